Context: an optimization exercise on an open-source flow, tuned for small area and a short achievable clock period. The choices shown serve that exercise and are no tape-out recipe. RTL that was checked went through simulation tests only; none was proved equivalent to the original. Order is by start time. A run may have started before the one above it ended, and the first run may already hold edits. Not every run is shown, and edits may drop behaviour that the tests do not exercise. For runs 3 to 12, 14, 16, 17, 19 and 22, only the layout was checked, not whether the RTL still works.

==> design.v <==
package conv_pkg;
   localparam int LANE_W = 8;
   typedef enum logic [1:0] {
      IDLE  = 2'd0,
      RUN   = 2'd1,
      DRAIN = 2'd2
   } state_e;
   function automatic logic [31:0] ceil_div(input logic [31:0] num, input logic [31:0] den);
      ceil_div = (num + den - 32'd1) / den;
   endfunction
endpackage
module conv_out_fifo #(
   parameter int WIDTH = 66,
   parameter int DEPTH = 16,
   localparam int AW = $clog2(DEPTH)
) (
   input  logic             clk,
   input  logic             reset,
   input  logic             push_i,
   input  logic [WIDTH-1:0] wrData_i,
   input  logic             pop_i,
   output logic [WIDTH-1:0] rdData_o,
   output logic             full_o,
   output logic             empty_o,
   output logic [AW:0]      count_o
);
   logic [WIDTH-1:0] mem [DEPTH];
   logic [AW-1:0]    wrPtr_q;
   logic [AW-1:0]    rdPtr_q;
   logic [AW:0]      count_q;
   logic             doPush;
   logic             doPop;
   assign doPush   = push_i && !full_o;
   assign doPop    = pop_i && !empty_o;
   assign full_o   = (count_q == (AW+1)'(DEPTH));
   assign empty_o  = (count_q == '0);
   assign count_o  = count_q;
   assign rdData_o = empty_o ? '0 : mem[rdPtr_q];
   always_ff @(posedge clk or negedge reset) begin
      if (!reset) begin
         wrPtr_q <= '0;
         rdPtr_q <= '0;
         count_q <= '0;
      end else begin
         if (doPush) wrPtr_q <= wrPtr_q + AW'(1);
         if (doPop)  rdPtr_q <= rdPtr_q + AW'(1);
         case ({doPush, doPop})
            2'b10:   count_q <= count_q + (AW+1)'(1);
            2'b01:   count_q <= count_q - (AW+1)'(1);
            default: count_q <= count_q;
         endcase
      end
   end
   always_ff @(posedge clk) begin
      if (doPush) mem[wrPtr_q] <= wrData_i;
   end
endmodule
import conv_pkg::*;
module conv_output_stream #(
   parameter int LANES      = 8,
   parameter int DIM_W      = 16,
   parameter int FIFO_DEPTH = 16
) (
   input  logic                    clk,
   input  logic                    reset,
   input  logic                    start,
   input  logic [DIM_W-1:0]        In_Channel,
   input  logic [DIM_W-1:0]        Matrix_Col,
   input  logic [DIM_W-1:0]        Matrix_Row,
   input  logic [LANE_W*LANES-1:0] sData,
   input  logic                    sValid,
   output logic                    sReady,
   output logic [LANE_W*LANES-1:0] mData_payload,
   output logic                    mData_valid,
   input  logic                    mData_ready,
   output logic                    mData_last,
   output logic                    mData_rowEnd,
   output logic                    layer_done
);
   localparam int DATA_W = LANE_W * LANES;
   localparam int FIFO_W = DATA_W + 2;
   localparam int CNT_W  = $clog2(FIFO_DEPTH) + 1;
   conv_pkg::state_e  state_q, state_d;
   logic [DIM_W-1:0]  groups_q, groups_d;
   logic [DIM_W-1:0]  rem_q, rem_d;
   logic [DIM_W-1:0]  cols_q, cols_d;
   logic [DIM_W-1:0]  rows_q, rows_d;
   logic [DIM_W-1:0]  grpCnt_q, grpCnt_d;
   logic [DIM_W-1:0]  colCnt_q, colCnt_d;
   logic [DIM_W-1:0]  rowCnt_q, rowCnt_d;
   logic              layerDone_q, layerDone_d;
   logic              accept;
   logic              lastGroup;
   logic              lastCol;
   logic              lastRow;
   logic              beatRowEnd;
   logic              beatLast;
   logic [DATA_W-1:0] beatData;
   logic [LANE_W-1:0] laneVal;
   logic              fifoFull;
   logic              fifoEmpty;
   logic [CNT_W-1:0]  fifoCount;
   logic [FIFO_W-1:0] fifoRdData;
   assign sReady     = (state_q == RUN) && !fifoFull;
   assign accept     = sValid && sReady;
   assign lastGroup  = (grpCnt_q == groups_q - DIM_W'(1));
   assign lastCol    = (colCnt_q == cols_q - DIM_W'(1));
   assign lastRow    = (rowCnt_q == rows_q - DIM_W'(1));
   assign beatRowEnd = lastGroup && lastCol;
   assign beatLast   = beatRowEnd && lastRow;
   assign layer_done = layerDone_q;
   always_ff @(posedge clk or negedge reset) begin
      if (!reset) begin
         state_q     <= IDLE;
         groups_q    <= '0;
         rem_q       <= '0;
         cols_q      <= '0;
         rows_q      <= '0;
         grpCnt_q    <= '0;
         colCnt_q    <= '0;
         rowCnt_q    <= '0;
         layerDone_q <= 1'b0;
      end else begin
         state_q     <= state_d;
         groups_q    <= groups_d;
         rem_q       <= rem_d;
         cols_q      <= cols_d;
         rows_q      <= rows_d;
         grpCnt_q    <= grpCnt_d;
         colCnt_q    <= colCnt_d;
         rowCnt_q    <= rowCnt_d;
         layerDone_q <= layerDone_d;
      end
   end
   always_comb begin
      state_d     = state_q;
      groups_d    = groups_q;
      rem_d       = rem_q;
      cols_d      = cols_q;
      rows_d      = rows_q;
      grpCnt_d    = grpCnt_q;
      colCnt_d    = colCnt_q;
      rowCnt_d    = rowCnt_q;
      layerDone_d = 1'b0;
      case (state_q)
         IDLE: begin
            if (start) begin
               if ((In_Channel == '0) || (Matrix_Col == '0) || (Matrix_Row == '0)) begin
                  layerDone_d = 1'b1;
               end else begin
                  state_d  = RUN;
                  groups_d = DIM_W'((32'(In_Channel) + 32'(LANES) - 32'd1) / 32'(LANES));
                  rem_d    = DIM_W'(32'(In_Channel) % 32'(LANES));
                  cols_d   = Matrix_Col;
                  rows_d   = Matrix_Row;
                  grpCnt_d = '0;
                  colCnt_d = '0;
                  rowCnt_d = '0;
               end
            end
         end
         RUN: begin
            if (accept) begin
               if (!lastGroup) begin
                  grpCnt_d = grpCnt_q + DIM_W'(1);
               end else begin
                  grpCnt_d = '0;
                  if (!lastCol) begin
                     colCnt_d = colCnt_q + DIM_W'(1);
                  end else begin
                     colCnt_d = '0;
                     if (!lastRow) begin
                        rowCnt_d = rowCnt_q + DIM_W'(1);
                     end else begin
                        rowCnt_d = '0;
                        state_d  = DRAIN;
                     end
                  end
               end
            end
         end
         DRAIN: begin
            if (fifoCount == '0) begin
               state_d     = IDLE;
               layerDone_d = 1'b1;
            end
         end
         default: state_d = IDLE;
      endcase
   end
   always_comb begin
      beatData = '0;
      laneVal  = '0;
      for (int i = 0; i < LANES; i++) begin
         laneVal = sData[i*LANE_W +: LANE_W];
         laneVal = laneVal;
         if (lastGroup && (rem_q != '0) && (rem_q <= DIM_W'(i))) laneVal = '0;
         beatData[i*LANE_W +: LANE_W] = laneVal;
      end
   end
   conv_out_fifo #(
      .WIDTH (FIFO_W),
      .DEPTH (FIFO_DEPTH)
   ) u_fifo (
      .clk      (clk),
      .reset    (reset),
      .push_i   (accept),
      .wrData_i ({beatLast, beatRowEnd, beatData}),
      .pop_i    (mData_valid && mData_ready),
      .rdData_o (fifoRdData),
      .full_o   (fifoFull),
      .empty_o  (fifoEmpty),
      .count_o  (fifoCount)
   );
   assign mData_valid = !fifoEmpty;
   assign {mData_last, mData_rowEnd, mData_payload} = fifoRdData;
endmodule
==> run.sh <==
#!/bin/bash
# synth_recipe.tcl (not shown) runs the flow's synth.tcl, then flattens the netlist and writes it again
# the make line also repeats each setting of config.mk as NAME=value (left out here)
make -C /OpenROAD-flow-scripts/flow DESIGN_CONFIG=/design/flow/config.mk WORK_HOME=/design/flow/orfs CLKGATE_MAP_FILE= SYNTH_SCRIPT=/design/flow/synth_recipe.tcl finish
==> config.mk <==
export PLATFORM = sky130hd
export DESIGN_NAME = conv_output_stream
export DESIGN_NICKNAME = conv_output_stream
export VERILOG_FILES = /design/flow/design.v
export SDC_FILE = /design/flow/constraint.sdc
export NUM_CORES = 4
export LEC_CHECK = 0
export CAP_MARGIN = 20
export CORE_MARGIN = 2
export CORE_UTILIZATION = 45
export SLEW_MARGIN = 20
==> constraint.sdc <==
create_clock -name core_clock -period 5.0 [get_ports {clk}]
set_input_delay 1.0000 -clock core_clock [delete_from_list [all_inputs] [get_ports {clk}]]
set_output_delay 1.0000 -clock core_clock [all_outputs]
set_load 0.01 [all_outputs]
==> flow_metrics.tcl, run 1 <==
set metrics [dict create \
    layout_commonest_cell "edfxtp_1" \
    period_share_pct 94.70 \
    drc 0 \
    finalMaxSlewViolations 0 \
    grt_pass1_vias 25800 \
    layout.nets 2892 \
    antenna_found_initial 6 \
    portBuffers 185 \
    endpoint_kind "primary output" \
    arrival_ns 3.74 \
    async_reset_ff_share_pct 9.666 \
    grt_pass1_wl_mm 166.4 \
    status "no timing/DRC/antenna violations" \
    synth_compound_area_share_pct 2.422 \
    grt_start_max_net_pins 74 \
    fp-row-count 119 \
    ant_nets 0 \
    clkSinkCount 1169 \
    htreeDepth 3 \
    fin_util_pct 52.86 \
    cp_max_fo 43 \
    maxCapViolCount 0 \
    synth_cells 2535 \
    min_period_ns 4.735 \
    ys_seq_area_share_pct 71.88 \
    synth_nets 2668 \
    worstSetupPathType "reg -> out" \
    cts.clk_slew.worst_paths_ns 0.07 \
    clock_latency_ns 0.70 \
    die_h_um 330.8 \
    worstPathCellList "buf_4 -> mux4_2 -> mux4_2 -> and2_1 -> clkdlybuf4s50_1" \
    grt.overflow.total 0 \
    grt.total_usage_pct 20.73 \
    ys_types 74 \
    dieWidth_um 330.8 \
    via_per_inst 5.849 \
    vias 24850 \
    synth_edf_count 1056 \
    setup_viol 0 \
    first_iter_violations 2408 \
    core_um2 105600 \
    drt-total-wl_mm 112.3 \
    yosysTopAreaCell "edfxtp_1" \
    first_pass_iters 5 \
    muxShareOfSynthArea_pct 15.88 \
    syn-cell-area_um2 48050 \
    cts_tree "done" \
    slew-limit-headroom_pct 32.73 \
    ios 186 \
    required_ns 4.00 \
    setup.worst_path.start_class "register" \
    hold_violations 0 \
    cts_setup_buffers 0 \
    die_area_um2 109400 \
    synthXorXnorAreaFrac_pct 1.531 \
    fin_setup_tns_ns 0 \
    dp_hpwl_mm 62.16 \
    cts_hold_buf 0 \
    wl_per_cell_um 26.42 \
    yosysWarnings 2 \
    fillerInstances 8190 \
    cts-resized-gates 0 \
    synth_simple_gate_area_share_pct 6.359 \
    synth_area_leaders "edfxtp_1 66%, mux4_2 15%, dfrtp_1 5.9%" \
    crit_top_cell "mux4_2" \
    initial_core_util_pct 45.51 \
    grt_setup_unrepaired "false" \
    area_growth_pct 16.13 \
    avgSynthCellArea_um2 18.95 \
    slowest_delay_ns 0.91 \
    root_buffer "clkbuf_16" \
    synth_fa_ha_area_share_pct 0.4323 \
    slowest_stage "dfrtp_4" \
    critPathTopFamily "buffers and inverters" \
    synth_comb_area_leader "multiplexers" \
    synth_seq_cells 1169 \
    hp-class "in -> async" \
    ctsLongestPathBuffers 3 \
    tightestPinTransition_ns 1.007 \
    fmax_mhz 211.2 \
    gp_congestion 0.8471 \
    synth_ff_type "edfxtp_1" \
    cts_buffers 114 \
    synth.top_cell.area_share_pct 66.00 \
    path_buf_inv 2 \
    finClkSkew_ns 0.03421 \
    mostFrequentLayoutCells "1056 x edfxtp_1, 330 x mux4_2, 184 x clkdlybuf4s50_1" \
    drive_above_1_share_pct 21.42 \
]
==> cell families (layout without fill, tap and decap cells) <==
family | after synthesis | in the layout
adder cells (fa/ha/maj) | 16 | 16
XOR/XNOR | 84 | 84
AO/OA/AOI/OAI | 175 | 175
AND/OR/NAND/NOR | 562 | 562
buffers and inverters | 180 | 502
other | 0 | 1
multiplexers | 349 | 349
flip-flops | 1169 | 1169
==> layout make-up <==
class / instances / area, µm² / area share [%]
flip-flops and latches: 1169 / 34550 / 61.93
multi-input cells: 1186 / 12880 / 23.09
clock buffers: 144 / 3092 / 5.541
repair buffers: 247 / 2665 / 4.776
well taps: 1391 / 1740 / 3.119
clock inverters: 70 / 706.9 / 1.267
inverters: 41 / 153.9 / 0.2758
diodes: 1 / 2.502 / 0.004485
==> Yosys cell counts (6+ instances only) <==
| cell type | n |
|---|---|
| nor2_1 | 56 |
| o211ai_1 | 23 |
| dfrtp_1 | 113 |
| a21oi_1 | 26 |
| or3_1 | 23 |
| nand2_1 | 151 |
| clkbuf_1 | 100 |
| buf_1 | 29 |
| xnor2_1 | 41 |
| nor3_1 | 23 |
| a22oi_1 | 16 |
| and2_1 | 115 |
| nand3_1 | 31 |
| o2111ai_1 | 7 |
| nand2b_1 | 10 |
| mux4_2 | 330 |
| inv_1 | 41 |
| and4_1 | 6 |
| edfxtp_1 | 1056 |
| a211oi_1 | 11 |
| nor4_1 | 29 |
| ha_1 | 15 |
| mux2_2 | 7 |
| nand4_1 | 21 |
| nor3b_1 | 6 |
| and3_1 | 25 |
| xor2_1 | 43 |
| or4_1 | 8 |
| mux2i_1 | 12 |
| nor2b_1 | 28 |
| o21ai_0 | 51 |
==> flip-flops by register name, summed over array words and instances (netlist names), 2 cells and up <==
signal	flops
rows_q	16
colCnt_q	16
u_fifo.count_q	5
u_fifo.wrPtr_q	4
cols_q	16
groups_q	14
grpCnt_q	16
rem_q	3
u_fifo.mem	1056
rowCnt_q	16
u_fifo.rdPtr_q	4
state_q	2
==> metal layers <==
layer  wire [µm]  vias to the layer above  GRT usage (%)  part of all wire, %
li1            -                    10750              -                    -
met3        6870                      131          3.324                  6.1
met4        1876                        6          4.830                  1.7
met5          40                        -              0                0.036
met2       55420                      806          34.09                   49
met1       48060                    13160          29.31                   43
==> path summary, 6_finish.rpt <==
kind                                    from            endpoint  slack, ns  cells after the start
max in group asynchronous              reset   u_fifo.rdPtr_q[3]       3.37                      2
max reg2reg                      groups_q[7]  u_fifo.mem[14][25]       0.73                      8
min                                    reset        grpCnt_q[13]       0.46                      1
min reg2reg                u_fifo.count_q[4]   u_fifo.count_q[4]       0.50                      1
max                        u_fifo.rdPtr_q[1]   mData_payload[56]       0.26                      5
min in group core_clock    u_fifo.count_q[4]   u_fifo.count_q[4]       0.50                      1
==> metrics by stage <==
stage / hold slack (ns) / setup WS (ns) / instances / area, µm²
after floorplan: 0.4548 / 1.311 / 2535 / 48050
after global placement: 0.4849 / 0.6184 / 4034 / 51970
after detailed placement: 0.4909 / 0.3951 / 4034 / 51980
after CTS: 0.4423 / 0.1561 / 4248 / 55780
after global routing: 0.5209 / 0.08102 / 4249 / 55800
final: 0.4585 / 0.2649 / 4249 / 55800
Power of run 1 is not shown: the default activity estimate is doubtful for this run.
==> run 2: changes to the inputs <==
==> design.v (replaced) <==
package conv_pkg;
   localparam int LANE_W = 8;
   typedef enum logic [1:0] {
      IDLE  = 2'd0,
      RUN   = 2'd1,
      DRAIN = 2'd2
   } state_e;
   function automatic logic [31:0] ceil_div(input logic [31:0] num, input logic [31:0] den);
      ceil_div = (num + den - 32'd1) / den;
   endfunction
endpackage
module conv_out_fifo #(
   parameter int WIDTH = 65,
   parameter int DEPTH = 16,
   localparam int SD   = DEPTH - 1,
   localparam int PW   = $clog2(SD),
   localparam int CW   = $clog2(DEPTH) + 1
) (
   input  logic             clk,
   input  logic             reset,
   input  logic             push_i,      
   input  logic [WIDTH-1:0] wrData_i,
   input  logic             ready_i,     
   output logic [WIDTH-1:0] rdData_o,
   output logic             valid_o,
   output logic [CW-1:0]    count_o,
   output logic [CW-1:0]    count_d_o
);
   logic [WIDTH-1:0] mem [SD];
   logic [WIDTH-1:0] head_q;
   logic [PW-1:0]    wrPtr_q, rdPtr_q;
   logic [CW-1:0]    count_q, count_d;
   logic             valid_q;
   logic             cnt0, cnt1, notFull;
   logic             pop;
   logic             headTakesIn;
   assign cnt0    = (count_q == CW'(0));
   assign cnt1    = (count_q == CW'(1));
   assign notFull = (count_q != CW'(DEPTH));
   assign pop     = ready_i && valid_q;
   assign headTakesIn = cnt0 || (cnt1 && ready_i);
   always_comb begin
      count_d = count_q;
      case ({push_i, pop})
         2'b10:   count_d = count_q + CW'(1);
         2'b01:   count_d = count_q - CW'(1);
         default: count_d = count_q;
      endcase
   end
   always_ff @(posedge clk or negedge reset) begin
      if (!reset) begin
         wrPtr_q <= '0;
         rdPtr_q <= '0;
         count_q <= '0;
         valid_q <= 1'b0;
      end else begin
         if (push_i && !headTakesIn)
            wrPtr_q <= (wrPtr_q == PW'(SD - 1)) ? '0 : wrPtr_q + PW'(1);
         if (pop && !cnt0 && !cnt1)
            rdPtr_q <= (rdPtr_q == PW'(SD - 1)) ? '0 : rdPtr_q + PW'(1);
         count_q <= count_d;
         valid_q <= (count_d != CW'(0));
      end
   end
   always_ff @(posedge clk) begin
      if (notFull) mem[wrPtr_q] <= wrData_i;
      if (headTakesIn)  head_q <= wrData_i;
      else if (ready_i) head_q <= mem[rdPtr_q];
   end
   assign rdData_o  = head_q;
   assign valid_o   = valid_q;
   assign count_o   = count_q;
   assign count_d_o = count_d;
endmodule
import conv_pkg::*;
module conv_output_stream #(
   parameter int LANES      = 8,
   parameter int DIM_W      = 16,
   parameter int FIFO_DEPTH = 16
) (
   input  logic                    clk,
   input  logic                    reset,
   input  logic                    start,
   input  logic [DIM_W-1:0]        In_Channel,
   input  logic [DIM_W-1:0]        Matrix_Col,
   input  logic [DIM_W-1:0]        Matrix_Row,
   input  logic [LANE_W*LANES-1:0] sData,
   input  logic                    sValid,
   output logic                    sReady,
   output logic [LANE_W*LANES-1:0] mData_payload,
   output logic                    mData_valid,
   input  logic                    mData_ready,
   output logic                    mData_last,
   output logic                    mData_rowEnd,
   output logic                    layer_done
);
   localparam int DATA_W = LANE_W * LANES;
   localparam int FIFO_W = DATA_W + 1;
   localparam int CNT_W  = $clog2(FIFO_DEPTH) + 1;
   localparam int LW     = $clog2(LANES);
   localparam int GRP_W  = DIM_W - LW;
   logic              run_q, drain_q;
   logic              sReady_q, last_q, layerDone_q;
   logic [GRP_W-1:0]  grpCnt_q, grpInit_q;
   logic [LW-1:0]     rem_q;
   logic [DIM_W-1:0]  colCnt_q, colInit_q;
   logic [DIM_W-1:0]  rowCnt_q;
   logic              accept;
   logic              lastGroup;
   logic              lastCol;
   logic              lastRow;
   logic              runEnd;
   logic              dimZero;
   logic              beatRowEnd;
   logic [DATA_W-1:0] beatData;
   logic [LANE_W-1:0] laneVal;
   logic              run_d, drain_d;
   logic [CNT_W-1:0]  fifoCount, fifoCount_d;
   logic [FIFO_W-1:0] fifoRdData;
   assign sReady     = sReady_q;
   assign accept     = sValid && sReady_q;
   assign lastGroup  = (rem_q == '0) ? (grpCnt_q == GRP_W'(1)) : (grpCnt_q == '0);
   assign lastCol    = (colCnt_q == DIM_W'(1));
   assign lastRow    = (rowCnt_q == DIM_W'(1));
   assign beatRowEnd = lastGroup && lastCol;
   assign runEnd     = accept && beatRowEnd && lastRow;
   assign dimZero    = (In_Channel == '0) || (Matrix_Col == '0) || (Matrix_Row == '0);
   assign layer_done = layerDone_q;
   assign mData_last = last_q;
   assign run_d   = run_q ? !runEnd : (!drain_q && start && !dimZero);
   assign drain_d = drain_q ? (fifoCount != '0) : (run_q && runEnd);
   always_ff @(posedge clk or negedge reset) begin
      if (!reset) begin
         run_q       <= 1'b0;
         drain_q     <= 1'b0;
         sReady_q    <= 1'b0;
         last_q      <= 1'b0;
         layerDone_q <= 1'b0;
         grpCnt_q    <= '0;
         grpInit_q   <= '0;
         rem_q       <= '0;
         colCnt_q    <= '0;
         colInit_q   <= '0;
         rowCnt_q    <= '0;
      end else begin
         run_q       <= run_d;
         drain_q     <= drain_d;
         sReady_q    <= run_d && (fifoCount_d != CNT_W'(FIFO_DEPTH));
         last_q      <= drain_d && (fifoCount_d == CNT_W'(1));
         layerDone_q <= (!run_q && !drain_q && start && dimZero) ||
                        (drain_q && (fifoCount == '0));
         if (!run_q && !drain_q && start && !dimZero) begin
            grpCnt_q  <= In_Channel[DIM_W-1:LW];
            grpInit_q <= In_Channel[DIM_W-1:LW];
            rem_q     <= In_Channel[LW-1:0];
            colCnt_q  <= Matrix_Col;
            colInit_q <= Matrix_Col;
            rowCnt_q  <= Matrix_Row;
         end else if (accept) begin
            if (!lastGroup) begin
               grpCnt_q <= grpCnt_q - GRP_W'(1);
            end else begin
               grpCnt_q <= grpInit_q;
               if (!lastCol) begin
                  colCnt_q <= colCnt_q - DIM_W'(1);
               end else begin
                  colCnt_q <= colInit_q;
                  rowCnt_q <= rowCnt_q - DIM_W'(1);
               end
            end
         end
      end
   end
   always_comb begin
      beatData = '0;
      laneVal  = '0;
      for (int i = 0; i < LANES; i++) begin
         laneVal = sData[i*LANE_W +: LANE_W];
         laneVal = laneVal;
         if (lastGroup && (rem_q != '0) && (rem_q <= LW'(i))) laneVal = '0;
         beatData[i*LANE_W +: LANE_W] = laneVal;
      end
   end
   conv_out_fifo #(
      .WIDTH (FIFO_W),
      .DEPTH (FIFO_DEPTH)
   ) u_fifo (
      .clk       (clk),
      .reset     (reset),
      .push_i    (accept),
      .wrData_i  ({beatRowEnd, beatData}),
      .ready_i   (mData_ready),
      .rdData_o  (fifoRdData),
      .valid_o   (mData_valid),
      .count_o   (fifoCount),
      .count_d_o (fifoCount_d)
   );
   assign {mData_rowEnd, mData_payload} = fifoRdData;
endmodule
==> run 2 against run 1 <==
  * Setup slack better by 0.96 ns
  * Core utilization rose by 0.097 points
  * Wire length shrank 4.4%
  * Sequential share of layout area rose by 1.4 points
  * Design area decreased by 4.8%
  * Synthesized cell count is 2.6% lower
  * Clock skew is 0.0052 ns lower
  * First-iteration DRC count up 2.7%
  * Fmax increased by 26%
  * Die area decreased by 4.9%
  * Critical endpoint is now u_fifo.mem[3][32]
  * Largest cell class unchanged
==> flow_metrics.tcl, run 2 <==
set metrics [dict create \
    clkSinkCount 1136 \
    async_reset_ff_share_pct 8.451 \
    slew-limit-headroom_pct 23.85 \
    cts.clk_slew.worst_paths_ns 0.06 \
    worstSetupPathType "reg -> reg" \
    synth_compound_area_share_pct 3.421 \
    syn-cell-area_um2 45640 \
    synth_simple_gate_area_share_pct 5.217 \
    slowest_stage "a21oi_2" \
    gp_congestion 0.8615 \
    arrival_ns 4.07 \
    wl_per_cell_um 25.95 \
    antenna_found_initial 1 \
    synth_edf_count 1040 \
    cts_setup_buffers 0 \
    avgSynthCellArea_um2 18.49 \
    setup_viol 0 \
    tightestPinTransition_ns 1.142 \
    grt.total_usage_pct 20.73 \
    synth_seq_cells 1136 \
    drt-total-wl_mm 107.3 \
    final-seq-area_um2 33650 \
    layout.nets 2811 \
    dieWidth_um 322.5 \
    hold_violations 0 \
    fmax_mhz 265.2 \
    grt_start_max_net_pins 122 \
    drc 0 \
    area_growth_pct 16.36 \
    first_pass_iters 8 \
    yosysWarnings 2 \
    drive_above_1_share_pct 20.40 \
    ys_seq_area_share_pct 73.69 \
    yosysTopAreaCell "edfxtp_1" \
    ys_types 67 \
    synthTopCellsByCount "1040 x edfxtp_1, 260 x mux4_2, 231 x nand2_1, 112 x o21ai_0, 96 x dfrtp_1" \
    required_ns 5.30 \
    status "no timing/DRC/antenna violations" \
    min_period_ns 3.771 \
    root_buffer "clkbuf_16" \
    synth_comb_area_leader "multiplexers" \
    htreeDepth 3 \
    period_share_pct 75.43 \
    muxShareOfSynthArea_pct 15.35 \
    via_per_inst 5.761 \
    mostFrequentLayoutCells "1040 x edfxtp_1, 260 x mux4_2, 230 x nand2_1" \
    fin_setup_tns_ns 0 \
    synth_cells 2469 \
    clock_latency_ns 0.69 \
    setup.worst_path.start_class "register" \
    synthXorXnorAreaFrac_pct 0.3070 \
    layout_commonest_cell "edfxtp_1" \
    synth.most_common_cell "edfxtp_1" \
    worstPathCellList "or4_1 -> nor4_4 -> buf_4 -> nand3b_1 -> buf_4 -> a21oi_2 -> nor2_1" \
    fillerInstances 7794 \
    slowest_delay_ns 0.82 \
    ant_nets 0 \
    finalMaxSlewViolations 0 \
    synth.top_cell.area_share_pct 68.42 \
    first_iter_violations 2472 \
    synth_area_leaders "edfxtp_1 68%, mux4_2 13%, dfrtp_1 5.3%" \
    fp-row-count 116 \
    cts_buffers 113 \
    synth_ff_type "edfxtp_1" \
    dp_hpwl_mm 57.93 \
    cts-resized-gates 0 \
    cts_hold_buf 0 \
    synth_nets 2598 \
    core_um2 100300 \
    largest_reg_flops 975 \
    initial_core_util_pct 45.51 \
    cp_max_fo 16 \
    endpoint_kind "register" \
    maxCapViolCount 0 \
    grt_setup_unrepaired "false" \
    synth_fa_ha_area_share_pct 0.3290 \
    grt_pass1_wl_mm 158.5 \
    num_antenna_cells 0 \
    ios 186 \
    grt_pass1_vias 24160 \
    ctsLongestPathBuffers 3 \
    finClkSkew_ns 0.02901 \
    die_h_um 322.5 \
    cts_tree "done" \
    multi_input_area_um2 11400 \
    reg_top3 "u_fifo.mem x975, u_fifo.head_q x65" \
    grt.overflow.total 0 \
    portBuffers 185 \
    die_area_um2 104000 \
    hp-class "in -> async" \
    vias 23830 \
    crit_top_cell "buf_4" \
    top_register "u_fifo.mem" \
]
[run 2: metrics by stage]
stage / util [%] / hold slack (ns) / setup slack [ns] / instance area, µm² / instances
2_1_floorplan: - / 0.4374 / 0.5450 / 45670 / 2469
3_3_place_gp: 49.22 / 0.4590 / 1.328 / 49360 / 3923
3_5_place_dp: 49.22 / 0.4589 / 1.241 / 49360 / 3923
4_1_cts: 52.93 / 0.4517 / 1.220 / 53080 / 4135
5_1_grt: 52.95 / 0.4998 / 1.023 / 53110 / 4136
6_report: 52.95 / 0.4647 / 1.229 / 53110 / 4136
[run 2: cell families after synthesis]
kind of cell	count (synthesis)
flip-flops	1136
multiplexers	370
AO/OA/AOI/OAI	253
buffers and inverters	197
adder cells (fa/ha/maj)	12
AND/OR/NAND/NOR	485
XOR/XNOR	16
[run 2: final timing paths]
path	start	to	slack (ns)	cells after the start
setup / recovery	grpCnt_q[6]	u_fifo.mem[3][32]	1.23	7
hold / removal	reset	rowCnt_q[6]	0.46	1
setup reg to reg	grpCnt_q[6]	u_fifo.mem[3][32]	1.23	7
hold reg to reg	grpInit_q[7]	grpInit_q[7]	0.48	2
max in group asynchronous	reset	u_fifo.wrPtr_q[3]	3.58	2
min in group core_clock	grpInit_q[7]	grpInit_q[7]	0.48	2
[run 2: per-layer routing]
metal	part of all wire, %	GRT usage [%]
met2	49	33.94
met4	2.3	5.524
met1	42	29.15
met3	6.2	3.290
met5	0.011	0
[run 2: final cells by class]
type                       instances  share of cell area (%)
clock inverter                    83                   1.489
clock buffer                     129                   5.518
timing repair buffer             243                   4.599
tap                             1357                   3.197
sequential                      1136                   63.36
multi-input combinational       1136                   21.47
inverter                          52                  0.3675
[run 2: worst max-delay path, delay by kind of cell (launching register included)]
| kind | cells | cell delay [ns] |
|---|---|---|
| DFF | 1 | 0.45 |
| buffers and inverters | 2 | 0.46 |
| and+or+nand+nor | 4 | 1.63 |
| AOI/OAI and AO/OA | 1 | 0.82 |
Power of run 2 is not shown: the default activity estimate is doubtful for this run.
==> run 3: changes to the inputs <==
--- a/design.v
+++ b/design.v
@@ -35,4 +35,6 @@
    logic             pop;
    logic             headTakesIn;
+   logic [SD-1:0]    rdSel;
+   logic [WIDTH-1:0] memRd;
    assign cnt0    = (count_q == CW'(0));
    assign cnt1    = (count_q == CW'(1));
@@ -63,8 +65,15 @@
       end
    end
+   always_comb begin
+      memRd = '0;
+      for (int i = 0; i < SD; i++) begin
+         rdSel[i] = (rdPtr_q == PW'(i));
+         memRd    = memRd | (mem[i] & {WIDTH{rdSel[i]}});
+      end
+   end
    always_ff @(posedge clk) begin
       if (notFull) mem[wrPtr_q] <= wrData_i;
       if (headTakesIn)  head_q <= wrData_i;
-      else if (ready_i) head_q <= mem[rdPtr_q];
+      else if (ready_i) head_q <= memRd;
    end
    assign rdData_o  = head_q;
@@ -100,5 +109,5 @@
    localparam int LW     = $clog2(LANES);
    localparam int GRP_W  = DIM_W - LW;
-   logic              run_q, drain_q;
+   logic              idle_q, run_q, drain_q;
    logic              sReady_q, last_q, layerDone_q;
    logic [GRP_W-1:0]  grpCnt_q, grpInit_q;
@@ -106,30 +115,45 @@
    logic [DIM_W-1:0]  colCnt_q, colInit_q;
    logic [DIM_W-1:0]  rowCnt_q;
+   logic              lastGroup_q, lastCol_q, lastRow_q;
+   logic              grpOne_q, colOne_q;
+   logic [LANES-1:0]  keep_q, keepLast_q;
    logic              accept;
-   logic              lastGroup;
-   logic              lastCol;
-   logic              lastRow;
    logic              runEnd;
    logic              dimZero;
+   logic              take;
    logic              beatRowEnd;
    logic [DATA_W-1:0] beatData;
-   logic [LANE_W-1:0] laneVal;
-   logic              run_d, drain_d;
+   logic              idle_d, run_d, drain_d;
+   logic              lastGroup_d;
+   logic              inGrpOne, inColOne, inRowOne;
+   logic [LANES-1:0]  inKeepLast;
+   logic              grpNextLast, colNextLast, rowNextLast;
    logic [CNT_W-1:0]  fifoCount, fifoCount_d;
    logic [FIFO_W-1:0] fifoRdData;
    assign sReady     = sReady_q;
    assign accept     = sValid && sReady_q;
-   assign lastGroup  = (rem_q == '0) ? (grpCnt_q == GRP_W'(1)) : (grpCnt_q == '0);
-   assign lastCol    = (colCnt_q == DIM_W'(1));
-   assign lastRow    = (rowCnt_q == DIM_W'(1));
-   assign beatRowEnd = lastGroup && lastCol;
-   assign runEnd     = accept && beatRowEnd && lastRow;
+   assign beatRowEnd = lastGroup_q && lastCol_q;
+   assign runEnd     = accept && lastGroup_q && lastCol_q && lastRow_q;
    assign dimZero    = (In_Channel == '0) || (Matrix_Col == '0) || (Matrix_Row == '0);
+   assign take       = start && !dimZero;
    assign layer_done = layerDone_q;
    assign mData_last = last_q;
-   assign run_d   = run_q ? !runEnd : (!drain_q && start && !dimZero);
+   assign idle_d  = idle_q ? !take : (drain_q && (fifoCount == '0));
+   assign run_d   = run_q ? !runEnd : (idle_q && take);
    assign drain_d = drain_q ? (fifoCount != '0) : (run_q && runEnd);
+   assign inGrpOne = (In_Channel[DIM_W-1:LW] == '0) || (In_Channel == DIM_W'(LANES));
+   assign inColOne = (Matrix_Col == DIM_W'(1));
+   assign inRowOne = (Matrix_Row == DIM_W'(1));
+   always_comb begin
+      for (int i = 0; i < LANES; i++)
+         inKeepLast[i] = (In_Channel[LW-1:0] == '0) || (In_Channel[LW-1:0] > LW'(i));
+   end
+   assign grpNextLast = (rem_q == '0) ? (grpCnt_q == GRP_W'(2)) : (grpCnt_q == GRP_W'(1));
+   assign colNextLast = (colCnt_q == DIM_W'(2));
+   assign rowNextLast = (rowCnt_q == DIM_W'(2));
+   assign lastGroup_d = lastGroup_q ? grpOne_q : grpNextLast;
    always_ff @(posedge clk or negedge reset) begin
       if (!reset) begin
+         idle_q      <= 1'b1;
          run_q       <= 1'b0;
          drain_q     <= 1'b0;
@@ -137,35 +161,43 @@
          last_q      <= 1'b0;
          layerDone_q <= 1'b0;
-         grpCnt_q    <= '0;
-         grpInit_q   <= '0;
-         rem_q       <= '0;
-         colCnt_q    <= '0;
-         colInit_q   <= '0;
-         rowCnt_q    <= '0;
       end else begin
+         idle_q      <= idle_d;
          run_q       <= run_d;
          drain_q     <= drain_d;
          sReady_q    <= run_d && (fifoCount_d != CNT_W'(FIFO_DEPTH));
          last_q      <= drain_d && (fifoCount_d == CNT_W'(1));
-         layerDone_q <= (!run_q && !drain_q && start && dimZero) ||
-                        (drain_q && (fifoCount == '0));
-         if (!run_q && !drain_q && start && !dimZero) begin
-            grpCnt_q  <= In_Channel[DIM_W-1:LW];
-            grpInit_q <= In_Channel[DIM_W-1:LW];
-            rem_q     <= In_Channel[LW-1:0];
-            colCnt_q  <= Matrix_Col;
-            colInit_q <= Matrix_Col;
-            rowCnt_q  <= Matrix_Row;
-         end else if (accept) begin
-            if (!lastGroup) begin
-               grpCnt_q <= grpCnt_q - GRP_W'(1);
+         layerDone_q <= (idle_q && start && dimZero) || (drain_q && (fifoCount == '0));
+      end
+   end
+   always_ff @(posedge clk) begin
+      if (idle_q) begin
+         grpCnt_q    <= In_Channel[DIM_W-1:LW];
+         grpInit_q   <= In_Channel[DIM_W-1:LW];
+         rem_q       <= In_Channel[LW-1:0];
+         colCnt_q    <= Matrix_Col;
+         colInit_q   <= Matrix_Col;
+         rowCnt_q    <= Matrix_Row;
+         grpOne_q    <= inGrpOne;
+         colOne_q    <= inColOne;
+         lastGroup_q <= inGrpOne;
+         lastCol_q   <= inColOne;
+         lastRow_q   <= inRowOne;
+         keepLast_q  <= inKeepLast;
+         keep_q      <= inGrpOne ? inKeepLast : '1;
+      end else if (accept) begin
+         lastGroup_q <= lastGroup_d;
+         keep_q      <= lastGroup_d ? keepLast_q : '1;
+         if (!lastGroup_q) begin
+            grpCnt_q <= grpCnt_q - GRP_W'(1);
+         end else begin
+            grpCnt_q <= grpInit_q;
+            if (!lastCol_q) begin
+               colCnt_q  <= colCnt_q - DIM_W'(1);
+               lastCol_q <= colNextLast;
             end else begin
-               grpCnt_q <= grpInit_q;
-               if (!lastCol) begin
-                  colCnt_q <= colCnt_q - DIM_W'(1);
-               end else begin
-                  colCnt_q <= colInit_q;
-                  rowCnt_q <= rowCnt_q - DIM_W'(1);
-               end
+               colCnt_q  <= colInit_q;
+               lastCol_q <= colOne_q;
+               rowCnt_q  <= rowCnt_q - DIM_W'(1);
+               lastRow_q <= rowNextLast;
             end
          end
@@ -173,11 +205,6 @@
    end
    always_comb begin
-      beatData = '0;
-      laneVal  = '0;
       for (int i = 0; i < LANES; i++) begin
-         laneVal = sData[i*LANE_W +: LANE_W];
-         laneVal = laneVal;
-         if (lastGroup && (rem_q != '0) && (rem_q <= LW'(i))) laneVal = '0;
-         beatData[i*LANE_W +: LANE_W] = laneVal;
+         beatData[i*LANE_W +: LANE_W] = keep_q[i] ? sData[i*LANE_W +: LANE_W] : '0;
       end
    end
==> run 3 against run 2 <==
  * Sequential share of layout area grew 3.8 points
  * Cell count is 1.3% higher
  * Global-route usage grew 4.6 points
  * Die area decreased by 3.4%
  * Critical endpoint is now u_fifo.head_q[23]
  * Hold slack improved by 0.060 ns
  * Design area decreased by 2.9%
==> flow_metrics.tcl, run 3 <==
set metrics [dict create \
    grt_setup_unrepaired "false" \
    drc 0 \
    period_share_pct 66.04 \
    synth_seq_cells 1157 \
    ys_seq_area_share_pct 78.61 \
    cp_max_fo 42 \
    fin_setup_tns_ns 0 \
    fmax_mhz 302.8 \
    grt.overflow.total 0 \
    reg2reg_from "u_fifo.rdPtr_q[2]" \
    layout_commonest_cell "edfxtp_1" \
    layout.nets 2945 \
    synth_nets 2723 \
    final_cells 4191 \
    required_ns 5.42 \
    core_um2 96850 \
    mostFrequentLayoutCells "1137 x edfxtp_1, 208 x a22oi_1, 185 x clkdlybuf4s50_1" \
    reg_top3 "u_fifo.mem x975, u_fifo.head_q x65" \
    antenna_found_initial 6 \
    dieWidth_um 316.9 \
    endpoint_kind "register" \
    holdPathEnd "drain_q" \
    via_per_inst 6.325 \
    min_from "drain_q" \
    hp-class "reg -> reg" \
    first_pass_iters 8 \
    grt_pass1_wl_mm 182.7 \
    cts.clk_slew.worst_paths_ns 0.06 \
    avgSynthCellArea_um2 17.00 \
    cts_buffers 114 \
    min_period_ns 3.302 \
    arrival_ns 3.72 \
    fp-row-count 114 \
    synth_cells 2593 \
    worstSetupPathType "reg -> reg" \
    die_area_um2 100500 \
    gp_congestion 0.7894 \
    rr_worst_depth 7 \
    use_met1_pct 34.88 \
    drt-total-wl_mm 128.7 \
    place_area_um2 47950 \
    synthTopCellsByCount "1137 x edfxtp_1, 208 x a22oi_1, 125 x clkbuf_1, 107 x nor2_1, 101 x a22o_1" \
    yosysTopAreaCell "edfxtp_1" \
    grt_util_met3_pct 4.878 \
    synth_area_leaders "edfxtp_1 77%, a22oi_1 3.5%, a22o_1 2.0%" \
    slew-limit-headroom_pct 20.28 \
    dp_hpwl_mm 68.60 \
    initial_core_util_pct 45.50 \
    met2_usage_pct 41.42 \
    ctsLongestPathBuffers 3 \
    dpl.cell_count 3974 \
    finalMaxSlewViolations 0 \
    ys_types 68 \
    syn-cell-area_um2 44070 \
    first_iter_violations 3714 \
    clock_latency_ns 0.71 \
    drive_above_1_share_pct 10.18 \
    synth_ff_type "edfxtp_1" \
    setup.worst_path.start_class "register" \
    tightestPinTransition_ns 1.193 \
    vias 26510 \
    ant_nets 0 \
    portBuffers 185 \
    cts-resized-gates 0 \
    grt_pass1_vias 26270 \
    hold_violations 0 \
    setup_viol 0 \
    status "no timing/DRC/antenna violations" \
    regToRegSetupSlack_ns 1.70 \
    htreeDepth 3 \
    min_path_cells 1 \
    maxCapViolCount 0 \
    synth_edf_count 1137 \
    reg2reg_to "u_fifo.head_q[23]" \
    die_h_um 316.9 \
    largest_reg_flops 975 \
    busiest_layer "met2" \
    root_buffer "clkbuf_16" \
    cts_setup_buffers 0 \
    cts_tree "done" \
    clkSinkCount 1157 \
    synth.most_common_cell "edfxtp_1" \
    async_reset_ff_share_pct 1.729 \
    cts_hold_buf 0 \
    design_area_um2 51580 \
    wl_per_cell_um 30.70 \
    yosysWarnings 2 \
    ios 186 \
    synth.top_cell.area_share_pct 77.47 \
    grt_start_max_net_pins 66 \
    grt.total_usage_pct 25.36 \
    finClkSkew_ns 0.03653 \
    top_register "u_fifo.mem" \
    area_growth_pct 17.03 \
]
==> run 3: how the worst max path moves through the flow <==
| stage | start | end | cells past startpoint | slack (ns) |
|---|---|---|---|---|
| 2_1_floorplan | u_fifo.count_q[0] | u_fifo.mem[10][0] | 5 | 0.74 |
| 4_1_cts | u_fifo.rdPtr_q[3] | u_fifo.head_q[39] | 5 | 1.74 |
| 6_report | u_fifo.rdPtr_q[2] | u_fifo.head_q[23] | 7 | 1.70 |
| 3_5_place_dp | sValid | sReady_q | 8 | 1.66 |
| 3_3_place_gp | mData_ready | u_fifo.head_q[56] | 7 | 1.66 |
| 5_1_grt | u_fifo.rdPtr_q[3] | u_fifo.head_q[57] | 6 | 1.59 |
==> run 3: worst max-delay path, cell delays in order (launching register included) <==
cell     delay, ns
dfrtp_2       1.03
buf_4         0.43
nor4_4        0.06
buf_4         0.44
a32oi_1       0.29
nand4_1       0.11
nor3_1        0.49
a21oi_1       0.14
==> run 3: final cells by class <==
type,count,area (µm²)
multi-input combinational,1246,8965
tap,1276,1597
antenna,7,17.52
clock inverter,63,579.3
inverter,29,108.9
clock buffer,146,3015
fill,7537,45270
timing repair buffer,267,2643
sequential,1157,34650
==> run 3: routing by layer <==
metal,share of wire [%],vias to the layer above,wire (µm)
li1,-,11180,-
met1,40,13650,51120
met2,48,1471,61940
met3,9.7,203,12470
met4,2.4,8,3083
met5,0.041,-,53
==> run 3: metrics by stage <==
stage / hold slack [ns] / setup WS [ns] / utilization (%)
after floorplan: 0.4799 / 0.7432 / -
after global placement: 0.5070 / 1.656 / 49.50
after detailed placement: 0.5140 / 1.662 / 49.51
after CTS: 0.5260 / 1.743 / 53.22
after global routing: 0.5594 / 1.591 / 53.24
final: 0.5247 / 1.698 / 53.26
==> run 3: cell families after synthesis <==
group           count (synthesis)  synth area share [%]
flops                        1157                 78.61
other cells                     1              0.008509
xor+xnor                       32                0.6360
fa+ha+maj                      13                0.3691
buf+inv                       190                 1.684
compound gates                674                 11.86
mux                            40                0.9710
simple gates                  486                 5.860
Power of run 3 is not shown: the default activity estimate is doubtful for this run.
==> run 4: changes to the inputs <==
--- a/config.mk
+++ b/config.mk
@@ -9,3 +9,4 @@
 export CORE_MARGIN = 2
 export CORE_UTILIZATION = 45
+export SETUP_SLACK_MARGIN = 2.8
 export SLEW_MARGIN = 20
==> run 4 against run 3 <==
  * Core utilization is 6.3 points higher
  * Non-clock buffer count is 307 higher
  * Clock skew is 0.015 ns higher
  * Count of clock-buffer cells in the layout is 7 higher
  * Design area is 12% higher
  * Critical endpoint is now u_fifo.head_q[62]
  * Highest routed layer unchanged
==> flow_metrics.tcl, run 4 <==
set metrics [dict create \
    reg2reg_from "u_fifo.rdPtr_q[0]" \
    synth_cells 2593 \
    avgSynthCellArea_um2 17.00 \
    finalMaxSlewViolations 0 \
    syn-cell-area_um2 44070 \
    synth_seq_cells 1157 \
    period_share_pct 50.84 \
    core_um2 96850 \
    largest_reg_flops 975 \
    portBuffers 185 \
    ctsLongestPathBuffers 3 \
    grt.overflow.total 0 \
    worstSetupPathType "reg -> reg" \
    layout.nets 3265 \
    async_reset_ff_share_pct 1.729 \
    cts_tree "done" \
    fin_setup_tns_ns 0 \
    synth_edf_count 1137 \
    min_period_ns 2.542 \
    yosysTopAreaCell "edfxtp_1" \
    synth_area_leaders "edfxtp_1 77%, a22oi_1 3.5%, a22o_1 2.0%" \
    cts.clk_slew.worst_paths_ns 0.08 \
    tightestPinTransition_ns 1.273 \
    required_ns 5.54 \
    grt_pass1_vias 28790 \
    finClkSkew_ns 0.05116 \
    synth.most_common_cell "edfxtp_1" \
    root_buffer "clkbuf_16" \
    fmax_mhz 393.4 \
    arrival_ns 3.08 \
    cp_max_fo 7 \
    ant_nets 0 \
    ios 186 \
    synth.top_cell.area_share_pct 77.47 \
    grt_setup_unrepaired "true" \
    clock_latency_ns 0.74 \
    layout_commonest_cell "edfxtp_1" \
    drc 0 \
    setup_viol 0 \
    mostFrequentLayoutCells "1137 x edfxtp_1, 156 x a22oi_1, 150 x buf_4" \
    initial_core_util_pct 45.50 \
    clkSinkCount 1157 \
    fp-row-count 114 \
    grt_pass1_wl_mm 219.7 \
    htreeDepth 3 \
    drt-total-wl_mm 161.7 \
    yosysWarnings 2 \
    hp-class "in -> async" \
    rr_worst_depth 10 \
    grt.total_usage_pct 31.46 \
    status "no timing/DRC/antenna violations" \
    setup.worst_path.start_class "register" \
    hold_violations 0 \
    die_h_um 316.9 \
    fillerInstances 6838 \
    dp_hpwl_mm 69.62 \
    wl_per_cell_um 35.82 \
    grt_start_max_net_pins 73 \
    gp_congestion 0.8058 \
    ys_types 68 \
    die_area_um2 100500 \
    synthTopCellsByCount "1137 x edfxtp_1, 208 x a22oi_1, 125 x clkbuf_1, 107 x nor2_1, 101 x a22o_1" \
    reg_top3 "u_fifo.mem x975, u_fifo.head_q x65" \
    synth_ff_type "edfxtp_1" \
    endpoint_kind "register" \
    drive_above_1_share_pct 27.93 \
    first_iter_violations 4929 \
    area_growth_pct 30.86 \
    ys_seq_area_share_pct 78.61 \
    maxCapViolCount 0 \
    antenna_found_initial 12 \
    slew-limit-headroom_pct 15.15 \
    top_register "u_fifo.mem" \
    via_per_inst 6.693 \
    reg2reg_to "u_fifo.head_q[62]" \
    dieWidth_um 316.9 \
    regToRegSetupSlack_ns 2.46 \
    synth_nets 2723 \
    cts_buffers 115 \
    vias 30210 \
    first_pass_iters 7 \
]
-- run 4: how the worst max path moves through the flow --
stage / slack (ns) / end / cells after the start / startpoint
3_3_place_gp: 1.67 / u_fifo.head_q[2] / 5 / mData_ready
5_1_grt: 2.46 / u_fifo.head_q[19] / 9 / u_fifo.rdPtr_q[1]
4_1_cts: 2.57 / mData_payload[37] / 1 / u_fifo.head_q[37]
3_5_place_dp: 1.65 / u_fifo.head_q[2] / 5 / mData_ready
2_1_floorplan: 1.84 / u_fifo.mem[2][0] / 5 / u_fifo.count_q[0]
6_report: 2.46 / u_fifo.head_q[62] / 10 / u_fifo.rdPtr_q[0]
-- run 4: per-layer routing --
| metal | global-route usage (%) | routed length [µm] |
|---|---|---|
| met1 | 41.48 | 55980 |
| met3 | 8.061 | 22840 |
| met2 | 48.62 | 73130 |
| met4 | 15.84 | 9680 |
| met5 | 0 | 80 |
-- run 4: cell type report --
cell class	instances	area, µm²	area share [%]
Sequential cell	1157	34670	60.11
Multi-Input combinational cell	1258	10390	18.02
Timing Repair Buffer	574	7246	12.56
Clock buffer	153	3127	5.422
Tap cell	1276	1597	2.768
Clock inverter	58	501.7	0.8700
Inverter	29	117.6	0.2039
Antenna cell	9	22.52	0.03905
-- run 4: stage by stage --
step	worst slack [ns]	utilization, %	area (µm²)	std cells	hold slack, ns
finish	2.458	59.55	57670	4514	0.2801
global route	2.460	59.53	57660	4508	0.3107
CTS	2.571	58.25	56410	4453	0.5317
detailed placement	1.652	49.46	47900	3968	0.5147
global placement	1.669	49.46	47900	3968	0.5047
floorplan	1.839	-	44220	2593	0.4799
-- run 4: kinds of logic after synthesis --
group / share of synthesized area, %
AO/OA/AOI/OAI: 11.86
AND/OR/NAND/NOR: 5.860
XOR/XNOR: 0.6360
other: 0.008509
multiplexers: 0.9710
flip-flops: 78.61
buffers and inverters: 1.684
adder cells (fa/ha/maj): 0.3691
-- run 4: timing repair --
| action | in CTS | in global routing |
|---|---|---|
| endpoints found under the setup margin | 1192 | 773 |
| setup buffers | 213 | 49 |
| pin swaps | 148 | 117 |
| hold buffers | 0 | 0 |
| resized for setup | 700 | 125 |
| cloned | 61 | 3 |
-- run 4: critical path, cell delays in order, from the launching register on --
cell,delay (ns)
dfrtp_4,0.54
buf_16,0.17
buf_12,0.12
nor4bb_4,0.37
buf_4,0.18
buf_6,0.14
buf_16,0.14
clkbuf_16,0.20
a22oi_1,0.09
and4_1,0.18
a31oi_1,0.19
Power of run 4 is not shown: the default activity estimate is doubtful for this run.
==> run 5: changes to the inputs <==
--- a/design.v
+++ b/design.v
@@ -14,5 +14,4 @@
    parameter int DEPTH = 16,
    localparam int SD   = DEPTH - 1,
-   localparam int PW   = $clog2(SD),
    localparam int CW   = $clog2(DEPTH) + 1
 ) (
@@ -23,25 +22,24 @@
    input  logic             ready_i,     
    output logic [WIDTH-1:0] rdData_o,
-   output logic             valid_o,
-   output logic [CW-1:0]    count_o,
-   output logic [CW-1:0]    count_d_o
+   output logic             valid_o,     
+   output logic             empty_d_o,   
+   output logic             one_d_o,     
+   output logic             full_d_o     
 );
    logic [WIDTH-1:0] mem [SD];
    logic [WIDTH-1:0] head_q;
-   logic [PW-1:0]    wrPtr_q, rdPtr_q;
+   logic [SD-1:0]    wrOH_q, rdOH_q;
    logic [CW-1:0]    count_q, count_d;
-   logic             valid_q;
-   logic             cnt0, cnt1, notFull;
+   logic             valid_q, one_q, notFull_q;
+   logic             eq2, eq15;
    logic             pop;
    logic             headTakesIn;
-   logic [SD-1:0]    rdSel;
+   logic             empty_d, one_d, full_d;
    logic [WIDTH-1:0] memRd;
-   assign cnt0    = (count_q == CW'(0));
-   assign cnt1    = (count_q == CW'(1));
-   assign notFull = (count_q != CW'(DEPTH));
-   assign pop     = ready_i && valid_q;
-   assign headTakesIn = cnt0 || (cnt1 && ready_i);
-   always_comb begin
-      count_d = count_q;
+   assign pop  = ready_i && valid_q;
+   assign eq2  = (count_q == CW'(2));
+   assign eq15 = (count_q == CW'(DEPTH - 1));
+   assign headTakesIn = !valid_q || (one_q && ready_i);
+   always_comb begin
       case ({push_i, pop})
          2'b10:   count_d = count_q + CW'(1);
@@ -50,28 +48,32 @@
       endcase
    end
+   assign empty_d = (!valid_q && !push_i) || (one_q && pop && !push_i);
+   assign one_d   = (!valid_q && push_i) || (one_q && (push_i == pop)) ||
+                    (eq2 && pop && !push_i);
+   assign full_d  = (!notFull_q && !pop) || (eq15 && push_i && !pop);
    always_ff @(posedge clk or negedge reset) begin
       if (!reset) begin
-         wrPtr_q <= '0;
-         rdPtr_q <= '0;
-         count_q <= '0;
-         valid_q <= 1'b0;
+         wrOH_q    <= SD'(1);
+         rdOH_q    <= SD'(1);
+         count_q   <= '0;
+         valid_q   <= 1'b0;
+         one_q     <= 1'b0;
+         notFull_q <= 1'b1;
       end else begin
-         if (push_i && !headTakesIn)
-            wrPtr_q <= (wrPtr_q == PW'(SD - 1)) ? '0 : wrPtr_q + PW'(1);
-         if (pop && !cnt0 && !cnt1)
-            rdPtr_q <= (rdPtr_q == PW'(SD - 1)) ? '0 : rdPtr_q + PW'(1);
-         count_q <= count_d;
-         valid_q <= (count_d != CW'(0));
+         if (push_i && !headTakesIn) wrOH_q <= {wrOH_q[SD-2:0], wrOH_q[SD-1]};
+         if (pop && valid_q && !one_q) rdOH_q <= {rdOH_q[SD-2:0], rdOH_q[SD-1]};
+         count_q   <= count_d;
+         valid_q   <= !empty_d;
+         one_q     <= one_d;
+         notFull_q <= !full_d;
       end
    end
    always_comb begin
       memRd = '0;
-      for (int i = 0; i < SD; i++) begin
-         rdSel[i] = (rdPtr_q == PW'(i));
-         memRd    = memRd | (mem[i] & {WIDTH{rdSel[i]}});
-      end
+      for (int i = 0; i < SD; i++) memRd = memRd | (mem[i] & {WIDTH{rdOH_q[i]}});
    end
    always_ff @(posedge clk) begin
-      if (notFull) mem[wrPtr_q] <= wrData_i;
+      for (int i = 0; i < SD; i++)
+         if (wrOH_q[i] && notFull_q) mem[i] <= wrData_i;
       if (headTakesIn)  head_q <= wrData_i;
       else if (ready_i) head_q <= memRd;
@@ -79,6 +81,7 @@
    assign rdData_o  = head_q;
    assign valid_o   = valid_q;
-   assign count_o   = count_q;
-   assign count_d_o = count_d;
+   assign empty_d_o = empty_d;
+   assign one_d_o   = one_d;
+   assign full_d_o  = full_d;
 endmodule
 import conv_pkg::*;
@@ -129,5 +132,5 @@
    logic [LANES-1:0]  inKeepLast;
    logic              grpNextLast, colNextLast, rowNextLast;
-   logic [CNT_W-1:0]  fifoCount, fifoCount_d;
+   logic              fifoValid, fifoEmpty_d, fifoOne_d, fifoFull_d;
    logic [FIFO_W-1:0] fifoRdData;
    assign sReady     = sReady_q;
@@ -139,7 +142,7 @@
    assign layer_done = layerDone_q;
    assign mData_last = last_q;
-   assign idle_d  = idle_q ? !take : (drain_q && (fifoCount == '0));
+   assign idle_d  = idle_q ? !take : (drain_q && !fifoValid);
    assign run_d   = run_q ? !runEnd : (idle_q && take);
-   assign drain_d = drain_q ? (fifoCount != '0) : (run_q && runEnd);
+   assign drain_d = drain_q ? fifoValid : (run_q && runEnd);
    assign inGrpOne = (In_Channel[DIM_W-1:LW] == '0) || (In_Channel == DIM_W'(LANES));
    assign inColOne = (Matrix_Col == DIM_W'(1));
@@ -165,7 +168,7 @@
          run_q       <= run_d;
          drain_q     <= drain_d;
-         sReady_q    <= run_d && (fifoCount_d != CNT_W'(FIFO_DEPTH));
-         last_q      <= drain_d && (fifoCount_d == CNT_W'(1));
-         layerDone_q <= (idle_q && start && dimZero) || (drain_q && (fifoCount == '0));
+         sReady_q    <= run_d && !fifoFull_d;
+         last_q      <= drain_d && fifoOne_d;
+         layerDone_q <= (idle_q && start && dimZero) || (drain_q && !fifoValid);
       end
    end
@@ -219,8 +222,10 @@
       .ready_i   (mData_ready),
       .rdData_o  (fifoRdData),
-      .valid_o   (mData_valid),
-      .count_o   (fifoCount),
-      .count_d_o (fifoCount_d)
+      .valid_o   (fifoValid),
+      .empty_d_o (fifoEmpty_d),
+      .one_d_o   (fifoOne_d),
+      .full_d_o  (fifoFull_d)
    );
+   assign mData_valid = fifoValid;
    assign {mData_rowEnd, mData_payload} = fifoRdData;
 endmodule
--- a/config.mk
+++ b/config.mk
@@ -9,4 +9,3 @@
 export CORE_MARGIN = 2
 export CORE_UTILIZATION = 45
-export SETUP_SLACK_MARGIN = 2.8
 export SLEW_MARGIN = 20
==> run 5 against run 4 <==
  * Synthesized area fell by 0.26%
  * Highest routed layer unchanged
  * Sequential share of layout area rose by 9.1 points
  * Wire length fell by 25%
  * Core utilization fell by 6.8 points
  * Non-clock buffer count fell by 341
  * Still clean
  * Largest cell class unchanged
  * Global-route usage fell by 7.4 points
  * Cell count fell by 8.4%
  * Flip-flop and latch count rose by 24
==> flow_metrics.tcl, run 5 <==
set metrics [dict create \
    status "no timing/DRC/antenna violations" \
    wl_per_cell_um 29.36 \
    maxCapViolCount 0 \
    gp_congestion 0.7805 \
    cts_tree "done" \
    num_antenna_cells 0 \
    synth_area_leaders "edfxtp_1 78%, a22oi_1 6.3%, dfrtp_1 2.3%" \
    grt_start_max_net_pins 72 \
    via_per_inst 6.171 \
    endpoint_kind "primary output" \
    ios 186 \
    ant_nets 0 \
    hold_violations 0 \
    portBuffers 185 \
    layout.nets 2889 \
    muxShareOfSynthArea_pct 1.150 \
    die_h_um 316.5 \
    slew-limit-headroom_pct 22.71 \
    synth_fa_ha_area_share_pct 0.3587 \
    grt_setup_unrepaired "false" \
    syn-cell-area_um2 43960 \
    cts_buffers 116 \
    synth_comb_area_leader "compound AO/OA/AOI/OAI gates" \
    fin_setup_tns_ns 0 \
    synth_compound_area_share_pct 9.675 \
    htreeDepth 3 \
    first_iter_violations 3400 \
    grt_pass1_vias 25140 \
    yosysTopAreaCell "edfxtp_1" \
    antenna_found_initial 8 \
    finClkSkew_ns 0.06762 \
    cts_setup_buffers 0 \
    met2_usage_pct 38.77 \
    period_share_pct 57.91 \
    first_pass_iters 8 \
    drc 0 \
    grt.overflow.total 0 \
    root_buffer "clkbuf_16" \
    reg_top3 "u_fifo.mem x975, u_fifo.head_q x65" \
    fmax_mhz 345.4 \
    busiest_layer "met2" \
    slowest_stage "clkdlybuf4s50_1" \
    path_buf_inv 1 \
    use_met1_pct 33.35 \
    synth.most_common_cell "edfxtp_1" \
    setup_viol 0 \
    synth_simple_gate_area_share_pct 6.433 \
    area_growth_pct 15.94 \
    avgSynthCellArea_um2 17.25 \
    vias 25510 \
    grt_pass1_wl_mm 172.8 \
    synth_nets 2677 \
    synth_seq_cells 1181 \
    synthTopCellsByCount "1137 x edfxtp_1, 368 x a22oi_1, 148 x nor2_1, 104 x clkbuf_1, 81 x and2_1" \
    cp_max_fo 8 \
    ctsLongestPathBuffers 3 \
    mostFrequentLayoutCells "1137 x edfxtp_1, 368 x a22oi_1, 184 x clkdlybuf4s50_1" \
    fp-row-count 114 \
    tightestPinTransition_ns 1.159 \
    yosysWarnings 3 \
    initial_core_util_pct 45.45 \
    critPathTopFamily "buffers and inverters" \
    required_ns 4.00 \
    async_reset_ff_share_pct 3.726 \
    ys_seq_area_share_pct 80.19 \
    arrival_ns 1.90 \
    clock_latency_ns 0.72 \
    dp_hpwl_mm 61.76 \
    synth_cells 2548 \
    cts-resized-gates 0 \
    synthXorXnorAreaFrac_pct 0.7771 \
    min_period_ns 2.896 \
    place_area_um2 47330 \
    setup.worst_path.start_class "register" \
    grt.total_usage_pct 24.02 \
    core_um2 96710 \
    worstPathCellList "clkdlybuf4s50_1" \
    die_area_um2 100200 \
    layout_commonest_cell "edfxtp_1" \
    slowest_delay_ns 0.63 \
    synth.top_cell.area_share_pct 77.67 \
    drive_above_1_share_pct 9.202 \
    grt_util_met3_pct 4.474 \
    synth_ff_type "edfxtp_1" \
    cts_hold_buf 0 \
    design_area_um2 50960 \
    clkSinkCount 1181 \
    dieWidth_um 316.5 \
    hp-class "in -> async" \
    cts.clk_slew.worst_paths_ns 0.06 \
    drt-total-wl_mm 121.4 \
    finalMaxSlewViolations 0 \
    top_register "u_fifo.mem" \
    ys_types 64 \
    largest_reg_flops 975 \
    synth_edf_count 1137 \
    worstSetupPathType "reg -> out" \
]
run 5: cell families (layout without fill, tap and decap cells):
group,count (synthesis),in the layout
compound gates,559,559
xor+xnor,39,39
fa+ha+maj,12,12
buf+inv,156,466
flops,1181,1181
mux,46,46
other cells,1,1
simple gates,554,554
run 5: layout make-up:
cell class                      count  area, µm²
Clock buffer                      156       3114
Clock inverter                     60      509.2
Multi-Input combinational cell   1211       8147
Timing Repair Buffer              233       2260
Sequential cell                  1181      35270
Inverter                           17      63.81
Tap cell                         1276       1597
Fill cell                        7679      45750
run 5: layer usage:
layer,routed length [µm],up-vias
li1,-,10820
met3,11370,195
met2,58460,1375
met1,48310,13110
met4,3181,8
met5,57,-
run 5: final timing paths:
check	slack, ns	to	from	depth (start not counted)
max in group asynchronous	4.22	u_fifo.rdOH_q[11]	reset	1
hold / removal	0.32	u_fifo.rdOH_q[3]	reset	1
setup / recovery	2.10	mData_valid	u_fifo.valid_q	1
setup reg to reg	2.36	u_fifo.head_q[36]	u_fifo.rdOH_q[2]	4
min in group core_clock	0.49	drain_q	drain_q	1
hold reg to reg	0.49	drain_q	drain_q	1
run 5: stage by stage:
step	instances	worst slack (ns)	hold WS (ns)	util (%)
floorplan	2548	1.969	0.4601	-
global route	4134	2.012	0.3371	52.70
CTS	4134	2.004	0.4878	52.69
finish	4134	2.104	0.3163	52.70
global placement	3916	1.497	0.4856	48.90
detailed placement	3918	1.533	0.4888	48.94
Power of run 5 is not shown: the default activity estimate is doubtful for this run.
==> run 6: changes to the inputs <==
--- a/config.mk
+++ b/config.mk
@@ -9,3 +9,4 @@
 export CORE_MARGIN = 2
 export CORE_UTILIZATION = 45
+export SETUP_SLACK_MARGIN = 2.5
 export SLEW_MARGIN = 20
==> run 6 against run 5 <==
  * Via count is 0.43% lower
  * Sequential share of layout area hardly changed
  * Die area stayed put
  * Setup slack better by 0.19 ns
  * First-iteration DRC count is 6.8% lower
  * Register-to-register slack worse by 0.07 ns
  * Cell count is 0.22% higher
==> flow_metrics.tcl, run 6 <==
set metrics [dict create \
    setup_viol 0 \
    portBuffers 185 \
    finalMaxSlewViolations 0 \
    antenna_found_initial 12 \
    cp_max_fo 45 \
    core_um2 96710 \
    grt_start_max_net_pins 62 \
    final_cells 4143 \
    cts_hold_buf 0 \
    finClkSkew_ns 0.06420 \
    dpl.cell_count 3917 \
    fmax_mhz 369.5 \
    min_period_ns 2.706 \
    hold_violations 0 \
    via_per_inst 6.131 \
    slew-limit-headroom_pct 24.77 \
    avgSynthCellArea_um2 17.25 \
    cts_tree "done" \
    mostFrequentLayoutCells "1137 x edfxtp_1, 368 x a22oi_1, 148 x nor2_1" \
    first_pass_iters 6 \
    fin_setup_tns_ns 0 \
    ys_seq_area_share_pct 80.19 \
    synth_ff_type "edfxtp_1" \
    ios 186 \
    area_growth_pct 15.99 \
    maxCapViolCount 0 \
    synth_nets 2677 \
    ant_nets 0 \
    largest_reg_flops 975 \
    drive_above_1_share_pct 9.773 \
    htreeDepth 3 \
    regToRegSetupSlack_ns 2.29 \
    status "no timing/DRC/antenna violations" \
    clkSinkCount 1181 \
    cts.clk_slew.worst_paths_ns 0.06 \
    place_area_um2 47330 \
    synth.top_cell.area_share_pct 77.67 \
    worstPathCellList "and2_4 -> buf_4" \
    grt_pass1_vias 25330 \
    dr_wl_met3_mm 11.99 \
    required_ns 5.33 \
    setup.worst_path.start_class "register" \
    tightestPinTransition_ns 1.128 \
    slowest_stage "and2_4" \
    reg_top3 "u_fifo.mem x975, u_fifo.head_q x65" \
    gp_congestion 0.7718 \
    layout_commonest_cell "edfxtp_1" \
    grt.overflow.total 0 \
    grt_setup_unrepaired "true" \
    endpoint_kind "register" \
    arrival_ns 3.04 \
    synth_edf_count 1137 \
    initial_core_util_pct 45.45 \
    period_share_pct 54.13 \
    wl_per_cell_um 29.65 \
    syn-cell-area_um2 43960 \
    wl_met1_mm 47.99 \
    die_h_um 316.5 \
    yosysWarnings 3 \
    ys_types 64 \
    highest_layer "met5" \
    dieWidth_um 316.5 \
    clock_latency_ns 0.72 \
    vias 25400 \
    root_buffer "clkbuf_16" \
    dp_hpwl_mm 61.06 \
    ctsLongestPathBuffers 3 \
    die_area_um2 100200 \
    worstSetupPathType "reg -> reg" \
    slowest_delay_ns 0.95 \
    wl_met2_mm 59.38 \
    synth_area_leaders "edfxtp_1 78%, a22oi_1 6.3%, dfrtp_1 2.3%" \
    layout.nets 2898 \
    top_register "u_fifo.mem" \
    design_area_um2 50990 \
    cts_buffers 116 \
    fp-row-count 114 \
    synth.most_common_cell "edfxtp_1" \
    yosysTopAreaCell "edfxtp_1" \
    first_iter_violations 3169 \
    synthTopCellsByCount "1137 x edfxtp_1, 368 x a22oi_1, 148 x nor2_1, 104 x clkbuf_1, 81 x and2_1" \
    drt-total-wl_mm 122.9 \
    synth_seq_cells 1181 \
    hp-class "in -> async" \
    drc 0 \
    grt.total_usage_pct 24.44 \
    async_reset_ff_share_pct 3.726 \
    grt_pass1_wl_mm 175.2 \
    synth_cells 2548 \
    fillerInstances 7720 \
]
-- run 6: cell counts after synthesis --
No cell type changed its count.
-- run 6: timing repair --
action                                  4_1_cts  5_1_grt
cloned                                        4        1
gates resized for setup                      94       12
setup buffers                                 1        4
endpoints found under the setup margin      346      246
pin swaps                                    11        7
-- run 6: kinds of logic (layout without fill, tap and decap cells) --
| kind of cell | Yosys count | in the layout | synth area share (%) |
|---|---|---|---|
| XOR/XNOR | 39 | 39 | 0.7771 |
| buffers and inverters | 156 | 468 | 1.406 |
| multiplexers | 46 | 46 | 1.150 |
| AO/OA/AOI/OAI | 559 | 559 | 9.675 |
| adder cells (fa/ha/maj) | 12 | 12 | 0.3587 |
| AND/OR/NAND/NOR | 554 | 559 | 6.433 |
| flip-flops | 1181 | 1181 | 80.19 |
| other | 1 | 3 | 0.008531 |
-- run 6: worst paths after layout --
check | startpoint | to | cells past startpoint
max | u_fifo.notFull_q | u_fifo.mem[12][57] | 2
min | reset | u_fifo.rdOH_q[4] | 1
max reg2reg | u_fifo.notFull_q | u_fifo.mem[12][57] | 2
min reg2reg | u_fifo.count_q[4] | u_fifo.count_q[4] | 1
max in group asynchronous | reset | u_fifo.valid_q | 1
min in group core_clock | u_fifo.count_q[4] | u_fifo.count_q[4] | 1
-- run 6: worst max-delay path, delay by kind of cell (launching register included) --
| family | cells | cell delay, ns |
|---|---|---|
| flops | 1 | 0.84 |
| simple gates | 1 | 0.95 |
| buf+inv | 1 | 0.52 |
-- run 6: routing by layer --
| metal | GRT usage (%) | up-vias |
|---|---|---|
| met4 | 7.236 | 12 |
| met3 | 5.180 | 205 |
| met2 | 40.03 | 1334 |
| met1 | 33.11 | 13010 |
| met5 | 0 | - |
| li1 | - | 10850 |
-- run 6: per-stage QoR --
step	hold slack, ns	util (%)	setup WS (ns)
floorplan	0.4601	-	2.334
global placement	0.4880	48.94	1.541
detailed placement	0.4885	48.94	1.586
CTS	0.4787	52.65	2.309
global route	0.3209	52.72	2.233
finish	0.3030	52.72	2.294
-- run 6: area by class of cell --
type	instances	area, µm²	area share [%]
antenna	2	5.005	0.009816
clock buffer	152	3099	6.079
clock inverter	62	504.2	0.9890
inverter	17	63.81	0.1252
multi-input combinational	1216	8212	16.11
sequential	1181	35290	69.21
tap	1276	1597	3.131
timing repair buffer	237	2218	4.351
Power of run 6 is not shown: the default activity estimate is doubtful for this run.
==> run 7: changes to the inputs <==
--- a/design.v
+++ b/design.v
@@ -29,5 +29,5 @@
    logic [WIDTH-1:0] mem [SD];
    logic [WIDTH-1:0] head_q;
-   logic [SD-1:0]    wrOH_q, rdOH_q;
+   logic [SD-1:0]    wrOH_q, rdOH_q, wrOH_d, we_q;
    logic [CW-1:0]    count_q, count_d;
    logic             valid_q, one_q, notFull_q;
@@ -52,7 +52,9 @@
                     (eq2 && pop && !push_i);
    assign full_d  = (!notFull_q && !pop) || (eq15 && push_i && !pop);
+   assign wrOH_d = (push_i && !headTakesIn) ? {wrOH_q[SD-2:0], wrOH_q[SD-1]} : wrOH_q;
    always_ff @(posedge clk or negedge reset) begin
       if (!reset) begin
          wrOH_q    <= SD'(1);
+         we_q      <= SD'(1);
          rdOH_q    <= SD'(1);
          count_q   <= '0;
@@ -61,5 +63,6 @@
          notFull_q <= 1'b1;
       end else begin
-         if (push_i && !headTakesIn) wrOH_q <= {wrOH_q[SD-2:0], wrOH_q[SD-1]};
+         wrOH_q    <= wrOH_d;
+         we_q      <= full_d ? '0 : wrOH_d;
          if (pop && valid_q && !one_q) rdOH_q <= {rdOH_q[SD-2:0], rdOH_q[SD-1]};
          count_q   <= count_d;
@@ -75,5 +78,5 @@
    always_ff @(posedge clk) begin
       for (int i = 0; i < SD; i++)
-         if (wrOH_q[i] && notFull_q) mem[i] <= wrData_i;
+         if (we_q[i]) mem[i] <= wrData_i;
       if (headTakesIn)  head_q <= wrData_i;
       else if (ready_i) head_q <= memRd;
==> flow/run.sh (new file) <==
#!/bin/bash
# Standard ORFS layout, except that the port buffers are plain buf_2 cells instead
# of the delay cell buffer_ports picks by default.
set -euo pipefail
bash standard.sh synth > synth.log 2>&1
bash standard.sh "BUFFER_PORTS_ARGS=-buffer_cell sky130_fd_sc_hd__buf_2" finish > layout.log 2>&1
==> standard.sh (new file) <==
#!/bin/bash
# synth_recipe.tcl (not shown) runs the flow's synth.tcl, then flattens the netlist and writes it again
# the make line also repeats each setting of config.mk as NAME=value (left out here)
make -C /OpenROAD-flow-scripts/flow DESIGN_CONFIG=/design/flow/config.mk WORK_HOME=/design/flow/orfs CLKGATE_MAP_FILE= SYNTH_SCRIPT=/design/flow/synth_recipe.tcl "${@:-finish}"
removed: run.sh
==> run 7 against run 6 <==
  * Critical path type unchanged
  * Die area increased by 0.91%
  * Clock skew decreased by 0.029 ns
  * Critical path depth is 3 higher
  * First-iteration DRC count up 3.4%
  * Register-to-register slack better by 0.27 ns
  * Count of clock-buffer cells in the layout down 7
  * Setup slack better by 0.27 ns
  * Via count is 0.52% higher
  * Non-clock buffer count shrank 3
  * Critical endpoint is now u_fifo.head_q[52]
==> flow_metrics.tcl, run 7 <==
set metrics [dict create \
    tightestPinTransition_ns 1.118 \
    layout.nets 2901 \
    avgSynthCellArea_um2 17.34 \
    synth_ff_type "edfxtp_1" \
    setup.worst_path.start_class "register" \
    drc 0 \
    grt.total_usage_pct 23.86 \
    grt_start_max_net_pins 103 \
    first_iter_violations 3277 \
    synth_nets 2687 \
    core_um2 97990 \
    ys_seq_area_share_pct 80.31 \
    clkSinkCount 1196 \
    worstSetupPathType "reg -> reg" \
    ys_types 64 \
    status "no timing/DRC/antenna violations" \
    async_reset_ff_share_pct 4.933 \
    die_area_um2 101100 \
    cts_hold_buf 0 \
    layout_commonest_cell "edfxtp_1" \
    slowest_delay_ns 0.82 \
    worstPathCellList "buf_4 -> a22o_1 -> a221oi_1 -> and3_1 -> a41oi_1" \
    initial_core_util_pct 45.27 \
    synth.most_common_cell "edfxtp_1" \
    hp-class "in -> async" \
    vias 25530 \
    required_ns 5.52 \
    finalMaxSlewViolations 0 \
    synth_seq_cells 1196 \
    yosysTopAreaCell "edfxtp_1" \
    antenna_found_initial 13 \
    area_growth_pct 14.42 \
    portBuffers 185 \
    drt-total-wl_mm 122.4 \
    slowest_stage "dfrtp_4" \
    fp-row-count 115 \
    maxCapViolCount 0 \
    dieWidth_um 318.0 \
    grt.overflow.total 0 \
    slew-limit-headroom_pct 25.49 \
    via_per_inst 6.135 \
    gp_congestion 0.7651 \
    root_buffer "clkbuf_16" \
    reg_top3 "u_fifo.mem x975, u_fifo.head_q x65" \
    top_register "u_fifo.mem" \
    first_pass_iters 6 \
    synthTopCellsByCount "1137 x edfxtp_1, 348 x a22oi_1, 145 x nor2_1, 118 x clkbuf_1, 81 x and2_1" \
    cts.clk_slew.worst_paths_ns 0.06 \
    grt_setup_unrepaired "false" \
    synth.top_cell.area_share_pct 76.97 \
    hold_violations 0 \
    ios 186 \
    wl_per_cell_um 29.40 \
    critPathTopFamily "flip-flops" \
    htreeDepth 3 \
    regToRegSetupSlack_ns 2.56 \
    clock_latency_ns 0.72 \
    drive_above_1_share_pct 16.74 \
    dp_hpwl_mm 62.77 \
    fillerInstances 7905 \
    finClkSkew_ns 0.03530 \
    fmax_mhz 409.9 \
    cp_max_fo 38 \
    die_h_um 318.0 \
    setup_viol 0 \
    endpoint_kind "register" \
    min_period_ns 2.439 \
    syn-cell-area_um2 44360 \
    mostFrequentLayoutCells "1137 x edfxtp_1, 348 x a22oi_1, 185 x buf_2" \
    path_buf_inv 1 \
    ant_nets 0 \
    synth_edf_count 1137 \
    ctsLongestPathBuffers 3 \
    multi_input_area_um2 8214 \
    yosysWarnings 3 \
    cts_buffers 116 \
    grt_pass1_vias 25770 \
    grt_pass1_wl_mm 175.2 \
    synth_cells 2558 \
    arrival_ns 2.96 \
    cts_tree "done" \
    period_share_pct 48.79 \
    largest_reg_flops 975 \
    final-seq-area_um2 35720 \
    synth_area_leaders "edfxtp_1 77%, a22oi_1 5.9%, dfrtp_1 3.0%" \
    fin_setup_tns_ns 0 \
]
## run 7: cell types whose count changed after synthesis, sizes merged, moves of 5 or more
cell | before | now
buf | 35 | 20
o22a | 6 | 0
o32a | 0 | 6
clkbuf | 104 | 118
dfrtp | 40 | 54
xnor2 | 26 | 31
a221oi | 14 | 23
o21ai | 52 | 46
a22oi | 368 | 348
a22o | 14 | 23
## run 7: layer usage
| metal | GRT usage [%] | up-vias | share of wire, % |
|---|---|---|---|
| li1 | - | 10860 | - |
| met1 | 31.39 | 13200 | 39 |
| met2 | 39.24 | 1248 | 48 |
| met3 | 5.700 | 209 | 10 |
| met4 | 7.778 | 16 | 2.8 |
| met5 | 0 | - | 0.073 |
## run 7: final timing paths
check,startpoint,end,cells past startpoint
max,u_fifo.rdOH_q[5],u_fifo.head_q[52],5
min,reset,last_q,2
max reg2reg,u_fifo.rdOH_q[5],u_fifo.head_q[52],5
min reg2reg,u_fifo.count_q[4],u_fifo.count_q[4],1
max in group asynchronous,reset,u_fifo.rdOH_q[10],2
min in group core_clock,u_fifo.count_q[4],u_fifo.count_q[4],1
## run 7: stage by stage
step | util [%] | worst slack, ns | hold WS (ns) | std cells | area, µm²
after floorplan | - | 2.485 | 0.4289 | 2558 | 44420
after global placement | 47.86 | 1.807 | 0.4489 | 3939 | 46900
after detailed placement | 47.86 | 1.765 | 0.4514 | 3939 | 46900
after CTS | 51.75 | 2.513 | 0.4459 | 4158 | 50710
after global routing | 51.80 | 2.507 | 0.4710 | 4162 | 50760
final | 51.80 | 2.561 | 0.4556 | 4162 | 50760
## run 7: cell type report
type	count	share of cell area, %
Multi-Input combinational cell	1207	16.18
Clock inverter	74	1.282
Timing Repair Buffer	234	2.660
Tap cell	1287	3.172
Sequential cell	1196	70.36
Inverter	17	0.1356
Clock buffer	145	6.197
Antenna cell	2	0.009860
## run 7: cells by family after synthesis
logic type,count (synthesis),share of synthesized area [%]
flops,1196,80.31
compound gates,556,9.629
simple gates,549,6.380
buf+inv,155,1.337
mux,47,1.154
xor+xnor,42,0.8292
fa+ha+maj,12,0.3554
other cells,1,0.008453
## run 7: repair_timing
| action | in CTS | in global routing |
|---|---|---|
| setup buffers | 0 | 1 |
| setup endpoints to repair | 46 | 25 |
| gates resized for setup | 5 | 2 |
Power of run 7 is not shown: the default activity estimate is doubtful for this run.
==> run 8: changes to the inputs <==
--- a/config.mk
+++ b/config.mk
@@ -8,5 +8,5 @@
 export CAP_MARGIN = 20
 export CORE_MARGIN = 2
-export CORE_UTILIZATION = 45
+export CORE_UTILIZATION = 65
 export SETUP_SLACK_MARGIN = 2.5
 export SLEW_MARGIN = 20
==> run 8 against run 7 <==
  * Via count grew 1.0%
  * Clock skew shrank 0.0080 ns
  * Wire length shrank 4.7%
  * Setup slack gained 0.0013 ns
  * Hold slack gained 0.020 ns
  * Non-clock buffer count shrank 8
  * Synthesized area is the same
  * Highest routed layer unchanged
==> flow_metrics.tcl, run 8 <==
set metrics [dict create \
    synth_fa_ha_area_share_pct 0.3554 \
    top_register "u_fifo.mem" \
    tightestPinTransition_ns 1.200 \
    maxCapViolCount 0 \
    synthTopCellsByCount "1137 x edfxtp_1, 348 x a22oi_1, 145 x nor2_1, 118 x clkbuf_1, 81 x and2_1" \
    cts.clk_slew.worst_paths_ns 0.06 \
    synth_simple_gate_area_share_pct 6.380 \
    core_um2 67400 \
    reg2reg_from "u_fifo.rdOH_q[6]" \
    reg_top3 "u_fifo.mem x975, u_fifo.head_q x65" \
    grt.total_usage_pct 33.51 \
    root_buffer "clkbuf_16" \
    first_pass_iters 7 \
    arrival_ns 2.94 \
    worstSetupPathType "reg -> reg" \
    gp_congestion 0.8036 \
    setup_viol 0 \
    setup_ws_ns 2.562 \
    endpoint_kind "register" \
    synth.top_cell.area_share_pct 76.97 \
    hold_violations 0 \
    dp_hpwl_mm 58.71 \
    dieWidth_um 265.2 \
    synth_cells 2558 \
    finalMaxSlewViolations 0 \
    muxShareOfSynthArea_pct 1.154 \
    cts_buffers 115 \
    cp-startpoint "u_fifo.rdOH_q[6]" \
    first_iter_violations 3725 \
    clkSinkCount 1196 \
    pre_cts_slack_ns 1.981 \
    synth_comb_area_leader "compound AO/OA/AOI/OAI gates" \
    async_reset_ff_share_pct 4.933 \
    drc 0 \
    setup.worst_path.start_class "register" \
    fp-row-count 95 \
    largest_reg_flops 975 \
    area_growth_pct 13.02 \
    clock_latency_ns 0.67 \
    grt_setup_unrepaired "false" \
    grt_pass1_wl_mm 169.6 \
    synth_area_leaders "edfxtp_1 77%, a22oi_1 5.9%, dfrtp_1 3.0%" \
    vias 25800 \
    ant_nets 0 \
    syn-cell-area_um2 44360 \
    min_period_ns 2.438 \
    fin_setup_tns_ns 0 \
    cp_max_fo 34 \
    portBuffers 185 \
    synth_compound_area_share_pct 9.629 \
    status "no timing/DRC/antenna violations" \
    via_per_inst 6.912 \
    ys_seq_area_share_pct 80.31 \
    yosysWarnings 3 \
    slew-limit-headroom_pct 20.02 \
    yosysTopAreaCell "edfxtp_1" \
    avgSynthCellArea_um2 17.34 \
    cts_hold_buf 0 \
    grt_start_max_net_pins 77 \
    ios 186 \
    grt.overflow.total 0 \
    die_h_um 265.2 \
    ctsLongestPathBuffers 3 \
    synthXorXnorAreaFrac_pct 0.8292 \
    synth.most_common_cell "edfxtp_1" \
    period_share_pct 48.76 \
    mostFrequentLayoutCells "1137 x edfxtp_1, 348 x a22oi_1, 185 x buf_2" \
    ys_types 64 \
    wl_per_cell_um 31.23 \
    layout.nets 2892 \
    required_ns 5.50 \
    antenna_found_initial 11 \
    hp-class "in -> async" \
    drt-total-wl_mm 116.6 \
    htreeDepth 3 \
    die_area_um2 70350 \
    cts_tree "done" \
    synth_edf_count 1137 \
    synth_ff_type "edfxtp_1" \
    synth_nets 2687 \
    grt_pass1_vias 25930 \
    cts_setup_buffers 0 \
    fmax_mhz 410.2 \
    drive_above_1_share_pct 16.00 \
    initial_core_util_pct 65.82 \
    finClkSkew_ns 0.02727 \
    synth_seq_cells 1196 \
    layout_commonest_cell "edfxtp_1" \
]
-- run 8: cell counts after synthesis --
No cell type changed its count.
-- run 8: stage by stage --
step / cell area, µm² / hold slack (ns) / cells / utilization [%]
3_5_place_dp: 46330 / 0.4656 / 3519 / 68.75
6_report: 50140 / 0.4760 / 3733 / 74.39
5_1_grt: 50130 / 0.5280 / 3732 / 74.39
3_3_place_gp: 46330 / 0.4467 / 3519 / 68.75
2_1_floorplan: 44420 / 0.4289 / 2558 / -
4_1_cts: 50120 / 0.4801 / 3729 / 74.37
-- run 8: what timing repair did --
item                       in CTS  in global routing
gates resized for setup         4                  2
setup endpoints to repair       3                 24
pin swaps                       0                  0
-- run 8: cell families after synthesis --
family                     after synthesis
DFF                                   1196
muxes                                   47
buffers and inverters                  155
xor gates and xnor gates                42
and+or+nand+nor                        549
adders and majority gates               12
other                                    1
AOI/OAI and AO/OA                      556
-- run 8: worst max-delay path: stages (launching register included) --
cell	delay [ns]
dfrtp_4	0.89
buf_4	0.67
a22o_1	0.27
a221oi_1	0.05
and3_1	0.20
a41oi_1	0.19
-- run 8: final timing paths --
kind	end	slack, ns	cells after the start
worst max-delay path	u_fifo.head_q[39]	2.56	5
worst min-delay path	u_fifo.count_q[0]	0.48	2
worst max register to register	u_fifo.head_q[39]	2.56	5
worst min register to register	u_fifo.count_q[4]	0.48	1
max in group asynchronous	u_fifo.rdOH_q[6]	3.90	2
min in group core_clock	u_fifo.count_q[4]	0.48	1
-- run 8: metal layers --
metal	GRT usage (%)	share of wire, %	routed length (µm)
met5	0	0.049	57
met4	10.73	2.8	3256
met3	6.017	11	13020
met2	55.17	49	57000
met1	46.36	37	43250
-- run 8: cell type report --
cell class | count | area, µm²
flip-flops and latches | 1196 | 35720
fillers | 4019 | 17260
multi-input cells | 1207 | 8212
clock buffers | 139 | 3040
repair buffers | 226 | 1257
well taps | 873 | 1092
clock inverters | 71 | 735.7
inverters | 17 | 68.82
diodes | 4 | 10.01
Power of run 8 is not shown: the default activity estimate is doubtful for this run.
==> run 9: changes to the inputs <==
--- a/config.mk
+++ b/config.mk
@@ -9,4 +9,6 @@
 export CORE_MARGIN = 2
 export CORE_UTILIZATION = 65
-export SETUP_SLACK_MARGIN = 2.5
+export CTS_CLUSTER_DIAMETER = 100
+export CTS_CLUSTER_SIZE = 30
+export SETUP_SLACK_MARGIN = 3.0
 export SLEW_MARGIN = 20
==> run 9 against run 8 <==
  * Non-clock buffer count increased by 63
  * Global-route usage grew 2.4 points
  * Wire length grew 9.3%
  * Clock skew down 0.0020 ns
  * Core utilization is 1.7 points lower
  * Cell count fell by 2.0%
  * Still clean on timing, DRC and antenna
  * Via count increased by 0.70%
  * Sequential share of layout area up 1.7 points
  * Register-to-register slack better by 0.28 ns
  * Critical endpoint is now mData_payload[56]
  * Design area down 2.3%
==> flow_metrics.tcl, run 9 <==
set metrics [dict create \
    final_cells 3657 \
    largest_reg_flops 975 \
    yosysWarnings 3 \
    drt-total-wl_mm 127.4 \
    ant_nets 0 \
    reg_top3 "u_fifo.mem x975, u_fifo.head_q x65" \
    status "no timing/DRC/antenna violations" \
    grt_pass1_vias 25060 \
    layout_commonest_cell "edfxtp_1" \
    slowest_stage "edfxtp_1" \
    ys_types 64 \
    root_buffer "clkbuf_16" \
    top_register "u_fifo.mem" \
    min_path_cells 1 \
    muxShareOfSynthArea_pct 1.154 \
    worstPathCellList "buf_2" \
    wl_per_cell_um 34.83 \
    required_ns 4.00 \
    fin_setup_tns_ns 0 \
    setup_ws_ns 2.658 \
    cts_hold_buf 0 \
    regToRegSetupSlack_ns 2.84 \
    period_share_pct 46.83 \
    critPathTopFamily "flip-flops" \
    grt_start_max_net_pins 68 \
    min_from "u_fifo.count_q[4]" \
    drive_above_1_share_pct 15.45 \
    dpl.cell_count 3516 \
    initial_core_util_pct 65.82 \
    clkSinkCount 1196 \
    synth_nets 2687 \
    vias 25980 \
    grt.total_usage_pct 35.87 \
    clock_latency_ns 0.65 \
    synth_simple_gate_area_share_pct 6.380 \
    synth_cells 2558 \
    mostFrequentLayoutCells "1137 x edfxtp_1, 348 x a22oi_1, 173 x buf_2" \
    synth.top_cell.area_share_pct 76.97 \
    arrival_ns 1.34 \
    area_growth_pct 10.39 \
    ios 186 \
    synth_compound_area_share_pct 9.629 \
    synth_comb_area_leader "compound AO/OA/AOI/OAI gates" \
    gp_congestion 0.8028 \
    finClkSkew_ns 0.02526 \
    htreeDepth 2 \
    min_period_ns 2.342 \
    dp_hpwl_mm 57.29 \
    core_um2 67400 \
    slowest_delay_ns 0.50 \
    fmax_mhz 427.1 \
    grt_pass1_wl_mm 176.4 \
    ctsLongestPathBuffers 3 \
    hold_violations 0 \
    first_iter_violations 4310 \
    layout.nets 2888 \
    avgSynthCellArea_um2 17.34 \
    path_buf_inv 1 \
    rr_worst_depth 10 \
    antenna_found_initial 14 \
    hp-class "reg -> reg" \
    grt.overflow.total 0 \
    grt_setup_unrepaired "true" \
    portBuffers 185 \
    pre_cts_slack_ns 1.980 \
    maxCapViolCount 0 \
    drc 0 \
    synthXorXnorAreaFrac_pct 0.8292 \
    first_pass_iters 6 \
    die_h_um 265.2 \
    ys_seq_area_share_pct 80.31 \
    synth.most_common_cell "edfxtp_1" \
    cts_tree "done" \
    place_area_um2 46410 \
    syn-cell-area_um2 44360 \
    synth_fa_ha_area_share_pct 0.3554 \
    tightestPinTransition_ns 0.8650 \
    fp-row-count 95 \
    cts.clk_slew.worst_paths_ns 0.11 \
    synthTopCellsByCount "1137 x edfxtp_1, 348 x a22oi_1, 145 x nor2_1, 118 x clkbuf_1, 81 x and2_1" \
    finalMaxSlewViolations 0 \
    slew-limit-headroom_pct 42.33 \
    setup_viol 0 \
    holdPathEnd "u_fifo.count_q[4]" \
    reg2reg_from "u_fifo.valid_q" \
    synth_area_leaders "edfxtp_1 77%, a22oi_1 5.9%, dfrtp_1 3.0%" \
    via_per_inst 7.105 \
    endpoint_kind "primary output" \
    cp_max_fo 1 \
    yosysTopAreaCell "edfxtp_1" \
    synth_ff_type "edfxtp_1" \
    dieWidth_um 265.2 \
    async_reset_ff_share_pct 4.933 \
    reg2reg_to "u_fifo.count_q[4]" \
    synth_seq_cells 1196 \
    cts_buffers 45 \
    setup.worst_path.start_class "register" \
    design_area_um2 48970 \
    worstSetupPathType "reg -> out" \
    die_area_um2 70350 \
    synth_edf_count 1137 \
]
-- run 9: cell counts after synthesis --
Identical to the previous run, type by type.
-- run 9: metal layers --
metal  share of wire, %  track usage [%]  wire length, µm
met1                 35            49.76            44390
met2                 47            57.23            60370
met3                 14            8.397            17630
met4                3.9            11.91             4908
met5              0.057                0               72
-- run 9: cells by family after synthesis --
family | Yosys count
flops | 1196
compound gates | 556
simple gates | 549
buf+inv | 155
mux | 47
xor+xnor | 42
fa+ha+maj | 12
other cells | 1
-- run 9: how the worst max path moves through the flow --
stage	from	to	slack [ns]	cells past startpoint
after floorplan	mData_ready	u_fifo.count_q[4]	2.48	10
after global placement	mData_ready	u_fifo.head_q[32]	2.10	6
after detailed placement	mData_ready	u_fifo.head_q[45]	1.98	6
after CTS	u_fifo.head_q[56]	mData_payload[56]	2.65	1
after global routing	u_fifo.head_q[56]	mData_payload[56]	2.62	1
final	u_fifo.head_q[56]	mData_payload[56]	2.66	1
-- run 9: repair_timing --
item	CTS	global route
pin swaps	4	8
setup buffers	52	14
gates cloned	0	3
endpoints found under the hold margin	0	0
gates resized for setup	34	34
endpoints found under the setup margin	552	282
-- run 9: stage by stage --
step,hold slack [ns],utilization (%)
floorplan,0.4289,-
global placement,0.4483,68.86
detailed placement,0.4493,68.86
CTS,0.4683,72.19
global route,0.4889,72.64
finish,0.4777,72.66
-- run 9: area by class of cell --
class,instances,area (µm²)
well taps,873,1092
flip-flops and latches,1196,35750
clock buffers,63,1236
multi-input cells,1210,8389
clock inverters,2,38.79
diodes,7,17.52
inverters,17,68.82
fillers,4194,18420
repair buffers,289,2382
Power of run 9 is not shown: the default activity estimate is doubtful for this run.
==> run 10: changes to the inputs <==
--- a/config.mk
+++ b/config.mk
@@ -9,6 +9,4 @@
 export CORE_MARGIN = 2
 export CORE_UTILIZATION = 65
-export CTS_CLUSTER_DIAMETER = 100
-export CTS_CLUSTER_SIZE = 30
 export SETUP_SLACK_MARGIN = 3.0
 export SLEW_MARGIN = 20
==> run 10 against run 9 <==
  * Critical path depth unchanged
  * Synthesized cell count unchanged
  * Wire length up 3.0%
  * Clock skew up 0.0053 ns
  * Hold slack worse by 0.011 ns
  * Register-to-register slack about the same
  * Non-clock buffer count up 9
  * Cell count up 4.2%
  * Design area up 5.3%
  * Flip-flop and latch count unchanged
  * Die area unchanged
  * Critical endpoint is now mData_rowEnd
  * Highest routed layer unchanged
==> flow_metrics.tcl, run 10 <==
set metrics [dict create \
    status "no timing/DRC/antenna violations" \
    synth_seq_cells 1196 \
    period_share_pct 47.04 \
    grt.total_usage_pct 36.85 \
    regToRegSetupSlack_ns 2.85 \
    mostFrequentLayoutCells "1137 x edfxtp_1, 348 x a22oi_1, 172 x buf_2" \
    synth_edf_count 1137 \
    path_buf_inv 1 \
    layout.nets 2967 \
    ant_nets 0 \
    first_iter_violations 4485 \
    ys_types 64 \
    grt.overflow.total 0 \
    drc 0 \
    synth.most_common_cell "edfxtp_1" \
    busiest_layer "met2" \
    reg2reg_to "u_fifo.count_q[4]" \
    initial_core_util_pct 65.82 \
    wl_per_cell_um 34.42 \
    min_period_ns 2.352 \
    top_register "u_fifo.mem" \
    setup.worst_path.start_class "register" \
    grt_pass1_vias 26060 \
    use_met1_pct 49.46 \
    rr_worst_depth 12 \
    dieWidth_um 265.2 \
    die_h_um 265.2 \
    cp_num_cells 1 \
    async_reset_ff_share_pct 4.933 \
    fp-row-count 95 \
    min_path_cells 1 \
    fin_util_pct 76.50 \
    setup_viol 0 \
    die_area_um2 70350 \
    cp_max_fo 1 \
    synth_cells 2558 \
    cts.clk_slew.worst_paths_ns 0.06 \
    ys_seq_area_share_pct 80.31 \
    gp_congestion 0.8028 \
    min_from "u_fifo.count_q[4]" \
    worstSetupPathType "reg -> out" \
    area_growth_pct 16.23 \
    htreeDepth 3 \
    slowest_stage "edfxtp_1" \
    grt_util_met3_pct 9.035 \
    cts_tree "done" \
    antenna_found_initial 13 \
    via_per_inst 7.032 \
    critPathTopFamily "flip-flops" \
    synth.top_cell.area_share_pct 76.97 \
    ctsLongestPathBuffers 3 \
    yosysTopAreaCell "edfxtp_1" \
    root_buffer "clkbuf_16" \
    reg2reg_from "u_fifo.valid_q" \
    synth_ff_type "edfxtp_1" \
    dp_hpwl_mm 57.29 \
    largest_reg_flops 975 \
    avgSynthCellArea_um2 17.34 \
    required_ns 4.00 \
    cts_hold_buf 0 \
    slowest_delay_ns 0.47 \
    tightestPinTransition_ns 0.8742 \
    clkSinkCount 1196 \
    hp-class "reg -> reg" \
    endpoint_kind "primary output" \
    holdPathEnd "u_fifo.count_q[4]" \
    finalMaxSlewViolations 0 \
    portBuffers 185 \
    slew-limit-headroom_pct 41.72 \
    fin_setup_tns_ns 0 \
    finClkSkew_ns 0.03056 \
    drt-total-wl_mm 131.2 \
    vias 26810 \
    synthTopCellsByCount "1137 x edfxtp_1, 348 x a22oi_1, 145 x nor2_1, 118 x clkbuf_1, 81 x and2_1" \
    yosysWarnings 3 \
    grt_pass1_wl_mm 181.4 \
    clock_latency_ns 0.70 \
    core_um2 67400 \
    ios 186 \
    maxCapViolCount 0 \
    fmax_mhz 425.2 \
    syn-cell-area_um2 44360 \
    first_pass_iters 6 \
    synth_nets 2687 \
    met2_usage_pct 59.18 \
    hold_violations 0 \
    reg_top3 "u_fifo.mem x975, u_fifo.head_q x65" \
    grt_setup_unrepaired "true" \
    grt_start_max_net_pins 68 \
    synth_area_leaders "edfxtp_1 77%, a22oi_1 5.9%, dfrtp_1 3.0%" \
    layout_commonest_cell "edfxtp_1" \
    arrival_ns 1.35 \
    cts_buffers 114 \
    worstPathCellList "buf_2" \
    drive_above_1_share_pct 18.79 \
]
==> run 10: logic make-up after synthesis <==
family	count (synthesis)	synth area share [%]
buffers and inverters	155	1.337
flip-flops	1196	80.31
AO/OA/AOI/OAI	556	9.629
adder cells (fa/ha/maj)	12	0.3554
AND/OR/NAND/NOR	549	6.380
XOR/XNOR	42	0.8292
multiplexers	47	1.154
other	1	0.008453
==> run 10: timing repair <==
item	4_1_cts	5_1_grt
setup buffers	52	19
setup endpoints to repair	596	228
gates resized for setup	49	31
pin swaps	7	6
gates cloned	3	5
==> run 10: per-stage QoR <==
stage / instance area [µm²] / hold WS [ns] / std cells / worst slack (ns)
6_report: 51560 / 0.4667 / 3812 / 2.648
5_1_grt: 51550 / 0.4822 / 3810 / 2.611
4_1_cts: 51130 / 0.4630 / 3786 / 2.633
3_5_place_dp: 46410 / 0.4493 / 3516 / 1.980
3_3_place_gp: 46410 / 0.4483 / 3516 / 2.097
2_1_floorplan: 44560 / 0.4289 / 2558 / 2.485
==> run 10: per-layer routing <==
metal	vias to the layer above	wire, µm	part of all wire (%)
li1	11030	-	-
met4	18	5249	4.0
met5	-	115	0.088
met3	341	18670	14
met2	2031	62460	48
met1	13390	44710	34
==> run 10: final cells by class <==
type	count	area, µm²
flip-flops and latches	1196	35740
fillers	3901	15840
multi-input cells	1211	8399
clock buffers	138	2963
repair buffers	298	2537
well taps	873	1092
clock inverters	77	749.5
inverters	17	68.82
diodes	2	5.005
==> run 10: worst reg2reg max path, cell delays in order (launching register included) <==
cell	delay (ns)
dfrtp_2	0.43
buf_6	0.12
buf_6	0.10
nand2_8	0.05
inv_4	0.06
ha_4	0.16
inv_4	0.04
fa_2	0.34
nor2b_2	0.13
o21ai_2	0.06
nand3_1	0.06
or3b_1	0.36
xnor2_1	0.13
==> run 10: how the worst max path moves through the flow <==
stage / from / end / slack [ns]
after CTS: u_fifo.head_q[64] / mData_rowEnd / 2.63
after floorplan: mData_ready / u_fifo.count_q[4] / 2.48
after global placement: mData_ready / u_fifo.head_q[32] / 2.10
final: u_fifo.head_q[64] / mData_rowEnd / 2.65
after detailed placement: mData_ready / u_fifo.head_q[45] / 1.98
after global routing: u_fifo.head_q[56] / mData_payload[56] / 2.61
Power of run 10 is not shown: the default activity estimate is doubtful for this run.
==> run 11: changes to the inputs <==
--- a/design.v
+++ b/design.v
@@ -27,6 +27,7 @@
    output logic             full_d_o     
 );
-   logic [WIDTH-1:0] mem [SD];
+   logic [SD-1:0][WIDTH-1:0] mem_q;
    logic [WIDTH-1:0] head_q;
+   logic             headTakesMem, headHold;
    logic [SD-1:0]    wrOH_q, rdOH_q, wrOH_d, we_q;
    logic [CW-1:0]    count_q, count_d;
@@ -74,11 +75,13 @@
    always_comb begin
       memRd = '0;
-      for (int i = 0; i < SD; i++) memRd = memRd | (mem[i] & {WIDTH{rdOH_q[i]}});
-   end
+      for (int i = 0; i < SD; i++) memRd = memRd | (mem_q[i] & {WIDTH{rdOH_q[i]}});
+   end
+   assign headTakesMem = !headTakesIn && ready_i;
+   assign headHold     = !headTakesIn && !ready_i;
    always_ff @(posedge clk) begin
       for (int i = 0; i < SD; i++)
-         if (we_q[i]) mem[i] <= wrData_i;
-      if (headTakesIn)  head_q <= wrData_i;
-      else if (ready_i) head_q <= memRd;
+         mem_q[i] <= (mem_q[i] & {WIDTH{!we_q[i]}}) | (wrData_i & {WIDTH{we_q[i]}});
+      head_q <= (head_q & {WIDTH{headHold}}) | (wrData_i & {WIDTH{headTakesIn}}) |
+                (memRd & {WIDTH{headTakesMem}});
    end
    assign rdData_o  = head_q;
--- a/config.mk
+++ b/config.mk
@@ -9,4 +9,6 @@
 export CORE_MARGIN = 2
 export CORE_UTILIZATION = 65
+export CTS_CLUSTER_DIAMETER = 100
+export CTS_CLUSTER_SIZE = 30
 export SETUP_SLACK_MARGIN = 3.0
 export SLEW_MARGIN = 20
==> run 11 against run 10 <==
  * Non-clock buffer count rose by 9
  * Wire length fell by 4.8%
  * Sequential share of layout area rose by 2.3 points
  * Cell count fell by 2.9%
  * Count of clock-buffer cells in the layout fell by 58
  * Setup slack improved by 0.13 ns
  * Critical path depth did not move
  * Die area fell by 1.0%
  * Synthesized cell count rose by 0.86%
  * Critical path type unchanged
  * Largest cell class unchanged
==> flow_metrics.tcl, run 11 <==
set metrics [dict create \
    hold_violations 0 \
    layout_commonest_cell "edfxtp_1" \
    grt.overflow.total 0 \
    area_growth_pct 11.98 \
    hp-class "in -> async" \
    synth_nets 2709 \
    portBuffers 185 \
    grt.total_usage_pct 35.05 \
    met2_usage_pct 57.09 \
    drc 0 \
    root_buffer "clkbuf_16" \
    initial_core_util_pct 65.47 \
    required_ns 4.00 \
    fmax_mhz 450.1 \
    avgSynthCellArea_um2 17.01 \
    cts_buffers 45 \
    grt_start_max_net_pins 84 \
    clkSinkCount 1196 \
    slowest_stage "dfrtp_2" \
    ant_nets 0 \
    busiest_layer "met2" \
    grt_util_met3_pct 7.010 \
    min_period_ns 2.222 \
    dp_hpwl_mm 56.10 \
    top_register "u_fifo.mem_q" \
    use_met1_pct 48.61 \
    grt_pass1_wl_mm 173.8 \
    ios 186 \
    synth.most_common_cell "edfxtp_1" \
    setup.worst_path.start_class "register" \
    synth_area_leaders "edfxtp_1 73%, a22oi_1 7.9%, dfrtp_1 3.1%" \
    endpoint_kind "primary output" \
    synth_cells 2580 \
    tightestPinTransition_ns 0.8139 \
    clock_latency_ns 0.65 \
    synth_edf_count 1072 \
    status "no timing/DRC/antenna violations" \
    htreeDepth 2 \
    syn-cell-area_um2 43890 \
    cts_tree "done" \
    path_buf_inv 1 \
    largest_reg_flops 975 \
    via_per_inst 7.142 \
    antenna_found_initial 7 \
    die_h_um 263.9 \
    async_reset_ff_share_pct 4.933 \
    slew-limit-headroom_pct 45.74 \
    mostFrequentLayoutCells "1072 x edfxtp_1, 460 x a22oi_1, 117 x buf_2" \
    first_iter_violations 4044 \
    arrival_ns 1.22 \
    synth_seq_cells 1196 \
    reg_top3 "u_fifo.mem_q x975, u_fifo.head_q x65" \
    synth.top_cell.area_share_pct 73.34 \
    grt_pass1_vias 25500 \
    dieWidth_um 263.9 \
    drive_above_1_share_pct 19.25 \
    first_pass_iters 8 \
    wl_per_cell_um 33.74 \
    worstSetupPathType "reg -> out" \
    yosysTopAreaCell "edfxtp_1" \
    layout.nets 2921 \
    die_area_um2 69620 \
    finClkSkew_ns 0.01941 \
    ys_types 59 \
    vias 26440 \
    ctsLongestPathBuffers 3 \
    synth_ff_type "edfxtp_1" \
    yosysWarnings 2 \
    setup_viol 0 \
    cts.clk_slew.worst_paths_ns 0.12 \
    gp_congestion 0.8022 \
    maxCapViolCount 0 \
    critPathTopFamily "flip-flops" \
    synthTopCellsByCount "1072 x edfxtp_1, 460 x a22oi_1, 113 x clkbuf_1, 99 x o21ai_0, 91 x nor2_1" \
    fp-row-count 95 \
    finalMaxSlewViolations 0 \
    worstPathCellList "buf_6" \
    slowest_delay_ns 0.45 \
    grt_setup_unrepaired "true" \
    cp_max_fo 2 \
    period_share_pct 44.43 \
    ys_seq_area_share_pct 79.68 \
    drt-total-wl_mm 124.9 \
    fin_setup_tns_ns 0 \
    core_um2 67040 \
]
run 11: cell count changes in the layout (fill, tap and decap cells not counted), moves of 24 or more:
| cell | change |
|---|---|
| buf_2 | -55 |
| mux2_1 | -24 |
| o21ai_0 | +69 |
| nor3_1 | -56 |
| a22oi_1 | +112 |
| clkinv_1 | -29 |
| edfxtp_1 | -65 |
| buf_6 | +48 |
| mux2_2 | +26 |
| clkbuf_16 | -68 |
| nor2_1 | -56 |
| dfxtp_2 | +52 |
run 11: area by class of cell:
type / instances / area (µm²)
sequential: 1196 / 35210
fill: 4174 / 17890
multi-input combinational: 1222 / 8620
timing repair buffer: 307 / 2805
clock buffer: 80 / 1321
tap: 873 / 1092
inverter: 19 / 80.08
clock inverter: 1 / 8.758
timing repair inverter: 1 / 7.507
antenna: 3 / 7.507
run 11: worst paths after layout:
kind                                    from                 to  slack, ns  cells past startpoint
max                           u_fifo.valid_q        mData_valid       2.78                      1
min                                    reset             last_q       0.49                      2
max reg2reg                   u_fifo.valid_q  u_fifo.count_q[4]       2.80                     11
min reg2reg                u_fifo.head_q[34]  u_fifo.head_q[34]       0.50                      2
max in group asynchronous              reset  u_fifo.rdOH_q[13]       3.90                      2
min in group core_clock    u_fifo.head_q[34]  u_fifo.head_q[34]       0.50                      2
run 11: routing by layer:
metal	part of all wire, %	routed length [µm]
met5	0.019	24
met1	36	44390
met2	48	60290
met4	3.8	4717
met3	12	15490
run 11: repair_timing:
| action | 4_1_cts | 5_1_grt |
|---|---|---|
| resized for setup | 190 | 45 |
| pin swaps | 10 | 14 |
| hold buffers | 0 | 0 |
| endpoints found under the setup margin | 595 | 217 |
| gates cloned | 4 | 1 |
| setup buffers | 58 | 28 |
run 11: through the flow:
stage          std cells  hold WS [ns]  util, %  worst slack, ns  area (µm²)
6_report            3702        0.4880    73.32            2.778       49150
5_1_grt             3700        0.5186    73.31            2.723       49150
4_1_cts             3670        0.4987    72.52            2.771       48620
3_5_place_dp        3527        0.4658    68.45            1.833       45890
3_3_place_gp        3527        0.4600    68.45            1.886       45890
2_1_floorplan       2580        0.4532        -            2.488       44110
run 11: cell families after synthesis:
logic type,share of synthesized area [%]
buffers and inverters,1.414
DFF,79.68
adders and majority gates,0.3592
AOI/OAI and AO/OA,11.31
other,0.008544
muxes,1.103
xor gates and xnor gates,0.8181
and+or+nand+nor,5.308
Power of run 11 is not shown: the default activity estimate is doubtful for this run.
==> run 12: changes to the inputs <==
--- a/design.v
+++ b/design.v
@@ -30,5 +30,5 @@
    logic [WIDTH-1:0] head_q;
    logic             headTakesMem, headHold;
-   logic [SD-1:0]    wrOH_q, rdOH_q, wrOH_d, we_q;
+   logic [SD-1:0]    wrOH_q, rdOH_q, wrOH_d, we_q, hold_q;
    logic [CW-1:0]    count_q, count_d;
    logic             valid_q, one_q, notFull_q;
@@ -58,4 +58,5 @@
          wrOH_q    <= SD'(1);
          we_q      <= SD'(1);
+         hold_q    <= ~SD'(1);
          rdOH_q    <= SD'(1);
          count_q   <= '0;
@@ -66,4 +67,5 @@
          wrOH_q    <= wrOH_d;
          we_q      <= full_d ? '0 : wrOH_d;
+         hold_q    <= full_d ? '1 : ~wrOH_d;
          if (pop && valid_q && !one_q) rdOH_q <= {rdOH_q[SD-2:0], rdOH_q[SD-1]};
          count_q   <= count_d;
@@ -81,5 +83,5 @@
    always_ff @(posedge clk) begin
       for (int i = 0; i < SD; i++)
-         mem_q[i] <= (mem_q[i] & {WIDTH{!we_q[i]}}) | (wrData_i & {WIDTH{we_q[i]}});
+         mem_q[i] <= (mem_q[i] & {WIDTH{hold_q[i]}}) | (wrData_i & {WIDTH{we_q[i]}});
       head_q <= (head_q & {WIDTH{headHold}}) | (wrData_i & {WIDTH{headTakesIn}}) |
                 (memRd & {WIDTH{headTakesMem}});
==> run 12 against run 11 <==
  * Global-route usage grew 10 points
  * Critical path depth is the same
  * Design area shrank 1.9%
  * Register-to-register slack is essentially flat
  * Sequential share of layout area shrank 18 points
  * First-iteration DRC count grew 66%
  * Critical endpoint unchanged
  * Largest cell class unchanged
==> flow_metrics.tcl, run 12 <==
set metrics [dict create \
    layout.nets 3941 \
    synth_edf_count 97 \
    cts_hold_buf 0 \
    finalMaxSlewViolations 0 \
    async_reset_ff_share_pct 6.111 \
    setup_viol 0 \
    tightestPinTransition_ns 1.308 \
    initial_core_util_pct 65.93 \
    root_buffer "clkbuf_16" \
    grt_pass1_vias 35860 \
    dp_hpwl_mm 76.97 \
    min_period_ns 2.248 \
    synth.most_common_cell "dfxtp_1" \
    synth.top_cell.area_share_pct 46.85 \
    first_pass_iters 10 \
    top_register "u_fifo.mem_q" \
    cts.clk_slew.worst_paths_ns 0.12 \
    clock_latency_ns 0.67 \
    syn-cell-area_um2 44440 \
    die_area_um2 70470 \
    reg_top3 "u_fifo.mem_q x975, u_fifo.head_q x65" \
    wl_per_cell_um 35.45 \
    grt.total_usage_pct 45.01 \
    gp_congestion 0.8356 \
    cts_buffers 46 \
    grt_pass1_wl_mm 236.9 \
    drc 0 \
    grt_setup_unrepaired "true" \
    ys_seq_area_share_pct 57.59 \
    fmax_mhz 444.9 \
    fin_setup_tns_ns 0 \
    synth_cells 3943 \
    largest_reg_flops 975 \
    synth_area_leaders "dfxtp_1 47%, a22o_1 19%, a22oi_1 7.8%" \
    cts_tree "done" \
    endpoint_kind "primary output" \
    synth_ff_type "dfxtp_1" \
    fin_util_pct 71.55 \
    hold_violations 0 \
    critPathTopFamily "flip-flops" \
    area_growth_pct 8.529 \
    ant_nets 0 \
    synth_seq_cells 1211 \
    fillerInstances 4728 \
    vias 37090 \
    arrival_ns 1.25 \
    ys_types 60 \
    grt_start_max_net_pins 111 \
    antenna_found_initial 6 \
    fp-row-count 95 \
    slowest_delay_ns 0.46 \
    ios 186 \
    core_um2 67400 \
    ctsLongestPathBuffers 3 \
    yosysTopAreaCell "dfxtp_1" \
    maxCapViolCount 0 \
    yosysWarnings 2 \
    regToRegSetupSlack_ns 2.80 \
    final_cells 4700 \
    drive_above_1_share_pct 14.54 \
    period_share_pct 44.95 \
    slew-limit-headroom_pct 12.80 \
    first_iter_violations 6715 \
    portBuffers 185 \
    required_ns 4.00 \
    worstPathCellList "buf_6" \
    cp_max_fo 2 \
    worstSetupPathType "reg -> out" \
    slowest_stage "dfrtp_2" \
    via_per_inst 7.892 \
    mostFrequentLayoutCells "975 x a22o_1, 975 x dfxtp_1, 459 x a22oi_1" \
    status "no timing/DRC/antenna violations" \
    clkSinkCount 1211 \
    path_buf_inv 1 \
    dpl.cell_count 4563 \
    synth_nets 4072 \
    finClkSkew_ns 0.02720 \
    die_h_um 265.5 \
    htreeDepth 2 \
    synthTopCellsByCount "1040 x dfxtp_1, 975 x a22o_1, 459 x a22oi_1, 414 x clkbuf_1, 105 x nor2_1" \
    dieWidth_um 265.5 \
    avgSynthCellArea_um2 11.27 \
    setup.worst_path.start_class "register" \
    grt.overflow.total 0 \
    hp-class "in -> async" \
    drt-total-wl_mm 166.6 \
]
## run 12: cell types whose count changed after synthesis, sizes merged, moves of 40 or more
cell / change
a22o: +975
buf: +40
clkbuf: +301
dfxtp: +975
edfxtp: -975
## run 12: logic make-up after synthesis
kind of cell               after synthesis  share of synthesized area [%]
adders and majority gates               12                         0.3548
buffers and inverters                  520                          4.415
AOI/OAI and AO/OA                     1655                          30.38
and+or+nand+nor                        459                          5.395
DFF                                   1211                          57.59
other                                    1                       0.008439
xor gates and xnor gates                41                         0.8081
muxes                                   44                          1.047
## run 12: area by class of cell
class                      count  area [µm²]  share of cell area [%]
sequential                  1211       25850                   53.61
multi-input combinational   2214       17210                   35.69
timing repair buffer         305        2640                   5.474
clock buffer                  58        1260                   2.613
tap                          873        1092                   2.265
inverter                      33       132.6                  0.2750
clock inverter                 1       20.02                 0.04151
antenna                        4       10.01                 0.02076
timing repair inverter         1       5.005                 0.01038
## run 12: through the flow
step | setup WS, ns | hold slack (ns) | instance area (µm²)
finish | 2.752 | 0.4533 | 48230
detailed placement | 2.188 | 0.4590 | 45230
global route | 2.703 | 0.5077 | 48220
floorplan | 2.488 | 0.4289 | 44590
CTS | 2.743 | 0.4742 | 47690
global placement | 2.179 | 0.4513 | 45230
## run 12: path summary, 6_finish.rpt
kind | startpoint | to | cells past startpoint
max reg2reg | u_fifo.valid_q | u_fifo.count_q[4] | 11
min in group core_clock | u_fifo.mem_q[572] | u_fifo.mem_q[572] | 1
max in group asynchronous | reset | u_fifo.rdOH_q[10] | 1
min reg2reg | u_fifo.mem_q[572] | u_fifo.mem_q[572] | 1
min | reset | u_fifo.we_q[8] | 1
max | u_fifo.valid_q | mData_valid | 1
## run 12: layer usage
layer  routed length [µm]  vias to the layer above  track usage (%)
met4                10880                        0            24.75
met3                25100                      777            13.50
met2                71330                     3249            67.26
met1                59280                    18140            58.66
li1                     -                    14920                -
met5                    0                        -                0
## run 12: repair_timing
item,CTS,global route
resized for setup,192,48
endpoints found under the setup margin,634,285
setup buffers,40,31
gates cloned,2,1
pin swaps,5,7
Power of run 12 is not shown: the default activity estimate is doubtful for this run.
==> run 13: changes to the inputs <==
--- a/design.v
+++ b/design.v
@@ -13,6 +13,5 @@
    parameter int WIDTH = 65,
    parameter int DEPTH = 16,
-   localparam int SD   = DEPTH - 1,
-   localparam int CW   = $clog2(DEPTH) + 1
+   localparam int SD   = DEPTH - 1
 ) (
    input  logic             clk,
@@ -23,5 +22,5 @@
    output logic [WIDTH-1:0] rdData_o,
    output logic             valid_o,     
-   output logic             empty_d_o,   
+   output logic             empty_o,     
    output logic             one_d_o,     
    output logic             full_d_o     
@@ -31,6 +30,5 @@
    logic             headTakesMem, headHold;
    logic [SD-1:0]    wrOH_q, rdOH_q, wrOH_d, we_q, hold_q;
-   logic [CW-1:0]    count_q, count_d;
-   logic             valid_q, one_q, notFull_q;
+   logic             valid_q, empty_q, one_q, notFull_q;
    logic             eq2, eq15;
    logic             pop;
@@ -38,17 +36,10 @@
    logic             empty_d, one_d, full_d;
    logic [WIDTH-1:0] memRd;
-   assign pop  = ready_i && valid_q;
-   assign eq2  = (count_q == CW'(2));
-   assign eq15 = (count_q == CW'(DEPTH - 1));
-   assign headTakesIn = !valid_q || (one_q && ready_i);
-   always_comb begin
-      case ({push_i, pop})
-         2'b10:   count_d = count_q + CW'(1);
-         2'b01:   count_d = count_q - CW'(1);
-         default: count_d = count_q;
-      endcase
-   end
-   assign empty_d = (!valid_q && !push_i) || (one_q && pop && !push_i);
-   assign one_d   = (!valid_q && push_i) || (one_q && (push_i == pop)) ||
+   assign pop = ready_i && !empty_q;
+   assign eq2  = |(wrOH_q & {rdOH_q[SD-2:0], rdOH_q[SD-1]});
+   assign eq15 = |(rdOH_q & {wrOH_q[SD-2:0], wrOH_q[SD-1]});
+   assign headTakesIn = empty_q || (one_q && ready_i);
+   assign empty_d = (empty_q && !push_i) || (one_q && pop && !push_i);
+   assign one_d   = (empty_q && push_i) || (one_q && (push_i == pop)) ||
                     (eq2 && pop && !push_i);
    assign full_d  = (!notFull_q && !pop) || (eq15 && push_i && !pop);
@@ -60,6 +51,6 @@
          hold_q    <= ~SD'(1);
          rdOH_q    <= SD'(1);
-         count_q   <= '0;
          valid_q   <= 1'b0;
+         empty_q   <= 1'b1;
          one_q     <= 1'b0;
          notFull_q <= 1'b1;
@@ -68,7 +59,7 @@
          we_q      <= full_d ? '0 : wrOH_d;
          hold_q    <= full_d ? '1 : ~wrOH_d;
-         if (pop && valid_q && !one_q) rdOH_q <= {rdOH_q[SD-2:0], rdOH_q[SD-1]};
-         count_q   <= count_d;
+         if (pop && !one_q) rdOH_q <= {rdOH_q[SD-2:0], rdOH_q[SD-1]};
          valid_q   <= !empty_d;
+         empty_q   <= empty_d;
          one_q     <= one_d;
          notFull_q <= !full_d;
@@ -87,9 +78,9 @@
                 (memRd & {WIDTH{headTakesMem}});
    end
-   assign rdData_o  = head_q;
-   assign valid_o   = valid_q;
-   assign empty_d_o = empty_d;
-   assign one_d_o   = one_d;
-   assign full_d_o  = full_d;
+   assign rdData_o = head_q;
+   assign valid_o  = valid_q;
+   assign empty_o  = empty_q;
+   assign one_d_o  = one_d;
+   assign full_d_o = full_d;
 endmodule
 import conv_pkg::*;
@@ -140,8 +131,9 @@
    logic [LANES-1:0]  inKeepLast;
    logic              grpNextLast, colNextLast, rowNextLast;
-   logic              fifoValid, fifoEmpty_d, fifoOne_d, fifoFull_d;
+   logic              fifoValid, fifoEmpty, fifoOne_d, fifoFull_d;
+   logic              stall_q;
    logic [FIFO_W-1:0] fifoRdData;
    assign sReady     = sReady_q;
-   assign accept     = sValid && sReady_q;
+   assign accept     = sValid && !stall_q;
    assign beatRowEnd = lastGroup_q && lastCol_q;
    assign runEnd     = accept && lastGroup_q && lastCol_q && lastRow_q;
@@ -150,7 +142,7 @@
    assign layer_done = layerDone_q;
    assign mData_last = last_q;
-   assign idle_d  = idle_q ? !take : (drain_q && !fifoValid);
+   assign idle_d  = idle_q ? !take : (drain_q && fifoEmpty);
    assign run_d   = run_q ? !runEnd : (idle_q && take);
-   assign drain_d = drain_q ? fifoValid : (run_q && runEnd);
+   assign drain_d = drain_q ? !fifoEmpty : (run_q && runEnd);
    assign inGrpOne = (In_Channel[DIM_W-1:LW] == '0) || (In_Channel == DIM_W'(LANES));
    assign inColOne = (Matrix_Col == DIM_W'(1));
@@ -170,5 +162,5 @@
          drain_q     <= 1'b0;
          sReady_q    <= 1'b0;
-         last_q      <= 1'b0;
+         stall_q     <= 1'b1;
          layerDone_q <= 1'b0;
       end else begin
@@ -177,8 +169,9 @@
          drain_q     <= drain_d;
          sReady_q    <= run_d && !fifoFull_d;
-         last_q      <= drain_d && fifoOne_d;
-         layerDone_q <= (idle_q && start && dimZero) || (drain_q && !fifoValid);
-      end
-   end
+         stall_q     <= !run_d || fifoFull_d;
+         layerDone_q <= (idle_q && start && dimZero) || (drain_q && fifoEmpty);
+      end
+   end
+   always_ff @(posedge clk) last_q <= drain_d && fifoOne_d;
    always_ff @(posedge clk) begin
       if (idle_q) begin
@@ -231,5 +224,5 @@
       .rdData_o  (fifoRdData),
       .valid_o   (fifoValid),
-      .empty_d_o (fifoEmpty_d),
+      .empty_o   (fifoEmpty),
       .one_d_o   (fifoOne_d),
       .full_d_o  (fifoFull_d)
--- a/config.mk
+++ b/config.mk
@@ -11,4 +11,4 @@
 export CTS_CLUSTER_DIAMETER = 100
 export CTS_CLUSTER_SIZE = 30
-export SETUP_SLACK_MARGIN = 3.0
+export SETUP_SLACK_MARGIN = 2.8
 export SLEW_MARGIN = 20
==> run 13 against run 12 <==
  * First-iteration DRC count fell by 0.40%
  * Global-route usage rose by 0.50 points
  * Clock skew decreased by 0.0032 ns
  * Wire length up 1.5%
  * Via count increased by 1.4%
  * Hold slack lost 0.058 ns
  * Sequential share of layout area down 0.33 points
  * Setup slack worse by 0.023 ns
  * Synthesized area up 1.2%
  * Largest cell class unchanged
  * Highest routed layer unchanged
==> flow_metrics.tcl, run 13 <==
set metrics [dict create \
    synth.top_cell.area_share_pct 46.33 \
    portBuffers 185 \
    endpoint_kind "register" \
    arrival_ns 2.87 \
    mostFrequentLayoutCells "1041 x a22o_1, 1005 x dfxtp_1, 276 x a22oi_1" \
    layout.nets 3864 \
    root_buffer "clkbuf_16" \
    cts_hold_buf 0 \
    required_ns 5.60 \
    grt.total_usage_pct 45.51 \
    dieWidth_um 267.1 \
    ctsLongestPathBuffers 3 \
    fin_setup_tns_ns 0 \
    grt.overflow.total 0 \
    synth_seq_cells 1208 \
    via_per_inst 8.014 \
    period_share_pct 45.40 \
    synth_area_leaders "dfxtp_1 46%, a22o_1 20%, edfxtp_1 6.5%" \
    wl_per_cell_um 36.02 \
    top_register "u_fifo.mem_q" \
    fmax_mhz 440.5 \
    synthTopCellsByCount "1041 x a22o_1, 1041 x dfxtp_1, 469 x clkbuf_1, 277 x a22oi_1, 97 x edfxtp_1" \
    finalMaxSlewViolations 0 \
    largest_reg_flops 975 \
    synth_edf_count 97 \
    area_growth_pct 7.093 \
    fillerInstances 4932 \
    antenna_found_initial 3 \
    die_area_um2 71320 \
    ios 186 \
    cts_tree "done" \
    maxCapViolCount 0 \
    final-seq-area_um2 25670 \
    initial_core_util_pct 65.58 \
    layout_commonest_cell "a22o_1" \
    ant_nets 0 \
    hp-class "in -> async" \
    slew-limit-headroom_pct 15.95 \
    grt_setup_unrepaired "false" \
    drt-total-wl_mm 169.0 \
    multi_input_area_um2 17580 \
    clock_latency_ns 0.66 \
    finClkSkew_ns 0.02397 \
    tightestPinTransition_ns 1.261 \
    syn-cell-area_um2 44980 \
    yosysWarnings 2 \
    ys_types 65 \
    first_pass_iters 8 \
    setup_viol 0 \
    drc 0 \
    cts_buffers 46 \
    reg_top3 "u_fifo.mem_q x975, u_fifo.head_q x65" \
    grt_start_max_net_pins 78 \
    yosysTopAreaCell "dfxtp_1" \
    min_period_ns 2.270 \
    grt_pass1_wl_mm 240.1 \
    status "no timing/DRC/antenna violations" \
    htreeDepth 2 \
    cp_max_fo 36 \
    hold_violations 0 \
    async_reset_ff_share_pct 5.795 \
    avgSynthCellArea_um2 11.50 \
    vias 37600 \
    grt_pass1_vias 36170 \
    core_um2 68590 \
    ys_seq_area_share_pct 56.72 \
    first_iter_violations 6688 \
    dp_hpwl_mm 78.55 \
    regToRegSetupSlack_ns 2.73 \
    clkSinkCount 1208 \
    cts.clk_slew.worst_paths_ns 0.12 \
    gp_congestion 0.8412 \
    fp-row-count 96 \
    synth_cells 3911 \
    synth_nets 4035 \
    setup.worst_path.start_class "register" \
    die_h_um 267.1 \
    drive_above_1_share_pct 13.40 \
    synth_ff_type "dfxtp_1" \
    worstSetupPathType "reg -> reg" \
]
==> run 13: worst paths after layout <==
check                                    endpoint              start  cells past startpoint
worst min-delay path                      drain_q              reset                      1
min in group core_clock         u_fifo.mem_q[148]  u_fifo.mem_q[148]                      1
worst max-delay path            u_fifo.mem_q[534]   u_fifo.hold_q[8]                      2
worst max register to register  u_fifo.mem_q[534]   u_fifo.hold_q[8]                      2
max in group asynchronous        u_fifo.rdOH_q[9]              reset                      2
worst min register to register  u_fifo.mem_q[148]  u_fifo.mem_q[148]                      1
==> run 13: kinds of logic after synthesis <==
kind of cell / count (synthesis) / share of synthesized area (%)
AO/OA/AOI/OAI: 1641 / 30.98
XOR/XNOR: 24 / 0.4673
adder cells (fa/ha/maj): 7 / 0.1947
buffers and inverters: 536 / 4.489
flip-flops: 1208 / 56.72
multiplexers: 39 / 0.9624
other: 1 / 0.008337
AND/OR/NAND/NOR: 455 / 6.172
==> run 13: metal layers <==
metal,wire (µm),vias up,track usage [%]
met5,0,-,0
met4,10330,0,26.51
met3,24120,707,13.33
met2,72650,3242,68.02
met1,61920,18640,58.89
li1,-,15010,-
==> run 13: stage by stage <==
step	cell area (µm²)	setup WS, ns	cells	utilization (%)	hold WS [ns]
final	48170	2.730	4692	70.24	0.3951
after global routing	48160	2.798	4687	70.22	0.4562
after CTS	47640	2.792	4652	69.46	0.4124
after detailed placement	45680	1.865	4561	66.60	0.4702
after global placement	45680	1.911	4561	66.60	0.4651
after floorplan	45030	2.554	3911	-	0.4545
==> run 13: area by class of cell <==
class	instances	share of cell area [%]
inverters	17	0.1403
clock inverters	1	0.06234
repair inverters	1	0.01558
diodes	8	0.04156
repair buffers	297	4.917
clock buffers	60	2.631
flip-flops and latches	1208	53.28
multi-input cells	2169	36.49
well taps	931	2.418
==> run 13: worst max-delay path, cell delays in order, from the launching register on <==
cell and delay, ns:
dfrtp_2 1.09, buf_4 0.77, a22o_1 0.28
==> run 13: what timing repair did <==
action                                  in CTS  in global routing
endpoints found under the hold margin        0                  0
resized for setup                           46                 47
gates cloned                                 3                  0
endpoints found under the setup margin     231                118
setup buffers                               27                 30
pin swaps                                    0                  3
Power of run 13 is not shown: the default activity estimate is doubtful for this run.
==> run 14: changes to the inputs <==
--- a/design.v
+++ b/design.v
@@ -29,5 +29,5 @@
    logic [WIDTH-1:0] head_q;
    logic             headTakesMem, headHold;
-   logic [SD-1:0]    wrOH_q, rdOH_q, wrOH_d, we_q, hold_q;
+   logic [SD-1:0]    wrOH, rdOH_q, wrOH_d, we_q, hold_q;
    logic             valid_q, empty_q, one_q, notFull_q;
    logic             eq2, eq15;
@@ -37,6 +37,7 @@
    logic [WIDTH-1:0] memRd;
    assign pop = ready_i && !empty_q;
-   assign eq2  = |(wrOH_q & {rdOH_q[SD-2:0], rdOH_q[SD-1]});
-   assign eq15 = |(rdOH_q & {wrOH_q[SD-2:0], wrOH_q[SD-1]});
+   assign wrOH = notFull_q ? we_q : rdOH_q;
+   assign eq2  = |(we_q & {rdOH_q[SD-2:0], rdOH_q[SD-1]});
+   assign eq15 = |(rdOH_q & {we_q[SD-2:0], we_q[SD-1]});
    assign headTakesIn = empty_q || (one_q && ready_i);
    assign empty_d = (empty_q && !push_i) || (one_q && pop && !push_i);
@@ -44,8 +45,7 @@
                     (eq2 && pop && !push_i);
    assign full_d  = (!notFull_q && !pop) || (eq15 && push_i && !pop);
-   assign wrOH_d = (push_i && !headTakesIn) ? {wrOH_q[SD-2:0], wrOH_q[SD-1]} : wrOH_q;
+   assign wrOH_d = (push_i && !headTakesIn) ? {wrOH[SD-2:0], wrOH[SD-1]} : wrOH;
    always_ff @(posedge clk or negedge reset) begin
       if (!reset) begin
-         wrOH_q    <= SD'(1);
          we_q      <= SD'(1);
          hold_q    <= ~SD'(1);
@@ -56,5 +56,4 @@
          notFull_q <= 1'b1;
       end else begin
-         wrOH_q    <= wrOH_d;
          we_q      <= full_d ? '0 : wrOH_d;
          hold_q    <= full_d ? '1 : ~wrOH_d;
@@ -114,10 +113,10 @@
    logic              sReady_q, last_q, layerDone_q;
    logic [GRP_W-1:0]  grpCnt_q, grpInit_q;
-   logic [LW-1:0]     rem_q;
+   logic              remZero_q;
    logic [DIM_W-1:0]  colCnt_q, colInit_q;
    logic [DIM_W-1:0]  rowCnt_q;
    logic              lastGroup_q, lastCol_q, lastRow_q;
    logic              grpOne_q, colOne_q;
-   logic [LANES-1:0]  keep_q, keepLast_q;
+   logic [LANES-1:0]  keepLast_q;
    logic              accept;
    logic              runEnd;
@@ -152,5 +151,5 @@
          inKeepLast[i] = (In_Channel[LW-1:0] == '0) || (In_Channel[LW-1:0] > LW'(i));
    end
-   assign grpNextLast = (rem_q == '0) ? (grpCnt_q == GRP_W'(2)) : (grpCnt_q == GRP_W'(1));
+   assign grpNextLast = remZero_q ? (grpCnt_q == GRP_W'(2)) : (grpCnt_q == GRP_W'(1));
    assign colNextLast = (colCnt_q == DIM_W'(2));
    assign rowNextLast = (rowCnt_q == DIM_W'(2));
@@ -178,5 +177,5 @@
          grpCnt_q    <= In_Channel[DIM_W-1:LW];
          grpInit_q   <= In_Channel[DIM_W-1:LW];
-         rem_q       <= In_Channel[LW-1:0];
+         remZero_q   <= (In_Channel[LW-1:0] == '0);
          colCnt_q    <= Matrix_Col;
          colInit_q   <= Matrix_Col;
@@ -188,8 +187,6 @@
          lastRow_q   <= inRowOne;
          keepLast_q  <= inKeepLast;
-         keep_q      <= inGrpOne ? inKeepLast : '1;
       end else if (accept) begin
          lastGroup_q <= lastGroup_d;
-         keep_q      <= lastGroup_d ? keepLast_q : '1;
          if (!lastGroup_q) begin
             grpCnt_q <= grpCnt_q - GRP_W'(1);
@@ -210,5 +207,6 @@
    always_comb begin
       for (int i = 0; i < LANES; i++) begin
-         beatData[i*LANE_W +: LANE_W] = keep_q[i] ? sData[i*LANE_W +: LANE_W] : '0;
+         beatData[i*LANE_W +: LANE_W] = (keepLast_q[i] || !lastGroup_q) ?
+                                        sData[i*LANE_W +: LANE_W] : '0;
       end
    end
--- a/config.mk
+++ b/config.mk
@@ -11,4 +11,4 @@
 export CTS_CLUSTER_DIAMETER = 100
 export CTS_CLUSTER_SIZE = 30
-export SETUP_SLACK_MARGIN = 2.8
+export SETUP_SLACK_MARGIN = 3.0
 export SLEW_MARGIN = 20
==> run 14 against run 13 <==
  * Highest routed layer is now met5
  * Fmax rose by 0.86%
  * First-iteration DRC count rose by 4.1%
  * Core utilization rose by 1.9 points
  * Via count rose by 0.79%
==> flow_metrics.tcl, run 14 <==
set metrics [dict create \
    status "no timing/DRC/antenna violations" \
    core_um2 67280 \
    wl_per_cell_um 35.35 \
    layout.nets 3983 \
    finClkSkew_ns 0.02854 \
    period_share_pct 45.01 \
    drc 0 \
    min_path_cells 1 \
    worstPathCellList "buf_6" \
    cts_buffers 45 \
    area_growth_pct 9.514 \
    ys_seq_area_share_pct 56.07 \
    synth_nets 4101 \
    worstSetupPathType "reg -> out" \
    cp_max_fo 1 \
    syn-cell-area_um2 44290 \
    synth_seq_cells 1183 \
    synth_edf_count 87 \
    required_ns 4.00 \
    clock_latency_ns 0.67 \
    setup.worst_path.start_class "register" \
    fillerInstances 4707 \
    slowest_stage "dfrtp_1" \
    multi_input_area_um2 17670 \
    grt_setup_unrepaired "true" \
    critPathTopFamily "flip-flops" \
    fp-row-count 95 \
    cp_num_cells 1 \
    root_buffer "clkbuf_16" \
    cp-startpoint "u_fifo.valid_q" \
    gp_congestion 0.8656 \
    fmax_mhz 444.3 \
    cts.clk_slew.worst_paths_ns 0.12 \
    min_from "u_fifo.mem_q[326]" \
    pre_cts_slack_ns 1.864 \
    synthTopCellsByCount "1041 x dfxtp_1, 987 x a22o_1, 465 x clkbuf_1, 380 x a22oi_1, 133 x nand2_1" \
    maxCapViolCount 0 \
    yosysTopAreaCell "dfxtp_1" \
    mostFrequentLayoutCells "987 x a22o_1, 975 x dfxtp_1, 380 x a22oi_1" \
    async_reset_ff_share_pct 4.649 \
    rr_worst_depth 2 \
    slowest_delay_ns 0.44 \
    portBuffers 185 \
    reg2reg_from "u_fifo.hold_q[5]" \
    yosysWarnings 2 \
    tightestPinTransition_ns 1.289 \
    synth_cells 3977 \
    regToRegSetupSlack_ns 2.94 \
    hold_violations 0 \
    top_register "u_fifo.mem_q" \
    fin_setup_tns_ns 0 \
    synth_area_leaders "dfxtp_1 47%, a22o_1 20%, a22oi_1 6.4%" \
    slew-limit-headroom_pct 14.06 \
    arrival_ns 1.25 \
    first_pass_iters 18 \
    final-seq-area_um2 25130 \
    min_period_ns 2.251 \
    synth_ff_type "dfxtp_1" \
    vias 37900 \
    ant_nets 0 \
    setup_viol 0 \
    hp-class "reg -> reg" \
    die_area_um2 70250 \
    grt.overflow.total 0 \
    path_buf_inv 1 \
    grt_start_max_net_pins 115 \
    die_h_um 265.0 \
    reg_top3 "u_fifo.mem_q x975, u_fifo.head_q x65" \
    finalMaxSlewViolations 0 \
    ys_types 59 \
    antenna_found_initial 7 \
    layout_commonest_cell "a22o_1" \
    dp_hpwl_mm 77.66 \
    ios 186 \
    holdPathEnd "u_fifo.mem_q[326]" \
    synth.most_common_cell "dfxtp_1" \
    first_iter_violations 6965 \
    via_per_inst 7.980 \
    grt.total_usage_pct 45.84 \
    cts_hold_buf 0 \
    setup_ws_ns 2.749 \
    clkSinkCount 1183 \
    largest_reg_flops 975 \
    grt_pass1_wl_mm 241.9 \
    reg2reg_to "u_fifo.mem_q[365]" \
    grt_pass1_vias 36490 \
    drt-total-wl_mm 167.9 \
    initial_core_util_pct 65.84 \
    synth.top_cell.area_share_pct 47.05 \
    ctsLongestPathBuffers 3 \
    cts_tree "done" \
    drive_above_1_share_pct 16.27 \
    avgSynthCellArea_um2 11.14 \
    htreeDepth 2 \
    endpoint_kind "primary output" \
    dieWidth_um 265.0 \
]
run 14: cell types whose count changed after synthesis, sizes merged, moves of 11 or more:
| cell | change |
|---|---|
| mux2 | -12 |
| nand2 | +75 |
| a221oi | -55 |
| mux2i | +11 |
| nand3 | +51 |
| a22o | -54 |
| and3 | -59 |
| o21ai | +52 |
| a221o | -57 |
| a21oi | +66 |
| a22oi | +103 |
| a21boi | -17 |
| mux4 | +11 |
| dfrtp | -14 |
run 14: stage by stage:
step | cell area, µm² | instances | hold slack, ns | utilization [%]
CTS | 47730 | 4695 | 0.4880 | 70.95
global route | 48510 | 4748 | 0.4986 | 72.10
floorplan | 44380 | 3977 | 0.4420 | -
finish | 48510 | 4749 | 0.4909 | 72.10
global placement | 44870 | 4564 | 0.4561 | 66.70
detailed placement | 44870 | 4564 | 0.4549 | 66.70
run 14: worst max path at each step:
stage,end,slack [ns]
2_1_floorplan,u_fifo.we_q[11],2.71
3_3_place_gp,u_fifo.we_q[11],1.94
3_5_place_dp,u_fifo.we_q[11],1.86
4_1_cts,mData_valid,2.75
5_1_grt,mData_valid,2.75
6_report,mData_valid,2.75
run 14: kinds of logic after synthesis:
logic type                 count (synthesis)  share of synthesized area [%]
xor gates and xnor gates                  32                         0.6328
DFF                                     1183                          56.07
buffers and inverters                    532                          4.709
and+or+nand+nor                          515                          6.522
adders and majority gates                  7                         0.1977
AOI/OAI and AO/OA                       1659                          30.38
muxes                                     49                          1.480
run 14: final cells by class:
| class | count | share of cell area (%) |
|---|---|---|
| Sequential cell | 1183 | 51.81 |
| Multi-Input combinational cell | 2264 | 36.42 |
| Timing Repair Buffer | 353 | 6.833 |
| Clock buffer | 57 | 2.502 |
| Tap cell | 873 | 2.252 |
| Inverter | 12 | 0.1006 |
| Clock inverter | 4 | 0.06706 |
| Antenna cell | 3 | 0.01548 |
run 14: layer usage:
layer / wire, µm / share of wire [%] / global-route usage [%]
met1: 60020 / 36 / 59.92
met2: 71390 / 43 / 68.94
met3: 25160 / 15 / 12.47
met4: 11270 / 6.7 / 26.10
met5: 50 / 0.030 / 0
run 14: what timing repair did:
action / in CTS / in global routing
hold endpoints to repair: 0 / 0
gates cloned: 2 / 2
resized for setup: 209 / 74
setup endpoints to repair: 679 / 684
pin swaps: 6 / 15
setup buffers: 68 / 46
Power of run 14 is not shown: the default activity estimate is doubtful for this run.
==> run 15: changes to the inputs <==
==> design.v: back to that of run 13 <==
==> run 15 against run 14 <==
  * Still clean on timing, DRC and antenna
  * Count of clock-buffer cells in the layout shrank 1
  * Register-to-register slack lost 0.03 ns
  * Setup slack better by 0.070 ns
  * First-iteration DRC count fell by 0.32%
  * Design area up 2.4%
  * Synthesized cell count shrank 1.7%
  * Fmax rose by 3.2%
  * Non-clock buffer count rose by 2
  * Flip-flop and latch count increased by 25
  * Clock skew grew 0.011 ns
  * Largest cell class unchanged
==> flow_metrics.tcl, run 15 <==
set metrics [dict create \
    status "no timing/DRC/antenna violations" \
    first_pass_iters 13 \
    tightestPinTransition_ns 1.033 \
    regToRegSetupSlack_ns 2.91 \
    area_growth_pct 10.48 \
    grt_setup_unrepaired "true" \
    grt_start_max_net_pins 68 \
    initial_core_util_pct 65.58 \
    yosysWarnings 2 \
    first_iter_violations 6943 \
    maxCapViolCount 0 \
    top_register "u_fifo.mem_q" \
    setup.worst_path.start_class "register" \
    place_area_um2 45800 \
    min_period_ns 2.181 \
    finClkSkew_ns 0.03995 \
    cts_hold_buf 0 \
    syn-cell-area_um2 44980 \
    drc 0 \
    multi_input_area_um2 17940 \
    core_um2 68590 \
    ctsLongestPathBuffers 3 \
    cts.clk_slew.worst_paths_ns 0.12 \
    ant_nets 0 \
    ys_seq_area_share_pct 56.72 \
    fin_util_pct 72.46 \
    drt-total-wl_mm 173.1 \
    synth_nets 4035 \
    synth_edf_count 97 \
    cts_buffers 46 \
    largest_reg_flops 975 \
    yosysTopAreaCell "dfxtp_1" \
    rr_worst_depth 7 \
    dieWidth_um 267.1 \
    synthXorXnorAreaFrac_pct 0.4673 \
    reg2reg_to "grpCnt_q[12]" \
    reg_top3 "u_fifo.mem_q x975, u_fifo.head_q x65" \
    worstPathCellList "buf_6" \
    grt_pass1_wl_mm 246.0 \
    hp-class "in -> async" \
    wl_per_cell_um 36.48 \
    async_reset_ff_share_pct 5.795 \
    final-seq-area_um2 25760 \
    design_area_um2 49690 \
    ios 186 \
    gp_congestion 0.8270 \
    cp_num_cells 1 \
    grt.overflow.total 0 \
    synth.top_cell.area_share_pct 46.33 \
    required_ns 4.00 \
    synth_cells 3911 \
    synth_fa_ha_area_share_pct 0.1947 \
    endpoint_kind "primary output" \
    critPathTopFamily "flip-flops" \
    clock_latency_ns 0.67 \
    cts_tree "done" \
    htreeDepth 2 \
    fp-row-count 96 \
    dp_hpwl_mm 78.71 \
    fillerInstances 4681 \
    avgSynthCellArea_um2 11.50 \
    setup_viol 0 \
    die_h_um 267.1 \
    fin_setup_tns_ns 0 \
    worstSetupPathType "reg -> out" \
    mostFrequentLayoutCells "1041 x a22o_1, 975 x dfxtp_1, 270 x a22oi_1" \
    synth_seq_cells 1208 \
    portBuffers 185 \
    finalMaxSlewViolations 0 \
    layout_commonest_cell "a22o_1" \
    timing.hold.ws_ns 0.4019 \
    slowest_delay_ns 0.41 \
    die_area_um2 71320 \
    synthTopCellsByCount "1041 x a22o_1, 1041 x dfxtp_1, 469 x clkbuf_1, 277 x a22oi_1, 97 x edfxtp_1" \
    clkSinkCount 1208 \
    synth_area_leaders "dfxtp_1 46%, a22o_1 20%, edfxtp_1 6.5%" \
    antenna_found_initial 10 \
    path_buf_inv 1 \
    drive_above_1_share_pct 16.43 \
    period_share_pct 43.61 \
    layout.nets 3923 \
    synth_comb_area_leader "compound AO/OA/AOI/OAI gates" \
    synth_ff_type "dfxtp_1" \
    slew-limit-headroom_pct 31.15 \
    slowest_stage "dfxtp_4" \
    via_per_inst 8.049 \
    fmax_mhz 458.6 \
    synth_simple_gate_area_share_pct 6.172 \
    cp_max_fo 2 \
    synth_compound_area_share_pct 30.98 \
    arrival_ns 1.18 \
    reg2reg_from "grpCnt_q[0]" \
    root_buffer "clkbuf_16" \
    grt.total_usage_pct 46.51 \
    grt_pass1_vias 36900 \
    ys_types 65 \
    hold_violations 0 \
    muxShareOfSynthArea_pct 0.9624 \
    vias 38190 \
]
run 15: layout make-up:
type / instances / share of cell area [%]
timing repair buffer: 355 / 7.017
clock inverter: 3 / 0.05791
inverter: 17 / 0.1360
clock buffer: 56 / 2.478
sequential: 1208 / 51.84
multi-input combinational: 2170 / 36.10
antenna: 3 / 0.01511
tap: 931 / 2.344
timing repair inverter: 1 / 0.01007
run 15: logic make-up after synthesis:
kind of cell	count (synthesis)
XOR/XNOR	24
other	1
flip-flops	1208
adder cells (fa/ha/maj)	7
multiplexers	39
buffers and inverters	536
AND/OR/NAND/NOR	455
AO/OA/AOI/OAI	1641
run 15: metrics by stage:
stage                     setup WS (ns)  instances
after global placement            1.896       4562
final                             2.819       4744
after detailed placement          1.859       4562
after global routing              2.806       4743
after floorplan                   2.556       3911
after CTS                         2.811       4706
run 15: what timing repair did:
item                                   in CTS  in global routing
cloned                                      3                  9
endpoints found under the hold margin       0                  0
setup buffers                              82                 26
setup endpoints to repair                 612                169
resized for setup                         218                 72
pin swaps                                   9                 39
run 15: routing by layer:
metal  part of all wire (%)  GRT usage (%)  vias up
li1                       -              -    15130
met1                     36          60.03    18840
met2                     43          69.47     3416
met3                     15          13.16      788
met4                    6.5          28.36       12
met5                  0.053              0        -
run 15: how the worst max path moves through the flow:
stage | startpoint | to | slack (ns)
after floorplan | In_Channel[7] | keep_q[1] | 2.56
after global placement | mData_ready | u_fifo.we_q[14] | 1.90
after detailed placement | mData_ready | u_fifo.we_q[3] | 1.86
after CTS | u_fifo.valid_q | mData_valid | 2.81
after global routing | u_fifo.valid_q | mData_valid | 2.81
final | u_fifo.head_q[7] | mData_payload[7] | 2.82
Power of run 15 is not shown: the default activity estimate is doubtful for this run.
==> run 16: changes to the inputs <==
--- a/design.v
+++ b/design.v
@@ -114,10 +114,10 @@
    logic              sReady_q, last_q, layerDone_q;
    logic [GRP_W-1:0]  grpCnt_q, grpInit_q;
-   logic [LW-1:0]     rem_q;
+   logic              remZero_q;
    logic [DIM_W-1:0]  colCnt_q, colInit_q;
    logic [DIM_W-1:0]  rowCnt_q;
    logic              lastGroup_q, lastCol_q, lastRow_q;
    logic              grpOne_q, colOne_q;
-   logic [LANES-1:0]  keep_q, keepLast_q;
+   logic [LANES-1:0]  keepLast_q;
    logic              accept;
    logic              runEnd;
@@ -152,5 +152,5 @@
          inKeepLast[i] = (In_Channel[LW-1:0] == '0) || (In_Channel[LW-1:0] > LW'(i));
    end
-   assign grpNextLast = (rem_q == '0) ? (grpCnt_q == GRP_W'(2)) : (grpCnt_q == GRP_W'(1));
+   assign grpNextLast = remZero_q ? (grpCnt_q == GRP_W'(2)) : (grpCnt_q == GRP_W'(1));
    assign colNextLast = (colCnt_q == DIM_W'(2));
    assign rowNextLast = (rowCnt_q == DIM_W'(2));
@@ -178,5 +178,5 @@
          grpCnt_q    <= In_Channel[DIM_W-1:LW];
          grpInit_q   <= In_Channel[DIM_W-1:LW];
-         rem_q       <= In_Channel[LW-1:0];
+         remZero_q   <= (In_Channel[LW-1:0] == '0);
          colCnt_q    <= Matrix_Col;
          colInit_q   <= Matrix_Col;
@@ -188,8 +188,6 @@
          lastRow_q   <= inRowOne;
          keepLast_q  <= inKeepLast;
-         keep_q      <= inGrpOne ? inKeepLast : '1;
       end else if (accept) begin
          lastGroup_q <= lastGroup_d;
-         keep_q      <= lastGroup_d ? keepLast_q : '1;
          if (!lastGroup_q) begin
             grpCnt_q <= grpCnt_q - GRP_W'(1);
@@ -210,5 +208,6 @@
    always_comb begin
       for (int i = 0; i < LANES; i++) begin
-         beatData[i*LANE_W +: LANE_W] = keep_q[i] ? sData[i*LANE_W +: LANE_W] : '0;
+         beatData[i*LANE_W +: LANE_W] = (keepLast_q[i] || !lastGroup_q) ?
+                                        sData[i*LANE_W +: LANE_W] : '0;
       end
    end
--- a/config.mk
+++ b/config.mk
@@ -9,6 +9,6 @@
 export CORE_MARGIN = 2
 export CORE_UTILIZATION = 65
-export CTS_CLUSTER_DIAMETER = 100
-export CTS_CLUSTER_SIZE = 30
+export CTS_CLUSTER_DIAMETER = 90
+export CTS_CLUSTER_SIZE = 24
 export SETUP_SLACK_MARGIN = 3.0
 export SLEW_MARGIN = 20
==> run 16 against run 15 <==
  * Largest cell class unchanged
  * Synthesized area shrank 1.2%
  * Synthesized cell count up 1.9%
  * Design area decreased by 1.9%
  * Wire length fell by 2.5%
  * First-iteration DRC count fell by 14%
  * Cell count is 0.63% higher
  * Core utilization shrank 0.12 points
  * Die area fell by 1.1%
  * Non-clock buffer count fell by 14
  * Critical endpoint is now mData_valid
  * Register-to-register slack better by 0.04 ns
  * Still clean on timing, DRC and antenna
  * Flip-flop and latch count is 10 lower
  * Critical path depth unchanged
  * Critical path type unchanged
==> flow_metrics.tcl, run 16 <==
set metrics [dict create \
    status "no timing/DRC/antenna violations" \
    drc 0 \
    wl_per_cell_um 35.35 \
    synth_area_leaders "dfxtp_1 47%, a22o_1 19%, a22oi_1 6.5%" \
    hold_violations 0 \
    final_cells 4774 \
    grt_start_max_net_pins 66 \
    layout.nets 4009 \
    die_area_um2 70500 \
    grt_setup_unrepaired "true" \
    fillerInstances 4756 \
    ant_nets 0 \
    mostFrequentLayoutCells "984 x a22o_1, 975 x dfxtp_1, 384 x a22oi_1" \
    worstSetupPathType "reg -> out" \
    period_share_pct 44.89 \
    vias 37690 \
    cts.clk_slew.worst_paths_ns 0.10 \
    synth_edf_count 87 \
    fin_util_pct 72.33 \
    dieWidth_um 265.5 \
    finClkSkew_ns 0.03234 \
    antenna_found_initial 6 \
    yosysWarnings 2 \
    yosysTopAreaCell "dfxtp_1" \
    min_period_ns 2.245 \
    cp-startpoint "u_fifo.valid_q" \
    ys_types 58 \
    worstPathCellList "buf_2" \
    hp-class "in -> async" \
    timing.hold.ws_ns 0.1660 \
    reg_top3 "u_fifo.mem_q x975, u_fifo.head_q x65" \
    synth.top_cell.area_share_pct 46.88 \
    area_growth_pct 9.656 \
    via_per_inst 7.895 \
    portBuffers 185 \
    async_reset_ff_share_pct 5.843 \
    cp_max_fo 1 \
    synthTopCellsByCount "1041 x dfxtp_1, 984 x a22o_1, 449 x clkbuf_1, 384 x a22oi_1, 139 x nand2_1" \
    required_ns 4.00 \
    synth_compound_area_share_pct 30.12 \
    drive_above_1_share_pct 15.68 \
    ios 186 \
    clkSinkCount 1198 \
    endpoint_kind "primary output" \
    fmax_mhz 445.5 \
    drt-total-wl_mm 168.8 \
    avgSynthCellArea_um2 11.15 \
    synth_ff_type "dfxtp_1" \
    setup_viol 0 \
    maxCapViolCount 0 \
    slowest_delay_ns 0.42 \
    tightestPinTransition_ns 1.255 \
    first_pass_iters 7 \
    grt_pass1_wl_mm 240.7 \
    finalMaxSlewViolations 0 \
    synth_comb_area_leader "compound AO/OA/AOI/OAI gates" \
    top_register "u_fifo.mem_q" \
    reg2reg_from "u_fifo.hold_q[11]" \
    ys_seq_area_share_pct 56.72 \
    grt.total_usage_pct 45.60 \
    first_iter_violations 5993 \
    path_buf_inv 1 \
    synth_seq_cells 1198 \
    layout_commonest_cell "a22o_1" \
    dp_hpwl_mm 78.65 \
    synth_nets 4111 \
    ctsLongestPathBuffers 3 \
    grt.overflow.total 0 \
    gp_congestion 0.8471 \
    cts_hold_buf 0 \
    syn-cell-area_um2 44460 \
    slew-limit-headroom_pct 16.34 \
    cts_tree "done" \
    critPathTopFamily "flip-flops" \
    die_h_um 265.5 \
    dpl.cell_count 4594 \
    htreeDepth 2 \
    setup.worst_path.start_class "register" \
    largest_reg_flops 975 \
    core_um2 67400 \
    synth_fa_ha_area_share_pct 0.1970 \
    fp-row-count 95 \
    synth_cells 3987 \
    grt_pass1_vias 36700 \
    muxShareOfSynthArea_pct 1.140 \
    clock_latency_ns 0.70 \
    cts_buffers 55 \
    root_buffer "clkbuf_16" \
    fin_setup_tns_ns 0 \
    arrival_ns 1.24 \
    synthXorXnorAreaFrac_pct 0.6501 \
    slowest_stage "dfrtp_1" \
    initial_core_util_pct 65.96 \
    synth.most_common_cell "dfxtp_1" \
    synth_simple_gate_area_share_pct 6.521 \
]
## run 16: final timing paths
check | end | slack [ns] | cells after the start
min in group core_clock | u_fifo.mem_q[266] | 0.48 | 1
hold reg to reg | u_fifo.mem_q[266] | 0.48 | 1
setup / recovery | mData_valid | 2.76 | 1
hold / removal | layerDone_q | 0.17 | 1
max in group asynchronous | u_fifo.rdOH_q[14] | 3.75 | 2
setup reg to reg | u_fifo.mem_q[751] | 2.95 | 2
## run 16: logic make-up (layout without fill, tap and decap cells)
family	count (synthesis)	in the layout
other	0	4
XOR/XNOR	33	33
flip-flops	1198	1198
buffers and inverters	530	438
AND/OR/NAND/NOR	521	522
multiplexers	48	48
AO/OA/AOI/OAI	1650	1651
adder cells (fa/ha/maj)	7	7
## run 16: metal layers
layer | up-vias | routed length (µm) | part of all wire (%) | global-route usage, %
li1 | 15150 | - | - | -
met1 | 18440 | 60280 | 36 | 58.08
met2 | 3227 | 72840 | 43 | 68.80
met3 | 863 | 23690 | 14 | 12.70
met4 | 10 | 11890 | 7.0 | 28.60
met5 | - | 69 | 0.041 | 0
## run 16: timing repair
action | CTS | global route
gates resized for setup | 217 | 54
pin swaps | 3 | 8
setup endpoints to repair | 1137 | 860
setup buffers | 53 | 45
gates cloned | 4 | 5
## run 16: final cells by class
type / instances / area [µm²] / share of cell area, %
timing repair inverter: 1 / 7.507 / 0.01540
clock buffer: 68 / 1468 / 3.011
timing repair buffer: 341 / 3063 / 6.283
tap: 873 / 1092 / 2.241
multi-input combinational: 2261 / 17480 / 35.86
clock inverter: 1 / 17.52 / 0.03593
inverter: 27 / 107.6 / 0.2207
sequential: 1198 / 25500 / 52.31
antenna: 4 / 10.01 / 0.02053
## run 16: stage by stage
stage / cell area, µm² / setup WS (ns)
2_1_floorplan: 44630 / 2.807
3_3_place_gp: 45180 / 1.644
3_5_place_dp: 45180 / 1.618
4_1_cts: 48120 / 2.752
5_1_grt: 48740 / 2.745
6_report: 48750 / 2.755
Power of run 16 is not shown: the default activity estimate is doubtful for this run.
==> run 17: changes to the inputs <==
==> flow/run.sh (replaced) <==
#!/bin/bash
# Standard ORFS layout, except that the port buffers are plain buf_2 cells instead
# of the delay cell buffer_ports picks by default, and the resizer may change a
# cell's footprint when it sizes it.
set -euo pipefail
bash standard.sh synth > synth.log 2>&1
bash standard.sh "BUFFER_PORTS_ARGS=-buffer_cell sky130_fd_sc_hd__buf_2" MATCH_CELL_FOOTPRINT=0 finish > layout.log 2>&1
==> run 17 against run 16 <==
  * Design area decreased by 0.39%
  * Non-clock buffer count down 16
  * Still clean on timing, DRC and antenna
  * Register-to-register slack worse by 0.02 ns
  * Via count up 0.13%
  * Critical path depth unchanged
  * Setup slack better by 0.042 ns
  * Synthesized area is the same
  * Synthesized cell count unchanged
  * Wire length increased by 0.49%
  * Global-route usage grew 0.89 points
  * Fmax rose by 1.9%
==> flow_metrics.tcl, run 17 <==
set metrics [dict create \
    drive_above_1_share_pct 15.44 \
    path_buf_inv 1 \
    hp-class "in -> async" \
    async_reset_ff_share_pct 5.843 \
    initial_core_util_pct 65.96 \
    worstPathCellList "buf_2" \
    ctsLongestPathBuffers 3 \
    fmax_mhz 454.1 \
    grt.total_usage_pct 46.50 \
    required_ns 4.00 \
    die_h_um 265.5 \
    slew-limit-headroom_pct 19.02 \
    portBuffers 185 \
    cts_hold_buf 0 \
    regToRegSetupSlack_ns 2.93 \
    drt-total-wl_mm 169.6 \
    fillerInstances 4766 \
    dieWidth_um 265.5 \
    period_share_pct 44.05 \
    synth_area_leaders "dfxtp_1 47%, a22o_1 19%, a22oi_1 6.5%" \
    status "no timing/DRC/antenna violations" \
    slowest_stage "dfrtp_1" \
    dp_hpwl_mm 78.08 \
    synth_nets 4111 \
    synth.top_cell.area_share_pct 46.88 \
    arrival_ns 1.20 \
    cp_max_fo 1 \
    setup.worst_path.start_class "register" \
    grt.overflow.total 0 \
    ys_seq_area_share_pct 56.72 \
    largest_reg_flops 975 \
    synth_cells 3987 \
    syn-cell-area_um2 44460 \
    yosysWarnings 2 \
    ys_types 58 \
    synthTopCellsByCount "1041 x dfxtp_1, 984 x a22o_1, 449 x clkbuf_1, 384 x a22oi_1, 139 x nand2_1" \
    gp_congestion 0.8238 \
    synth_seq_cells 1198 \
    htreeDepth 2 \
    synth_edf_count 87 \
    yosysTopAreaCell "dfxtp_1" \
    layout_commonest_cell "a22o_1" \
    die_area_um2 70500 \
    fin_setup_tns_ns 0 \
    setup_viol 0 \
    ant_nets 0 \
    grt_pass1_vias 36890 \
    wl_per_cell_um 35.66 \
    vias 37740 \
    grt_pass1_wl_mm 244.2 \
    root_buffer "clkbuf_16" \
    min_period_ns 2.202 \
    finalMaxSlewViolations 0 \
    cts_tree "done" \
    reg2reg_to "u_fifo.mem_q[835]" \
    grt_setup_unrepaired "true" \
    cts_buffers 55 \
    clkSinkCount 1198 \
    worstSetupPathType "reg -> out" \
    synth_ff_type "dfxtp_1" \
    layout.nets 3994 \
    first_pass_iters 9 \
    first_iter_violations 6667 \
    cts.clk_slew.worst_paths_ns 0.09 \
    area_growth_pct 9.234 \
    hold_violations 0 \
    clock_latency_ns 0.67 \
    critPathTopFamily "flip-flops" \
    fp-row-count 95 \
    reg_top3 "u_fifo.mem_q x975, u_fifo.head_q x65" \
    drc 0 \
    mostFrequentLayoutCells "984 x a22o_1, 975 x dfxtp_1, 384 x a22oi_1" \
    maxCapViolCount 0 \
    core_um2 67400 \
    top_register "u_fifo.mem_q" \
    antenna_found_initial 8 \
    grt_start_max_net_pins 66 \
    synth.most_common_cell "dfxtp_1" \
    reg2reg_from "u_fifo.hold_q[12]" \
    avgSynthCellArea_um2 11.15 \
    via_per_inst 7.935 \
    finClkSkew_ns 0.02316 \
    tightestPinTransition_ns 1.215 \
    slowest_delay_ns 0.41 \
    rr_worst_depth 2 \
    ios 186 \
    endpoint_kind "primary output" \
]
==> run 17: area by class of cell <==
type	count	area, µm²	area share [%]
Timing Repair Buffer	325	2920	6.013
Tap cell	873	1092	2.249
Sequential cell	1198	25500	52.50
Multi-Input combinational cell	2262	17500	36.03
Inverter	27	107.6	0.2216
Timing Repair inverter	1	7.507	0.01546
Clock inverter	1	8.758	0.01804
Antenna cell	3	7.507	0.01546
Clock buffer	66	1428	2.940
==> run 17: repair_timing <==
| action | in CTS | in global routing |
|---|---|---|
| setup endpoints to repair | 1143 | 509 |
| cloned | 6 | 1 |
| pin swaps | 2 | 3 |
| setup buffers | 52 | 34 |
| hold endpoints to repair | 0 | 0 |
| gates resized for setup | 207 | 60 |
==> run 17: per-layer routing <==
layer,part of all wire (%),global-route usage (%)
met5,0.039,0
met4,6.7,28.20
met3,15,12.77
met2,43,70.17
met1,35,59.70
==> run 17: how the worst max path moves through the flow <==
stage               cells past startpoint     startpoint  slack (ns)                 to
floorplan                               5  In_Channel[1]        2.80           sReady_q
global placement                        6    mData_ready        1.73  u_fifo.head_q[53]
detailed placement                      6    mData_ready        1.65  u_fifo.head_q[61]
CTS                                     1    layerDone_q        2.78         layer_done
global route                            1    layerDone_q        2.77         layer_done
finish                                  1    layerDone_q        2.80         layer_done
==> run 17: logic make-up after synthesis <==
family	share of synthesized area, %
muxes	1.140
AOI/OAI and AO/OA	30.12
xor gates and xnor gates	0.6501
DFF	56.72
and+or+nand+nor	6.521
adders and majority gates	0.1970
buffers and inverters	4.661
==> run 17: through the flow <==
step                      hold WS [ns]  util [%]  cell area [µm²]  instances  setup WS [ns]
after floorplan                 0.4391         -            44620       3987          2.804
after global placement          0.4522     67.02            45170       4593          1.730
after detailed placement        0.4539     67.02            45170       4593          1.646
after CTS                       0.3854     71.34            48080       4718          2.779
after global routing            0.4233     72.05            48560       4754          2.774
final                           0.3932     72.06            48560       4756          2.798
Power of run 17 is not shown: the default activity estimate is doubtful for this run.
==> run 18: changes to the inputs <==
--- a/design.v
+++ b/design.v
@@ -131,4 +131,8 @@
    logic [LANES-1:0]  inKeepLast;
    logic              grpNextLast, colNextLast, rowNextLast;
+   logic [GRP_W-1:0]  grpAcc;
+   logic [DIM_W-1:0]  colAcc, rowAcc;
+   logic              lastColAcc, lastRowAcc;
+   logic              busy, hold;
    logic              fifoValid, fifoEmpty, fifoOne_d, fifoFull_d;
    logic              stall_q;
@@ -174,35 +178,37 @@
    end
    always_ff @(posedge clk) last_q <= drain_d && fifoOne_d;
+   always_comb begin
+      grpAcc       = lastGroup_q ? grpInit_q : grpCnt_q - GRP_W'(1);
+      colAcc       = colCnt_q;
+      lastColAcc   = lastCol_q;
+      rowAcc       = rowCnt_q;
+      lastRowAcc   = lastRow_q;
+      if (lastGroup_q) begin
+         colAcc     = lastCol_q ? colInit_q : colCnt_q - DIM_W'(1);
+         lastColAcc = lastCol_q ? colOne_q : colNextLast;
+         if (lastCol_q) begin
+            rowAcc     = rowCnt_q - DIM_W'(1);
+            lastRowAcc = rowNextLast;
+         end
+      end
+   end
+   assign busy = run_q || drain_q;
+   assign hold = busy && !accept;
    always_ff @(posedge clk) begin
-      if (idle_q) begin
-         grpCnt_q    <= In_Channel[DIM_W-1:LW];
-         grpInit_q   <= In_Channel[DIM_W-1:LW];
-         remZero_q   <= (In_Channel[LW-1:0] == '0);
-         colCnt_q    <= Matrix_Col;
-         colInit_q   <= Matrix_Col;
-         rowCnt_q    <= Matrix_Row;
-         grpOne_q    <= inGrpOne;
-         colOne_q    <= inColOne;
-         lastGroup_q <= inGrpOne;
-         lastCol_q   <= inColOne;
-         lastRow_q   <= inRowOne;
-         keepLast_q  <= inKeepLast;
-      end else if (accept) begin
-         lastGroup_q <= lastGroup_d;
-         if (!lastGroup_q) begin
-            grpCnt_q <= grpCnt_q - GRP_W'(1);
-         end else begin
-            grpCnt_q <= grpInit_q;
-            if (!lastCol_q) begin
-               colCnt_q  <= colCnt_q - DIM_W'(1);
-               lastCol_q <= colNextLast;
-            end else begin
-               colCnt_q  <= colInit_q;
-               lastCol_q <= colOne_q;
-               rowCnt_q  <= rowCnt_q - DIM_W'(1);
-               lastRow_q <= rowNextLast;
-            end
-         end
-      end
+      grpCnt_q    <= (In_Channel[DIM_W-1:LW] & {GRP_W{idle_q}}) | (grpAcc & {GRP_W{accept}}) |
+                     (grpCnt_q & {GRP_W{hold}});
+      colCnt_q    <= (Matrix_Col & {DIM_W{idle_q}}) | (colAcc & {DIM_W{accept}}) |
+                     (colCnt_q & {DIM_W{hold}});
+      rowCnt_q    <= (Matrix_Row & {DIM_W{idle_q}}) | (rowAcc & {DIM_W{accept}}) |
+                     (rowCnt_q & {DIM_W{hold}});
+      lastGroup_q <= (inGrpOne && idle_q) || (lastGroup_d && accept) || (lastGroup_q && hold);
+      lastCol_q   <= (inColOne && idle_q) || (lastColAcc && accept) || (lastCol_q && hold);
+      lastRow_q   <= (inRowOne && idle_q) || (lastRowAcc && accept) || (lastRow_q && hold);
+      grpInit_q   <= (In_Channel[DIM_W-1:LW] & {GRP_W{idle_q}}) | (grpInit_q & {GRP_W{busy}});
+      colInit_q   <= (Matrix_Col & {DIM_W{idle_q}}) | (colInit_q & {DIM_W{busy}});
+      remZero_q   <= ((In_Channel[LW-1:0] == '0) && idle_q) || (remZero_q && busy);
+      grpOne_q    <= (inGrpOne && idle_q) || (grpOne_q && busy);
+      colOne_q    <= (inColOne && idle_q) || (colOne_q && busy);
+      keepLast_q  <= (inKeepLast & {LANES{idle_q}}) | (keepLast_q & {LANES{busy}});
    end
    always_comb begin
==> run 18 against run 17 <==
  * Fmax shrank 0.19%
  * Critical path depth is the same
  * Synthesized cell count grew 1.7%
  * Global-route usage shrank 1.2 points
  * Critical endpoint is now mData_valid
==> flow_metrics.tcl, run 18 <==
set metrics [dict create \
    synth.top_cell.area_share_pct 51.44 \
    layout_commonest_cell "a22o_1" \
    dieWidth_um 264.0 \
    syn-cell-area_um2 43930 \
    min_period_ns 2.207 \
    synthTopCellsByCount "1129 x dfxtp_1, 1077 x a22o_1, 499 x clkbuf_1, 286 x a22oi_1, 153 x nand3_1" \
    async_reset_ff_share_pct 5.838 \
    regToRegSetupSlack_ns 2.95 \
    first_iter_violations 5849 \
    fp-row-count 95 \
    grt_pass1_vias 37180 \
    slew-limit-headroom_pct 19.70 \
    via_per_inst 7.871 \
    vias 37750 \
    reg2reg_from "u_fifo.we_q[8]" \
    dp_hpwl_mm 80.20 \
    grt.total_usage_pct 45.31 \
    drive_above_1_share_pct 15.33 \
    reg2reg_to "u_fifo.mem_q[569]" \
    tightestPinTransition_ns 1.204 \
    wl_per_cell_um 34.39 \
    ys_seq_area_share_pct 55.45 \
    slowest_stage "dfrtp_1" \
    path_buf_inv 1 \
    fin_util_pct 71.46 \
    area_growth_pct 9.045 \
    cts_buffers 55 \
    final_cells 4796 \
    endpoint_kind "primary output" \
    worstSetupPathType "reg -> out" \
    mostFrequentLayoutCells "1077 x a22o_1, 1054 x dfxtp_1, 286 x a22oi_1" \
    timing.hold.ws_ns 0.4036 \
    cts_tree "done" \
    grt.overflow.total 0 \
    fmax_mhz 453.2 \
    htreeDepth 2 \
    required_ns 4.00 \
    layout.nets 4033 \
    avgSynthCellArea_um2 10.83 \
    hold_violations 0 \
    grt_start_max_net_pins 59 \
    setup.worst_path.start_class "register" \
    cts_hold_buf 0 \
    hp-class "in -> async" \
    status "no timing/DRC/antenna violations" \
    finalMaxSlewViolations 0 \
    grt_setup_unrepaired "true" \
    yosysTopAreaCell "dfxtp_1" \
    clock_latency_ns 0.68 \
    first_pass_iters 8 \
    synth_ff_type "dfxtp_1" \
    arrival_ns 1.21 \
    cts.clk_slew.worst_paths_ns 0.10 \
    synth_cells 4056 \
    grt_pass1_wl_mm 239.8 \
    synth_edf_count 0 \
    reg_top3 "u_fifo.mem_q x975, u_fifo.head_q x65" \
    dpl.cell_count 4653 \
    cp_max_fo 1 \
    drc 0 \
    slowest_delay_ns 0.40 \
    synth_nets 4180 \
    setup_viol 0 \
    synth.most_common_cell "dfxtp_1" \
    core_um2 67040 \
    clkSinkCount 1199 \
    maxCapViolCount 0 \
    synth_area_leaders "dfxtp_1 51%, a22o_1 21%, a22oi_1 4.9%" \
    die_h_um 264.0 \
    worstPathCellList "buf_2" \
    initial_core_util_pct 65.54 \
    gp_congestion 0.8653 \
    fin_setup_tns_ns 0 \
    ios 186 \
    die_area_um2 69690 \
    ys_types 66 \
    critPathTopFamily "flip-flops" \
    largest_reg_flops 975 \
    root_buffer "clkbuf_16" \
    finClkSkew_ns 0.03610 \
    ctsLongestPathBuffers 3 \
    yosysWarnings 2 \
    period_share_pct 44.13 \
    rr_worst_depth 2 \
    ant_nets 0 \
    drt-total-wl_mm 164.9 \
    synth_seq_cells 1199 \
    top_register "u_fifo.mem_q" \
    portBuffers 185 \
    antenna_found_initial 2 \
]
[run 18: cell count changes in the layout (fill, tap and decap cells not counted), moves of 72 or more]
cell      before   now
a22o_1       984  1077
dfxtp_1      975  1054
nand3_1       66   150
edfxtp_1      87     0
nand4_1       73     1
a22oi_1      384   286
[run 18: cells by family after synthesis]
| group | synth area share [%] |
|---|---|
| multiplexers | 0.8914 |
| XOR/XNOR | 0.1994 |
| AO/OA/AOI/OAI | 32.74 |
| adder cells (fa/ha/maj) | 0.1993 |
| buffers and inverters | 4.708 |
| flip-flops | 55.45 |
| AND/OR/NAND/NOR | 5.810 |
[run 18: repair_timing]
action | CTS | global route
setup buffers | 36 | 28
setup endpoints to repair | 1122 | 276
resized for setup | 221 | 87
gates cloned | 5 | 3
pin swaps | 9 | 5
[run 18: worst max path at each step]
stage | to | slack (ns) | startpoint | depth (start not counted)
3_3_place_gp | u_fifo.we_q[8] | 1.86 | mData_ready | 5
6_report | mData_valid | 2.79 | u_fifo.valid_q | 1
4_1_cts | mData_valid | 2.77 | u_fifo.valid_q | 1
3_5_place_dp | u_fifo.we_q[14] | 1.86 | mData_ready | 5
2_1_floorplan | rowCnt_q[12] | 2.88 | sValid | 5
5_1_grt | sReady | 2.78 | sReady_q | 1
[run 18: cell type report]
class,instances,area (µm²)
Timing Repair Buffer,314,2745
Tap cell,873,1092
Fill cell,4814,19130
Multi-Input combinational cell,2312,17870
Sequential cell,1199,24620
Clock buffer,69,1471
Antenna cell,2,5.005
Inverter,27,101.3
[run 18: metal layers]
metal | GRT usage, % | part of all wire (%)
met1 | 58.03 | 37
met2 | 68.98 | 43
met3 | 12.18 | 14
met4 | 26.89 | 6.5
met5 | 0 | 0
[run 18: stage by stage]
stage	setup WS, ns	cell area [µm²]
5_1_grt	2.782	47910
2_1_floorplan	2.880	44110
6_report	2.793	47910
3_5_place_dp	1.860	44690
3_3_place_gp	1.863	44680
4_1_cts	2.771	47340
Power of run 18 is not shown: the default activity estimate is doubtful for this run.
==> run 19: changes to the inputs <==
==> design.v: back to that of run 16 <==
--- a/config.mk
+++ b/config.mk
@@ -13,2 +13,3 @@
 export SETUP_SLACK_MARGIN = 3.0
 export SLEW_MARGIN = 20
+export TNS_END_PERCENT = 30
==> run 19 against run 18 <==
  * Critical endpoint is now sReady
  * First-iteration DRC count up 15%
  * Synthesized cell count shrank 1.7%
  * Flip-flop and latch count down 1
  * Hold slack better by 0.012 ns
  * Clock skew grew 0.0020 ns
  * Global-route usage is 0.68 points lower
  * Highest routed layer is now met5
  * Still clean
  * Die area grew 1.2%
  * Sequential share of layout area is 1.2 points higher
==> flow_metrics.tcl, run 19 <==
set metrics [dict create \
    synth.top_cell.area_share_pct 46.88 \
    synth_ff_type "dfxtp_1" \
    slowest_stage "dfrtp_1" \
    endpoint_kind "primary output" \
    synth_edf_count 87 \
    synth_nets 4111 \
    syn-cell-area_um2 44460 \
    grt.total_usage_pct 44.63 \
    hold_violations 0 \
    yosysWarnings 2 \
    grt_start_max_net_pins 66 \
    ys_types 58 \
    drc 0 \
    initial_core_util_pct 65.96 \
    largest_reg_flops 975 \
    grt_pass1_wl_mm 237.1 \
    cts_hold_buf 0 \
    gp_congestion 0.8533 \
    first_iter_violations 6734 \
    reg_top3 "u_fifo.mem_q x975, u_fifo.head_q x65" \
    finalMaxSlewViolations 0 \
    cts_buffers 55 \
    finClkSkew_ns 0.03805 \
    fp-row-count 95 \
    via_per_inst 7.919 \
    reg2reg_from "u_fifo.we_q[8]" \
    synth_cells 3987 \
    clkSinkCount 1198 \
    dieWidth_um 265.5 \
    area_growth_pct 8.992 \
    async_reset_ff_share_pct 5.843 \
    top_register "u_fifo.mem_q" \
    vias 37550 \
    clock_latency_ns 0.68 \
    ys_seq_area_share_pct 56.72 \
    status "no timing/DRC/antenna violations" \
    fin_setup_tns_ns 0 \
    critPathTopFamily "flip-flops" \
    grt_setup_unrepaired "true" \
    min_period_ns 2.215 \
    fmax_mhz 451.5 \
    antenna_found_initial 5 \
    avgSynthCellArea_um2 11.15 \
    yosysTopAreaCell "dfxtp_1" \
    root_buffer "clkbuf_16" \
    tightestPinTransition_ns 1.259 \
    grt_pass1_vias 36200 \
    wl_per_cell_um 35.27 \
    worstPathCellList "buf_2" \
    ios 186 \
    path_buf_inv 1 \
    drive_above_1_share_pct 14.12 \
    cp-startpoint "sReady_q" \
    cts_tree "done" \
    synth_seq_cells 1198 \
    worstSetupPathType "reg -> out" \
    mostFrequentLayoutCells "984 x a22o_1, 975 x dfxtp_1, 384 x a22oi_1" \
    required_ns 4.00 \
    dp_hpwl_mm 77.63 \
    first_pass_iters 9 \
    setup.worst_path.start_class "register" \
    ant_nets 0 \
    die_h_um 265.5 \
    core_um2 67400 \
    setup_viol 0 \
    arrival_ns 1.21 \
    hp-class "in -> async" \
    synth.most_common_cell "dfxtp_1" \
    slew-limit-headroom_pct 16.07 \
    slowest_delay_ns 0.41 \
    layout_commonest_cell "a22o_1" \
    drt-total-wl_mm 167.2 \
    grt.overflow.total 0 \
    cts.clk_slew.worst_paths_ns 0.10 \
    synthTopCellsByCount "1041 x dfxtp_1, 984 x a22o_1, 449 x clkbuf_1, 384 x a22oi_1, 139 x nand2_1" \
    die_area_um2 70500 \
    synth_area_leaders "dfxtp_1 47%, a22o_1 19%, a22oi_1 6.5%" \
    layout.nets 3975 \
    period_share_pct 44.30 \
    htreeDepth 2 \
    ctsLongestPathBuffers 3 \
    cp_max_fo 1 \
    portBuffers 185 \
    maxCapViolCount 0 \
]
-- run 19: layout make-up --
type / count / area [µm²]
Tap cell: 873 / 1092
Timing Repair Buffer: 308 / 2874
Inverter: 27 / 107.6
Antenna cell: 7 / 17.52
Timing Repair inverter: 1 / 5.005
Multi-Input combinational cell: 2260 / 17430
Clock inverter: 2 / 12.51
Sequential cell: 1198 / 25510
Clock buffer: 65 / 1414
Fill cell: 4741 / 18940
-- run 19: worst paths after layout --
kind	endpoint	slack, ns	depth (start not counted)
setup / recovery	sReady	2.79	1
hold / removal	sReady_q	0.42	1
setup reg to reg	u_fifo.mem_q[522]	2.87	2
hold reg to reg	u_fifo.mem_q[847]	0.48	1
max in group asynchronous	u_fifo.hold_q[11]	3.54	2
min in group core_clock	u_fifo.mem_q[847]	0.48	1
-- run 19: metrics by stage --
step / util [%] / instances / cell area [µm²] / hold WS, ns / setup WS (ns)
5_1_grt: 71.87 / 4734 / 48440 / 0.4659 / 2.773
3_3_place_gp: 66.96 / 4587 / 45130 / 0.4520 / 1.825
3_5_place_dp: 66.99 / 4588 / 45150 / 0.4532 / 1.782
6_report: 71.90 / 4741 / 48460 / 0.4154 / 2.785
4_1_cts: 69.78 / 4678 / 47030 / 0.4210 / 2.776
2_1_floorplan: - / 3987 / 44590 / 0.4391 / 2.804
-- run 19: logic make-up (layout without fill, tap and decap cells) --
kind of cell	after synthesis	in the layout	share of synthesized area (%)
AO/OA/AOI/OAI	1650	1650	30.12
flip-flops	1198	1198	56.72
buffers and inverters	530	403	4.661
AND/OR/NAND/NOR	521	522	6.521
multiplexers	48	48	1.140
XOR/XNOR	33	33	0.6501
adder cells (fa/ha/maj)	7	7	0.1970
other	0	7	0
-- run 19: routing by layer --
layer	share of wire (%)	track usage, %
met5	0.013	0
met4	6.1	24.45
met3	15	12.03
met2	43	67.22
met1	36	58.62
-- run 19: repair_timing --
item,4_1_cts,5_1_grt
setup buffers,21,47
resized for setup,50,183
setup endpoints to repair,1149,895
pin swaps,0,7
cloned,2,5
Power of run 19 is not shown: the default activity estimate is doubtful for this run.
==> run 20: changes to the inputs <==
==> design.v: back to that of run 18 <==
==> flow/run.sh (replaced) <==
#!/bin/bash
# Standard ORFS layout, except that:
#  - the port buffers are plain buf_2 cells instead of the delay cell buffer_ports
#    picks by default;
#  - the resizer may change a cell's footprint when it sizes it;
#  - clock tree synthesis uses a finer H-tree wire unit (shorter insertion delay).
set -euo pipefail
bash standard.sh synth > synth.log 2>&1
bash standard.sh "BUFFER_PORTS_ARGS=-buffer_cell sky130_fd_sc_hd__buf_2" MATCH_CELL_FOOTPRINT=0 \
  "CTS_ARGS=-sink_clustering_enable -repair_clock_nets -sink_clustering_size 24 -sink_clustering_max_diameter 90 -wire_unit 5" \
  finish > layout.log 2>&1
--- a/config.mk
+++ b/config.mk
@@ -13,3 +13,2 @@
 export SETUP_SLACK_MARGIN = 3.0
 export SLEW_MARGIN = 20
-export TNS_END_PERCENT = 30
==> run 20 against run 19 <==
  * Critical path depth did not move
  * Wire length fell by 1.7%
  * Critical path type unchanged
  * Synthesized area down 1.2%
  * Clock skew about the same
  * Largest cell class unchanged
  * Highest routed layer unchanged
  * Still clean on timing, DRC and antenna
==> flow_metrics.tcl, run 20 <==
set metrics [dict create \
    status "no timing/DRC/antenna violations" \
    setup.worst_path.start_class "register" \
    async_reset_ff_share_pct 5.838 \
    reg2reg_to "u_fifo.mem_q[556]" \
    synth_seq_cells 1199 \
    dp_hpwl_mm 80.20 \
    reg_top3 "u_fifo.mem_q x975, u_fifo.head_q x65" \
    synth.most_common_cell "dfxtp_1" \
    grt_pass1_wl_mm 239.3 \
    synth_edf_count 0 \
    critPathTopFamily "flip-flops" \
    worstPathCellList "buf_6" \
    synth_cells 4056 \
    avgSynthCellArea_um2 10.83 \
    htreeDepth 2 \
    cts_hold_buf 0 \
    grt_pass1_vias 37220 \
    fp-row-count 95 \
    rr_worst_depth 2 \
    synth.top_cell.area_share_pct 51.44 \
    tightestPinTransition_ns 1.211 \
    layout_commonest_cell "a22o_1" \
    yosysWarnings 2 \
    first_iter_violations 6136 \
    synthTopCellsByCount "1129 x dfxtp_1, 1077 x a22o_1, 499 x clkbuf_1, 286 x a22oi_1, 153 x nand3_1" \
    grt.overflow.total 0 \
    synth_ff_type "dfxtp_1" \
    clkSinkCount 1199 \
    slowest_stage "dfxtp_4" \
    min_period_ns 2.162 \
    first_pass_iters 6 \
    root_buffer "clkbuf_16" \
    clock_latency_ns 0.64 \
    area_growth_pct 8.968 \
    ys_types 66 \
    grt_setup_unrepaired "true" \
    cp-startpoint "u_fifo.head_q[6]" \
    gp_congestion 0.8653 \
    vias 37760 \
    ys_seq_area_share_pct 55.45 \
    die_area_um2 69690 \
    finClkSkew_ns 0.03847 \
    timing.hold.ws_ns 0.4532 \
    slew-limit-headroom_pct 19.30 \
    layout.nets 4035 \
    dieWidth_um 264.0 \
    core_um2 67040 \
    drt-total-wl_mm 164.4 \
    maxCapViolCount 0 \
    ant_nets 0 \
    slowest_delay_ns 0.41 \
    antenna_found_initial 5 \
    cp_max_fo 2 \
    drive_above_1_share_pct 15.24 \
    synth_area_leaders "dfxtp_1 51%, a22o_1 21%, a22oi_1 4.9%" \
    endpoint_kind "primary output" \
    via_per_inst 7.866 \
    mostFrequentLayoutCells "1077 x a22o_1, 1055 x dfxtp_1, 286 x a22oi_1" \
    arrival_ns 1.16 \
    hold_violations 0 \
    cp-endpoint "mData_payload[6]" \
    grt.total_usage_pct 45.02 \
    cts.clk_slew.worst_paths_ns 0.09 \
    synth_nets 4180 \
    top_register "u_fifo.mem_q" \
    drc 0 \
    ios 186 \
    cts_tree "done" \
    initial_core_util_pct 65.54 \
    largest_reg_flops 975 \
    die_h_um 264.0 \
    fmax_mhz 462.5 \
    finalMaxSlewViolations 0 \
    period_share_pct 43.24 \
    wl_per_cell_um 34.25 \
    setup_viol 0 \
    regToRegSetupSlack_ns 2.94 \
    ctsLongestPathBuffers 3 \
    grt_start_max_net_pins 59 \
    portBuffers 185 \
    cts_buffers 55 \
    worstSetupPathType "reg -> out" \
    path_buf_inv 1 \
    required_ns 4.00 \
    syn-cell-area_um2 43930 \
    fin_setup_tns_ns 0 \
    yosysTopAreaCell "dfxtp_1" \
    hp-class "reg -> reg" \
    cp_num_cells 1 \
    reg2reg_from "u_fifo.hold_q[8]" \
]
[run 20: per-stage QoR]
stage | utilization (%) | setup WS (ns) | cell area (µm²) | std cells
after floorplan | - | 2.880 | 44110 | 4056
after global placement | 66.65 | 1.863 | 44680 | 4653
after detailed placement | 66.66 | 1.860 | 44690 | 4653
after CTS | 70.64 | 2.821 | 47360 | 4768
after global routing | 71.41 | 2.833 | 47870 | 4798
final | 71.41 | 2.838 | 47870 | 4800
[run 20: kinds of logic after synthesis]
family	count (synthesis)	share of synthesized area (%)
AOI/OAI and AO/OA	1747	32.74
buffers and inverters	549	4.708
muxes	37	0.8914
adders and majority gates	7	0.1993
xor gates and xnor gates	10	0.1994
DFF	1199	55.45
and+or+nand+nor	507	5.810
[run 20: cell type report]
cell class	count	area [µm²]
Clock buffer	68	1446
Clock inverter	2	25.02
Tap cell	873	1092
Timing Repair Buffer	316	2721
Inverter	27	101.3
Multi-Input combinational cell	2312	17860
Sequential cell	1199	24620
Antenna cell	3	7.507
Fill cell	4819	19160
[run 20: layer usage]
layer / up-vias / global-route usage (%) / wire [µm]
met5: - / 0 / 39
met4: 6 / 26.11 / 10150
met3: 718 / 11.61 / 23060
met2: 3165 / 68.63 / 71330
met1: 18500 / 58.13 / 59820
li1: 15370 / - / -
[run 20: worst min-delay path by stage]
| stage | start | to | cells after the start |
|---|---|---|---|
| final | keepLast_q[0] | keepLast_q[0] | 1 |
| after global routing | keepLast_q[0] | keepLast_q[0] | 1 |
| after CTS | keepLast_q[3] | keepLast_q[3] | 2 |
| after detailed placement | keepLast_q[3] | keepLast_q[3] | 2 |
| after global placement | grpOne_q | grpOne_q | 2 |
| after floorplan | keepLast_q[2] | keepLast_q[2] | 2 |
[run 20: worst reg2reg max path: cells and delay by family, from the launching register on]
family | cells | cell delay (ns)
flip-flops | 1 | 0.97
buffers and inverters | 1 | 0.78
AO/OA/AOI/OAI | 1 | 0.30
[run 20: what timing repair did]
| item | 4_1_cts | 5_1_grt |
|---|---|---|
| setup buffers | 40 | 26 |
| resized for setup | 219 | 80 |
| setup endpoints to repair | 1118 | 308 |
| endpoints found under the hold margin | 0 | 0 |
| pin swaps | 9 | 5 |
| gates cloned | 5 | 3 |
Power of run 20 is not shown: the default activity estimate is doubtful for this run.
==> run 21: changes to the inputs <==
--- a/config.mk
+++ b/config.mk
@@ -8,5 +8,5 @@
 export CAP_MARGIN = 20
 export CORE_MARGIN = 2
-export CORE_UTILIZATION = 65
+export CORE_UTILIZATION = 78
 export CTS_CLUSTER_DIAMETER = 90
 export CTS_CLUSTER_SIZE = 24
==> run 21 against run 20 <==
  * Wire length shrank 1.3%
  * Critical path depth up 4
  * Global-route usage is 7.5 points higher
  * Fmax is 12% lower
  * Synthesized area is the same
  * Design area fell by 0.65%
==> flow_metrics.tcl, run 21 <==
set metrics [dict create \
    critPathTopFamily "flip-flops" \
    die_h_um 241.3 \
    drc 0 \
    first_pass_iters 10 \
    finClkSkew_ns 0.02138 \
    hp-class "reg -> reg" \
    grt.overflow.total 0 \
    via_per_inst 8.502 \
    root_buffer "clkbuf_16" \
    cts_tree "done" \
    slowest_delay_ns 0.75 \
    layout_commonest_cell "a22o_1" \
    fmax_mhz 409.0 \
    period_share_pct 48.90 \
    grt_setup_unrepaired "true" \
    fin_util_pct 85.83 \
    setup_ws_ns 2.555 \
    fin_setup_tns_ns 0 \
    fp-row-count 86 \
    yosysWarnings 2 \
    grt_pass1_vias 37930 \
    area_growth_pct 8.259 \
    slowest_stage "dfrtp_2" \
    cp_max_fo 54 \
    gp_congestion 0.9121 \
    largest_reg_flops 975 \
    grt_pass1_wl_mm 231.6 \
    drive_above_1_share_pct 14.52 \
    grt.total_usage_pct 52.48 \
    arrival_ns 2.90 \
    setup.worst_path.start_class "register" \
    async_reset_ff_share_pct 5.838 \
    reg_top3 "u_fifo.mem_q x975, u_fifo.head_q x65" \
    cts_hold_buf 0 \
    htreeDepth 2 \
    maxCapViolCount 0 \
    vias 39620 \
    synth_ff_type "dfxtp_1" \
    layout.nets 4021 \
    path_buf_inv 1 \
    synth.top_cell.area_share_pct 51.44 \
    top_register "u_fifo.mem_q" \
    ys_seq_area_share_pct 55.45 \
    drt-total-wl_mm 162.2 \
    ctsLongestPathBuffers 3 \
    wl_per_cell_um 34.81 \
    dieWidth_um 241.3 \
    first_iter_violations 8385 \
    slew-limit-headroom_pct 26.46 \
    worstPathCellList "buf_8 -> a22oi_1 -> nand3_1 -> nor2_1 -> a21oi_1" \
    min_period_ns 2.445 \
    endpoint_kind "register" \
    synth_cells 4056 \
    hold_violations 0 \
    cts_buffers 55 \
    pre_cts_slack_ns 1.846 \
    finalMaxSlewViolations 0 \
    synth.most_common_cell "dfxtp_1" \
    setup_viol 0 \
    avgSynthCellArea_um2 10.83 \
    ios 186 \
    synth_area_leaders "dfxtp_1 51%, a22o_1 21%, a22oi_1 4.9%" \
    ys_types 66 \
    dp_hpwl_mm 77.39 \
    synth_seq_cells 1199 \
    die_area_um2 58240 \
    synth_nets 4180 \
    clkSinkCount 1199 \
    core_um2 55420 \
    cts.clk_slew.worst_paths_ns 0.10 \
    tightestPinTransition_ns 1.103 \
    syn-cell-area_um2 43930 \
    mostFrequentLayoutCells "1077 x a22o_1, 1053 x dfxtp_1, 286 x a22oi_1" \
    yosysTopAreaCell "dfxtp_1" \
    antenna_found_initial 8 \
    clock_latency_ns 0.62 \
    worstSetupPathType "reg -> reg" \
    required_ns 5.45 \
    status "no timing/DRC/antenna violations" \
    ant_nets 0 \
    synth_edf_count 0 \
    synthTopCellsByCount "1129 x dfxtp_1, 1077 x a22o_1, 499 x clkbuf_1, 286 x a22oi_1, 153 x nand3_1" \
    grt_start_max_net_pins 56 \
    initial_core_util_pct 79.28 \
    portBuffers 185 \
]
==> run 21: stage by stage <==
| stage | cells | instance area (µm²) | hold WS (ns) |
|---|---|---|---|
| 2_1_floorplan | 4056 | 44110 | 0.4066 |
| 6_report | 4660 | 47560 | 0.4375 |
| 3_3_place_gp | 4521 | 44430 | 0.4177 |
| 5_1_grt | 4658 | 47560 | 0.4720 |
| 3_5_place_dp | 4521 | 44430 | 0.4241 |
| 4_1_cts | 4621 | 47040 | 0.4394 |
==> run 21: logic make-up (layout without fill, tap and decap cells) <==
kind of cell	Yosys count	in the layout	synth area share, %
XOR/XNOR	10	10	0.1994
adder cells (fa/ha/maj)	7	7	0.1993
AND/OR/NAND/NOR	507	508	5.810
multiplexers	37	37	0.8914
flip-flops	1199	1199	55.45
AO/OA/AOI/OAI	1747	1747	32.74
buffers and inverters	549	398	4.708
other	0	6	0
==> run 21: final cells by class <==
type	count	area, µm²
diodes	6	15.01
clock inverters	1	8.758
flip-flops and latches	1199	24630
fillers	2839	7853
multi-input cells	2309	17800
well taps	748	935.9
inverters	27	101.3
repair buffers	305	2660
clock buffers	65	1414
==> run 21: metal layers <==
layer | vias up | global-route usage (%) | share of wire [%]
met5 | - | 0 | 0.017
met4 | 4 | 36.57 | 8.6
met3 | 1281 | 18.47 | 18
met2 | 4373 | 77.01 | 41
met1 | 18630 | 64.88 | 33
li1 | 15330 | - | -
==> run 21: path summary, 6_finish.rpt <==
path	cells past startpoint	from	slack [ns]	end
worst max-delay path	5	u_fifo.rdOH_q[5]	2.56	u_fifo.head_q[6]
worst min-delay path	2	keepLast_q[2]	0.44	keepLast_q[2]
worst max register to register	5	u_fifo.rdOH_q[5]	2.56	u_fifo.head_q[6]
worst min register to register	2	keepLast_q[2]	0.44	keepLast_q[2]
max in group asynchronous	2	reset	3.50	u_fifo.rdOH_q[3]
min in group asynchronous	1	reset	0.49	layerDone_q
==> run 21: worst min-delay path: cells and delay by family (launching register included) <==
| family | cells | cell delay [ns] |
|---|---|---|
| DFF | 1 | 0.32 |
| and+or+nand+nor | 2 | 0.09 |
==> run 21: repair_timing <==
action,in CTS,in global routing
setup buffers,33,29
gates resized for setup,247,51
setup endpoints to repair,1222,307
cloned,1,4
pin swaps,2,9
Power of run 21 is not shown: the default activity estimate is doubtful for this run.
==> run 22: changes to the inputs <==
--- a/design.v
+++ b/design.v
@@ -29,5 +29,5 @@
    logic [WIDTH-1:0] head_q;
    logic             headTakesMem, headHold;
-   logic [SD-1:0]    wrOH_q, rdOH_q, wrOH_d, we_q, hold_q;
+   logic [SD-1:0]    wrOH_q, rdOH_q, wrOH_d, we, hold;
    logic             valid_q, empty_q, one_q, notFull_q;
    logic             eq2, eq15;
@@ -44,10 +44,10 @@
                     (eq2 && pop && !push_i);
    assign full_d  = (!notFull_q && !pop) || (eq15 && push_i && !pop);
+   assign we   = notFull_q ? wrOH_q : '0;
+   assign hold = notFull_q ? ~wrOH_q : '1;
    assign wrOH_d = (push_i && !headTakesIn) ? {wrOH_q[SD-2:0], wrOH_q[SD-1]} : wrOH_q;
    always_ff @(posedge clk or negedge reset) begin
       if (!reset) begin
          wrOH_q    <= SD'(1);
-         we_q      <= SD'(1);
-         hold_q    <= ~SD'(1);
          rdOH_q    <= SD'(1);
          valid_q   <= 1'b0;
@@ -57,6 +57,4 @@
       end else begin
          wrOH_q    <= wrOH_d;
-         we_q      <= full_d ? '0 : wrOH_d;
-         hold_q    <= full_d ? '1 : ~wrOH_d;
          if (pop && !one_q) rdOH_q <= {rdOH_q[SD-2:0], rdOH_q[SD-1]};
          valid_q   <= !empty_d;
@@ -74,5 +72,5 @@
    always_ff @(posedge clk) begin
       for (int i = 0; i < SD; i++)
-         mem_q[i] <= (mem_q[i] & {WIDTH{hold_q[i]}}) | (wrData_i & {WIDTH{we_q[i]}});
+         mem_q[i] <= (mem_q[i] & {WIDTH{hold[i]}}) | (wrData_i & {WIDTH{we[i]}});
       head_q <= (head_q & {WIDTH{headHold}}) | (wrData_i & {WIDTH{headTakesIn}}) |
                 (memRd & {WIDTH{headTakesMem}});
--- a/config.mk
+++ b/config.mk
@@ -8,5 +8,5 @@
 export CAP_MARGIN = 20
 export CORE_MARGIN = 2
-export CORE_UTILIZATION = 78
+export CORE_UTILIZATION = 65
 export CTS_CLUSTER_DIAMETER = 90
 export CTS_CLUSTER_SIZE = 24
==> run 22 against run 21 <==
  * Count of clock-buffer cells in the layout decreased by 2
  * Clock skew down 0.0055 ns
  * Setup slack better by 0.25 ns
  * Synthesized area is 1.2% lower
  * Hold slack improved by 0.0023 ns
  * Global-route usage decreased by 11 points
  * Synthesized cell count is 25% higher
  * Design area rose by 2.0%
  * Critical path type is now reg -> out
==> flow_metrics.tcl, run 22 <==
set metrics [dict create \
    die_area_um2 68840 \
    synth_nets 5181 \
    top_register "u_fifo.mem_q" \
    cts.clk_slew.worst_paths_ns 0.10 \
    core_um2 65980 \
    synth_area_leaders "dfxtp_1 52%, o21ai_0 12%, nand2_1 11%" \
    synth_seq_cells 1169 \
    initial_core_util_pct 65.76 \
    layout_commonest_cell "nand2_1" \
    async_reset_ff_share_pct 3.422 \
    ys_seq_area_share_pct 54.41 \
    fillerInstances 5077 \
    reg2reg_to "colCnt_q[15]" \
    regToRegSetupSlack_ns 2.86 \
    ctsLongestPathBuffers 3 \
    reg2reg_from "colCnt_q[3]" \
    multi_input_area_um2 18720 \
    min_from "keepLast_q[2]" \
    yosysTopAreaCell "dfxtp_1" \
    setup_ws_ns 2.802 \
    avgSynthCellArea_um2 8.580 \
    final-seq-area_um2 23800 \
    gp_congestion 0.8520 \
    vias 39510 \
    htreeDepth 2 \
    synth_cells 5057 \
    period_share_pct 43.95 \
    area_growth_pct 11.84 \
    first_pass_iters 9 \
    status "no timing/DRC/antenna violations" \
    setup_viol 0 \
    syn-cell-area_um2 43390 \
    min_path_cells 2 \
    grt_start_max_net_pins 94 \
    use_met1_pct 56.00 \
    grt_util_met3_pct 7.112 \
    setup.worst_path.start_class "register" \
    tightestPinTransition_ns 1.013 \
    finClkSkew_ns 0.01586 \
    holdPathEnd "keepLast_q[2]" \
    synthTopCellsByCount "1263 x nand2_1, 1129 x dfxtp_1, 1080 x o21ai_0, 432 x clkbuf_1, 219 x a22oi_1" \
    pre_cts_slack_ns 1.979 \
    fmax_mhz 455.0 \
    synth_edf_count 0 \
    busiest_layer "met2" \
    grt_pass1_wl_mm 218.6 \
    fin_setup_tns_ns 0 \
    finalMaxSlewViolations 0 \
    drt-total-wl_mm 157.6 \
    portBuffers 185 \
    cts_buffers 54 \
    layout.nets 5124 \
    path_buf_inv 1 \
    grt_setup_unrepaired "true" \
    min_period_ns 2.198 \
    fp-row-count 94 \
    ios 186 \
    cp_max_fo 1 \
    slowest_delay_ns 0.43 \
    dp_hpwl_mm 68.47 \
    grt.overflow.total 0 \
    drive_above_1_share_pct 13.26 \
    ys_types 54 \
    worstSetupPathType "reg -> out" \
    met2_usage_pct 64.58 \
    antenna_found_initial 3 \
    rr_worst_depth 5 \
    clock_latency_ns 0.62 \
    maxCapViolCount 0 \
    mostFrequentLayoutCells "1204 x nand2_1, 1068 x o21ai_0, 1057 x dfxtp_1" \
    wl_per_cell_um 26.82 \
    slew-limit-headroom_pct 32.44 \
    hold_violations 0 \
    hp-class "reg -> reg" \
    slowest_stage "dfrtp_1" \
    yosysWarnings 2 \
    grt_pass1_vias 35280 \
    drc 0 \
    synth.most_common_cell "nand2_1" \
    die_h_um 262.4 \
    via_per_inst 6.722 \
    cts_tree "done" \
    ant_nets 0 \
    endpoint_kind "primary output" \
    critPathTopFamily "flip-flops" \
    clkSinkCount 1169 \
    root_buffer "clkbuf_16" \
    arrival_ns 1.20 \
    dieWidth_um 262.4 \
    synth.top_cell.area_share_pct 52.09 \
    grt.total_usage_pct 41.13 \
    synth_ff_type "dfxtp_1" \
    reg_top3 "u_fifo.mem_q x975, u_fifo.head_q x65" \
    largest_reg_flops 975 \
    first_iter_violations 5786 \
    required_ns 4.00 \
    worstPathCellList "buf_2" \
]
==> run 22: cell count changes after synthesis, moves of 62 or more <==
cell	change
a221oi_1	+126
a222oi_1	-64
a22o_1	-918
a22oi_1	-67
and2_1	-62
clkbuf_1	-67
nand2_1	+1185
nand3_1	-71
nand4_1	+69
o21ai_0	+1043
o22ai_1	-64
==> run 22: cells by family (layout without fill, tap and decap cells) <==
logic type	Yosys count	after routing	share of synthesized area (%)
flip-flops	1169	1169	54.41
XOR/XNOR	11	11	0.2221
AO/OA/AOI/OAI	1748	1748	25.04
multiplexers	36	36	0.9228
adder cells (fa/ha/maj)	7	7	0.2018
buffers and inverters	491	431	4.253
AND/OR/NAND/NOR	1595	1607	14.94
other	0	4	0
==> run 22: metal layers <==
metal  vias to the layer above  wire length [µm]  part of all wire, %
li1                      17680                 -                    -
met5                         -                15               0.0095
met4                         2              9420                  6.0
met2                      2630             67940                   43
met3                       598             19900                   13
met1                     18590             60320                   38
==> run 22: what timing repair did <==
action                                  in CTS  in global routing
cloned                                       2                 11
endpoints found under the setup margin    1182                541
resized for setup                          239                136
setup buffers                               83                 36
pin swaps                                    4                 17
hold buffers                                 0                  0
==> run 22: worst max-delay path by stage <==
stage / startpoint / depth (start not counted) / slack (ns) / end
2_1_floorplan: colCnt_q[0] / 6 / 2.81 / colCnt_q[15]
3_5_place_dp: sValid / 5 / 1.98 / u_fifo.wrOH_q[11]
4_1_cts: layerDone_q / 1 / 2.82 / layer_done
3_3_place_gp: sValid / 5 / 2.02 / u_fifo.wrOH_q[12]
5_1_grt: layerDone_q / 1 / 2.81 / layer_done
6_report: layerDone_q / 1 / 2.80 / layer_done
==> run 22: layout make-up <==
cell class                 instances  area share (%)
tap                              864           2.228
timing repair buffer             351           7.049
clock inverter                     2         0.03352
multi-input combinational       3409           38.57
clock buffer                      63           2.919
inverter                          15          0.1212
antenna                            4         0.02063
sequential                      1169           49.06
==> run 22: stage by stage <==
| stage | hold slack, ns | std cells | area, µm² | util (%) |
|---|---|---|---|---|
| floorplan | 0.4066 | 5057 | 43480 | - |
| global placement | 0.4179 | 5676 | 44190 | 66.98 |
| detailed placement | 0.4221 | 5676 | 44190 | 66.98 |
| CTS | 0.4385 | 5826 | 47660 | 72.23 |
| global route | 0.4729 | 5873 | 48520 | 73.53 |
| finish | 0.4399 | 5877 | 48530 | 73.54 |
==> run 22: worst min-delay path: cells and delay by family (launching register included) <==
family | cells | cell delay, ns
flip-flops | 1 | 0.32
AND/OR/NAND/NOR | 2 | 0.09
Power of run 22 is not shown: the default activity estimate is doubtful for this run.
==> run 23: changes to the inputs <==
--- a/design.v
+++ b/design.v
@@ -29,5 +29,5 @@
    logic [WIDTH-1:0] head_q;
    logic             headTakesMem, headHold;
-   logic [SD-1:0]    wrOH_q, rdOH_q, wrOH_d, we, hold;
+   logic [SD-1:0]    wrOH_q, rdOH_q, wrOH_d, we_q, hold_q;
    logic             valid_q, empty_q, one_q, notFull_q;
    logic             eq2, eq15;
@@ -44,10 +44,10 @@
                     (eq2 && pop && !push_i);
    assign full_d  = (!notFull_q && !pop) || (eq15 && push_i && !pop);
-   assign we   = notFull_q ? wrOH_q : '0;
-   assign hold = notFull_q ? ~wrOH_q : '1;
    assign wrOH_d = (push_i && !headTakesIn) ? {wrOH_q[SD-2:0], wrOH_q[SD-1]} : wrOH_q;
    always_ff @(posedge clk or negedge reset) begin
       if (!reset) begin
          wrOH_q    <= SD'(1);
+         we_q      <= SD'(1);
+         hold_q    <= ~SD'(1);
          rdOH_q    <= SD'(1);
          valid_q   <= 1'b0;
@@ -57,4 +57,6 @@
       end else begin
          wrOH_q    <= wrOH_d;
+         we_q      <= full_d ? '0 : wrOH_d;
+         hold_q    <= full_d ? '1 : ~wrOH_d;
          if (pop && !one_q) rdOH_q <= {rdOH_q[SD-2:0], rdOH_q[SD-1]};
          valid_q   <= !empty_d;
@@ -72,5 +74,5 @@
    always_ff @(posedge clk) begin
       for (int i = 0; i < SD; i++)
-         mem_q[i] <= (mem_q[i] & {WIDTH{hold[i]}}) | (wrData_i & {WIDTH{we[i]}});
+         mem_q[i] <= (mem_q[i] & {WIDTH{hold_q[i]}}) | (wrData_i & {WIDTH{we_q[i]}});
       head_q <= (head_q & {WIDTH{headHold}}) | (wrData_i & {WIDTH{headTakesIn}}) |
                 (memRd & {WIDTH{headTakesMem}});
--- a/config.mk
+++ b/config.mk
@@ -8,5 +8,5 @@
 export CAP_MARGIN = 20
 export CORE_MARGIN = 2
-export CORE_UTILIZATION = 65
+export CORE_UTILIZATION = 55
 export CTS_CLUSTER_DIAMETER = 90
 export CTS_CLUSTER_SIZE = 24
==> run 23 against run 22 <==
  * Non-clock buffer count down 50
  * Critical endpoint is now sReady
  * Register-to-register slack better by 0.09 ns
  * Still clean on timing, DRC and antenna
  * Clock skew grew 0.022 ns
  * Fmax up 0.33%
  * Sequential share of layout area grew 2.3 points
  * Cell count down 16%
  * Synthesized area grew 1.3%
  * Critical path depth stayed put
  * Global-route usage is 1.1 points lower
==> flow_metrics.tcl, run 23 <==
set metrics [dict create \
    period_share_pct 43.81 \
    slowest_stage "dfrtp_1" \
    grt.overflow.total 0 \
    path_buf_inv 1 \
    vias 37290 \
    wl_per_cell_um 34.78 \
    root_buffer "clkbuf_16" \
    synth_seq_cells 1199 \
    synth_edf_count 0 \
    ys_types 66 \
    dieWidth_um 286.6 \
    fin_setup_tns_ns 0 \
    cts_hold_buf 0 \
    grt_start_max_net_pins 66 \
    initial_core_util_pct 55.61 \
    async_reset_ff_share_pct 5.838 \
    drc 0 \
    finClkSkew_ns 0.03790 \
    core_um2 79000 \
    synth_ff_type "dfxtp_1" \
    antenna_found_initial 5 \
    design_area_um2 48010 \
    dp_hpwl_mm 81.38 \
    synth_cells 4056 \
    reg_top3 "u_fifo.mem_q x975, u_fifo.head_q x65" \
    ant_nets 0 \
    maxCapViolCount 0 \
    ios 186 \
    grt.total_usage_pct 40.08 \
    synth_area_leaders "dfxtp_1 51%, a22o_1 21%, a22oi_1 4.9%" \
    largest_reg_flops 975 \
    slowest_delay_ns 0.42 \
    drive_above_1_share_pct 14.66 \
    critPathTopFamily "flip-flops" \
    cp_max_fo 1 \
    worstSetupPathType "reg -> out" \
    mostFrequentLayoutCells "1077 x a22o_1, 1054 x dfxtp_1, 286 x a22oi_1" \
    layout.nets 4021 \
    first_pass_iters 8 \
    die_area_um2 82160 \
    hold_violations 0 \
    fp-row-count 103 \
    slew-limit-headroom_pct 22.80 \
    portBuffers 185 \
    synthTopCellsByCount "1129 x dfxtp_1, 1077 x a22o_1, 499 x clkbuf_1, 286 x a22oi_1, 153 x nand3_1" \
    via_per_inst 7.520 \
    fillerInstances 6512 \
    required_ns 4.00 \
    hp-class "reg -> reg" \
    synth_nets 4180 \
    setup.worst_path.start_class "register" \
    gp_congestion 0.8220 \
    grt_setup_unrepaired "true" \
    endpoint_kind "primary output" \
    fmax_mhz 456.5 \
    status "no timing/DRC/antenna violations" \
    yosysWarnings 2 \
    area_growth_pct 9.267 \
    grt_pass1_wl_mm 246.9 \
    layout_commonest_cell "a22o_1" \
    clock_latency_ns 0.65 \
    final-seq-area_um2 24670 \
    drt-total-wl_mm 172.5 \
    cts_tree "done" \
    min_period_ns 2.191 \
    ys_seq_area_share_pct 55.45 \
    syn-cell-area_um2 43930 \
    arrival_ns 1.19 \
    grt_pass1_vias 36470 \
    timing.hold.ws_ns 0.4502 \
    yosysTopAreaCell "dfxtp_1" \
    synth.top_cell.area_share_pct 51.44 \
    place_area_um2 44910 \
    ctsLongestPathBuffers 3 \
    clkSinkCount 1199 \
    avgSynthCellArea_um2 10.83 \
    top_register "u_fifo.mem_q" \
    worstPathCellList "buf_2" \
    multi_input_area_um2 17830 \
    cts.clk_slew.worst_paths_ns 0.10 \
    die_h_um 286.6 \
    first_iter_violations 5781 \
    cts_buffers 56 \
    htreeDepth 2 \
    finalMaxSlewViolations 0 \
    synth.most_common_cell "dfxtp_1" \
    tightestPinTransition_ns 1.158 \
    setup_viol 0 \
]
-- run 23: layout make-up --
type | instances | area share, %
flip-flops and latches | 1199 | 51.40
multi-input cells | 2312 | 37.14
repair buffers | 301 | 5.379
clock buffers | 65 | 3.034
well taps | 1050 | 2.737
inverters | 27 | 0.2111
clock inverters | 4 | 0.09643
diodes | 1 | 0.005213
-- run 23: worst paths after layout --
kind / from / to / slack (ns) / depth (start not counted)
min reg2reg: colInit_q[6] / colInit_q[6] / 0.45 / 2
max in group asynchronous: reset / u_fifo.we_q[1] / 3.47 / 2
max reg2reg: u_fifo.hold_q[13] / u_fifo.mem_q[870] / 2.95 / 2
min: colInit_q[6] / colInit_q[6] / 0.45 / 2
max: sReady_q / sReady / 2.81 / 1
min in group asynchronous: reset / u_fifo.valid_q / 0.51 / 1
-- run 23: kinds of logic after synthesis --
kind of cell	count (synthesis)	synth area share [%]
simple gates	507	5.810
buf+inv	549	4.708
xor+xnor	10	0.1994
flops	1199	55.45
mux	37	0.8914
fa+ha+maj	7	0.1993
compound gates	1747	32.74
-- run 23: tightest hold or removal path, cell delays in order, from the launching register on --
cell and delay, ns:
dfxtp_1 0.32, nand2_1 0.05, nand2_1 0.04
-- run 23: per-layer routing --
metal	part of all wire (%)	vias up	global-route usage [%]
li1	-	15320	-
met1	39	18790	52.32
met2	45	2567	64.02
met3	11	610	7.862
met4	5.1	6	19.01
met5	0.024	-	0
-- run 23: what timing repair did --
item                                    4_1_cts  5_1_grt
endpoints found under the setup margin     1211      164
setup buffers                                37       23
resized for setup                           222       45
gates cloned                                  2        4
pin swaps                                    10        2
-- run 23: per-stage QoR --
step	instances	worst slack (ns)	utilization [%]
final	4959	2.809	60.77
after detailed placement	4823	2.058	56.85
after CTS	4931	2.796	60.32
after global placement	4823	2.086	56.85
after floorplan	4056	2.880	-
after global routing	4958	2.795	60.76
Power of run 23 is not shown: the default activity estimate is doubtful for this run.
==> run 24: changes to the inputs <==
--- a/config.mk
+++ b/config.mk
@@ -8,7 +8,7 @@
 export CAP_MARGIN = 20
 export CORE_MARGIN = 2
-export CORE_UTILIZATION = 55
+export CORE_UTILIZATION = 65
 export CTS_CLUSTER_DIAMETER = 90
 export CTS_CLUSTER_SIZE = 24
-export SETUP_SLACK_MARGIN = 3.0
+export SETUP_SLACK_MARGIN = 2.8
 export SLEW_MARGIN = 20
==> run 24 against run 23 <==
  * Flip-flop and latch count is the same
  * Count of clock-buffer cells in the layout decreased by 1
  * First-iteration DRC count is 4.1% higher
  * Still clean
  * Design area fell by 3.6%
  * Critical endpoint is now u_fifo.mem_q[940]
==> flow_metrics.tcl, run 24 <==
set metrics [dict create \
    clock_latency_ns 0.63 \
    place_area_um2 44560 \
    grt_setup_unrepaired "false" \
    status "no timing/DRC/antenna violations" \
    async_reset_ff_share_pct 5.838 \
    grt_pass1_wl_mm 232.2 \
    arrival_ns 2.82 \
    portBuffers 185 \
    fillerInstances 5029 \
    worstPathCellList "buf_4 -> a22o_1" \
    synth_area_leaders "dfxtp_1 51%, a22o_1 21%, a22oi_1 4.9%" \
    cp_max_fo 35 \
    design_area_um2 46290 \
    area_growth_pct 5.351 \
    cts_tree "done" \
    ys_types 66 \
    finalMaxSlewViolations 0 \
    ios 186 \
    synth_nets 4180 \
    root_buffer "clkbuf_16" \
    endpoint_kind "register" \
    yosysTopAreaCell "dfxtp_1" \
    slew-limit-headroom_pct 11.68 \
    wl_per_cell_um 33.91 \
    drc 0 \
    grt.total_usage_pct 43.62 \
    drive_above_1_share_pct 10.81 \
    ant_nets 0 \
    antenna_found_initial 5 \
    tightestPinTransition_ns 1.325 \
    htreeDepth 2 \
    top_register "u_fifo.mem_q" \
    synth_cells 4056 \
    dieWidth_um 264.0 \
    synth_seq_cells 1199 \
    gp_congestion 0.8434 \
    first_pass_iters 9 \
    drt-total-wl_mm 160.2 \
    setup.worst_path.start_class "register" \
    synth.most_common_cell "dfxtp_1" \
    fp-row-count 95 \
    yosysWarnings 2 \
    worstSetupPathType "reg -> reg" \
    initial_core_util_pct 65.54 \
    maxCapViolCount 0 \
    dp_hpwl_mm 78.29 \
    layout.nets 3964 \
    synth.top_cell.area_share_pct 51.44 \
    cts.clk_slew.worst_paths_ns 0.10 \
    slowest_delay_ns 1.20 \
    via_per_inst 7.911 \
    grt_start_max_net_pins 61 \
    cts_buffers 55 \
    grt_pass1_vias 35990 \
    hold_violations 0 \
    mostFrequentLayoutCells "1119 x dfxtp_1, 1077 x a22o_1, 286 x a22oi_1" \
    setup_viol 0 \
    layout_commonest_cell "dfxtp_1" \
    die_h_um 264.0 \
    avgSynthCellArea_um2 10.83 \
    first_iter_violations 6019 \
    fmax_mhz 443.0 \
    cts_hold_buf 0 \
    grt.overflow.total 0 \
    core_um2 67040 \
    syn-cell-area_um2 43930 \
    min_period_ns 2.257 \
    clkSinkCount 1199 \
    largest_reg_flops 975 \
    ctsLongestPathBuffers 3 \
    synth_edf_count 0 \
    reg_top3 "u_fifo.mem_q x975, u_fifo.head_q x65" \
    fin_setup_tns_ns 0 \
    period_share_pct 45.14 \
    synth_ff_type "dfxtp_1" \
    slowest_stage "dfrtp_2" \
    required_ns 5.56 \
    synthTopCellsByCount "1129 x dfxtp_1, 1077 x a22o_1, 499 x clkbuf_1, 286 x a22oi_1, 153 x nand3_1" \
    die_area_um2 69690 \
    regToRegSetupSlack_ns 2.74 \
    finClkSkew_ns 0.02539 \
    vias 37380 \
    ys_seq_area_share_pct 55.45 \
    hp-class "reg -> reg" \
]
## run 24: cell count changes in the layout (fill, tap and decap cells not counted), moves of 40 or more
cell     change
buf_2       +67
buf_6       -65
dfxtp_1     +65
dfxtp_2     -49
buf_4       -40
## run 24: layout make-up
cell class,count,area (µm²),share of cell area (%)
antenna,4,10.01,0.02163
clock buffer,64,1410,3.047
clock inverter,1,8.758,0.01892
inverter,27,101.3,0.2190
multi-input combinational,2310,17610,38.05
sequential,1199,24490,52.90
tap,873,1092,2.360
timing repair buffer,247,1564,3.379
## run 24: critical path, delay by kind of cell, from the launching register on
family,cells,cell delay [ns]
flip-flops,1,1.20
buffers and inverters,1,0.71
AO/OA/AOI/OAI,1,0.26
## run 24: logic make-up (layout without fill, tap and decap cells)
group                      Yosys count  in the layout  share of synthesized area [%]
AOI/OAI and AO/OA                 1747           1747                          32.74
xor gates and xnor gates            10             10                         0.1994
adders and majority gates            7              7                         0.1993
buffers and inverters              549            339                          4.708
DFF                               1199           1199                          55.45
muxes                               37             37                         0.8914
other                                0              4                              0
and+or+nand+nor                    507            509                          5.810
## run 24: stage by stage
stage | std cells | util [%] | hold WS [ns] | worst slack (ns)
3_3_place_gp | 4648 | 66.46 | 0.4169 | 2.084
2_1_floorplan | 4056 | - | 0.4066 | 2.796
4_1_cts | 4716 | 68.76 | 0.4406 | 2.792
5_1_grt | 4723 | 69.04 | 0.4708 | 2.802
3_5_place_dp | 4648 | 66.46 | 0.4258 | 2.003
6_report | 4725 | 69.04 | 0.4403 | 2.743
## run 24: metal layers
layer / share of wire [%] / GRT usage [%]
met5: 0 / 0
met4: 5.8 / 21.61
met3: 14 / 10.63
met2: 44 / 67.18
met1: 37 / 57.59
## run 24: what timing repair did
| action | CTS | global route |
|---|---|---|
| pin swaps | 1 | 1 |
| resized for setup | 28 | 35 |
| endpoints found under the setup margin | 1104 | 113 |
| gates cloned | 1 | 1 |
| setup buffers | 2 | 4 |
## run 24: final timing paths
kind,from,end,cells after the start
max reg2reg,u_fifo.hold_q[14],u_fifo.mem_q[940],2
max in group asynchronous,reset,u_fifo.rdOH_q[0],2
max,u_fifo.hold_q[14],u_fifo.mem_q[940],2
min,keepLast_q[2],keepLast_q[2],2
min in group asynchronous,reset,layerDone_q,1
min reg2reg,keepLast_q[2],keepLast_q[2],2
Power of run 24 is not shown: the default activity estimate is doubtful for this run.
==> run 25: changes to the inputs <==
--- a/config.mk
+++ b/config.mk
@@ -11,4 +11,4 @@
 export CTS_CLUSTER_DIAMETER = 90
 export CTS_CLUSTER_SIZE = 24
-export SETUP_SLACK_MARGIN = 2.8
+export SETUP_SLACK_MARGIN = 2.9
 export SLEW_MARGIN = 20
==> run 25 against run 24 <==
  * Core utilization increased by 1.5 points
  * First-iteration DRC count shrank 1.6%
  * Flip-flop and latch count stayed put
  * Fmax up 4.2%
  * Count of clock-buffer cells in the layout is 3 higher
  * Highest routed layer unchanged
==> flow_metrics.tcl, run 25 <==
set metrics [dict create \
    dieWidth_um 264.0 \
    ys_types 66 \
    syn-cell-area_um2 43930 \
    grt.total_usage_pct 44.10 \
    fp-row-count 95 \
    slew-limit-headroom_pct 16.04 \
    first_iter_violations 5922 \
    top_register "u_fifo.mem_q" \
    regToRegSetupSlack_ns 2.86 \
    required_ns 4.00 \
    drc 0 \
    hp-class "reg -> reg" \
    dp_hpwl_mm 78.85 \
    drive_above_1_share_pct 13.38 \
    largest_reg_flops 975 \
    drt-total-wl_mm 161.4 \
    dpl.cell_count 4650 \
    clkSinkCount 1199 \
    synth.most_common_cell "dfxtp_1" \
    layout.nets 3999 \
    status "no timing/DRC/antenna violations" \
    synth_edf_count 0 \
    gp_congestion 0.8624 \
    portBuffers 185 \
    slowest_stage "dfrtp_1" \
    worstPathCellList "buf_2" \
    grt_setup_unrepaired "true" \
    ctsLongestPathBuffers 3 \
    endpoint_kind "primary output" \
    synth_area_leaders "dfxtp_1 51%, a22o_1 21%, a22oi_1 4.9%" \
    yosysWarnings 2 \
    maxCapViolCount 0 \
    cp-endpoint "mData_valid" \
    grt_start_max_net_pins 66 \
    cp_num_cells 1 \
    cp_max_fo 1 \
    synthTopCellsByCount "1129 x dfxtp_1, 1077 x a22o_1, 499 x clkbuf_1, 286 x a22oi_1, 153 x nand3_1" \
    fin_setup_tns_ns 0 \
    mostFrequentLayoutCells "1077 x a22o_1, 1060 x dfxtp_1, 286 x a22oi_1" \
    avgSynthCellArea_um2 10.83 \
    tightestPinTransition_ns 1.259 \
    met2_usage_pct 67.84 \
    cts.clk_slew.worst_paths_ns 0.10 \
    async_reset_ff_share_pct 5.838 \
    finClkSkew_ns 0.03281 \
    fmax_mhz 461.4 \
    path_buf_inv 1 \
    synth.top_cell.area_share_pct 51.44 \
    use_met1_pct 58.69 \
    htreeDepth 2 \
    synth_cells 4056 \
    layout_commonest_cell "a22o_1" \
    busiest_layer "met2" \
    grt_pass1_vias 36210 \
    min_period_ns 2.167 \
    synth_nets 4180 \
    initial_core_util_pct 65.54 \
    arrival_ns 1.17 \
    setup_viol 0 \
    vias 37600 \
    cts_buffers 55 \
    rr_worst_depth 2 \
    die_h_um 264.0 \
    yosysTopAreaCell "dfxtp_1" \
    design_area_um2 47270 \
    first_pass_iters 8 \
    hold_violations 0 \
    core_um2 67040 \
    ant_nets 0 \
    root_buffer "clkbuf_16" \
    wl_per_cell_um 33.91 \
    clock_latency_ns 0.65 \
    critPathTopFamily "flip-flops" \
    synth_ff_type "dfxtp_1" \
    antenna_found_initial 1 \
    reg_top3 "u_fifo.mem_q x975, u_fifo.head_q x65" \
    setup.worst_path.start_class "register" \
    cts_hold_buf 0 \
    place_area_um2 44580 \
    final_cells 4760 \
    synth_seq_cells 1199 \
    worstSetupPathType "reg -> out" \
    grt_pass1_wl_mm 234.4 \
    slowest_delay_ns 0.40 \
    area_growth_pct 7.592 \
    ys_seq_area_share_pct 55.45 \
    reg2reg_from "u_fifo.hold_q[9]" \
    fillerInstances 4930 \
    cts_tree "done" \
    die_area_um2 69690 \
    grt_util_met3_pct 9.629 \
    cp-startpoint "u_fifo.valid_q" \
    via_per_inst 7.900 \
    period_share_pct 43.34 \
    grt.overflow.total 0 \
    ios 186 \
    finalMaxSlewViolations 0 \
    reg2reg_to "u_fifo.mem_q[592]" \
]
==> run 25: cell counts after synthesis <==
Identical to the previous run, type by type.
==> run 25: what timing repair did <==
item                                    in CTS  in global routing
endpoints found under the hold margin        0                  0
gates cloned                                 2                  2
pin swaps                                    2                  4
endpoints found under the setup margin    1182                347
setup buffers                               15                 21
resized for setup                          188                 52
==> run 25: logic make-up after synthesis <==
kind of cell | synth area share, %
AOI/OAI and AO/OA | 32.74
adders and majority gates | 0.1993
and+or+nand+nor | 5.810
DFF | 55.45
buffers and inverters | 4.708
xor gates and xnor gates | 0.1994
muxes | 0.8914
==> run 25: per-layer routing <==
layer / part of all wire [%] / vias to the layer above
met2: 44 / 3118
li1: - / 15250
met4: 5.9 / 0
met1: 37 / 18530
met3: 14 / 706
met5: 0 / -
==> run 25: area by class of cell <==
class	count	area, µm²	area share, %
Sequential cell	1199	24610	52.05
Multi-Input combinational cell	2310	17680	37.40
Timing Repair Buffer	282	2305	4.876
Clock buffer	67	1464	3.097
Tap cell	873	1092	2.311
Inverter	27	101.3	0.2144
Clock inverter	1	20.02	0.04235
Antenna cell	1	2.502	0.005294
==> run 25: through the flow <==
stage | hold WS [ns] | worst slack [ns] | utilization, %
after floorplan | 0.4066 | 2.878 | -
after global placement | 0.4152 | 1.979 | 66.49
after detailed placement | 0.4225 | 1.940 | 66.50
after CTS | 0.4389 | 2.741 | 69.80
after global routing | 0.4664 | 2.797 | 70.51
final | 0.4369 | 2.833 | 70.51
==> run 25: worst min-delay path by stage <==
stage,from,to,slack [ns],depth (start not counted)
6_report,keepLast_q[2],keepLast_q[2],0.44,2
3_5_place_dp,keepLast_q[2],keepLast_q[2],0.42,2
3_3_place_gp,keepLast_q[2],keepLast_q[2],0.42,2
4_1_cts,keepLast_q[2],keepLast_q[2],0.44,2
2_1_floorplan,keepLast_q[2],keepLast_q[2],0.41,2
5_1_grt,keepLast_q[2],keepLast_q[2],0.47,2
==> run 25: worst register-to-register path, stage by stage (launching register included) <==
cell     delay, ns
dfrtp_2       1.17
buf_4         0.65
a22o_1        0.27
Power of run 25 is not shown: the default activity estimate is doubtful for this run.
==> run 26: changes to the inputs <==
--- a/config.mk
+++ b/config.mk
@@ -11,4 +11,4 @@
 export CTS_CLUSTER_DIAMETER = 90
 export CTS_CLUSTER_SIZE = 24
-export SETUP_SLACK_MARGIN = 2.9
+export SETUP_SLACK_MARGIN = 3.15
 export SLEW_MARGIN = 20
==> run 26 against run 25 <==
  * Clock skew decreased by 0.0057 ns
  * Flip-flop and latch count did not move
  * Highest routed layer is now met5
  * Register-to-register slack gained 0.02 ns
  * Still clean on timing, DRC and antenna
  * Wire length rose by 4.4%
  * Non-clock buffer count grew 61
==> flow_metrics.tcl, run 26 <==
set metrics [dict create \
    mostFrequentLayoutCells "1077 x a22o_1, 1050 x dfxtp_1, 281 x a22oi_1" \
    synth_cells 4056 \
    gp_congestion 0.8558 \
    fmax_mhz 461.4 \
    antenna_found_initial 4 \
    fin_setup_tns_ns 0 \
    cts_hold_buf 0 \
    slew-limit-headroom_pct 16.77 \
    async_reset_ff_share_pct 5.838 \
    root_buffer "clkbuf_16" \
    dieWidth_um 264.0 \
    core_um2 67040 \
    final_cells 4831 \
    area_growth_pct 12.08 \
    synth.most_common_cell "dfxtp_1" \
    htreeDepth 2 \
    setup_viol 0 \
    finalMaxSlewViolations 0 \
    arrival_ns 1.17 \
    critPathTopFamily "flip-flops" \
    ant_nets 0 \
    largest_reg_flops 975 \
    finClkSkew_ns 0.02710 \
    ys_types 66 \
    grt_pass1_wl_mm 243.1 \
    first_iter_violations 5921 \
    drive_above_1_share_pct 19.57 \
    reg_top3 "u_fifo.mem_q x975, u_fifo.head_q x65" \
    cts_buffers 56 \
    synthTopCellsByCount "1129 x dfxtp_1, 1077 x a22o_1, 499 x clkbuf_1, 286 x a22oi_1, 153 x nand3_1" \
    synth_ff_type "dfxtp_1" \
    dpl.cell_count 4648 \
    synth_edf_count 0 \
    hold_violations 0 \
    drc 0 \
    setup.worst_path.start_class "register" \
    first_pass_iters 6 \
    grt_pass1_vias 37600 \
    grt_start_max_net_pins 62 \
    grt.total_usage_pct 45.91 \
    path_buf_inv 1 \
    cp_max_fo 2 \
    slowest_stage "dfxtp_4" \
    vias 38520 \
    status "no timing/DRC/antenna violations" \
    clkSinkCount 1199 \
    top_register "u_fifo.mem_q" \
    synth.top_cell.area_share_pct 51.44 \
    synth_area_leaders "dfxtp_1 51%, a22o_1 21%, a22oi_1 4.9%" \
    layout.nets 4068 \
    final-seq-area_um2 24640 \
    yosysTopAreaCell "dfxtp_1" \
    hp-class "in -> async" \
    wl_per_cell_um 34.89 \
    multi_input_area_um2 18670 \
    layout_commonest_cell "a22o_1" \
    die_area_um2 69690 \
    slowest_delay_ns 0.43 \
    initial_core_util_pct 65.54 \
    min_period_ns 2.167 \
    ys_seq_area_share_pct 55.45 \
    yosysWarnings 2 \
    fp-row-count 95 \
    dp_hpwl_mm 78.49 \
    portBuffers 185 \
    grt_setup_unrepaired "true" \
    worstPathCellList "buf_6" \
    cts.clk_slew.worst_paths_ns 0.10 \
    required_ns 4.00 \
    syn-cell-area_um2 43930 \
    die_h_um 264.0 \
    period_share_pct 43.35 \
    avgSynthCellArea_um2 10.83 \
    synth_seq_cells 1199 \
    via_per_inst 7.974 \
    drt-total-wl_mm 168.5 \
    maxCapViolCount 0 \
    ctsLongestPathBuffers 3 \
    endpoint_kind "primary output" \
    fillerInstances 4520 \
    grt.overflow.total 0 \
    clock_latency_ns 0.63 \
    cts_tree "done" \
    synth_nets 4180 \
    tightestPinTransition_ns 1.248 \
    ios 186 \
    worstSetupPathType "reg -> out" \
]
run 26: path summary, 6_finish.rpt:
kind / cells after the start / startpoint / slack, ns / to
worst min-delay path: 1 / reset / 0.42 / layerDone_q
worst max register to register: 5 / rowCnt_q[8] / 2.88 / rowCnt_q[14]
min in group core_clock: 1 / keepLast_q[0] / 0.45 / keepLast_q[0]
max in group asynchronous: 2 / reset / 3.54 / u_fifo.hold_q[1]
worst min register to register: 1 / keepLast_q[0] / 0.45 / keepLast_q[0]
worst max-delay path: 1 / u_fifo.head_q[6] / 2.83 / mData_payload[6]
run 26: logic make-up (layout without fill, tap and decap cells):
logic type,count (synthesis),after routing,share of synthesized area (%)
flops,1199,1199,55.45
other cells,0,3,0
xor+xnor,10,10,0.1994
buf+inv,549,439,4.708
fa+ha+maj,7,7,0.1993
simple gates,507,512,5.810
compound gates,1747,1751,32.74
mux,37,37,0.8914
run 26: repair_timing:
action / CTS / global route
setup buffers: 64 / 30
gates resized for setup: 312 / 106
hold endpoints to repair: 0 / 0
cloned: 10 / 7
pin swaps: 10 / 19
endpoints found under the setup margin: 1243 / 209
run 26: layout make-up:
type                       instances  area share [%]
antenna                            3         0.01525
clock buffer                      66           2.965
clock inverter                     3          0.1118
inverter                          27          0.2058
multi-input combinational       2317           37.91
sequential                      1199           50.05
tap                              873           2.218
timing repair buffer             343           6.523
run 26: metal layers:
metal,GRT usage [%],wire (µm),vias to the layer above
li1,-,-,15440
met1,58.73,59460,18820
met2,69.59,72070,3413
met3,12.03,24720,850
met4,28.56,12270,4
met5,0,28,-
run 26: per-stage QoR:
step	worst slack, ns	area (µm²)	hold WS [ns]	util, %
after global routing	2.819	49240	0.4701	73.45
after global placement	2.219	45100	0.4315	67.28
after CTS	2.831	48490	0.4308	72.32
final	2.833	49240	0.4202	73.45
after floorplan	2.883	44750	0.4066	-
after detailed placement	2.186	45100	0.4339	67.28
Power of run 26 is not shown: the default activity estimate is doubtful for this run.
==> run 27: changes to the inputs <==
--- a/config.mk
+++ b/config.mk
@@ -11,4 +11,5 @@
 export CTS_CLUSTER_DIAMETER = 90
 export CTS_CLUSTER_SIZE = 24
-export SETUP_SLACK_MARGIN = 3.15
+export PLACE_DENSITY = 0.85
+export SETUP_SLACK_MARGIN = 3.0
 export SLEW_MARGIN = 20
==> run 27 against run 26 <==
  * First-iteration DRC count grew 15%
  * Flip-flop and latch count did not move
  * Largest cell class unchanged
  * Fmax is 1.4% lower
  * Die area unchanged
  * Still clean
==> flow_metrics.tcl, run 27 <==
set metrics [dict create \
    cp_max_fo 1 \
    first_pass_iters 11 \
    ys_seq_area_share_pct 55.45 \
    synth.top_cell.area_share_pct 51.44 \
    tightestPinTransition_ns 1.329 \
    cts_tree "done" \
    htreeDepth 2 \
    fillerInstances 4755 \
    die_h_um 264.0 \
    slew-limit-headroom_pct 11.37 \
    grt_start_max_net_pins 69 \
    clock_latency_ns 0.65 \
    first_iter_violations 6825 \
    cts_buffers 56 \
    synth_edf_count 0 \
    period_share_pct 43.95 \
    fin_util_pct 71.24 \
    root_buffer "clkbuf_16" \
    worstPathCellList "buf_2" \
    grt_setup_unrepaired "true" \
    top_register "u_fifo.mem_q" \
    ant_nets 0 \
    ys_types 66 \
    reg_top3 "u_fifo.mem_q x975, u_fifo.head_q x65" \
    synth.most_common_cell "dfxtp_1" \
    fin_setup_tns_ns 0 \
    portBuffers 185 \
    maxCapViolCount 0 \
    worstSetupPathType "reg -> out" \
    fp-row-count 95 \
    setup.worst_path.start_class "register" \
    grt.total_usage_pct 41.75 \
    endpoint_kind "primary output" \
    setup_viol 0 \
    area_growth_pct 8.700 \
    drt-total-wl_mm 153.3 \
    status "no timing/DRC/antenna violations" \
    grt_pass1_vias 36210 \
    ctsLongestPathBuffers 3 \
    grt.overflow.total 0 \
    synth_cells 4056 \
    critPathTopFamily "flip-flops" \
    vias 37660 \
    yosysTopAreaCell "dfxtp_1" \
    clkSinkCount 1199 \
    hold_violations 0 \
    path_buf_inv 1 \
    layout.nets 4018 \
    layout_commonest_cell "a22o_1" \
    min_period_ns 2.198 \
    dieWidth_um 264.0 \
    dp_hpwl_mm 72.02 \
    slowest_delay_ns 0.40 \
    synth_area_leaders "dfxtp_1 51%, a22o_1 21%, a22oi_1 4.9%" \
    die_area_um2 69690 \
    synth_nets 4180 \
    synth_seq_cells 1199 \
    slowest_stage "dfrtp_1" \
    mostFrequentLayoutCells "1077 x a22o_1, 1055 x dfxtp_1, 286 x a22oi_1" \
    rr_worst_depth 5 \
    async_reset_ff_share_pct 5.838 \
    gp_congestion 0.8496 \
    hp-class "in -> async" \
    core_um2 67040 \
    ios 186 \
    largest_reg_flops 975 \
    drc 0 \
    finClkSkew_ns 0.03215 \
    synth_ff_type "dfxtp_1" \
    drive_above_1_share_pct 14.55 \
    synthTopCellsByCount "1129 x dfxtp_1, 1077 x a22o_1, 499 x clkbuf_1, 286 x a22oi_1, 153 x nand3_1" \
    syn-cell-area_um2 43930 \
    place_area_um2 44610 \
    avgSynthCellArea_um2 10.83 \
    antenna_found_initial 3 \
    cts.clk_slew.worst_paths_ns 0.10 \
    initial_core_util_pct 65.54 \
    fmax_mhz 455.1 \
    design_area_um2 47760 \
    grt_pass1_wl_mm 225.4 \
    finalMaxSlewViolations 0 \
    required_ns 4.00 \
    wl_per_cell_um 32.06 \
    via_per_inst 7.877 \
    yosysWarnings 2 \
    cp_num_cells 1 \
    cts_hold_buf 0 \
    arrival_ns 1.20 \
]
==> run 27: stage by stage <==
stage               std cells  setup WS (ns)  hold WS, ns
global placement         4637          2.060       0.4184
floorplan                4056          2.880       0.4066
detailed placement       4637          2.026       0.4239
CTS                      4747          2.803       0.4415
global route             4780          2.788       0.4703
finish                   4781          2.802       0.4256
==> run 27: timing repair <==
action | 4_1_cts | 5_1_grt
setup buffers | 40 | 27
cloned | 1 | 0
pin swaps | 3 | 3
resized for setup | 213 | 49
setup endpoints to repair | 1173 | 215
==> run 27: area by class of cell <==
| type | count | area [µm²] | share of cell area, % |
|---|---|---|---|
| flip-flops and latches | 1199 | 24670 | 51.65 |
| inverters | 27 | 101.3 | 0.2122 |
| clock buffers | 65 | 1456 | 3.050 |
| repair buffers | 301 | 2600 | 5.444 |
| multi-input cells | 2309 | 17790 | 37.24 |
| well taps | 873 | 1092 | 2.287 |
| clock inverters | 4 | 46.29 | 0.09694 |
| diodes | 3 | 7.507 | 0.01572 |
==> run 27: kinds of logic after synthesis <==
family	Yosys count	synth area share (%)
flip-flops	1199	55.45
AO/OA/AOI/OAI	1747	32.74
adder cells (fa/ha/maj)	7	0.1993
multiplexers	37	0.8914
buffers and inverters	549	4.708
AND/OR/NAND/NOR	507	5.810
XOR/XNOR	10	0.1994
==> run 27: worst register-to-register path, stage by stage, from the launching register on <==
cell and delay, ns:
dfrtp_4 0.60, buf_6 0.34, a22oi_1 0.48, nand3_1 0.10, o21ai_0 0.22, o221ai_1 0.16
==> run 27: worst paths after layout <==
check,startpoint,end,slack [ns]
max,sReady_q,sReady,2.80
min,reset,layerDone_q,0.43
max reg2reg,u_fifo.rdOH_q[1],u_fifo.head_q[64],2.96
min reg2reg,keepLast_q[2],keepLast_q[2],0.44
max in group asynchronous,reset,u_fifo.rdOH_q[6],3.53
min in group core_clock,keepLast_q[2],keepLast_q[2],0.44
==> run 27: routing by layer <==
| layer | share of wire, % | GRT usage, % | up-vias | routed length, µm |
|---|---|---|---|---|
| li1 | - | - | 15310 | - |
| met1 | 36 | 54.79 | 18040 | 55010 |
| met2 | 42 | 62.43 | 3510 | 64960 |
| met3 | 15 | 11.05 | 808 | 23520 |
| met4 | 6.4 | 24.23 | 2 | 9755 |
| met5 | 0.0085 | 0 | - | 13 |
Power of run 27 is not shown: the default activity estimate is doubtful for this run.
==> run 28: changes to the inputs <==
--- a/config.mk
+++ b/config.mk
@@ -11,4 +11,5 @@
 export CTS_CLUSTER_DIAMETER = 90
 export CTS_CLUSTER_SIZE = 24
+export GPL_ROUTABILITY_DRIVEN = 0
 export PLACE_DENSITY = 0.85
 export SETUP_SLACK_MARGIN = 3.0
==> run 28 against run 27 <==
  * Core utilization is the same
  * Register-to-register slack is essentially flat
  * Synthesized cell count is the same
  * Setup slack is the same
  * Wire length is the same
  * Die area is the same
  * Critical endpoint unchanged
  * Largest cell class unchanged
==> flow_metrics.tcl, run 28 <==
set metrics [dict create \
    status "no timing/DRC/antenna violations" \
    ios 186 \
    slowest_delay_ns 0.40 \
    synth_cells 4056 \
    fin_setup_tns_ns 0 \
    fmax_mhz 455.1 \
    synth_nets 4180 \
    ctsLongestPathBuffers 3 \
    grt.total_usage_pct 41.75 \
    grt_pass1_vias 36210 \
    slew-limit-headroom_pct 11.37 \
    cts.clk_slew.worst_paths_ns 0.10 \
    drt-total-wl_mm 153.3 \
    cts_tree "done" \
    synth_edf_count 0 \
    arrival_ns 1.20 \
    synthTopCellsByCount "1129 x dfxtp_1, 1077 x a22o_1, 499 x clkbuf_1, 286 x a22oi_1, 153 x nand3_1" \
    finClkSkew_ns 0.03215 \
    synth.most_common_cell "dfxtp_1" \
    setup_ws_ns 2.802 \
    required_ns 4.00 \
    synth_area_leaders "dfxtp_1 51%, a22o_1 21%, a22oi_1 4.9%" \
    drc 0 \
    avgSynthCellArea_um2 10.83 \
    dp_hpwl_mm 72.02 \
    htreeDepth 2 \
    place_area_um2 44610 \
    die_h_um 264.0 \
    synth_seq_cells 1199 \
    die_area_um2 69690 \
    syn-cell-area_um2 43930 \
    ant_nets 0 \
    portBuffers 185 \
    setup_viol 0 \
    synth.top_cell.area_share_pct 51.44 \
    worstSetupPathType "reg -> out" \
    yosysWarnings 2 \
    path_buf_inv 1 \
    wl_per_cell_um 32.06 \
    antenna_found_initial 3 \
    slowest_stage "dfrtp_1" \
    via_per_inst 7.877 \
    top_register "u_fifo.mem_q" \
    tightestPinTransition_ns 1.329 \
    grt.overflow.total 0 \
    synth_ff_type "dfxtp_1" \
    area_growth_pct 8.700 \
    min_period_ns 2.198 \
    critPathTopFamily "flip-flops" \
    timing.hold.ws_ns 0.4256 \
    design_area_um2 47760 \
    root_buffer "clkbuf_16" \
    worstPathCellList "buf_2" \
    reg_top3 "u_fifo.mem_q x975, u_fifo.head_q x65" \
    grt_pass1_wl_mm 225.4 \
    layout.nets 4018 \
    grt_start_max_net_pins 69 \
    ys_seq_area_share_pct 55.45 \
    yosysTopAreaCell "dfxtp_1" \
    initial_core_util_pct 65.54 \
    cts_buffers 56 \
    setup.worst_path.start_class "register" \
    fp-row-count 95 \
    largest_reg_flops 975 \
    mostFrequentLayoutCells "1077 x a22o_1, 1055 x dfxtp_1, 286 x a22oi_1" \
    layout_commonest_cell "a22o_1" \
    first_iter_violations 6825 \
    endpoint_kind "primary output" \
    ys_types 66 \
    pre_cts_slack_ns 2.026 \
    async_reset_ff_share_pct 5.838 \
    clkSinkCount 1199 \
    drive_above_1_share_pct 14.55 \
    core_um2 67040 \
    first_pass_iters 11 \
    finalMaxSlewViolations 0 \
    vias 37660 \
    cp_max_fo 1 \
    period_share_pct 43.95 \
    clock_latency_ns 0.65 \
    hp-class "in -> async" \
    grt_setup_unrepaired "true" \
    dieWidth_um 264.0 \
    hold_violations 0 \
    maxCapViolCount 0 \
]
run 28: cell counts after synthesis:
Identical to the previous run, type by type.
run 28: per-stage QoR:
stage | instances | util (%)
finish | 4781 | 71.24
global route | 4780 | 71.23
floorplan | 4056 | -
CTS | 4747 | 70.48
detailed placement | 4637 | 66.54
global placement | 4637 | 66.54
run 28: per-layer routing:
| layer | share of wire, % | vias up | track usage, % | wire [µm] |
|---|---|---|---|---|
| li1 | - | 15310 | - | - |
| met2 | 42 | 3510 | 62.43 | 64960 |
| met4 | 6.4 | 2 | 24.23 | 9755 |
| met5 | 0.0085 | - | 0 | 13 |
| met1 | 36 | 18040 | 54.79 | 55010 |
| met3 | 15 | 808 | 11.05 | 23520 |
run 28: cells by family (layout without fill, tap and decap cells):
kind of cell,after synthesis,in the layout,share of synthesized area (%)
AOI/OAI and AO/OA,1747,1747,32.74
DFF,1199,1199,55.45
buffers and inverters,549,397,4.708
and+or+nand+nor,507,508,5.810
muxes,37,37,0.8914
xor gates and xnor gates,10,10,0.1994
adders and majority gates,7,7,0.1993
other,0,3,0
run 28: final timing paths:
path	from	end	slack, ns	depth (start not counted)
max reg2reg	u_fifo.rdOH_q[1]	u_fifo.head_q[64]	2.96	5
min	reset	layerDone_q	0.43	1
max in group asynchronous	reset	u_fifo.rdOH_q[6]	3.53	2
min in group core_clock	keepLast_q[2]	keepLast_q[2]	0.44	2
max	sReady_q	sReady	2.80	1
min reg2reg	keepLast_q[2]	keepLast_q[2]	0.44	2
run 28: final cells by class:
class / instances / area, µm²
clock buffers: 65 / 1456
multi-input cells: 2309 / 17790
fillers: 4755 / 19280
well taps: 873 / 1092
clock inverters: 4 / 46.29
repair buffers: 301 / 2600
inverters: 27 / 101.3
diodes: 3 / 7.507
flip-flops and latches: 1199 / 24670
run 28: timing repair:
| action | in CTS | in global routing |
|---|---|---|
| pin swaps | 3 | 3 |
| setup endpoints to repair | 1173 | 215 |
| hold buffers | 0 | 0 |
| setup buffers | 40 | 27 |
| cloned | 1 | 0 |
| gates resized for setup | 213 | 49 |
run 28: worst register-to-register path, delay by kind of cell (launching register included):
family,cells,cell delay (ns)
AOI/OAI and AO/OA,3,0.86
DFF,1,0.60
buffers and inverters,1,0.34
and+or+nand+nor,1,0.10
Power of run 28 is not shown: the default activity estimate is doubtful for this run.

## separate check: timing with driven ports
The results above use ideal ports. As a check the final layouts listed here were re-extracted and re-timed, cells and wires unchanged.
Step 1 assumes that a clkbuf_16 drives the clock port and a buf_2 every other input.
Step 2, shift: input delay + t, output delay - t, t = (earliest + latest rising clock arrival at the registers) / 2. This alone moves slack from input paths to output paths.
Three values: no drivers, after step 1, after step 2; two values: the first two.
run | t, ns | setup slack, ns | worst data-port slew with drivers (ns)
run 1 | 0.749 | 0.265 / 0.199 / 0.725 | 0.13
run 2 | 0.746 | 1.229 / 1.229 / 1.229 | 0.11
run 3 | 0.758 | 1.698 / 1.698 / 1.567 | 0.12
run 4 | 0.781 | 2.458 / 2.458 / 1.996 | 0.08
run 5 | 0.754 | 2.104 / 2.035 / 1.499 | 0.12
run 6 | 0.752 | 2.294 / 2.294 / 1.934 | 0.08
run 7 | 0.757 | 2.561 / 2.507 / 1.981 | 0.14
run 8 | 0.726 | 2.562 / 2.537 / 1.914 | 0.12
run 9 | 0.704 | 2.658 / 2.591 / 2.180 | 0.13
run 10 | 0.755 | 2.648 / 2.580 / 2.211 | 0.13
run 11 | 0.712 | 2.778 / 2.711 / 2.225 | 0.08
run 12 | 0.722 | 2.752 / 2.679 / 2.054 | 0.10
run 13 | 0.723 | 2.730 / 2.730 / 2.251 | 0.08
run 14 | 0.726 | 2.749 / 2.679 / 2.327 | 0.14
run 15 | 0.715 | 2.819 / 2.748 / 2.250 | 0.09
run 16 | 0.737 | 2.755 / 2.693 / 2.280 | 0.15
run 17 | 0.728 | 2.798 / 2.728 / 2.260 | 0.15
run 18 | 0.730 | 2.793 / 2.728 / 2.278 | 0.13
run 19 | 0.728 | 2.785 / 2.715 / 2.299 | 0.12
run 20 | 0.682 | 2.838 / 2.772 / 2.295 | 0.12
run 21 | 0.679 | 2.555 / 2.555 / 2.278 | 0.07
run 22 | 0.687 | 2.802 / 2.731 / 2.364 | 0.05
run 23 | 0.692 | 2.809 / 2.740 / 2.272 | 0.07
run 24 | 0.682 | 2.743 / 2.739 / 2.147 | 0.07
run 25 | 0.700 | 2.833 / 2.762 / 2.174 | 0.07
run 26 | 0.680 | 2.833 / 2.768 / 2.482 | 0.13
run 27 | 0.705 | 2.802 / 2.731 / 2.282 | 0.11
run 28 | 0.705 | 2.802 / 2.731 / 2.282 | 0.11
After both steps setup and hold are still met in every run listed. For run 12, which loses most, drivers alone change the setup slack by -0.073 ns; drivers and shift together by -0.698 ns.
